This design comes from an exercise in tuning for small area, a short achievable clock period and few clock cycles per item on the open sky130 flow, not from production work. At most, simulation tests tie the RTL to the original design; equivalence was not proved. The runs stand in the order in which they began. Some may have run side by side, so a run need not build on the results above it, and the first need not be the original design. The series may have gaps, and a smaller design here may also do less where the tests do not look. For runs 4 to 6, 11, 12, 18 and 19, only the layout was checked, not whether the RTL still works. Power is estimated from default activity; no workload was simulated.

===== flow/design.v =====
package fiem_pkg;
    localparam int FRAME_W  = 32;
    localparam int COUNT_W  = 17;
    localparam int MODE_W   = 2;
    localparam int IDX_W    = 16;
    localparam int DATA_W   = 32;
    localparam int ADDR_W   = 4;
    localparam int DIST_W   = FRAME_W + 1;
    localparam int DVD_W    = FRAME_W;
    typedef enum logic [MODE_W-1:0] {
        MODE_NONE     = 2'd0,
        MODE_REPEAT   = 2'd1,
        MODE_PINGPONG = 2'd2,
        MODE_HOLD     = 2'd3
    } mode_t;
    typedef enum logic [1:0] {
        REG_OFFSET = 2'd0,
        REG_COUNT  = 2'd1,
        REG_BEFORE = 2'd2,
        REG_AFTER  = 2'd3
    } reg_idx_t;
endpackage
module frame_index_extrapolation_mapper #(
    parameter int MAX_FRAMES = 65536
) (
    input  logic                                   aclk,
    input  logic                                   aresetn,
    input  logic                                   s_valid,
    output logic                                   s_ready,
    input  logic signed [fiem_pkg::FRAME_W-1:0]    s_frame_number,
    output logic                                   m_valid,
    input  logic                                   m_ready,
    output logic        [fiem_pkg::IDX_W-1:0]      m_stored_index,
    output logic                                   m_is_empty,
    input  logic                                   psel,
    input  logic                                   penable,
    input  logic                                   pwrite,
    input  logic        [fiem_pkg::ADDR_W-1:0]     paddr,
    input  logic        [fiem_pkg::DATA_W-1:0]     pwdata,
    output logic        [fiem_pkg::DATA_W-1:0]     prdata,
    output logic                                   pready
);
    logic [31:0] offset_reg;
    logic [16:0] count_reg;
    logic [1:0]  before_reg;
    logic [1:0]  after_reg;
    logic        cfg_write;
    logic [1:0]  reg_sel;
    logic [31:0] rd_mux;
    assign pready    = 1'b1;
    assign cfg_write = psel && penable && pwrite;
    assign reg_sel   = paddr[3:2];
    always_ff @(posedge aclk) begin
        if (!aresetn) begin
            offset_reg <= '0;
            count_reg  <= '0;
            before_reg <= '0;
            after_reg  <= '0;
        end else if (cfg_write) begin
            case (reg_sel)
                2'd0:    offset_reg <= pwdata;
                2'd1:    count_reg  <= pwdata[16:0];
                2'd2:    before_reg <= pwdata[1:0];
                default: after_reg  <= pwdata[1:0];
            endcase
        end
    end
    always_comb begin
        case (reg_sel)
            2'd0:    rd_mux = offset_reg;
            2'd1:    rd_mux = {15'd0, count_reg};
            2'd2:    rd_mux = {30'd0, before_reg};
            default: rd_mux = {30'd0, after_reg};
        endcase
    end
    logic [31:0] prdata_reg;
    always_ff @(posedge aclk) begin
        if (!aresetn) prdata_reg <= '0;
        else          prdata_reg <= rd_mux;
    end
    assign prdata = prdata_reg;
    logic [16:0] nd1;       
    logic        cnt0;
    logic        pp_b, pp_a, none_b, none_a, hold_b, hold_a;
    logic [16:0] cnt_c;
    logic        cnt1_c;
    assign cnt_c  = count_reg[16] ? 17'h10000 : count_reg;
    assign cnt1_c = (count_reg == 17'd1);
    always_ff @(posedge aclk) begin
        nd1    <= ~(cnt_c - 17'd1);
        cnt0   <= (count_reg == 17'd0);
        pp_b   <= (before_reg == 2'd2) && !cnt1_c;
        pp_a   <= (after_reg  == 2'd2) && !cnt1_c;
        none_b <= (before_reg == 2'd0);
        none_a <= (after_reg  == 2'd0);
        hold_b <= (before_reg == 2'd3);
        hold_a <= (after_reg  == 2'd3);
    end
    logic adv;
    logic skv;
    assign adv     = !skv;
    assign s_ready = adv;
    logic        v_in;
    logic [31:0] f_in;
    always_ff @(posedge aclk) begin
        if (!aresetn)  v_in <= 1'b0;
        else if (adv)  v_in <= s_valid;
        if (adv) f_in <= s_frame_number;
    end
    logic [32:0] d_s;
    logic        neg_s;
    logic [31:0] u_s;
    assign d_s   = {f_in[31], f_in} - {offset_reg[31], offset_reg};
    assign neg_s = d_s[32];
    assign u_s   = d_s[31:0] ^ {32{neg_s}};
    logic pp_0;
    assign pp_0 = neg_s ? pp_b : pp_a;
    logic [0:0] t1;
    assign t1 = u_s[31];
    logic [17:0] s1;
    logic [18:0] c1;
    assign c1 = {1'b0, 17'(t1), 1'b1} + {1'b0, nd1, pp_0};
    assign s1 = c1[18:1];
    logic [0:0] r1;
    assign r1 = s1[17] ? s1[0:0] : t1[0:0];
    logic v_0, neg_0, qnz_0;
    logic [0:0] rem_0;
    logic [30:0] dvd_0;
    always_ff @(posedge aclk) begin
        if (!aresetn)  v_0 <= 1'b0;
        else if (adv)  v_0 <= v_in;
        if (adv) begin
            neg_0 <= neg_s;
            qnz_0 <= s1[17];
            rem_0 <= r1;
            dvd_0 <= u_s[30:0];
        end
    end
    logic pp_1;
    assign pp_1 = neg_0 ? pp_b : pp_a;
    logic [1:0] t2;
    assign t2 = {rem_0, dvd_0[30]};
    logic [17:0] s2;
    logic [18:0] c2;
    assign c2 = {1'b0, 17'(t2), 1'b1} + {1'b0, nd1, pp_1};
    assign s2 = c2[18:1];
    logic [1:0] r2;
    assign r2 = s2[17] ? s2[1:0] : t2[1:0];
    logic v_1, neg_1, qnz_1;
    logic [1:0] rem_1;
    logic [29:0] dvd_1;
    always_ff @(posedge aclk) begin
        if (!aresetn)  v_1 <= 1'b0;
        else if (adv)  v_1 <= v_0;
        if (adv) begin
            neg_1 <= neg_0;
            qnz_1 <= (qnz_0 | s2[17]);
            rem_1 <= r2;
            dvd_1 <= dvd_0[29:0];
        end
    end
    logic pp_2;
    assign pp_2 = neg_1 ? pp_b : pp_a;
    logic [2:0] t3;
    assign t3 = {rem_1, dvd_1[29]};
    logic [17:0] s3;
    logic [18:0] c3;
    assign c3 = {1'b0, 17'(t3), 1'b1} + {1'b0, nd1, pp_2};
    assign s3 = c3[18:1];
    logic [2:0] r3;
    assign r3 = s3[17] ? s3[2:0] : t3[2:0];
    logic v_2, neg_2, qnz_2;
    logic [2:0] rem_2;
    logic [28:0] dvd_2;
    always_ff @(posedge aclk) begin
        if (!aresetn)  v_2 <= 1'b0;
        else if (adv)  v_2 <= v_1;
        if (adv) begin
            neg_2 <= neg_1;
            qnz_2 <= (qnz_1 | s3[17]);
            rem_2 <= r3;
            dvd_2 <= dvd_1[28:0];
        end
    end
    logic pp_3;
    assign pp_3 = neg_2 ? pp_b : pp_a;
    logic [3:0] t4;
    assign t4 = {rem_2, dvd_2[28]};
    logic [17:0] s4;
    logic [18:0] c4;
    assign c4 = {1'b0, 17'(t4), 1'b1} + {1'b0, nd1, pp_3};
    assign s4 = c4[18:1];
    logic [3:0] r4;
    assign r4 = s4[17] ? s4[3:0] : t4[3:0];
    logic v_3, neg_3, qnz_3;
    logic [3:0] rem_3;
    logic [27:0] dvd_3;
    always_ff @(posedge aclk) begin
        if (!aresetn)  v_3 <= 1'b0;
        else if (adv)  v_3 <= v_2;
        if (adv) begin
            neg_3 <= neg_2;
            qnz_3 <= (qnz_2 | s4[17]);
            rem_3 <= r4;
            dvd_3 <= dvd_2[27:0];
        end
    end
    logic pp_4;
    assign pp_4 = neg_3 ? pp_b : pp_a;
    logic [4:0] t5;
    assign t5 = {rem_3, dvd_3[27]};
    logic [17:0] s5;
    logic [18:0] c5;
    assign c5 = {1'b0, 17'(t5), 1'b1} + {1'b0, nd1, pp_4};
    assign s5 = c5[18:1];
    logic [4:0] r5;
    assign r5 = s5[17] ? s5[4:0] : t5[4:0];
    logic v_4, neg_4, qnz_4;
    logic [4:0] rem_4;
    logic [26:0] dvd_4;
    always_ff @(posedge aclk) begin
        if (!aresetn)  v_4 <= 1'b0;
        else if (adv)  v_4 <= v_3;
        if (adv) begin
            neg_4 <= neg_3;
            qnz_4 <= (qnz_3 | s5[17]);
            rem_4 <= r5;
            dvd_4 <= dvd_3[26:0];
        end
    end
    logic pp_5;
    assign pp_5 = neg_4 ? pp_b : pp_a;
    logic [5:0] t6;
    assign t6 = {rem_4, dvd_4[26]};
    logic [17:0] s6;
    logic [18:0] c6;
    assign c6 = {1'b0, 17'(t6), 1'b1} + {1'b0, nd1, pp_5};
    assign s6 = c6[18:1];
    logic [5:0] r6;
    assign r6 = s6[17] ? s6[5:0] : t6[5:0];
    logic v_5, neg_5, qnz_5;
    logic [5:0] rem_5;
    logic [25:0] dvd_5;
    always_ff @(posedge aclk) begin
        if (!aresetn)  v_5 <= 1'b0;
        else if (adv)  v_5 <= v_4;
        if (adv) begin
            neg_5 <= neg_4;
            qnz_5 <= (qnz_4 | s6[17]);
            rem_5 <= r6;
            dvd_5 <= dvd_4[25:0];
        end
    end
    logic pp_6;
    assign pp_6 = neg_5 ? pp_b : pp_a;
    logic [6:0] t7;
    assign t7 = {rem_5, dvd_5[25]};
    logic [17:0] s7;
    logic [18:0] c7;
    assign c7 = {1'b0, 17'(t7), 1'b1} + {1'b0, nd1, pp_6};
    assign s7 = c7[18:1];
    logic [6:0] r7;
    assign r7 = s7[17] ? s7[6:0] : t7[6:0];
    logic v_6, neg_6, qnz_6;
    logic [6:0] rem_6;
    logic [24:0] dvd_6;
    always_ff @(posedge aclk) begin
        if (!aresetn)  v_6 <= 1'b0;
        else if (adv)  v_6 <= v_5;
        if (adv) begin
            neg_6 <= neg_5;
            qnz_6 <= (qnz_5 | s7[17]);
            rem_6 <= r7;
            dvd_6 <= dvd_5[24:0];
        end
    end
    logic pp_7;
    assign pp_7 = neg_6 ? pp_b : pp_a;
    logic [7:0] t8;
    assign t8 = {rem_6, dvd_6[24]};
    logic [17:0] s8;
    logic [18:0] c8;
    assign c8 = {1'b0, 17'(t8), 1'b1} + {1'b0, nd1, pp_7};
    assign s8 = c8[18:1];
    logic [7:0] r8;
    assign r8 = s8[17] ? s8[7:0] : t8[7:0];
    logic v_7, neg_7, qnz_7;
    logic [7:0] rem_7;
    logic [23:0] dvd_7;
    always_ff @(posedge aclk) begin
        if (!aresetn)  v_7 <= 1'b0;
        else if (adv)  v_7 <= v_6;
        if (adv) begin
            neg_7 <= neg_6;
            qnz_7 <= (qnz_6 | s8[17]);
            rem_7 <= r8;
            dvd_7 <= dvd_6[23:0];
        end
    end
    logic pp_8;
    assign pp_8 = neg_7 ? pp_b : pp_a;
    logic [8:0] t9;
    assign t9 = {rem_7, dvd_7[23]};
    logic [17:0] s9;
    logic [18:0] c9;
    assign c9 = {1'b0, 17'(t9), 1'b1} + {1'b0, nd1, pp_8};
    assign s9 = c9[18:1];
    logic [8:0] r9;
    assign r9 = s9[17] ? s9[8:0] : t9[8:0];
    logic v_8, neg_8, qnz_8;
    logic [8:0] rem_8;
    logic [22:0] dvd_8;
    always_ff @(posedge aclk) begin
        if (!aresetn)  v_8 <= 1'b0;
        else if (adv)  v_8 <= v_7;
        if (adv) begin
            neg_8 <= neg_7;
            qnz_8 <= (qnz_7 | s9[17]);
            rem_8 <= r9;
            dvd_8 <= dvd_7[22:0];
        end
    end
    logic pp_9;
    assign pp_9 = neg_8 ? pp_b : pp_a;
    logic [9:0] t10;
    assign t10 = {rem_8, dvd_8[22]};
    logic [17:0] s10;
    logic [18:0] c10;
    assign c10 = {1'b0, 17'(t10), 1'b1} + {1'b0, nd1, pp_9};
    assign s10 = c10[18:1];
    logic [9:0] r10;
    assign r10 = s10[17] ? s10[9:0] : t10[9:0];
    logic v_9, neg_9, qnz_9;
    logic [9:0] rem_9;
    logic [21:0] dvd_9;
    always_ff @(posedge aclk) begin
        if (!aresetn)  v_9 <= 1'b0;
        else if (adv)  v_9 <= v_8;
        if (adv) begin
            neg_9 <= neg_8;
            qnz_9 <= (qnz_8 | s10[17]);
            rem_9 <= r10;
            dvd_9 <= dvd_8[21:0];
        end
    end
    logic pp_10;
    assign pp_10 = neg_9 ? pp_b : pp_a;
    logic [10:0] t11;
    assign t11 = {rem_9, dvd_9[21]};
    logic [17:0] s11;
    logic [18:0] c11;
    assign c11 = {1'b0, 17'(t11), 1'b1} + {1'b0, nd1, pp_10};
    assign s11 = c11[18:1];
    logic [10:0] r11;
    assign r11 = s11[17] ? s11[10:0] : t11[10:0];
    logic v_10, neg_10, qnz_10;
    logic [10:0] rem_10;
    logic [20:0] dvd_10;
    always_ff @(posedge aclk) begin
        if (!aresetn)  v_10 <= 1'b0;
        else if (adv)  v_10 <= v_9;
        if (adv) begin
            neg_10 <= neg_9;
            qnz_10 <= (qnz_9 | s11[17]);
            rem_10 <= r11;
            dvd_10 <= dvd_9[20:0];
        end
    end
    logic pp_11;
    assign pp_11 = neg_10 ? pp_b : pp_a;
    logic [11:0] t12;
    assign t12 = {rem_10, dvd_10[20]};
    logic [17:0] s12;
    logic [18:0] c12;
    assign c12 = {1'b0, 17'(t12), 1'b1} + {1'b0, nd1, pp_11};
    assign s12 = c12[18:1];
    logic [11:0] r12;
    assign r12 = s12[17] ? s12[11:0] : t12[11:0];
    logic v_11, neg_11, qnz_11;
    logic [11:0] rem_11;
    logic [19:0] dvd_11;
    always_ff @(posedge aclk) begin
        if (!aresetn)  v_11 <= 1'b0;
        else if (adv)  v_11 <= v_10;
        if (adv) begin
            neg_11 <= neg_10;
            qnz_11 <= (qnz_10 | s12[17]);
            rem_11 <= r12;
            dvd_11 <= dvd_10[19:0];
        end
    end
    logic pp_12;
    assign pp_12 = neg_11 ? pp_b : pp_a;
    logic [12:0] t13;
    assign t13 = {rem_11, dvd_11[19]};
    logic [17:0] s13;
    logic [18:0] c13;
    assign c13 = {1'b0, 17'(t13), 1'b1} + {1'b0, nd1, pp_12};
    assign s13 = c13[18:1];
    logic [12:0] r13;
    assign r13 = s13[17] ? s13[12:0] : t13[12:0];
    logic v_12, neg_12, qnz_12;
    logic [12:0] rem_12;
    logic [18:0] dvd_12;
    always_ff @(posedge aclk) begin
        if (!aresetn)  v_12 <= 1'b0;
        else if (adv)  v_12 <= v_11;
        if (adv) begin
            neg_12 <= neg_11;
            qnz_12 <= (qnz_11 | s13[17]);
            rem_12 <= r13;
            dvd_12 <= dvd_11[18:0];
        end
    end
    logic pp_13;
    assign pp_13 = neg_12 ? pp_b : pp_a;
    logic [13:0] t14;
    assign t14 = {rem_12, dvd_12[18]};
    logic [17:0] s14;
    logic [18:0] c14;
    assign c14 = {1'b0, 17'(t14), 1'b1} + {1'b0, nd1, pp_13};
    assign s14 = c14[18:1];
    logic [13:0] r14;
    assign r14 = s14[17] ? s14[13:0] : t14[13:0];
    logic v_13, neg_13, qnz_13;
    logic [13:0] rem_13;
    logic [17:0] dvd_13;
    always_ff @(posedge aclk) begin
        if (!aresetn)  v_13 <= 1'b0;
        else if (adv)  v_13 <= v_12;
        if (adv) begin
            neg_13 <= neg_12;
            qnz_13 <= (qnz_12 | s14[17]);
            rem_13 <= r14;
            dvd_13 <= dvd_12[17:0];
        end
    end
    logic pp_14;
    assign pp_14 = neg_13 ? pp_b : pp_a;
    logic [14:0] t15;
    assign t15 = {rem_13, dvd_13[17]};
    logic [17:0] s15;
    logic [18:0] c15;
    assign c15 = {1'b0, 17'(t15), 1'b1} + {1'b0, nd1, pp_14};
    assign s15 = c15[18:1];
    logic [14:0] r15;
    assign r15 = s15[17] ? s15[14:0] : t15[14:0];
    logic v_14, neg_14, qnz_14;
    logic [14:0] rem_14;
    logic [16:0] dvd_14;
    always_ff @(posedge aclk) begin
        if (!aresetn)  v_14 <= 1'b0;
        else if (adv)  v_14 <= v_13;
        if (adv) begin
            neg_14 <= neg_13;
            qnz_14 <= (qnz_13 | s15[17]);
            rem_14 <= r15;
            dvd_14 <= dvd_13[16:0];
        end
    end
    logic pp_15;
    assign pp_15 = neg_14 ? pp_b : pp_a;
    logic [15:0] t16;
    assign t16 = {rem_14, dvd_14[16]};
    logic [17:0] s16;
    logic [18:0] c16;
    assign c16 = {1'b0, 17'(t16), 1'b1} + {1'b0, nd1, pp_15};
    assign s16 = c16[18:1];
    logic [15:0] r16;
    assign r16 = s16[17] ? s16[15:0] : t16[15:0];
    logic v_15, neg_15, qnz_15;
    logic [15:0] rem_15;
    logic [15:0] dvd_15;
    always_ff @(posedge aclk) begin
        if (!aresetn)  v_15 <= 1'b0;
        else if (adv)  v_15 <= v_14;
        if (adv) begin
            neg_15 <= neg_14;
            qnz_15 <= (qnz_14 | s16[17]);
            rem_15 <= r16;
            dvd_15 <= dvd_14[15:0];
        end
    end
    logic pp_16;
    assign pp_16 = neg_15 ? pp_b : pp_a;
    logic [16:0] t17;
    assign t17 = {rem_15, dvd_15[15]};
    logic [17:0] s17;
    logic [18:0] c17;
    assign c17 = {1'b0, 17'(t17), 1'b1} + {1'b0, nd1, pp_16};
    assign s17 = c17[18:1];
    logic [15:0] r17;
    assign r17 = s17[17] ? s17[15:0] : t17[15:0];
    logic v_16, neg_16, qnz_16;
    logic [15:0] rem_16;
    logic [14:0] dvd_16;
    always_ff @(posedge aclk) begin
        if (!aresetn)  v_16 <= 1'b0;
        else if (adv)  v_16 <= v_15;
        if (adv) begin
            neg_16 <= neg_15;
            qnz_16 <= (qnz_15 | s17[17]);
            rem_16 <= r17;
            dvd_16 <= dvd_15[14:0];
        end
    end
    logic pp_17;
    assign pp_17 = neg_16 ? pp_b : pp_a;
    logic [16:0] t18;
    assign t18 = {rem_16, dvd_16[14]};
    logic [17:0] s18;
    logic [18:0] c18;
    assign c18 = {1'b0, 17'(t18), 1'b1} + {1'b0, nd1, pp_17};
    assign s18 = c18[18:1];
    logic [15:0] r18;
    assign r18 = s18[17] ? s18[15:0] : t18[15:0];
    logic v_17, neg_17, qnz_17;
    logic [15:0] rem_17;
    logic [13:0] dvd_17;
    always_ff @(posedge aclk) begin
        if (!aresetn)  v_17 <= 1'b0;
        else if (adv)  v_17 <= v_16;
        if (adv) begin
            neg_17 <= neg_16;
            qnz_17 <= (qnz_16 | s18[17]);
            rem_17 <= r18;
            dvd_17 <= dvd_16[13:0];
        end
    end
    logic pp_18;
    assign pp_18 = neg_17 ? pp_b : pp_a;
    logic [16:0] t19;
    assign t19 = {rem_17, dvd_17[13]};
    logic [17:0] s19;
    logic [18:0] c19;
    assign c19 = {1'b0, 17'(t19), 1'b1} + {1'b0, nd1, pp_18};
    assign s19 = c19[18:1];
    logic [15:0] r19;
    assign r19 = s19[17] ? s19[15:0] : t19[15:0];
    logic v_18, neg_18, qnz_18;
    logic [15:0] rem_18;
    logic [12:0] dvd_18;
    always_ff @(posedge aclk) begin
        if (!aresetn)  v_18 <= 1'b0;
        else if (adv)  v_18 <= v_17;
        if (adv) begin
            neg_18 <= neg_17;
            qnz_18 <= (qnz_17 | s19[17]);
            rem_18 <= r19;
            dvd_18 <= dvd_17[12:0];
        end
    end
    logic pp_19;
    assign pp_19 = neg_18 ? pp_b : pp_a;
    logic [16:0] t20;
    assign t20 = {rem_18, dvd_18[12]};
    logic [17:0] s20;
    logic [18:0] c20;
    assign c20 = {1'b0, 17'(t20), 1'b1} + {1'b0, nd1, pp_19};
    assign s20 = c20[18:1];
    logic [15:0] r20;
    assign r20 = s20[17] ? s20[15:0] : t20[15:0];
    logic v_19, neg_19, qnz_19;
    logic [15:0] rem_19;
    logic [11:0] dvd_19;
    always_ff @(posedge aclk) begin
        if (!aresetn)  v_19 <= 1'b0;
        else if (adv)  v_19 <= v_18;
        if (adv) begin
            neg_19 <= neg_18;
            qnz_19 <= (qnz_18 | s20[17]);
            rem_19 <= r20;
            dvd_19 <= dvd_18[11:0];
        end
    end
    logic pp_20;
    assign pp_20 = neg_19 ? pp_b : pp_a;
    logic [16:0] t21;
    assign t21 = {rem_19, dvd_19[11]};
    logic [17:0] s21;
    logic [18:0] c21;
    assign c21 = {1'b0, 17'(t21), 1'b1} + {1'b0, nd1, pp_20};
    assign s21 = c21[18:1];
    logic [15:0] r21;
    assign r21 = s21[17] ? s21[15:0] : t21[15:0];
    logic v_20, neg_20, qnz_20;
    logic [15:0] rem_20;
    logic [10:0] dvd_20;
    always_ff @(posedge aclk) begin
        if (!aresetn)  v_20 <= 1'b0;
        else if (adv)  v_20 <= v_19;
        if (adv) begin
            neg_20 <= neg_19;
            qnz_20 <= (qnz_19 | s21[17]);
            rem_20 <= r21;
            dvd_20 <= dvd_19[10:0];
        end
    end
    logic pp_21;
    assign pp_21 = neg_20 ? pp_b : pp_a;
    logic [16:0] t22;
    assign t22 = {rem_20, dvd_20[10]};
    logic [17:0] s22;
    logic [18:0] c22;
    assign c22 = {1'b0, 17'(t22), 1'b1} + {1'b0, nd1, pp_21};
    assign s22 = c22[18:1];
    logic [15:0] r22;
    assign r22 = s22[17] ? s22[15:0] : t22[15:0];
    logic v_21, neg_21, qnz_21;
    logic [15:0] rem_21;
    logic [9:0] dvd_21;
    always_ff @(posedge aclk) begin
        if (!aresetn)  v_21 <= 1'b0;
        else if (adv)  v_21 <= v_20;
        if (adv) begin
            neg_21 <= neg_20;
            qnz_21 <= (qnz_20 | s22[17]);
            rem_21 <= r22;
            dvd_21 <= dvd_20[9:0];
        end
    end
    logic pp_22;
    assign pp_22 = neg_21 ? pp_b : pp_a;
    logic [16:0] t23;
    assign t23 = {rem_21, dvd_21[9]};
    logic [17:0] s23;
    logic [18:0] c23;
    assign c23 = {1'b0, 17'(t23), 1'b1} + {1'b0, nd1, pp_22};
    assign s23 = c23[18:1];
    logic [15:0] r23;
    assign r23 = s23[17] ? s23[15:0] : t23[15:0];
    logic v_22, neg_22, qnz_22;
    logic [15:0] rem_22;
    logic [8:0] dvd_22;
    always_ff @(posedge aclk) begin
        if (!aresetn)  v_22 <= 1'b0;
        else if (adv)  v_22 <= v_21;
        if (adv) begin
            neg_22 <= neg_21;
            qnz_22 <= (qnz_21 | s23[17]);
            rem_22 <= r23;
            dvd_22 <= dvd_21[8:0];
        end
    end
    logic pp_23;
    assign pp_23 = neg_22 ? pp_b : pp_a;
    logic [16:0] t24;
    assign t24 = {rem_22, dvd_22[8]};
    logic [17:0] s24;
    logic [18:0] c24;
    assign c24 = {1'b0, 17'(t24), 1'b1} + {1'b0, nd1, pp_23};
    assign s24 = c24[18:1];
    logic [15:0] r24;
    assign r24 = s24[17] ? s24[15:0] : t24[15:0];
    logic v_23, neg_23, qnz_23;
    logic [15:0] rem_23;
    logic [7:0] dvd_23;
    always_ff @(posedge aclk) begin
        if (!aresetn)  v_23 <= 1'b0;
        else if (adv)  v_23 <= v_22;
        if (adv) begin
            neg_23 <= neg_22;
            qnz_23 <= (qnz_22 | s24[17]);
            rem_23 <= r24;
            dvd_23 <= dvd_22[7:0];
        end
    end
    logic pp_24;
    assign pp_24 = neg_23 ? pp_b : pp_a;
    logic [16:0] t25;
    assign t25 = {rem_23, dvd_23[7]};
    logic [17:0] s25;
    logic [18:0] c25;
    assign c25 = {1'b0, 17'(t25), 1'b1} + {1'b0, nd1, pp_24};
    assign s25 = c25[18:1];
    logic [15:0] r25;
    assign r25 = s25[17] ? s25[15:0] : t25[15:0];
    logic v_24, neg_24, qnz_24;
    logic [15:0] rem_24;
    logic [6:0] dvd_24;
    always_ff @(posedge aclk) begin
        if (!aresetn)  v_24 <= 1'b0;
        else if (adv)  v_24 <= v_23;
        if (adv) begin
            neg_24 <= neg_23;
            qnz_24 <= (qnz_23 | s25[17]);
            rem_24 <= r25;
            dvd_24 <= dvd_23[6:0];
        end
    end
    logic pp_25;
    assign pp_25 = neg_24 ? pp_b : pp_a;
    logic [16:0] t26;
    assign t26 = {rem_24, dvd_24[6]};
    logic [17:0] s26;
    logic [18:0] c26;
    assign c26 = {1'b0, 17'(t26), 1'b1} + {1'b0, nd1, pp_25};
    assign s26 = c26[18:1];
    logic [15:0] r26;
    assign r26 = s26[17] ? s26[15:0] : t26[15:0];
    logic v_25, neg_25, qnz_25;
    logic [15:0] rem_25;
    logic [5:0] dvd_25;
    always_ff @(posedge aclk) begin
        if (!aresetn)  v_25 <= 1'b0;
        else if (adv)  v_25 <= v_24;
        if (adv) begin
            neg_25 <= neg_24;
            qnz_25 <= (qnz_24 | s26[17]);
            rem_25 <= r26;
            dvd_25 <= dvd_24[5:0];
        end
    end
    logic pp_26;
    assign pp_26 = neg_25 ? pp_b : pp_a;
    logic [16:0] t27;
    assign t27 = {rem_25, dvd_25[5]};
    logic [17:0] s27;
    logic [18:0] c27;
    assign c27 = {1'b0, 17'(t27), 1'b1} + {1'b0, nd1, pp_26};
    assign s27 = c27[18:1];
    logic [15:0] r27;
    assign r27 = s27[17] ? s27[15:0] : t27[15:0];
    logic v_26, neg_26, qnz_26;
    logic [15:0] rem_26;
    logic [4:0] dvd_26;
    always_ff @(posedge aclk) begin
        if (!aresetn)  v_26 <= 1'b0;
        else if (adv)  v_26 <= v_25;
        if (adv) begin
            neg_26 <= neg_25;
            qnz_26 <= (qnz_25 | s27[17]);
            rem_26 <= r27;
            dvd_26 <= dvd_25[4:0];
        end
    end
    logic pp_27;
    assign pp_27 = neg_26 ? pp_b : pp_a;
    logic [16:0] t28;
    assign t28 = {rem_26, dvd_26[4]};
    logic [17:0] s28;
    logic [18:0] c28;
    assign c28 = {1'b0, 17'(t28), 1'b1} + {1'b0, nd1, pp_27};
    assign s28 = c28[18:1];
    logic [15:0] r28;
    assign r28 = s28[17] ? s28[15:0] : t28[15:0];
    logic v_27, neg_27, qnz_27;
    logic [15:0] rem_27;
    logic [3:0] dvd_27;
    always_ff @(posedge aclk) begin
        if (!aresetn)  v_27 <= 1'b0;
        else if (adv)  v_27 <= v_26;
        if (adv) begin
            neg_27 <= neg_26;
            qnz_27 <= (qnz_26 | s28[17]);
            rem_27 <= r28;
            dvd_27 <= dvd_26[3:0];
        end
    end
    logic pp_28;
    assign pp_28 = neg_27 ? pp_b : pp_a;
    logic [16:0] t29;
    assign t29 = {rem_27, dvd_27[3]};
    logic [17:0] s29;
    logic [18:0] c29;
    assign c29 = {1'b0, 17'(t29), 1'b1} + {1'b0, nd1, pp_28};
    assign s29 = c29[18:1];
    logic [15:0] r29;
    assign r29 = s29[17] ? s29[15:0] : t29[15:0];
    logic v_28, neg_28, qnz_28;
    logic [15:0] rem_28;
    logic [2:0] dvd_28;
    always_ff @(posedge aclk) begin
        if (!aresetn)  v_28 <= 1'b0;
        else if (adv)  v_28 <= v_27;
        if (adv) begin
            neg_28 <= neg_27;
            qnz_28 <= (qnz_27 | s29[17]);
            rem_28 <= r29;
            dvd_28 <= dvd_27[2:0];
        end
    end
    logic pp_29;
    assign pp_29 = neg_28 ? pp_b : pp_a;
    logic [16:0] t30;
    assign t30 = {rem_28, dvd_28[2]};
    logic [17:0] s30;
    logic [18:0] c30;
    assign c30 = {1'b0, 17'(t30), 1'b1} + {1'b0, nd1, pp_29};
    assign s30 = c30[18:1];
    logic [15:0] r30;
    assign r30 = s30[17] ? s30[15:0] : t30[15:0];
    logic v_29, neg_29, qnz_29;
    logic [15:0] rem_29;
    logic [1:0] dvd_29;
    always_ff @(posedge aclk) begin
        if (!aresetn)  v_29 <= 1'b0;
        else if (adv)  v_29 <= v_28;
        if (adv) begin
            neg_29 <= neg_28;
            qnz_29 <= (qnz_28 | s30[17]);
            rem_29 <= r30;
            dvd_29 <= dvd_28[1:0];
        end
    end
    logic pp_30;
    assign pp_30 = neg_29 ? pp_b : pp_a;
    logic [16:0] t31;
    assign t31 = {rem_29, dvd_29[1]};
    logic [17:0] s31;
    logic [18:0] c31;
    assign c31 = {1'b0, 17'(t31), 1'b1} + {1'b0, nd1, pp_30};
    assign s31 = c31[18:1];
    logic [15:0] r31;
    assign r31 = s31[17] ? s31[15:0] : t31[15:0];
    logic v_30, neg_30, qnz_30;
    logic [15:0] rem_30;
    logic [0:0] dvd_30;
    always_ff @(posedge aclk) begin
        if (!aresetn)  v_30 <= 1'b0;
        else if (adv)  v_30 <= v_29;
        if (adv) begin
            neg_30 <= neg_29;
            qnz_30 <= (qnz_29 | s31[17]);
            rem_30 <= r31;
            dvd_30 <= dvd_29[0:0];
        end
    end
    logic pp_31;
    assign pp_31 = neg_30 ? pp_b : pp_a;
    logic [16:0] t32;
    assign t32 = {rem_30, dvd_30[0]};
    logic [17:0] s32;
    logic [18:0] c32;
    assign c32 = {1'b0, 17'(t32), 1'b1} + {1'b0, nd1, pp_31};
    assign s32 = c32[18:1];
    logic [15:0] r32;
    assign r32 = s32[17] ? s32[15:0] : t32[15:0];
    logic v_31, neg_31, qnz_31;
    logic [15:0] rem_31;
    logic qodd_31;
    always_ff @(posedge aclk) begin
        if (!aresetn)  v_31 <= 1'b0;
        else if (adv)  v_31 <= v_30;
        if (adv) begin
            neg_31 <= neg_30;
            qnz_31 <= (qnz_30 | s32[17]);
            rem_31 <= r32;
            qodd_31 <= s32[17];
        end
    end
    logic        z_neg, z_qnz, z_qodd, z_v;
    logic [15:0] z_g;
    assign z_v    = v_31;
    assign z_neg  = neg_31;
    assign z_qnz  = qnz_31;
    assign z_qodd = qodd_31;
    assign z_g    = rem_31;
    logic        z_pp, z_none, z_hold;
    logic        z_flip, z_cin;
    logic [15:0] z_cm1;
    logic [15:0] z_sum;
    logic [15:0] z_idx;
    logic        z_empty;
    assign z_pp    = z_neg ? pp_b   : pp_a;
    assign z_none  = z_neg ? none_b : none_a;
    assign z_hold  = z_neg ? hold_b : hold_a;
    assign z_cm1   = ~nd1[15:0];
    assign z_flip  = z_pp ? z_qodd : z_neg;
    assign z_cin   = z_pp ? (z_qodd ^ z_neg) : z_neg;
    assign z_sum   = (z_flip ? z_cm1 : 16'd0) + (z_g ^ {16{z_flip}}) + 16'(z_cin);
    assign z_empty = cnt0 || (z_none && (z_neg || z_qnz));
    always_comb begin
        if (z_empty || (z_hold && z_neg)) z_idx = 16'd0;
        else if (z_hold && z_qnz)          z_idx = z_cm1;
        else                               z_idx = z_sum;
    end
    logic        mv;
    logic [16:0] m_data;
    logic [16:0] sk_data;
    logic        out_free;
    logic        pv;
    assign out_free = !mv || m_ready;
    assign pv       = z_v && adv;
    always_ff @(posedge aclk) begin
        if (!aresetn) begin
            mv  <= 1'b0;
            skv <= 1'b0;
        end else if (out_free) begin
            mv  <= skv || pv;
            skv <= 1'b0;
        end else begin
            skv <= skv || pv;
        end
        if (out_free) m_data <= skv ? sk_data : {z_idx, z_empty};
        if (!skv) sk_data <= {z_idx, z_empty};
    end
    assign m_valid        = mv;
    assign m_stored_index = m_data[16:1];
    assign m_is_empty     = m_data[0];
endmodule

===== flow/run.sh =====
#!/bin/bash
# synth_recipe.tcl (not shown) runs the flow's synth.tcl, then flattens the netlist and writes it again
# the make line also repeats each setting of config.mk as NAME=value (left out here)
make -C /OpenROAD-flow-scripts/flow DESIGN_CONFIG=/design/flow/config.mk WORK_HOME=/design/flow/orfs CLKGATE_MAP_FILE= SYNTH_SCRIPT=/design/flow/synth_recipe.tcl finish

===== flow/config.mk =====
export PLATFORM = sky130hd
export DESIGN_NAME = frame_index_extrapolation_mapper
export DESIGN_NICKNAME = frame_index_extrapolation_mapper
export VERILOG_FILES = /design/flow/design.v
export SDC_FILE = /design/flow/constraint.sdc
export NUM_CORES = 4
export LEC_CHECK = 0
export CAP_MARGIN = 20
export CORE_MARGIN = 2
export CORE_UTILIZATION = 40
export SETUP_SLACK_MARGIN = 2.5
export SLEW_MARGIN = 20

===== flow/constraint.sdc =====
create_clock -name core_clock -period 5.5 [get_ports {aclk}]
set_input_delay 1.1000 -clock core_clock [delete_from_list [all_inputs] [get_ports {aclk}]]
set_output_delay 1.1000 -clock core_clock [all_outputs]
set_load 0.01 [all_outputs]

==> run_results.csv, run 1 <==
group,metric,value,unit
critical_path,end_kind,"register",
cts,path_clk_slew,0.06,ns
global_routing,grt_pass1_wl,215000,um
sta,fmax,272,MHz
detailed_routing,vias,40000,
cts,cts_tree,"done",
floorplanning,io_pins,127,
global_routing,grt_max_degree,158,
pwr,vdd_drop_max,237,uV
global_routing,grt-ovfl-total,0,
cts,htreeDepth,4,
pwr,p_switching,11.1,mW
logic_synthesis,yosysTopAreaCell,"edfxtp_1",
detailed_routing,first_pass_iters,5,
cts,clock_path_buffers,3,
critical_path,path_delay_family,"simple AND/OR/NAND/NOR gates",
sta,tightest_slew,1.15,ns
placed_design,place_ws,0.995,ns
logic_synthesis,synth_cell_types,84,
logic_synthesis,synth_area,60800,sq um
placed_design,routabilityCongestion,0.838,
cts,cts_root_buf,"clkbuf_16",
logic_synthesis,synth-edff-count,1002,
logic_synthesis,syn_avg_cell_area,12.5,sq um
global_routing,top_usage_layer,"met2",
pwr,clkPwrFrac,24.5,%
placed_design,dp_hpwl,84000,um
floorplanning,rows,143,
floorplanning,dieHeight,394,um
critical_path,crit_buf_inv,2,
cts,insertion_delay,0.79,ns
critical_path,critical_path_class,"register to register",
final_layout,layout.nets,6058,
detailed_routing,drtIter0Drc,2171,
pwr,p_leak,30.8,nW
cts,clock-sinks,1163,
floorplanning,coreArea,152000,sq um
logic_synthesis,yosys.area.top_type_share,49.5,%
floorplanning,start_util,40.1,%
logic_synthesis,async_flop_share,0,%
sta,period_needed,3.68,ns
final_layout,areaGrowthSynthToFinish,26.0,%
global_routing,met2_usage,28.7,%
pwr,switching_share,31.2,%
global_routing,use_met1,23.2,%
sta,rsz0062_at_grt,"yes",
sta,max_slew_margin,22.4,%
pwr,pwr-share-comb,36.1,%
logic_synthesis,synth_area_leaders,"edfxtp_1 49%, ha_1 9.3%, mux2_2 5.6%, dfxtp_1 5.3%, xnor2_1 3.9%",
logic_synthesis,synth-seq-area-share,54.8,%
critical_path,critical_path.max_fanout,3,
detailed_routing,drt-vias-per-instance,5.25,
floorplanning,die_area,155000,sq um
global_routing,grtUsageTotal,17.3,%
logic_synthesis,ys_ff_latch,1163,
logic_synthesis,ys_warn_count,1,
critical_path,crit_required,6.12,ns
sta,hold_viol,0,
logic_synthesis,synth_fp_nets,5441,
critical_path,cp-start-kind,"register",
cts,hold_buffers,0,
final_layout,diodes,0,
status,status,"no timing/DRC/antenna violations",
sta,tns,0,ns
global_routing,gr-usage-met3,2.79,%
pwr,power_density,463,nW/um^2
global_routing,grt_pass1_vias,39500,
detailed_routing,routed_wl,141000,um
critical_path,worst-endpoint-arrival,4.30,ns
detailed_routing,wl_per_cell,18.5,um
cts,cts_inserted_buffers,130,
run,maxCapViolCount,0,
detailed_routing,drc,0,
critical_path,slowest_stage,"or4_4",
sta,setup_viol_count_final,0,
pwr,p_int,24.4,mW
sta,finalClockSkew,0.0693,ns
critical_path,cpPeakStageDelay,0.50,ns
detailed_routing,ant_nets,0,
min_path,hold_path_class,"register to register",
sta,fin_ws,1.82,ns
placed_design,numPortBuffers,123,
pwr,seqPwrFrac,39.4,%
critical_path,cp_cell_sequence,"inv_1 > ha_2 > inv_2 > fa_2 > a211oi_4 > o211a_1 > or4_4 > a21o_1 > o211a_1 > nor2_4 > a31oi_4 > nand2b_4 > mux2i_1 > fa_2 > nor3b_2 > mux2i_1",
final_layout,drive_gt1_share,23.8,%
global_routing,antenna_found_initial,0,
logic_synthesis,synthFlopType,"edfxtp_1",
sta,period_share,66.8,%
logic_synthesis,synth_cells,4878,
floorplanning,die_width,394,um
sta,slew_violations,0,
## cells in the mapped netlist (105+ instances only)
cell type and number:
a21oi_1 273, dfxtp_1 161, edfxtp_1 1002, ha_1 453, inv_1 153, mux2_2 305, mux2i_1 115, nand2_1 279
nor2_1 290, nor2b_1 111, nor3_1 105, o21ai_0 264, xnor2_1 270, xor2_1 115
## path summary, 6_finish.rpt
kind	start	end	slack, ns	cells after the start
worst max-delay path	f_in[0]	rem_0	1.82	16
worst min-delay path	dvd_24[1]	dvd_25[1]	0.38	0
worst max register to register	f_in[0]	rem_0	1.82	16
worst min register to register	dvd_24[1]	dvd_25[1]	0.38	0
## power groups by stage
stage | Sequential [mW] | Clock, mW | Combinational, mW
finish | 14.0 | 8.68 | 12.8
detailed placement | 14.0 | 0 | 9.38
floorplan | 13.5 | 0 | 7.69
global placement | 14.0 | 0 | 9.22
CTS | 13.9 | 8.92 | 11.2
global route | 14.2 | 9.27 | 14.0
## per-stage QoR
step / total power [mW] / cell area, sq um / utilization, % / hold WS (ns) / cells
global route: 37.4 / 76600 / 50.6 / 0.394 / 7625
detailed placement: 23.4 / 64800 / 42.8 / 0.405 / 7005
finish: 35.4 / 76600 / 50.6 / 0.378 / 7625
floorplan: 21.2 / 60900 / - / 0.400 / 4878
CTS: 34.0 / 73700 / 48.6 / 0.364 / 7490
global placement: 23.2 / 64800 / 42.8 / 0.400 / 7005
## routing by layer
metal / wire length (um) / vias to the layer above
li1: - / 19500
met2: 66300 / 738
met5: 0 / -
met3: 5650 / 242
met1: 64400 / 19500
met4: 4490 / 0
## cells in the final DEF (no fill, tap or decap), types with 120 or more instances in the layout
master and count:
nor2_1 283, a21oi_1 248, mux2_4 216, ha_1 441
o21ai_0 199, inv_1 146, nand2_1 270, clkbuf_16 138
dfxtp_1 145, xnor2_1 260, clkdlybuf4s50_1 120, edfxtp_1 1002
buf_6 137, buf_4 234
## kinds of logic (layout without fill, tap and decap cells)
family / count (synthesis) / in the layout / synth area share (%)
adders and majority gates: 488 / 488 / 10.5
AOI/OAI and AO/OA: 1072 / 1083 / 11.2
and+or+nand+nor: 1095 / 1095 / 8.71
other: 1 / 1 / 0.00616
buffers and inverters: 249 / 955 / 1.64
muxes: 425 / 425 / 7.67
xor gates and xnor gates: 385 / 385 / 5.54
DFF: 1163 / 1163 / 54.8
## layout make-up
type                    count  area [sq um]
fillers                 12900         74900
flip-flops and latches   1163         33400
multi-input cells        3477         29800
repair buffers            569          5980
clock buffers             174          3520
well taps                2030          2540
clock inverters            58           820
inverters                 154           594
## repair_timing
action,4_1_cts,5_1_grt
gates resized for setup,576,401
cloned,19,7
pin swaps,153,179
setup buffers,234,128
setup endpoints to repair,484,465
Testbench counts, summed over its fixed seeds: cycles 14,152, items 12,000.
==> run 2: changes to the inputs <==
==> flow/design.v (replaced) <==
package fiem_pkg;
    localparam int FRAME_W  = 32;
    localparam int COUNT_W  = 17;
    localparam int MODE_W   = 2;
    localparam int IDX_W    = 16;
    localparam int DATA_W   = 32;
    localparam int ADDR_W   = 4;
    localparam int DIST_W   = FRAME_W + 1;
    localparam int DVD_W    = FRAME_W;
    typedef enum logic [MODE_W-1:0] {
        MODE_NONE     = 2'd0,
        MODE_REPEAT   = 2'd1,
        MODE_PINGPONG = 2'd2,
        MODE_HOLD     = 2'd3
    } mode_t;
    typedef enum logic [1:0] {
        REG_OFFSET = 2'd0,
        REG_COUNT  = 2'd1,
        REG_BEFORE = 2'd2,
        REG_AFTER  = 2'd3
    } reg_idx_t;
endpackage
module frame_index_extrapolation_mapper #(
    parameter int MAX_FRAMES = 65536
) (
    input  logic                                   aclk,
    input  logic                                   aresetn,
    input  logic                                   s_valid,
    output logic                                   s_ready,
    input  logic signed [fiem_pkg::FRAME_W-1:0]    s_frame_number,
    output logic                                   m_valid,
    input  logic                                   m_ready,
    output logic        [fiem_pkg::IDX_W-1:0]      m_stored_index,
    output logic                                   m_is_empty,
    input  logic                                   psel,
    input  logic                                   penable,
    input  logic                                   pwrite,
    input  logic        [fiem_pkg::ADDR_W-1:0]     paddr,
    input  logic        [fiem_pkg::DATA_W-1:0]     pwdata,
    output logic        [fiem_pkg::DATA_W-1:0]     prdata,
    output logic                                   pready
);
    logic [31:0] offset_reg;
    logic [16:0] count_reg;
    logic [1:0]  before_reg;
    logic [1:0]  after_reg;
    logic        cfg_write;
    logic [1:0]  reg_sel;
    assign pready    = 1'b1;
    assign cfg_write = psel && penable && pwrite;
    assign reg_sel   = paddr[3:2];
    always_ff @(posedge aclk) begin
        if (!aresetn) begin
            offset_reg <= '0;
            count_reg  <= '0;
            before_reg <= '0;
            after_reg  <= '0;
        end else if (cfg_write) begin
            case (reg_sel)
                2'd0:    offset_reg <= pwdata;
                2'd1:    count_reg  <= pwdata[16:0];
                2'd2:    before_reg <= pwdata[1:0];
                default: after_reg  <= pwdata[1:0];
            endcase
        end
    end
    always_comb begin
        case (reg_sel)
            2'd0:    prdata = offset_reg;
            2'd1:    prdata = {15'd0, count_reg};
            2'd2:    prdata = {30'd0, before_reg};
            default: prdata = {30'd0, after_reg};
        endcase
    end
    logic [16:0] cnt_c;
    logic [16:0] nd1_c;
    logic [17:0] m3_0_c, m3_1_c;
    logic        cnt1_c;
    logic [4:0]  nlen0_c, nlen1_c;
    logic [16:0] nd1;           
    logic [17:0] m3_0, m3_1;    
    logic [4:0]  nlen0, nlen1;  
    logic        cnt0;
    logic        pp_b, pp_a, none_b, none_a, hold_b, hold_a;
    assign cnt_c  = count_reg[16] ? 17'h10000 : count_reg;
    assign cnt1_c = (count_reg == 17'd1);
    assign nd1_c  = ~(cnt_c - 17'd1);
    assign m3_0_c = 18'd0 - 18'(cnt_c) - 18'(cnt_c) - 18'(cnt_c);
    assign m3_1_c = m3_0_c + 18'd3;
    function automatic logic [4:0] bitlen17(input logic [16:0] v);
        bitlen17 = '0;
        for (int i = 0; i < 17; i++) begin
            if (v[i]) bitlen17 = 5'(i + 1);
        end
    endfunction
    assign nlen0_c = bitlen17(cnt_c);
    assign nlen1_c = bitlen17(cnt_c - 17'd1);
    always_ff @(posedge aclk) begin
        nd1    <= nd1_c;
        m3_0   <= m3_0_c;
        m3_1   <= m3_1_c;
        nlen0  <= nlen0_c;
        nlen1  <= nlen1_c;
        cnt0   <= (count_reg == 17'd0);
        pp_b   <= (before_reg == 2'd2) && !cnt1_c;
        pp_a   <= (after_reg  == 2'd2) && !cnt1_c;
        none_b <= (before_reg == 2'd0);
        none_a <= (after_reg  == 2'd0);
        hold_b <= (before_reg == 2'd3);
        hold_a <= (after_reg  == 2'd3);
    end
    logic adv;
    logic skv;
    assign adv = !skv;
    logic        busy, last;
    logic        unit_take;    
    logic        p_take;       
    logic        q_take;       
    logic        in_take;      
    logic        v_in, v_p, v_q;
    assign unit_take = adv && (!busy || last);
    assign q_take    = unit_take;
    assign p_take    = adv && (!v_q || q_take);
    assign in_take   = adv && (!v_p || p_take);
    assign s_ready   = !v_in || in_take;
    logic [31:0] f_in;
    always_ff @(posedge aclk) begin
        if (!aresetn)            v_in <= 1'b0;
        else if (s_ready)        v_in <= s_valid;
        if (s_ready) f_in <= s_frame_number;
    end
    logic [32:0] d_s;
    logic        neg_s, pp_s, force_s, after_s;
    logic [17:0] win_s;
    assign d_s     = {f_in[31], f_in} - {offset_reg[31], offset_reg};
    assign neg_s   = d_s[32];
    assign pp_s    = neg_s ? pp_b : pp_a;
    assign win_s   = {1'b0, d_s[16:0]} + {1'b0, nd1};
    assign after_s = !neg_s && ((d_s[31:17] != '0) || win_s[17]);
    assign force_s = cnt0 || (neg_s ? (none_b || hold_b) : (none_a || hold_a));
    logic [31:0] u_p;
    logic        neg_p, pp_p, force_p, after_p;
    always_ff @(posedge aclk) begin
        if (!aresetn)     v_p <= 1'b0;
        else if (in_take) v_p <= v_in;
        if (in_take) begin
            u_p     <= d_s[31:0] ^ {32{neg_s}};
            neg_p   <= neg_s;
            pp_p    <= pp_s;
            force_p <= force_s;
            after_p <= after_s;
        end
    end
    logic [5:0] ulen;
    logic [4:0] dlen;
    logic [6:0] sdiff;
    logic [3:0] jst_p;           
    always_comb begin
        ulen = '0;
        for (int i = 0; i < 32; i++) begin
            if (u_p[i]) ulen = 6'(i + 1);
        end
    end
    assign dlen  = pp_p ? nlen1 : nlen0;
    assign sdiff = 7'(ulen) - 7'(dlen) + 7'd2;    
    always_comb begin
        if (force_p || sdiff[6] || (sdiff[5:1] == 5'd0)) jst_p = 4'd0;
        else                                            jst_p = 4'(sdiff[5:1] - 5'd1);
    end
    logic [31:0] u_q;
    logic [3:0]  jst;
    logic        neg_q, pp_q, after_q;
    always_ff @(posedge aclk) begin
        if (!aresetn)    v_q <= 1'b0;
        else if (p_take) v_q <= v_p;
        if (p_take) begin
            u_q     <= u_p;
            jst     <= jst_p;
            neg_q   <= neg_p;
            pp_q    <= pp_p;
            after_q <= after_p;
        end
    end
    logic [17:0] first;
    assign first = 18'(u_q >> {jst, 1'b0});
    logic [15:0] r_u;
    logic [1:0]  pair_u;
    logic [31:0] u_u;
    logic [3:0]  j_u;
    logic        neg_u, pp_u, after_u;
    logic [17:0] t;
    logic [17:0] a1;    
    logic [16:0] a2;    
    logic [17:0] a3;    
    logic        c1, c2, c3;
    logic [19:0] s1;
    logic [18:0] s2;
    logic [18:0] s3;
    logic [17:0] m3;
    logic [15:0] r_next;
    logic        qodd_next;
    assign t  = {r_u, pair_u};
    assign m3 = pp_u ? m3_1 : m3_0;
    assign s1 = {1'b0, t, 1'b1} + {1'b0, 1'b1, nd1, pp_u};
    assign s2 = {1'b0, t[17:1], 1'b1} + {1'b0, nd1, pp_u};
    assign s3 = {1'b0, t} + {1'b0, m3};
    assign c1 = s1[19];
    assign a1 = s1[18:1];
    assign c2 = s2[18];
    assign a2 = s2[17:1];
    assign c3 = s3[18];
    assign a3 = s3[17:0];
    always_comb begin
        if (c3)      r_next = a3[15:0];
        else if (c2) r_next = {a2[14:0], t[0]};
        else if (c1) r_next = a1[15:0];
        else         r_next = t[15:0];
    end
    assign qodd_next = c3 || (c1 && !c2);
    logic [1:0] pair_next;
    assign pair_next = 2'(u_u >> {j_u - 4'd1, 1'b0});
    always_ff @(posedge aclk) begin
        if (!aresetn) begin
            busy <= 1'b0;
        end else if (adv) begin
            if (!busy || last) busy <= v_q;
        end
        if (adv) begin
            if (!busy || last) begin
                r_u     <= first[17:2];
                pair_u  <= first[1:0];
                u_u     <= u_q;
                j_u     <= jst;
                last    <= (jst == 4'd0);
                neg_u   <= neg_q;
                pp_u    <= pp_q;
                after_u <= after_q;
            end else begin
                r_u    <= r_next;
                pair_u <= pair_next;
                j_u    <= j_u - 4'd1;
                last   <= (j_u == 4'd1);
            end
        end
    end
    logic        v_z, neg_z, pp_z, after_z, qodd_z;
    logic [15:0] g_z;
    always_ff @(posedge aclk) begin
        if (!aresetn)  v_z <= 1'b0;
        else if (adv)  v_z <= busy && last;
        if (adv) begin
            g_z     <= r_next;
            qodd_z  <= qodd_next;
            neg_z   <= neg_u;
            pp_z    <= pp_u;
            after_z <= after_u;
        end
    end
    logic        z_none, z_hold;
    logic        z_flip, z_cin;
    logic [15:0] z_cm1;
    logic [16:0] z_add;
    logic [15:0] z_idx;
    logic        z_empty;
    assign z_none  = neg_z ? none_b : none_a;
    assign z_hold  = neg_z ? hold_b : hold_a;
    assign z_cm1   = ~nd1[15:0];
    assign z_flip  = pp_z ? qodd_z : neg_z;
    assign z_cin   = pp_z ? (qodd_z ^ neg_z) : neg_z;
    assign z_add   = {(z_flip ? z_cm1 : 16'd0), 1'b1} + {(g_z ^ {16{z_flip}}), z_cin};
    assign z_empty = cnt0 || (z_none && (neg_z || after_z));
    always_comb begin
        if (z_empty || (z_hold && neg_z)) z_idx = 16'd0;
        else if (z_hold && after_z)       z_idx = z_cm1;
        else                              z_idx = z_add[16:1];
    end
    logic        v_f;
    logic [16:0] f_d;
    always_ff @(posedge aclk) begin
        if (!aresetn)  v_f <= 1'b0;
        else if (adv)  v_f <= v_z;
        if (adv) f_d <= {z_idx, z_empty};
    end
    logic        mv;
    logic [16:0] m_data;
    logic [16:0] sk_data;
    logic        out_free;
    logic        pv;
    assign out_free = !mv || m_ready;
    assign pv       = v_f && adv;
    always_ff @(posedge aclk) begin
        if (!aresetn) begin
            mv  <= 1'b0;
            skv <= 1'b0;
        end else if (out_free) begin
            mv  <= skv || pv;
            skv <= 1'b0;
        end else begin
            skv <= skv || pv;
        end
        if (out_free) m_data <= skv ? sk_data : f_d;
        if (!skv) sk_data <= f_d;
    end
    assign m_valid        = mv;
    assign m_stored_index = m_data[16:1];
    assign m_is_empty     = m_data[0];
endmodule
--- a/flow/config.mk
+++ b/flow/config.mk
@@ -9,4 +9,4 @@
 export CORE_MARGIN = 2
-export CORE_UTILIZATION = 40
-export SETUP_SLACK_MARGIN = 2.5
+export CORE_UTILIZATION = 65
+export SETUP_SLACK_MARGIN = 2.2
 export SLEW_MARGIN = 20
==> run 2 against run 1 <==
Net effect: worst hold slack better by 0.043 ns; clock power is 69% lower; sequential cell count is 797 lower; first-iteration DRC count is 27% lower; core utilization is 34 points higher; maximum frequency is 12% lower; critical path type unchanged; combinational power is 62% lower; final cell count is 62% lower; sequential share of layout area is 8.9 points lower; design area is 64% lower; count of clock-buffer cells in the layout is 124 lower; highest routed layer unchanged; critical endpoint is now after_p.
==> run_results.csv, run 2 <==
group,metric,value,unit
status,status,"no timing/DRC/antenna violations",
final_layout,multiInputGateArea,12900,sq um
logic_synthesis,yosys-top-cells-count,"219 x edfxtp_1, 217 x nand2_1, 162 x nor2_1",
critical_path,rr_worst_depth,17,
logic_synthesis,yosys.area_share.simple,12.7,%
global_routing,grt_pass1_vias,17500,
min_path,hold_path_class,"register to register",
detailed_routing,drt-vias-per-instance,6.42,
logic_synthesis,synth_cells,2142,
logic_synthesis,synthAdderAreaFrac,9.78,%
logic_synthesis,synth-edff-count,219,
critical_path,cpMostUsedCell,"a21o_1",
final_layout,regArea,9540,sq um
placed_design,dp_hpwl,40600,um
final_layout,drive_gt1_share,22.7,%
placed_design,place_ws,1.16,ns
global_routing,grt-ovfl-total,0,
floorplanning,coreArea,32700,sq um
final_layout,mostFrequentLayoutCell,"edfxtp_1",
detailed_routing,wl_per_cell,22.6,um
pwr,vdd_drop_max,284,uV
final_layout,fin_util,84.4,%
sta,fin_ws,1.34,ns
logic_synthesis,yosys.area.top_type_share,30.3,%
critical_path,end_kind,"register",
cts,cts_tree,"done",
detailed_routing,vias,18500,
final_layout,fillers,1748,
critical_path,crit_required,5.77,ns
sta,hold_viol,0,
sta,tns,0,ns
logic_synthesis,synth_cell_types,85,
sta,period_needed,4.16,ns
sta,rsz0062_at_grt,"yes",
detailed_routing,ant_nets,0,
sta,tightest_slew,1.04,ns
detailed_routing,first_pass_iters,7,
global_routing,grt_pass1_wl,94300,um
cts,path_clk_slew,0.07,ns
detailed_routing,routed_wl,65000,um
logic_synthesis,ys_warn_count,1,
sta,finalClockSkew,0.0206,ns
logic_synthesis,synth_compound_area_share,16.5,%
floorplanning,dieHeight,187,um
critical_path,cpPeakStageDelay,0.44,ns
logic_synthesis,syn_avg_cell_area,10.1,sq um
sta,whs,0.422,ns
logic_synthesis,synthFlopType,"edfxtp_1",
critical_path,critical_path_class,"register to register",
critical_path,worst-endpoint-arrival,4.43,ns
critical_path,r2r_setup_slack,1.34,ns
placed_design,numPortBuffers,123,
detailed_routing,drtIter0Drc,1579,
final_layout,layout.nets,2653,
logic_synthesis,synthMuxAreaShare,6.94,%
logic_synthesis,synth_most_common_cell,"edfxtp_1",
min_path,hp-start,"after_q",
critical_path,r2r_start,"offset_reg[3]",
critical_path,critical_path.max_fanout,5,
logic_synthesis,yosysTopAreaCell,"edfxtp_1",
pwr,power_density,410,nW/um^2
cts,clock_path_buffers,3,
critical_path,cp_cell_sequence,"inv_1 > ha_2 > or4_4 > o22ai_4 > o21ai_2 > a21o_1 > a21o_1 > a21o_1 > a21oi_2 > xnor2_2 > ha_1 > a21o_1 > a211oi_2 > nor4bb_2 > nand4b_1 > nor4b_2 > a31oi_1",
min_path,hold_path_end,"after_u",
cts,clock-sinks,366,
logic_synthesis,synth_area_leaders,"edfxtp_1 30%, dfxtp_1 14%, ha_1 9.2%, xnor2_1 4.8%, nand2_1 3.8%",
critical_path,r2r_end,"after_p",
cts,htreeDepth,2,
logic_synthesis,synth_fp_nets,2383,
sta,fmax,240,MHz
cts,insertion_delay,0.55,ns
sta,slew_violations,0,
logic_synthesis,synth-seq-area-share,43.9,%
global_routing,grtUsageTotal,34.3,%
detailed_routing,drc,0,
final_layout,diodes,0,
critical_path,slowest_stage,"or4_4",
logic_synthesis,ys_ff_latch,366,
pwr,p_leak,11.1,nW
placed_design,routabilityCongestion,0.920,
logic_synthesis,synth_xor_area_share,6.86,%
min_path,hold_depth,0,
floorplanning,rows,66,
global_routing,grt_max_degree,64,
sta,setup_viol_count_final,0,
run,maxCapViolCount,0,
logic_synthesis,synth_area,21700,sq um
pwr,totalPowerFinal,11.3,mW
global_routing,antenna_found_initial,1,
final_layout,areaGrowthSynthToFinish,27.2,%
floorplanning,start_util,66.3,%
floorplanning,io_pins,127,
sta,period_share,75.6,%
cts,cts_inserted_buffers,38,
critical_path,cp-start-kind,"register",
floorplanning,die_area,34800,sq um
floorplanning,die_width,187,um
logic_synthesis,async_flop_share,0,%
logic_synthesis,synth_comb_area_leader,"compound AO/OA/AOI/OAI gates",
final_layout,layout_common_cells,"219 x edfxtp_1, 207 x nand2_1, 149 x nor2_1, 135 x buf_4, 134 x dfxtp_1",
sta,max_slew_margin,30.3,%
cts,cts_root_buf,"clkbuf_16",
## run 2: cell types whose count changed after synthesis, moves of 62 or more
| cell | delta |
|---|---|
| edfxtp_1 | -783 |
| ha_1 | -293 |
| mux2_2 | -255 |
| o21ai_0 | -186 |
| xnor2_1 | -151 |
| a21oi_1 | -144 |
| nor2_1 | -128 |
| nor2b_1 | -92 |
| o21a_1 | -64 |
| xor2_1 | -64 |
| nand2_1 | -62 |
## run 2: power by group
| group | leakage (nW) | switching, mW | internal (mW) |
|---|---|---|---|
| Sequential | 3.59 | 0.376 | 3.49 |
| Clock | 0.630 | 1.07 | 1.58 |
| Combinational | 6.92 | 2.51 | 2.30 |
## run 2: critical path, delay by kind of cell, from the launching register on
kind,cells,cell delay (ns)
XOR/XNOR,1,0.14
AND/OR/NAND/NOR,4,1.20
adder cells (fa/ha/maj),2,0.51
flip-flops,1,0.36
buffers and inverters,1,0.10
AO/OA/AOI/OAI,9,1.58
## run 2: timing repair
item,4_1_cts,5_1_grt
endpoints found under the setup margin,128,88
resized for setup,187,128
hold buffers,0,0
cloned,10,1
setup buffers,96,61
pin swaps,68,90
## run 2: through the flow
stage / instance area (sq um) / std cells
2_1_floorplan: 22000 / 2142
3_3_place_gp: 23500 / 2646
3_5_place_dp: 23500 / 2646
4_1_cts: 26500 / 2821
5_1_grt: 27600 / 2883
6_report: 27600 / 2883
## run 2: cell families after synthesis
family | after synthesis
compound gates | 528
xor+xnor | 170
fa+ha+maj | 166
buf+inv | 183
flops | 366
mux | 129
other cells | 1
simple gates | 599
## run 2: area by class of cell
cell class,count,area share (%)
inverters,107,1.58
clock buffers,50,3.91
multi-input cells,1598,46.7
well taps,442,2.00
clock inverters,19,0.757
flip-flops and latches,366,34.6
repair buffers,301,10.4
## run 2: how the worst max path moves through the flow
stage | startpoint | end | cells past startpoint
6_report | offset_reg[3] | after_p | 17
5_1_grt | f_in[1] | after_p | 17
4_1_cts | u_p[3] | jst[2] | 22
3_5_place_dp | pp_u | r_u[10] | 14
3_3_place_gp | pp_u | r_u[14] | 12
2_1_floorplan | f_in[1] | after_p | 17
## run 2: per-layer routing
| metal | global-route usage (%) | vias to the layer above | wire length (um) |
|---|---|---|---|
| met5 | 0 | - | 0 |
| met4 | 16.6 | 0 | 3850 |
| met3 | 5.27 | 276 | 5460 |
| met2 | 57.9 | 1078 | 30900 |
| met1 | 43.2 | 8811 | 24900 |
| li1 | - | 8340 | - |
Testbench counts for the RTL of run 2, summed over its fixed seeds: cycles 30,823, items 12,000.
==> run 3: changes to the inputs <==
--- a/flow/config.mk
+++ b/flow/config.mk
@@ -10,3 +10,3 @@
 export CORE_UTILIZATION = 65
-export SETUP_SLACK_MARGIN = 2.2
+export SETUP_SLACK_MARGIN = 1.2
 export SLEW_MARGIN = 20
==> run 3 against run 2 <==
Net effect: routed wire length down 18%; clock skew shrank 0.011 ns; sequential power barely moved; count of clock-buffer cells in the layout rose by 1; design area is 10% lower; non-clock buffer count shrank 147; maximum frequency fell by 0.19%; clock power is 3% lower; register-to-register slack is essentially flat; die area unchanged; via count is 9.9% lower; synthesized cell count stayed put; critical path type unchanged; critical endpoint unchanged; largest power group is now sequential cells.
==> run_results.csv, run 3 <==
group,metric,value,unit
status,status,"no timing/DRC/antenna violations",
final_layout,layout_common_cells,"219 x edfxtp_1, 217 x nand2_1, 159 x nor2_1, 159 x ha_1, 145 x dfxtp_1",
logic_synthesis,yosysTopAreaCell,"edfxtp_1",
placed_design,dp_hpwl,40700,um
sta,fmax,240,MHz
logic_synthesis,yosys-top-cells-count,"219 x edfxtp_1, 217 x nand2_1, 162 x nor2_1",
logic_synthesis,async_flop_share,0,%
placed_design,place_inst,2647,
critical_path,critical_path_class,"register to register",
pwr,vdd_drop_max,240,uV
min_path,hold_path_end,"neg_z",
cts,insertion_delay,0.53,ns
logic_synthesis,synth_area_leaders,"edfxtp_1 30%, dfxtp_1 14%, ha_1 9.2%, xnor2_1 4.8%, nand2_1 3.8%",
sta,slew_violations,0,
final_layout,layout.nets,2503,
floorplanning,die_area,34800,sq um
detailed_routing,ant_nets,0,
final_layout,drive_gt1_share,9.38,%
final_layout,final_cells,2736,
min_path,hp-start,"neg_u",
cts,clock_path_buffers,3,
critical_path,r2r_start,"f_in[1]",
logic_synthesis,ys_warn_count,1,
placed_design,numPortBuffers,123,
detailed_routing,wl_per_cell,19.6,um
critical_path,worst-endpoint-arrival,4.43,ns
cts,cts_inserted_buffers,39,
placed_design,place_ws,1.19,ns
detailed_routing,drt-vias-per-instance,6.09,
cts,clock-sinks,366,
floorplanning,dieHeight,187,um
sta,rsz0062_at_grt,"no",
critical_path,r2r_end,"after_p",
logic_synthesis,synth_cells,2142,
floorplanning,die_width,187,um
cts,htreeDepth,2,
logic_synthesis,synth_cell_types,85,
cts,cts_tree,"done",
logic_synthesis,yosys.area.top_type_share,30.3,%
pwr,totalPowerFinal,9.79,mW
global_routing,grtUsageTotal,30.1,%
detailed_routing,drtIter0Drc,1307,
floorplanning,io_pins,127,
logic_synthesis,ys_ff_latch,366,
critical_path,end_kind,"register",
logic_synthesis,synth_most_common_cell,"edfxtp_1",
run,maxCapViolCount,0,
critical_path,critical_path.max_fanout,4,
logic_synthesis,synth-seq-area-share,43.9,%
placed_design,routabilityCongestion,0.905,
critical_path,crit_required,5.76,ns
sta,period_needed,4.17,ns
global_routing,grt-ovfl-total,0,
logic_synthesis,synth-edff-count,219,
critical_path,crit_path_start,"f_in[1]",
logic_synthesis,synthFlopType,"edfxtp_1",
sta,max_slew_margin,33.0,%
floorplanning,coreArea,32700,sq um
detailed_routing,vias,16700,
logic_synthesis,synth_area,21700,sq um
cts,hold_buffers,0,
detailed_routing,routed_wl,53500,um
min_path,hold_path_class,"register to register",
global_routing,grt_pass1_vias,16000,
sta,finalClockSkew,0.00986,ns
detailed_routing,first_pass_iters,5,
critical_path,rr_worst_depth,17,
cts,path_clk_slew,0.06,ns
pwr,p_leak,9.76,nW
final_layout,fin_util,75.8,%
sta,fin_ws,1.33,ns
final_layout,areaGrowthSynthToFinish,14.3,%
logic_synthesis,syn_avg_cell_area,10.1,sq um
sta,hold_viol,0,
pwr,power_density,395,nW/um^2
floorplanning,rows,66,
sta,setup_viol_count_final,0,
global_routing,antenna_found_initial,0,
final_layout,fillers,2325,
sta,tns,0,ns
final_layout,mostFrequentLayoutCell,"edfxtp_1",
min_path,hold_depth,0,
sta,tightest_slew,0.999,ns
global_routing,grt_max_degree,64,
detailed_routing,drc,0,
critical_path,r2r_setup_slack,1.33,ns
logic_synthesis,synth_fp_nets,2383,
floorplanning,start_util,66.3,%
sta,period_share,75.8,%
cts,cts_root_buf,"clkbuf_16",
global_routing,grt_pass1_wl,84100,um
critical_path,cp-start-kind,"register",
-- run 3: cell counts after synthesis --
No cell type changed its count.
-- run 3: routing by layer --
metal	wire (um)	up-vias	share of wire, %	GRT usage [%]
li1	-	8041	-	-
met1	23000	7848	43	41.8
met2	24400	653	46	48.4
met3	3910	127	7.3	3.72
met4	2200	0	4.1	12.0
met5	0	-	0	0
-- run 3: worst max path at each step --
stage,endpoint,slack (ns),depth (start not counted)
after CTS,r_u[5],1.22,12
after detailed placement,after_p,1.19,17
after global routing,after_p,1.19,17
after global placement,after_p,1.20,17
after floorplan,s_ready,1.58,4
final,after_p,1.33,17
-- run 3: cells by family after synthesis --
kind of cell | count (synthesis) | share of synthesized area (%)
other | 1 | 0.0173
buffers and inverters | 183 | 3.29
multiplexers | 129 | 6.94
XOR/XNOR | 170 | 6.86
AND/OR/NAND/NOR | 599 | 12.7
flip-flops | 366 | 43.9
adder cells (fa/ha/maj) | 166 | 9.78
AO/OA/AOI/OAI | 528 | 16.5
-- run 3: layout make-up --
cell class	instances	area (sq um)	area share [%]
repair buffers	154	1460	5.89
flip-flops and latches	366	9520	38.4
multi-input cells	1594	11600	46.8
inverters	107	402	1.62
clock buffers	51	1070	4.32
diodes	1	2.50	0.0101
clock inverters	21	188	0.757
well taps	442	553	2.23
-- run 3: power by group --
group	switching [mW]	internal (mW)
Clock	1.08	1.48
Sequential	0.347	3.49
Combinational	1.86	1.52
-- run 3: timing repair --
| action | CTS | global route |
|---|---|---|
| setup buffers | 0 | 15 |
| cloned | 0 | 1 |
| resized for setup | 3 | 16 |
| endpoints found under the setup margin | 1 | 28 |
| pin swaps | 0 | 12 |
-- run 3: worst max-delay path, cell delays in order, from the launching register on --
cell	delay [ns]
edfxtp_1	0.43
ha_1	0.30
nor2b_1	0.15
o31a_1	0.34
o22ai_4	0.21
o21ai_2	0.11
a21o_1	0.18
a21o_1	0.19
a21o_1	0.18
a21oi_1	0.17
xnor2_1	0.17
ha_1	0.28
a21o_1	0.18
a211oi_1	0.23
nor4bb_2	0.27
nand4b_1	0.15
nor4b_2	0.25
a31oi_1	0.11
-- run 3: stage by stage --
| step | instance area, sq um | hold slack, ns |
|---|---|---|
| 3_3_place_gp | 23300 | 0.401 |
| 3_5_place_dp | 23300 | 0.405 |
| 2_1_floorplan | 21700 | 0.400 |
| 5_1_grt | 24800 | 0.425 |
| 4_1_cts | 24600 | 0.419 |
| 6_report | 24800 | 0.419 |
==> run 4: changes to the inputs <==
--- a/flow/design.v
+++ b/flow/design.v
@@ -79,2 +79,3 @@
     logic [4:0]  nlen0_c, nlen1_c;
+    logic [33:0] oc;            
     logic [16:0] nd1;           
@@ -98,2 +99,3 @@
     always_ff @(posedge aclk) begin
+        oc     <= {{2{offset_reg[31]}}, offset_reg} + 34'(cnt_c);
         nd1    <= nd1_c;
@@ -133,3 +135,3 @@
     logic        neg_s, pp_s, force_s, after_s;
-    logic [17:0] win_s;
+    logic [33:0] win_s;
     assign d_s     = {f_in[31], f_in} - {offset_reg[31], offset_reg};
@@ -137,4 +139,4 @@
     assign pp_s    = neg_s ? pp_b : pp_a;
-    assign win_s   = {1'b0, d_s[16:0]} + {1'b0, nd1};
-    assign after_s = !neg_s && ((d_s[31:17] != '0) || win_s[17]);
+    assign win_s   = {{2{f_in[31]}}, f_in} - oc;
+    assign after_s = !win_s[33];
     assign force_s = cnt0 || (neg_s ? (none_b || hold_b) : (none_a || hold_a));
@@ -153,21 +155,12 @@
     end
-    logic [5:0] ulen;
-    logic [4:0] dlen;
-    logic [6:0] sdiff;
-    logic [3:0] jst_p;           
+    logic [5:0] ulen_p;
     always_comb begin
-        ulen = '0;
+        ulen_p = '0;
         for (int i = 0; i < 32; i++) begin
-            if (u_p[i]) ulen = 6'(i + 1);
+            if (u_p[i]) ulen_p = 6'(i + 1);
         end
     end
-    assign dlen  = pp_p ? nlen1 : nlen0;
-    assign sdiff = 7'(ulen) - 7'(dlen) + 7'd2;    
-    always_comb begin
-        if (force_p || sdiff[6] || (sdiff[5:1] == 5'd0)) jst_p = 4'd0;
-        else                                            jst_p = 4'(sdiff[5:1] - 5'd1);
-    end
     logic [31:0] u_q;
-    logic [3:0]  jst;
-    logic        neg_q, pp_q, after_q;
+    logic [5:0]  ulen;
+    logic        neg_q, pp_q, after_q, force_q;
     always_ff @(posedge aclk) begin
@@ -177,3 +170,3 @@
             u_q     <= u_p;
-            jst     <= jst_p;
+            ulen    <= ulen_p;
             neg_q   <= neg_p;
@@ -181,5 +174,15 @@
             after_q <= after_p;
+            force_q <= force_p;
         end
     end
+    logic [4:0]  dlen;
+    logic [6:0]  sdiff;
+    logic [3:0]  jst;           
     logic [17:0] first;
+    assign dlen  = pp_q ? nlen1 : nlen0;
+    assign sdiff = 7'(ulen) - 7'(dlen) + 7'd2;    
+    always_comb begin
+        if (force_q || sdiff[6] || (sdiff[5:1] == 5'd0)) jst = 4'd0;
+        else                                            jst = 4'(sdiff[5:1] - 5'd1);
+    end
     assign first = 18'(u_q >> {jst, 1'b0});
@@ -198,3 +201,3 @@
     logic [18:0] s3;
-    logic [17:0] m3;
+    logic [17:0] m3;    
     logic [15:0] r_next;
@@ -202,3 +205,2 @@
     assign t  = {r_u, pair_u};
-    assign m3 = pp_u ? m3_1 : m3_0;
     assign s1 = {1'b0, t, 1'b1} + {1'b0, 1'b1, nd1, pp_u};
@@ -236,2 +238,3 @@
                 pp_u    <= pp_q;
+                m3      <= pp_q ? m3_1 : m3_0;
                 after_u <= after_q;
--- a/flow/config.mk
+++ b/flow/config.mk
@@ -10,3 +10,3 @@
 export CORE_UTILIZATION = 65
-export SETUP_SLACK_MARGIN = 1.2
+export SETUP_SLACK_MARGIN = 2.0
 export SLEW_MARGIN = 20
==> run 4 against run 3 <==
Net effect: sequential power is 14% higher; first-iteration DRC count grew 44%; maximum frequency decreased by 2.5%; clock power grew 16%; critical path type unchanged; sequential cell count grew 54; design area rose by 22%; still clean on timing, DRC and antenna; count of clock-buffer cells in the layout grew 3.
==> run_results.csv, run 4 <==
group,metric,value,unit
cts,path_clk_slew,0.06,ns
logic_synthesis,async_flop_share,0,%
cts,htreeDepth,2,
logic_synthesis,synthMuxAreaShare,5.81,%
detailed_routing,drtIter0Drc,1885,
critical_path,end_kind,"register",
pwr,vdd_drop_max,258,uV
critical_path,critical_path_class,"register to register",
min_path,hold_path_class,"register to register",
floorplanning,start_util,65.6,%
logic_synthesis,yosys.area_share.simple,13.4,%
logic_synthesis,synth_area_leaders,"edfxtp_1 29%, dfxtp_1 15%, ha_1 9.8%, xnor2_1 5.3%, nand2_1 4.0%",
sta,setup_viol_count_final,0,
logic_synthesis,yosys-top-cells-count,"261 x nand2_1, 240 x edfxtp_1, 193 x ha_1",
final_layout,fin_util,80.5,%
status,status,"no timing/DRC/antenna violations",
final_layout,drive_gt1_share,17.7,%
detailed_routing,vias,20500,
final_layout,largest_register_ffs,33,
sta,max_slew_margin,24.0,%
logic_synthesis,synth_comb_area_leader,"compound AO/OA/AOI/OAI gates",
global_routing,grt_pass1_vias,19600,
global_routing,grt_max_degree,62,
critical_path,critical_path.max_fanout,4,
logic_synthesis,syn_avg_cell_area,10.0,sq um
cts,hold_buffers,0,
logic_synthesis,synthFlopType,"edfxtp_1",
sta,finalClockSkew,0.0153,ns
cts,insertion_delay,0.57,ns
floorplanning,die_width,198,um
run,maxCapViolCount,0,
floorplanning,rows,71,
floorplanning,io_pins,127,
logic_synthesis,yosysTopAreaCell,"edfxtp_1",
global_routing,grt_pass1_wl,107000,um
logic_synthesis,synth_cells,2452,
final_layout,areaGrowthSynthToFinish,22.8,%
pwr,power_density,382,nW/um^2
detailed_routing,routed_wl,72000,um
sta,period_needed,4.27,ns
logic_synthesis,synth_compound_area_share,15.4,%
final_layout,layout.nets,2955,
sta,whs,0.418,ns
placed_design,dpl-instance-area,26400,sq um
placed_design,dp_hpwl,49900,um
critical_path,cp-start-kind,"register",
placed_design,routabilityCongestion,0.937,
sta,period_share,77.7,%
pwr,totalPowerFinal,11.5,mW
global_routing,grtUsageTotal,35.3,%
logic_synthesis,synth_cell_types,98,
final_layout,design_area,30200,sq um
cts,cts_tree,"done",
logic_synthesis,synth-edff-count,240,
logic_synthesis,synth_most_common_cell,"nand2_1",
sta,rsz0062_at_grt,"yes",
sta,hold_viol,0,
floorplanning,die_area,39400,sq um
floorplanning,coreArea,37500,sq um
critical_path,worst-endpoint-arrival,4.59,ns
floorplanning,dieHeight,198,um
pwr,p_leak,12.0,nW
logic_synthesis,synth_xor_area_share,7.05,%
logic_synthesis,synthAdderAreaFrac,10.4,%
logic_synthesis,ys_ff_latch,420,
detailed_routing,ant_nets,0,
detailed_routing,drt-vias-per-instance,6.36,
sta,tightest_slew,1.14,ns
critical_path,crit_required,5.82,ns
logic_synthesis,ys_warn_count,1,
final_layout,layout_common_cells,"248 x nand2_1, 240 x edfxtp_1, 176 x dfxtp_1, 175 x ha_1, 161 x nor2_1",
sta,slew_violations,0,
final_layout,mostFrequentLayoutCell,"nand2_1",
global_routing,grt-ovfl-total,0,
cts,cts_root_buf,"clkbuf_16",
detailed_routing,drc,0,
final_layout,largest_register,"oc",
logic_synthesis,synth-seq-area-share,44.0,%
sta,tns,0,ns
logic_synthesis,yosys.area.top_type_share,29.3,%
cts,clock-sinks,420,
detailed_routing,wl_per_cell,22.3,um
detailed_routing,first_pass_iters,6,
logic_synthesis,synth_fp_nets,2727,
placed_design,numPortBuffers,123,
sta,fmax,234,MHz
cts,cts_inserted_buffers,43,
global_routing,antenna_found_initial,1,
cts,clock_path_buffers,3,
logic_synthesis,synth_area,24600,sq um
## run 4: stage by stage
stage               std cells  setup slack, ns
floorplan                2452             1.43
global placement         3031            0.771
finish                   3226             1.23
CTS                      3172             1.39
global route             3225             1.16
detailed placement       3031            0.690
## run 4: worst max-delay path: stages, from the launching register on
cell      delay [ns]
edfxtp_1        0.45
mux2_4          0.36
ha_4            0.29
inv_2           0.04
ha_4            0.15
fa_2            0.39
xor2_2          0.22
nor3_2          0.17
xor2_1          0.23
xnor2_1         0.20
and3_4          0.29
mux2_2          0.36
a22oi_2         0.16
o22ai_2         0.11
mux2_4          0.32
mux2_2          0.27
## run 4: final timing paths
path	slack (ns)	end	start	cells past startpoint
min reg2reg	0.42	pp_q	pp_p	0
max	1.23	r_u[5]	pp_q	15
max reg2reg	1.23	r_u[5]	pp_q	15
min	0.42	pp_q	pp_p	0
## run 4: where the power goes
part / total [mW] / internal (mW) / leakage, nW / switching [mW]
clock: 2.99 / 1.77 / 0.714 / 1.22
combinational: 4.18 / 1.90 / 7.19 / 2.28
sequential: 4.36 / 3.92 / 4.08 / 0.438
## run 4: layer usage
layer  share of wire [%]  GRT usage, %  vias to the layer above
met4                 4.2          14.2                        0
met1                  41          47.3                     9832
li1                    -             -                     9351
met3                 8.5          5.49                      235
met2                  46          57.6                     1113
met5                   0             0                        -
## run 4: layout make-up
class | count | area, sq um
Clock buffer | 54 | 1190
Sequential cell | 420 | 10800
Fill cell | 2267 | 7300
Antenna cell | 2 | 5.00
Clock inverter | 24 | 246
Timing Repair Buffer | 254 | 2460
Tap cell | 511 | 639
Multi-Input combinational cell | 1800 | 14200
Inverter | 161 | 612
## run 4: logic make-up (layout without fill, tap and decap cells)
family | Yosys count | after routing
and+or+nand+nor | 709 | 711
DFF | 420 | 420
buffers and inverters | 239 | 493
adders and majority gates | 200 | 200
AOI/OAI and AO/OA | 562 | 567
muxes | 124 | 124
other | 1 | 3
xor gates and xnor gates | 197 | 197
## run 4: what timing repair did
item / in CTS / in global routing
cloned: 8 / 2
setup buffers: 55 / 50
setup endpoints to repair: 138 / 91
pin swaps: 47 / 79
gates resized for setup: 151 / 138
==> run 5: changes to the inputs <==
--- a/flow/design.v
+++ b/flow/design.v
@@ -79,3 +79,2 @@
     logic [4:0]  nlen0_c, nlen1_c;
-    logic [33:0] oc;            
     logic [16:0] nd1;           
@@ -99,3 +98,2 @@
     always_ff @(posedge aclk) begin
-        oc     <= {{2{offset_reg[31]}}, offset_reg} + 34'(cnt_c);
         nd1    <= nd1_c;
@@ -120,4 +118,3 @@
     logic        q_take;       
-    logic        in_take;      
-    logic        v_in, v_p, v_q;
+    logic        v_p, v_q;
     assign unit_take = adv && (!busy || last);
@@ -125,25 +122,18 @@
     assign p_take    = adv && (!v_q || q_take);
-    assign in_take   = adv && (!v_p || p_take);
-    assign s_ready   = !v_in || in_take;
-    logic [31:0] f_in;
-    always_ff @(posedge aclk) begin
-        if (!aresetn)            v_in <= 1'b0;
-        else if (s_ready)        v_in <= s_valid;
-        if (s_ready) f_in <= s_frame_number;
-    end
+    assign s_ready   = !v_p || p_take;
     logic [32:0] d_s;
-    logic        neg_s, pp_s, force_s, after_s;
-    logic [33:0] win_s;
-    assign d_s     = {f_in[31], f_in} - {offset_reg[31], offset_reg};
+    logic        neg_s, pp_s, force_s;
+    logic        cnt0_c;
+    assign cnt0_c  = (count_reg == 17'd0);
+    assign d_s     = {s_frame_number[31], s_frame_number} - {offset_reg[31], offset_reg};
     assign neg_s   = d_s[32];
-    assign pp_s    = neg_s ? pp_b : pp_a;
-    assign win_s   = {{2{f_in[31]}}, f_in} - oc;
-    assign after_s = !win_s[33];
-    assign force_s = cnt0 || (neg_s ? (none_b || hold_b) : (none_a || hold_a));
+    assign pp_s    = neg_s ? ((before_reg == 2'd2) && !cnt1_c) : ((after_reg == 2'd2) && !cnt1_c);
+    assign force_s = cnt0_c || (neg_s ? (before_reg == 2'd0 || before_reg == 2'd3)
+                                      : (after_reg == 2'd0 || after_reg == 2'd3));
     logic [31:0] u_p;
-    logic        neg_p, pp_p, force_p, after_p;
+    logic        neg_p, pp_p, force_p;
     always_ff @(posedge aclk) begin
         if (!aresetn)     v_p <= 1'b0;
-        else if (in_take) v_p <= v_in;
-        if (in_take) begin
+        else if (s_ready) v_p <= s_valid;
+        if (s_ready) begin
             u_p     <= d_s[31:0] ^ {32{neg_s}};
@@ -152,15 +142,36 @@
             force_p <= force_s;
-            after_p <= after_s;
         end
     end
-    logic [5:0] ulen_p;
+    logic [4:0]  upos;           
+    logic        unz;
+    logic [15:0] l16;
+    logic [7:0]  l8;
+    logic [3:0]  l4;
+    logic [1:0]  l2;
+    assign unz     = (u_p != '0);
+    assign upos[4] = (u_p[31:16] != '0);
+    assign l16     = upos[4] ? u_p[31:16] : u_p[15:0];
+    assign upos[3] = (l16[15:8] != '0);
+    assign l8      = upos[3] ? l16[15:8] : l16[7:0];
+    assign upos[2] = (l8[7:4] != '0);
+    assign l4      = upos[2] ? l8[7:4] : l8[3:0];
+    assign upos[1] = (l4[3:2] != '0);
+    assign l2      = upos[1] ? l4[3:2] : l4[1:0];
+    assign upos[0] = l2[1];
+    logic [4:0]  dlen;
+    logic [6:0]  sdiff;
+    logic [3:0]  jst_p;          
+    assign dlen  = pp_p ? nlen1 : nlen0;
+    assign sdiff = 7'(upos) - 7'(dlen) + 7'd3;    
     always_comb begin
-        ulen_p = '0;
-        for (int i = 0; i < 32; i++) begin
-            if (u_p[i]) ulen_p = 6'(i + 1);
-        end
+        if (force_p || !unz || sdiff[6] || (sdiff[5:1] == 5'd0)) jst_p = 4'd0;
+        else                                                    jst_p = 4'(sdiff[5:1] - 5'd1);
     end
+    logic [17:0] win_p;
+    logic        after_s;
+    assign win_p   = {1'b0, u_p[16:0]} + {1'b0, nd1};
+    assign after_s = !neg_p && ((u_p[31:17] != '0) || win_p[17]);
     logic [31:0] u_q;
-    logic [5:0]  ulen;
-    logic        neg_q, pp_q, after_q, force_q;
+    logic [3:0]  jst;
+    logic        neg_q, pp_q, after_q;
     always_ff @(posedge aclk) begin
@@ -170,19 +181,9 @@
             u_q     <= u_p;
-            ulen    <= ulen_p;
+            jst     <= jst_p;
             neg_q   <= neg_p;
             pp_q    <= pp_p;
-            after_q <= after_p;
-            force_q <= force_p;
+            after_q <= after_s;
         end
     end
-    logic [4:0]  dlen;
-    logic [6:0]  sdiff;
-    logic [3:0]  jst;           
     logic [17:0] first;
-    assign dlen  = pp_q ? nlen1 : nlen0;
-    assign sdiff = 7'(ulen) - 7'(dlen) + 7'd2;    
-    always_comb begin
-        if (force_q || sdiff[6] || (sdiff[5:1] == 5'd0)) jst = 4'd0;
-        else                                            jst = 4'(sdiff[5:1] - 5'd1);
-    end
     assign first = 18'(u_q >> {jst, 1'b0});
@@ -279,9 +280,2 @@
     end
-    logic        v_f;
-    logic [16:0] f_d;
-    always_ff @(posedge aclk) begin
-        if (!aresetn)  v_f <= 1'b0;
-        else if (adv)  v_f <= v_z;
-        if (adv) f_d <= {z_idx, z_empty};
-    end
     logic        mv;
@@ -292,3 +286,3 @@
     assign out_free = !mv || m_ready;
-    assign pv       = v_f && adv;
+    assign pv       = v_z && adv;
     always_ff @(posedge aclk) begin
@@ -303,4 +297,4 @@
         end
-        if (out_free) m_data <= skv ? sk_data : f_d;
-        if (!skv) sk_data <= f_d;
+        if (out_free) m_data <= skv ? sk_data : {z_idx, z_empty};
+        if (!skv) sk_data <= {z_idx, z_empty};
     end
--- a/flow/config.mk
+++ b/flow/config.mk
@@ -10,3 +10,3 @@
 export CORE_UTILIZATION = 65
-export SETUP_SLACK_MARGIN = 2.0
+export SETUP_SLACK_MARGIN = 1.6
 export SLEW_MARGIN = 20
==> run 5 against run 4 <==
Net effect: worst setup slack lost 0.20 ns; sequential share of layout area shrank 0.69 points; sequential cell count shrank 90; maximum frequency shrank 4.5%; combinational power shrank 14%; routed wire length shrank 25%; global-route usage shrank 2.7 points; synthesized cell count shrank 13%; critical endpoint is now jst[1]; largest cell class unchanged; largest power group is now combinational logic; highest routed layer unchanged.
==> run_results.csv, run 5 <==
group,metric,value,unit
logic_synthesis,yosys-top-cells-count,"242 x nand2_1, 187 x edfxtp_1, 161 x ha_1",
sta,hold_viol,0,
floorplanning,coreArea,31500,sq um
placed_design,numPortBuffers,123,
run,maxCapViolCount,0,
logic_synthesis,synth_area,20700,sq um
floorplanning,rows,65,
sta,finalClockSkew,0.0156,ns
critical_path,critical_path_class,"register to register",
logic_synthesis,ys_warn_count,1,
global_routing,antenna_found_initial,0,
floorplanning,start_util,65.7,%
cts,htreeDepth,2,
final_layout,layout.nets,2505,
critical_path,critical_path.max_fanout,9,
critical_path,r2r_start,"u_p[29]",
logic_synthesis,syn_avg_cell_area,9.71,sq um
global_routing,grt_max_degree,60,
critical_path,end_kind,"register",
logic_synthesis,synth_most_common_cell,"nand2_1",
final_layout,layout_common_cells,"241 x nand2_1, 187 x edfxtp_1, 158 x ha_1, 144 x nor2_1, 141 x dfxtp_1",
min_path,hold_path_class,"register to register",
floorplanning,dieHeight,182,um
sta,setup_viol_count_final,0,
pwr,p_switching,3.41,mW
cts,clock-sinks,330,
critical_path,r2r_end,"jst[1]",
min_path,hold_depth,0,
sta,tns,0,ns
placed_design,place_inst,2597,
final_layout,diodes,0,
detailed_routing,vias,16700,
pwr,vdd_drop_max,231,uV
pwr,clkPwrFrac,26.6,%
logic_synthesis,synth-seq-area-share,41.0,%
critical_path,worst-endpoint-arrival,4.86,ns
final_layout,drive_gt1_share,10.7,%
logic_synthesis,synth_cells,2130,
global_routing,grtUsageTotal,32.6,%
pwr,power_density,405,nW/um^2
placed_design,routabilityCongestion,0.970,
cts,cts_root_buf,"clkbuf_16",
cts,clock_path_buffers,3,
detailed_routing,ant_nets,0,
critical_path,r2r_setup_slack,1.03,ns
logic_synthesis,ys_ff_latch,330,
sta,period_share,81.3,%
sta,rsz0062_at_grt,"yes",
logic_synthesis,synth_cell_types,80,
cts,path_clk_slew,0.07,ns
critical_path,crit_required,5.88,ns
detailed_routing,routed_wl,54300,um
sta,period_needed,4.47,ns
global_routing,grt-ovfl-total,0,
final_layout,fillers,2172,
final_layout,areaGrowthSynthToFinish,16.7,%
final_layout,mostFrequentLayoutCell,"nand2_1",
cts,cts_inserted_buffers,37,
final_layout,final_cells,2694,
logic_synthesis,synth_area_leaders,"edfxtp_1 27%, dfxtp_1 14%, ha_1 9.7%, xnor2_1 5.3%, nand2_1 4.4%",
cts,hold_buffers,0,
sta,slew_violations,0,
logic_synthesis,async_flop_share,0,%
min_path,hp-start,"neg_u",
pwr,seqPwrFrac,36.6,%
critical_path,rr_worst_depth,21,
detailed_routing,drc,0,
pwr,p_int,6.36,mW
logic_synthesis,synthFlopType,"edfxtp_1",
cts,insertion_delay,0.53,ns
logic_synthesis,yosysTopAreaCell,"edfxtp_1",
critical_path,cp-start-kind,"register",
detailed_routing,drt-vias-per-instance,6.19,
sta,fmax,224,MHz
placed_design,dp_hpwl,40400,um
detailed_routing,drtIter0Drc,1544,
logic_synthesis,synth_fp_nets,2372,
pwr,p_leak,9.72,nW
floorplanning,io_pins,127,
detailed_routing,first_pass_iters,6,
pwr,switching_share,34.9,%
global_routing,grt_pass1_wl,85500,um
cts,cts_tree,"done",
global_routing,grt_pass1_vias,16200,
pwr,pwr-share-comb,36.8,%
sta,max_slew_margin,28.8,%
floorplanning,die_area,33300,sq um
logic_synthesis,yosys.area.top_type_share,27.2,%
detailed_routing,wl_per_cell,20.2,um
status,status,"no timing/DRC/antenna violations",
sta,tightest_slew,1.07,ns
min_path,hold_path_end,"neg_z",
logic_synthesis,synth-edff-count,187,
floorplanning,die_width,182,um
run 5: cell count changes in the layout (fill, tap and decap cells not counted), moves of 14 or more:
cell and change:
mux2i_1 +17, ha_1 -17, nor2_1 -17, mux2i_4 -14, o21ai_0 +26, dfxtp_1 -35, edfxtp_1 -53, buf_4 -55
inv_1 -53, xnor2_1 -18
run 5: worst max path at each step:
stage	to	slack, ns	from
final	jst[1]	1.03	u_p[29]
after detailed placement	u_p[17]	0.65	s_frame_number[0]
after CTS	jst[1]	1.18	u_p[18]
after floorplan	jst[0]	1.45	u_p[18]
after global routing	jst[1]	0.87	u_p[29]
after global placement	u_p[18]	0.72	s_frame_number[0]
run 5: cell type report:
class,instances,area (sq um),share of cell area [%]
clock buffers,50,1050,4.33
clock inverters,18,251,1.04
inverters,107,408,1.69
multi-input cells,1615,11800,48.9
flip-flops and latches,330,8480,35.1
well taps,402,503,2.08
repair buffers,172,1630,6.76
run 5: per-stage QoR:
step                power, mW  setup slack (ns)  instance area (sq um)  hold slack, ns  util, %
detailed placement       6.95             0.655                  22300           0.405     70.9
CTS                      9.64              1.18                  23900           0.400     76.0
global route             10.3             0.866                  24100           0.400     76.7
global placement         6.83             0.717                  22300           0.402     70.9
floorplan                5.97              1.45                  20700           0.400        -
finish                   9.77              1.03                  24100           0.403     76.7
run 5: power groups by stage:
stage	sequential (mW)	clock [mW]	combinational (mW)
2_1_floorplan	3.42	0	2.55
3_3_place_gp	3.58	0	3.25
3_5_place_dp	3.61	0	3.35
4_1_cts	3.56	2.63	3.46
5_1_grt	3.61	2.72	3.94
6_report	3.58	2.60	3.59
run 5: cells by family after synthesis:
kind of cell,after synthesis,synth area share [%]
buf+inv,185,3.52
fa+ha+maj,167,10.3
mux,113,6.64
compound gates,546,17.5
xor+xnor,172,7.28
other cells,1,0.0181
flops,330,41.0
simple gates,616,13.7
run 5: timing repair:
item                       in CTS  in global routing
setup buffers                  21                  8
resized for setup              30                 38
gates cloned                    0                  0
setup endpoints to repair      77                 54
pin swaps                      17                 24
run 5: critical path: stages (launching register included):
cell and delay [ns]:
edfxtp_1 0.43, nor4_2 0.29, nand3_1 0.18, nor3_4 0.27
buf_6 0.13, buf_4 0.16, o21ai_0 0.10, or3b_2 0.21
a21oi_1 0.08, o21ai_2 0.14, inv_1 0.09, a21oi_2 0.19
ha_2 0.22, inv_2 0.05, fa_1 0.42, xnor2_2 0.34
xnor2_1 0.12, ha_2 0.21, a21oi_1 0.14, a31oi_1 0.10
a311o_1 0.36, nor2_1 0.11
run 5: metal layers:
layer	wire length, um	track usage (%)	share of wire (%)	vias to the layer above
met5	0	0	0	-
met3	3990	5.39	7.3	159
met1	23800	44.4	44	7791
li1	-	-	-	8013
met4	3260	18.0	6.0	0
met2	23200	49.8	43	704
==> run 6: changes to the inputs <==
--- a/flow/config.mk
+++ b/flow/config.mk
@@ -10,3 +10,3 @@
 export CORE_UTILIZATION = 65
-export SETUP_SLACK_MARGIN = 1.6
+export SETUP_SLACK_MARGIN = 2.0
 export SLEW_MARGIN = 20
==> run 6 against run 5 <==
Net effect: still clean on timing, DRC and antenna; synthesized area did not move; first-iteration DRC count is 28% higher; non-clock buffer count grew 63; combinational power rose by 11%; largest power group unchanged.
==> run_results.csv, run 6 <==
group,metric,value,unit
detailed_routing,routed_wl,58900,um
logic_synthesis,ys_ff_latch,330,
sta,max_slew_margin,36.8,%
floorplanning,dieHeight,182,um
floorplanning,coreArea,31500,sq um
pwr,totalPowerFinal,9.98,mW
sta,finalClockSkew,0.0209,ns
logic_synthesis,synth_compound_area_share,17.5,%
final_layout,layout.nets,2566,
critical_path,slowest_stage,"fa_2",
final_layout,fillers,1905,
critical_path,worst-endpoint-arrival,4.69,ns
global_routing,grtUsageTotal,33.6,%
sta,tns,0,ns
pwr,p_leak,10.4,nW
cts,htreeDepth,2,
logic_synthesis,synthFlopType,"edfxtp_1",
sta,rsz0062_at_grt,"yes",
final_layout,areaGrowthSynthToFinish,23.3,%
critical_path,end_kind,"register",
logic_synthesis,yosys.area.top_type_share,27.2,%
pwr,vdd_drop_max,263,uV
logic_synthesis,synth_area_leaders,"edfxtp_1 27%, dfxtp_1 14%, ha_1 9.7%, xnor2_1 5.3%, nand2_1 4.4%",
critical_path,cp_cell_sequence,"nor4_2 > nand3_2 > nor3_4 > inv_2 > nor2_4 > o21ba_4 > inv_4 > o2111ai_4 > a211o_1 > o21ai_1 > a21oi_2 > ha_2 > inv_2 > fa_2 > inv_2 > buf_4 > a21oi_4 > nand2_2 > mux2i_1 > a31oi_1 > a31oi_1 > a311o_1 > nor2_1",
cts,cts_inserted_buffers,35,
logic_synthesis,yosys.area_share.simple,13.7,%
logic_synthesis,synth_cells,2130,
logic_synthesis,synth_most_common_cell,"nand2_1",
logic_synthesis,synthMuxAreaShare,6.64,%
status,status,"no timing/DRC/antenna violations",
placed_design,routabilityCongestion,0.957,
cts,path_clk_slew,0.06,ns
floorplanning,start_util,65.7,%
critical_path,critical_path_class,"register to register",
logic_synthesis,async_flop_share,0,%
logic_synthesis,synth_cell_types,80,
logic_synthesis,synth_fp_nets,2372,
logic_synthesis,synth_xor_area_share,7.28,%
floorplanning,die_area,33300,sq um
cts,hold_buffers,0,
sta,fin_ws,1.10,ns
final_layout,fin_util,81.0,%
logic_synthesis,syn_avg_cell_area,9.71,sq um
logic_synthesis,ys_warn_count,1,
critical_path,crit_required,5.79,ns
min_path,hold_path_class,"register to register",
detailed_routing,first_pass_iters,6,
placed_design,dp_hpwl,40500,um
critical_path,crit_buf_inv,5,
pwr,power_density,392,nW/um^2
detailed_routing,drt-vias-per-instance,6.35,
global_routing,grt-ovfl-total,0,
global_routing,grt_pass1_vias,16400,
global_routing,grt_max_degree,60,
cts,cts_root_buf,"clkbuf_16",
sta,slew_violations,0,
logic_synthesis,yosysTopAreaCell,"edfxtp_1",
placed_design,place_ws,0.758,ns
sta,period_needed,4.40,ns
detailed_routing,ant_nets,0,
global_routing,grt_pass1_wl,88100,um
detailed_routing,drtIter0Drc,1969,
floorplanning,rows,65,
detailed_routing,vias,17500,
final_layout,mostFrequentLayoutCell,"nand2_1",
floorplanning,die_width,182,um
logic_synthesis,synth_area,20700,sq um
critical_path,cpMostUsedCell,"inv_2",
cts,insertion_delay,0.54,ns
sta,setup_viol_count_final,0,
logic_synthesis,synthAdderAreaFrac,10.3,%
logic_synthesis,synth-seq-area-share,41.0,%
final_layout,layout_common_cells,"233 x nand2_1, 187 x edfxtp_1, 142 x nor2_1, 136 x dfxtp_1, 128 x ha_1",
cts,clock_path_buffers,3,
critical_path,critical_path.max_fanout,5,
global_routing,antenna_found_initial,1,
floorplanning,io_pins,127,
sta,period_share,80.1,%
sta,tightest_slew,0.948,ns
detailed_routing,wl_per_cell,21.4,um
critical_path,cp-start-kind,"register",
critical_path,path_delay_family,"compound AO/OA/AOI/OAI gates",
cts,cts_tree,"done",
cts,clock-sinks,330,
critical_path,cpPeakStageDelay,0.52,ns
sta,hold_viol,0,
logic_synthesis,synth_comb_area_leader,"compound AO/OA/AOI/OAI gates",
logic_synthesis,synth-edff-count,187,
logic_synthesis,yosys-top-cells-count,"242 x nand2_1, 187 x edfxtp_1, 161 x ha_1",
placed_design,numPortBuffers,123,
run,maxCapViolCount,0,
sta,fmax,227,MHz
detailed_routing,drc,0,
final_layout,drive_gt1_share,17.5,%
[run 6: final timing paths]
check	endpoint	slack (ns)	depth (start not counted)	from
worst min register to register	after_u	0.41	0	after_q
worst min-delay path	after_u	0.41	0	after_q
worst max-delay path	jst[1]	1.10	23	u_p[29]
worst max register to register	jst[1]	1.10	23	u_p[29]
[run 6: what timing repair did]
item,in CTS,in global routing
cloned,3,2
pin swaps,41,69
setup buffers,45,45
setup endpoints to repair,113,100
resized for setup,134,135
[run 6: report_power, final]
group          total [mW]  internal, mW  switching (mW)
clock                2.40          1.38            1.02
combinational        3.99          1.79            2.20
sequential           3.59          3.19           0.397
total                9.98          6.37            3.62
[run 6: kinds of logic after synthesis]
group                      Yosys count
buffers and inverters              185
AOI/OAI and AO/OA                  546
adders and majority gates          167
DFF                                330
muxes                              113
xor gates and xnor gates           172
and+or+nand+nor                    616
other                                1
[run 6: worst reg2reg max path: cells and delay by family, from the launching register on]
family	cells	cell delay, ns
AOI/OAI and AO/OA	9	1.54
and+or+nand+nor	6	1.02
adders and majority gates	2	0.71
DFF	1	0.41
buffers and inverters	5	0.36
muxes	1	0.14
[run 6: layout make-up]
| type | count | area (sq um) | share of cell area, % |
|---|---|---|---|
| Multi-Input combinational cell | 1615 | 12600 | 49.4 |
| Antenna cell | 1 | 2.50 | 0.00982 |
| Timing Repair Buffer | 235 | 2300 | 9.03 |
| Sequential cell | 330 | 8490 | 33.3 |
| Tap cell | 402 | 503 | 1.97 |
| Inverter | 107 | 423 | 1.66 |
| Clock inverter | 19 | 201 | 0.790 |
| Clock buffer | 45 | 981 | 3.85 |
[run 6: per-layer routing]
layer  routed length, um  share of wire (%)  global-route usage [%]
met5                   0                  0                       0
met4                2700                4.6                    14.6
met3                4920                8.3                    5.03
met2               27300                 46                    54.2
met1               24000                 41                    45.3
[run 6: per-stage QoR]
step / cell area, sq um / std cells / hold WS, ns
finish: 25500 / 2754 / 0.412
global route: 25500 / 2753 / 0.422
CTS: 24500 / 2706 / 0.409
detailed placement: 22400 / 2594 / 0.409
global placement: 22400 / 2594 / 0.401
floorplan: 20800 / 2130 / 0.400
==> run 7: changes to the inputs <==
--- a/flow/design.v
+++ b/flow/design.v
@@ -81,3 +81,3 @@
     logic [17:0] m3_0, m3_1;    
-    logic [4:0]  nlen0, nlen1;  
+    logic [4:0]  nlen0m, nlen1m;  
     logic        cnt0;
@@ -101,4 +101,4 @@
         m3_1   <= m3_1_c;
-        nlen0  <= nlen0_c;
-        nlen1  <= nlen1_c;
+        nlen0m <= nlen0_c - 5'd1;
+        nlen1m <= nlen1_c - 5'd1;
         cnt0   <= (count_reg == 17'd0);
@@ -144,27 +144,25 @@
     end
+    logic [32:0] uor;            
+    logic [31:0] lead;           
     logic [4:0]  upos;           
     logic        unz;
-    logic [15:0] l16;
-    logic [7:0]  l8;
-    logic [3:0]  l4;
-    logic [1:0]  l2;
-    assign unz     = (u_p != '0);
-    assign upos[4] = (u_p[31:16] != '0);
-    assign l16     = upos[4] ? u_p[31:16] : u_p[15:0];
-    assign upos[3] = (l16[15:8] != '0);
-    assign l8      = upos[3] ? l16[15:8] : l16[7:0];
-    assign upos[2] = (l8[7:4] != '0);
-    assign l4      = upos[2] ? l8[7:4] : l8[3:0];
-    assign upos[1] = (l4[3:2] != '0);
-    assign l2      = upos[1] ? l4[3:2] : l4[1:0];
-    assign upos[0] = l2[1];
-    logic [4:0]  dlen;
-    logic [6:0]  sdiff;
+    assign uor[32] = 1'b0;
+    for (genvar i = 0; i < 32; i++) begin : g_lead
+        assign uor[i]  = |u_p[31:i];
+        assign lead[i] = u_p[i] && !uor[i+1];
+    end
+    for (genvar b = 0; b < 5; b++) begin : g_upos
+        logic [31:0] sel;
+        for (genvar i = 0; i < 32; i++) begin : g_sel
+            assign sel[i] = lead[i] && (((i >> b) & 1) == 1);
+        end
+        assign upos[b] = |sel;
+    end
+    assign unz = uor[0];
+    logic [4:0]  dm1;
+    logic [5:0]  e;
     logic [3:0]  jst_p;          
-    assign dlen  = pp_p ? nlen1 : nlen0;
-    assign sdiff = 7'(upos) - 7'(dlen) + 7'd3;    
-    always_comb begin
-        if (force_p || !unz || sdiff[6] || (sdiff[5:1] == 5'd0)) jst_p = 4'd0;
-        else                                                    jst_p = 4'(sdiff[5:1] - 5'd1);
-    end
+    assign dm1 = pp_p ? nlen1m : nlen0m;
+    assign e   = {1'b0, upos} - {1'b0, dm1};
+    assign jst_p = (force_p || !unz || e[5]) ? 4'd0 : e[4:1];
     logic [17:0] win_p;
@@ -263,3 +261,3 @@
     logic        z_none, z_hold;
-    logic        z_flip, z_cin;
+    logic        z_flip;
     logic [15:0] z_cm1;
@@ -272,4 +270,6 @@
     assign z_flip  = pp_z ? qodd_z : neg_z;
-    assign z_cin   = pp_z ? (qodd_z ^ neg_z) : neg_z;
-    assign z_add   = {(z_flip ? z_cm1 : 16'd0), 1'b1} + {(g_z ^ {16{z_flip}}), z_cin};
+    logic [16:0] z_add0, z_add1;
+    assign z_add0  = {g_z, 1'b1} + {16'd0, neg_z};
+    assign z_add1  = {z_cm1, 1'b1} + {~g_z, pp_z ? !neg_z : 1'b1};
+    assign z_add   = z_flip ? z_add1 : z_add0;
     assign z_empty = cnt0 || (z_none && (neg_z || after_z));
--- a/flow/config.mk
+++ b/flow/config.mk
@@ -10,3 +10,3 @@
 export CORE_UTILIZATION = 65
-export SETUP_SLACK_MARGIN = 2.0
+export SETUP_SLACK_MARGIN = 2.1
 export SLEW_MARGIN = 20
==> run 7 against run 6 <==
Net effect: still clean on timing, DRC and antenna; final cell count is 3.1% higher; global-route usage hardly changed; maximum frequency is 16% higher; non-clock buffer count is 9 higher; die area is 1.9% higher; total power is 4.1% lower; combinational power is 9.3% lower; routed wire length is 0.23% higher; register-to-register slack better by 0.91 ns; sequential cell count stayed put; critical path depth is 10 lower; critical endpoint is now force_p.
==> run_results.csv, run 7 <==
group,metric,value,unit
critical_path,worst-endpoint-arrival,4.06,ns
placed_design,routabilityCongestion,0.947,
global_routing,grt_max_degree,60,
logic_synthesis,synth_most_common_cell,"nand2_1",
logic_synthesis,yosysTopAreaCell,"edfxtp_1",
global_routing,grtUsageTotal,33.6,%
logic_synthesis,synthFlopType,"edfxtp_1",
sta,finalClockSkew,0.0202,ns
final_layout,drive_gt1_share,17.4,%
global_routing,grt-ovfl-total,0,
sta,whs,0.419,ns
floorplanning,die_width,184,um
critical_path,end_kind,"register",
sta,fmax,264,MHz
cts,path_clk_slew,0.06,ns
final_layout,mostFrequentLayoutCell,"nand2_1",
detailed_routing,drtIter0Drc,1606,
sta,hold_viol,0,
final_layout,final_cells,2840,
placed_design,place_inst,2666,
logic_synthesis,synth-edff-count,187,
global_routing,grt_pass1_vias,17000,
final_layout,layout_common_cells,"242 x nand2_1, 187 x edfxtp_1, 138 x dfxtp_1, 133 x nor2_1, 130 x ha_1",
global_routing,top_usage_layer,"met2",
sta,tightest_slew,0.960,ns
floorplanning,die_area,33900,sq um
global_routing,grt_pass1_wl,89800,um
min_path,hold_path_class,"register to register",
final_layout,layout.nets,2652,
sta,period_needed,3.79,ns
floorplanning,io_pins,127,
pwr,switching_share,35.3,%
floorplanning,rows,65,
critical_path,cp-start-kind,"input port",
pwr,p_int,6.20,mW
logic_synthesis,ys_warn_count,1,
critical_path,critical_path.max_fanout,6,
logic_synthesis,synth_cell_types,87,
logic_synthesis,synth_area,21100,sq um
logic_synthesis,async_flop_share,0,%
run,maxCapViolCount,0,
sta,slew_violations,0,
placed_design,numPortBuffers,123,
cts,htreeDepth,2,
pwr,vdd_drop_max,266,uV
floorplanning,start_util,66.5,%
critical_path,critical_path_class,"input port to register",
logic_synthesis,synth_area_leaders,"edfxtp_1 27%, dfxtp_1 14%, ha_1 9.6%, xnor2_1 5.0%, nand2_1 4.4%",
cts,clock-sinks,330,
logic_synthesis,yosys.area.top_type_share,26.6,%
cts,cts_inserted_buffers,37,
final_layout,areaGrowthSynthToFinish,23.1,%
detailed_routing,vias,17900,
logic_synthesis,synth_fp_nets,2453,
floorplanning,dieHeight,184,um
global_routing,antenna_found_initial,0,
detailed_routing,first_pass_iters,8,
detailed_routing,ant_nets,0,
detailed_routing,wl_per_cell,20.8,um
critical_path,crit_required,5.77,ns
logic_synthesis,ys_ff_latch,330,
logic_synthesis,synth-seq-area-share,40.2,%
pwr,p_leak,10.4,nW
sta,period_share,68.9,%
global_routing,use_met1,45.4,%
global_routing,gr-usage-met3,4.68,%
detailed_routing,drt-vias-per-instance,6.31,
cts,insertion_delay,0.52,ns
status,status,"no timing/DRC/antenna violations",
sta,rsz0062_at_grt,"yes",
sta,fin_ws,1.71,ns
cts,cts_root_buf,"clkbuf_16",
global_routing,met2_usage,54.7,%
pwr,p_switching,3.38,mW
detailed_routing,routed_wl,59100,um
placed_design,dp_hpwl,41100,um
floorplanning,coreArea,31700,sq um
cts,clock_path_buffers,3,
sta,setup_viol_count_final,0,
pwr,power_density,369,nW/um^2
pwr,clkPwrFrac,25.3,%
final_layout,fillers,1909,
pwr,seqPwrFrac,36.9,%
logic_synthesis,synth_cells,2211,
sta,max_slew_margin,35.6,%
placed_design,place_ws,0.463,ns
pwr,pwr-share-comb,37.8,%
logic_synthesis,syn_avg_cell_area,9.54,sq um
cts,cts_tree,"done",
logic_synthesis,yosys-top-cells-count,"249 x nand2_1, 187 x edfxtp_1, 161 x ha_1",
detailed_routing,drc,0,
sta,tns,0,ns
-- run 7: cell types whose count changed after synthesis, moves of 7 or more --
cell / previous run / this run
nand3_1: 32 / 46
and2_1: 11 / 18
clkbuf_1: 60 / 68
nor2b_1: 19 / 30
o31ai_1: 10 / 17
a21o_1: 55 / 40
nor2_1: 148 / 139
inv_1: 107 / 137
and3_1: 14 / 21
or2_2: 16 / 3
nand2_1: 242 / 249
a21oi_1: 111 / 125
-- run 7: timing repair --
item | CTS | global route
gates resized for setup | 175 | 120
hold buffers | 0 | 0
pin swaps | 36 | 59
endpoints found under the setup margin | 125 | 97
gates cloned | 4 | 3
setup buffers | 59 | 41
-- run 7: cell families after synthesis --
group,synth area share [%]
and+or+nand+nor,14.4
AOI/OAI and AO/OA,17.8
DFF,40.2
buffers and inverters,4.20
xor gates and xnor gates,7.13
adders and majority gates,10.1
muxes,6.17
other,0.0178
-- run 7: path summary, 6_finish.rpt --
| path | startpoint | endpoint | slack, ns | cells after the start |
|---|---|---|---|---|
| worst max-delay path | s_frame_number[8] | force_p | 1.71 | 13 |
| worst min-delay path | neg_q | neg_u | 0.42 | 0 |
| worst min register to register | neg_q | neg_u | 0.42 | 0 |
| worst max register to register | count_reg[16] | m3_1[14] | 2.01 | 16 |
-- run 7: worst max-delay path, stage by stage --
cell	delay, ns
dlygate4sd2_1	0.29
ha_4	0.24
a41o_1	0.23
a221oi_2	0.26
o21ai_2	0.13
a311oi_2	0.31
o21ai_2	0.10
a311o_1	0.38
a221o_1	0.35
o21ai_4	0.21
buf_12	0.16
mux2i_1	0.08
or2_1	0.22
-- run 7: per-layer routing --
metal | share of wire [%] | wire length (um) | vias up
li1 | - | - | 8427
met1 | 42 | 24500 | 8460
met2 | 46 | 27300 | 849
met3 | 7.5 | 4430 | 172
met4 | 4.8 | 2810 | 0
met5 | 0 | 0 | -
-- run 7: layout make-up --
type,count,area [sq um],share of cell area (%)
flip-flops and latches,330,8490,32.7
diodes,1,2.50,0.00964
clock buffers,47,1000,3.87
multi-input cells,1659,12900,49.9
clock inverters,19,190,0.733
repair buffers,244,2290,8.81
well taps,402,503,1.94
inverters,138,537,2.07
-- run 7: metrics by stage --
stage	total power, mW	utilization [%]	area, sq um
5_1_grt	10.0	81.8	25900
3_5_place_dp	6.54	71.6	22700
6_report	9.57	81.8	25900
4_1_cts	9.16	79.0	25100
2_1_floorplan	5.70	-	21200
3_3_place_gp	6.42	71.6	22700
-- run 7: power groups by stage --
| stage | clock network [mW] | logic (mW) | registers [mW] |
|---|---|---|---|
| final | 2.42 | 3.62 | 3.54 |
| after global routing | 2.53 | 3.94 | 3.57 |
| after global placement | 0 | 2.89 | 3.53 |
| after floorplan | 0 | 2.31 | 3.39 |
| after CTS | 2.42 | 3.23 | 3.51 |
| after detailed placement | 0 | 2.98 | 3.56 |
Testbench counts for the RTL of run 7, summed over its fixed seeds: cycles 30,727, items 12,000.
==> run 8: changes to the inputs <==
--- a/flow/config.mk
+++ b/flow/config.mk
@@ -10,3 +10,3 @@
 export CORE_UTILIZATION = 65
-export SETUP_SLACK_MARGIN = 2.1
+export SETUP_SLACK_MARGIN = 1.7
 export SLEW_MARGIN = 20
==> run 8 against run 7 <==
Net effect: routed wire length decreased by 5.5%; register-to-register slack got worse by 0.19 ns; critical path depth increased by 1; clock skew decreased by 0.0026 ns; still clean on timing, DRC and antenna.
==> run_results.csv, run 8 <==
group,metric,value,unit
sta,max_slew_margin,39.4,%
logic_synthesis,yosys.area_share.simple,14.4,%
pwr,p_leak,9.75,nW
logic_synthesis,synth_fp_nets,2453,
detailed_routing,routed_wl,55800,um
logic_synthesis,synthMuxAreaShare,6.17,%
final_layout,areaGrowthSynthToFinish,17.1,%
critical_path,rr_worst_depth,14,
final_layout,layout.nets,2574,
sta,tightest_slew,0.903,ns
detailed_routing,first_pass_iters,5,
critical_path,critical_path_class,"input port to register",
detailed_routing,drtIter0Drc,1538,
placed_design,numPortBuffers,123,
logic_synthesis,syn_avg_cell_area,9.54,sq um
min_path,hold_depth,0,
floorplanning,start_util,66.5,%
placed_design,routabilityCongestion,0.945,
global_routing,grt_pass1_wl,86900,um
final_layout,mostFrequentLayoutCell,"nand2_1",
critical_path,worst-endpoint-arrival,4.11,ns
min_path,hold_path_class,"register to register",
floorplanning,dieHeight,184,um
floorplanning,die_area,33900,sq um
cts,cts_root_buf,"clkbuf_16",
cts,cts_tree,"done",
logic_synthesis,yosys-top-cells-count,"249 x nand2_1, 187 x edfxtp_1, 161 x ha_1",
status,status,"no timing/DRC/antenna violations",
sta,slew_violations,0,
logic_synthesis,yosys.area.top_type_share,26.6,%
logic_synthesis,synthFlopType,"edfxtp_1",
placed_design,dp_hpwl,41100,um
global_routing,grt-ovfl-total,0,
cts,clock_path_buffers,3,
logic_synthesis,ys_ff_latch,330,
sta,period_needed,3.85,ns
critical_path,critical_path.max_fanout,6,
cts,path_clk_slew,0.06,ns
detailed_routing,ant_nets,0,
global_routing,grt_pass1_vias,16500,
critical_path,r2r_setup_slack,1.82,ns
run,maxCapViolCount,0,
cts,htreeDepth,2,
global_routing,use_met1,44.5,%
logic_synthesis,synthAdderAreaFrac,10.1,%
global_routing,met2_usage,52.4,%
logic_synthesis,synth_area_leaders,"edfxtp_1 27%, dfxtp_1 14%, ha_1 9.6%, xnor2_1 5.0%, nand2_1 4.4%",
critical_path,cp-start-kind,"input port",
sta,rsz0062_at_grt,"yes",
sta,period_share,70.1,%
logic_synthesis,ys_warn_count,1,
final_layout,layout_common_cells,"244 x nand2_1, 187 x edfxtp_1, 145 x ha_1, 141 x dfxtp_1",
cts,hold_buffers,0,
floorplanning,die_width,184,um
detailed_routing,wl_per_cell,20.2,um
critical_path,crit_required,5.76,ns
pwr,vdd_drop_max,328,uV
sta,whs,0.427,ns
floorplanning,rows,65,
cts,insertion_delay,0.53,ns
logic_synthesis,synth_area,21100,sq um
logic_synthesis,synth_cells,2211,
logic_synthesis,synth_comb_area_leader,"compound AO/OA/AOI/OAI gates",
sta,hold_viol,0,
logic_synthesis,synth_compound_area_share,17.8,%
floorplanning,io_pins,127,
detailed_routing,drc,0,
logic_synthesis,async_flop_share,0,%
global_routing,grt_max_degree,60,
critical_path,end_kind,"register",
sta,finalClockSkew,0.0175,ns
sta,fmax,260,MHz
logic_synthesis,synth-seq-area-share,40.2,%
sta,setup_viol_count_final,0,
global_routing,gr-usage-met3,5.28,%
cts,cts_inserted_buffers,36,
detailed_routing,vias,17300,
pwr,power_density,369,nW/um^2
logic_synthesis,yosysTopAreaCell,"edfxtp_1",
logic_synthesis,synth_cell_types,87,
global_routing,grtUsageTotal,32.6,%
global_routing,antenna_found_initial,3,
cts,clock-sinks,330,
logic_synthesis,synth-edff-count,187,
sta,tns,0,ns
global_routing,top_usage_layer,"met2",
logic_synthesis,synth_most_common_cell,"nand2_1",
floorplanning,coreArea,31700,sq um
final_layout,drive_gt1_share,11.1,%
logic_synthesis,synth_xor_area_share,7.13,%
detailed_routing,drt-vias-per-instance,6.28,
run 8: path summary, 6_finish.rpt:
check | start | end
min | neg_q | neg_u
max | s_frame_number[11] | u_p[15]
min reg2reg | neg_q | neg_u
max reg2reg | count_reg[2] | m3_1[16]
run 8: per-stage QoR:
| stage | utilization [%] | area (sq um) | power [mW] | std cells | worst slack, ns |
|---|---|---|---|---|---|
| CTS | 76.4 | 24200 | 8.96 | 2743 | 1.58 |
| finish | 77.8 | 24700 | 9.12 | 2763 | 1.65 |
| global route | 77.8 | 24700 | 9.59 | 2762 | 1.56 |
| global placement | 71.6 | 22700 | 6.42 | 2669 | 0.515 |
| detailed placement | 71.6 | 22700 | 6.53 | 2669 | 0.390 |
| floorplan | - | 21200 | 5.70 | 2211 | 1.54 |
run 8: repair_timing:
action	CTS	global route
hold endpoints to repair	0	0
pin swaps	11	21
setup buffers	8	17
setup endpoints to repair	50	97
resized for setup	70	61
gates cloned	1	0
run 8: critical path, stage by stage:
cell and delay, ns:
dlygate4sd2_1 0.29, ha_4 0.29, and2_1 0.19, a221oi_2 0.27
o21ai_2 0.11, a311oi_2 0.35, o21ai_2 0.10, a311o_1 0.38
a221o_1 0.35, o21ai_4 0.21, buf_12 0.14, buf_16 0.12
buf_12 0.14, xnor2_4 0.06
run 8: kinds of logic (layout without fill, tap and decap cells):
logic type	Yosys count	count (layout)
and+or+nand+nor	652	652
AOI/OAI and AO/OA	559	559
DFF	330	330
buffers and inverters	225	373
xor gates and xnor gates	169	169
adders and majority gates	167	167
muxes	108	108
other	1	3
run 8: per-layer routing:
metal	share of wire (%)	up-vias	wire length, um
li1	-	8258	-
met2	46	693	25600
met5	0.023	-	13
met4	3.6	2	2030
met3	7.3	129	4080
met1	43	8256	24100
run 8: final cells by class:
| cell class | instances | area [sq um] |
|---|---|---|
| repair buffers | 170 | 1680 |
| clock inverters | 17 | 128 |
| diodes | 2 | 5.00 |
| multi-input cells | 1656 | 12300 |
| well taps | 402 | 503 |
| flip-flops and latches | 330 | 8490 |
| fillers | 2071 | 7040 |
| inverters | 138 | 534 |
| clock buffers | 48 | 1040 |
run 8: power by group:
group          internal, mW  total [mW]  switching [mW]
Clock                  1.38        2.38           0.992
Combinational          1.43        3.22            1.79
Sequential             3.15        3.52           0.373
Total                  5.96        9.12            3.16
==> run 9: changes to the inputs <==
--- a/flow/design.v
+++ b/flow/design.v
@@ -76,5 +76,3 @@
     logic [16:0] nd1_c;
-    logic [17:0] m3_0_c, m3_1_c;
     logic        cnt1_c;
-    logic [4:0]  nlen0_c, nlen1_c;
     logic [16:0] nd1;           
@@ -87,18 +85,27 @@
     assign nd1_c  = ~(cnt_c - 17'd1);
-    assign m3_0_c = 18'd0 - 18'(cnt_c) - 18'(cnt_c) - 18'(cnt_c);
-    assign m3_1_c = m3_0_c + 18'd3;
-    function automatic logic [4:0] bitlen17(input logic [16:0] v);
-        bitlen17 = '0;
-        for (int i = 0; i < 17; i++) begin
-            if (v[i]) bitlen17 = 5'(i + 1);
+    logic [17:0] cor;
+    logic [16:0] clead;
+    logic [4:0]  cpos;
+    logic        cpow2;
+    assign cor[17] = 1'b0;
+    for (genvar i = 0; i < 17; i++) begin : g_clead
+        assign cor[i]   = |cnt_c[16:i];
+        assign clead[i] = cnt_c[i] && !cor[i+1];
+    end
+    for (genvar b = 0; b < 5; b++) begin : g_cpos
+        logic [16:0] sel;
+        for (genvar i = 0; i < 17; i++) begin : g_sel
+            assign sel[i] = clead[i] && (((i >> b) & 1) == 1);
         end
-    endfunction
-    assign nlen0_c = bitlen17(cnt_c);
-    assign nlen1_c = bitlen17(cnt_c - 17'd1);
+        assign cpos[b] = |sel;
+    end
+    assign cpow2 = ((cnt_c & ~clead) == '0);
+    logic [17:0] cnt3;
     always_ff @(posedge aclk) begin
         nd1    <= nd1_c;
-        m3_0   <= m3_0_c;
-        m3_1   <= m3_1_c;
-        nlen0m <= nlen0_c - 5'd1;
-        nlen1m <= nlen1_c - 5'd1;
+        cnt3   <= 18'(cnt_c) + {cnt_c, 1'b0};
+        m3_0   <= 18'd0 - cnt3;
+        m3_1   <= 18'd3 - cnt3;
+        nlen0m <= cpos;
+        nlen1m <= cpos - 5'(cpow2);
         cnt0   <= (count_reg == 17'd0);
@@ -132,3 +139,3 @@
                                       : (after_reg == 2'd0 || after_reg == 2'd3));
-    logic [31:0] u_p;
+    logic [31:0] d_p;
     logic        neg_p, pp_p, force_p;
@@ -138,3 +145,3 @@
         if (s_ready) begin
-            u_p     <= d_s[31:0] ^ {32{neg_s}};
+            d_p     <= d_s[31:0];
             neg_p   <= neg_s;
@@ -144,2 +151,4 @@
     end
+    logic [31:0] u_p;
+    logic [32:0] dor, dand;      
     logic [32:0] uor;            
@@ -148,7 +157,12 @@
     logic        unz;
-    assign uor[32] = 1'b0;
+    assign u_p     = d_p ^ {32{neg_p}};
+    assign dor[32]  = 1'b0;
+    assign dand[32] = 1'b1;
     for (genvar i = 0; i < 32; i++) begin : g_lead
-        assign uor[i]  = |u_p[31:i];
+        assign dor[i]  = |d_p[31:i];
+        assign dand[i] = &d_p[31:i];
+        assign uor[i]  = neg_p ? !dand[i] : dor[i];
         assign lead[i] = u_p[i] && !uor[i+1];
     end
+    assign uor[32] = 1'b0;
     for (genvar b = 0; b < 5; b++) begin : g_upos
--- a/flow/config.mk
+++ b/flow/config.mk
@@ -10,3 +10,3 @@
 export CORE_UTILIZATION = 65
-export SETUP_SLACK_MARGIN = 1.7
+export SETUP_SLACK_MARGIN = 1.9
 export SLEW_MARGIN = 20
==> run 9 against run 8 <==
Net effect: die area up 5.2%; routed wire length up 5.9%; sequential power up 2%; first-iteration DRC count down 2.5%; maximum frequency up 8.7%; largest power group unchanged.
==> run_results.csv, run 9 <==
group,metric,value,unit
placed_design,numPortBuffers,123,
placed_design,dp_hpwl,43300,um
cts,path_clk_slew,0.06,ns
status,status,"no timing/DRC/antenna violations",
sta,rsz0062_at_grt,"yes",
logic_synthesis,synthMuxAreaShare,5.97,%
logic_synthesis,synth-seq-area-share,39.7,%
placed_design,place_inst,2829,
final_layout,drive_gt1_share,12.4,%
critical_path,crit_required,4.40,ns
sta,tns,0,ns
floorplanning,die_area,35700,sq um
placed_design,routabilityCongestion,0.950,
detailed_routing,top_layer_used,"met4",
logic_synthesis,ys_ff_latch,347,
global_routing,antenna_found_initial,1,
logic_synthesis,synth-edff-count,187,
global_routing,grtUsageTotal,32.2,%
floorplanning,dieHeight,189,um
critical_path,critical_path.max_fanout,9,
run,maxCapViolCount,0,
detailed_routing,first_pass_iters,7,
cts,clock_path_buffers,3,
detailed_routing,routed_wl,59100,um
floorplanning,rows,67,
global_routing,grt_max_degree,60,
logic_synthesis,async_flop_share,0,%
floorplanning,die_width,189,um
logic_synthesis,synth_xor_area_share,6.94,%
sta,max_slew_margin,33.5,%
logic_synthesis,synth_cell_types,95,
min_path,hold_depth,0,
final_layout,final_cells,2972,
final_layout,design_area,26000,sq um
critical_path,rr_worst_depth,12,
pwr,vdd_drop_max,383,uV
final_layout,layout_common_cells,"249 x nand2_1, 187 x edfxtp_1, 161 x ha_1, 156 x dfxtp_1, 153 x nor2_1",
detailed_routing,vias,18200,
critical_path,end_kind,"output pin",
logic_synthesis,synth_compound_area_share,17.6,%
cts,clock-sinks,347,
logic_synthesis,synth_comb_area_leader,"compound AO/OA/AOI/OAI gates",
pwr,totalPowerFinal,9.26,mW
cts,cts_inserted_buffers,38,
logic_synthesis,synth_cells,2335,
global_routing,grt-ovfl-total,0,
final_layout,layout.nets,2747,
global_routing,grt_pass1_wl,90800,um
sta,period_needed,3.54,ns
critical_path,worst-endpoint-arrival,2.44,ns
sta,finalClockSkew,0.0140,ns
global_routing,grt_pass1_vias,17100,
logic_synthesis,synth_area,22200,sq um
final_layout,mostFrequentLayoutCell,"nand2_1",
cts,cts_root_buf,"clkbuf_16",
logic_synthesis,synth_fp_nets,2588,
critical_path,r2r_end,"r_u[6]",
sta,setup_viol_count_final,0,
sta,period_share,64.4,%
detailed_routing,drtIter0Drc,1500,
logic_synthesis,syn_avg_cell_area,9.51,sq um
pwr,p_leak,10.6,nW
floorplanning,coreArea,33600,sq um
logic_synthesis,synthAdderAreaFrac,10.3,%
final_layout,fillers,2263,
logic_synthesis,yosys.area_share.simple,15.2,%
logic_synthesis,synthFlopType,"edfxtp_1",
pwr,power_density,356,nW/um^2
logic_synthesis,synth_area_leaders,"edfxtp_1 25%, dfxtp_1 14%, ha_1 9.6%, nand2_1 4.3%, xnor2_1 4.0%",
critical_path,critical_path_class,"input port to output pin",
sta,tightest_slew,0.998,ns
min_path,hold_path_class,"register to register",
detailed_routing,drc,0,
min_path,hp-start,"after_q",
min_path,hold_path_end,"after_u",
detailed_routing,ant_nets,0,
critical_path,r2r_setup_slack,1.99,ns
floorplanning,io_pins,127,
cts,hold_buffers,0,
floorplanning,start_util,66.1,%
cts,cts_tree,"done",
logic_synthesis,yosys.area.top_type_share,25.3,%
detailed_routing,wl_met1,25100,um
critical_path,cp-start-kind,"input port",
cts,htreeDepth,2,
sta,whs,0.425,ns
detailed_routing,wl_met2,27800,um
placed_design,dpl-instance-area,23800,sq um
logic_synthesis,yosys-top-cells-count,"252 x nand2_1, 187 x edfxtp_1, 171 x ha_1",
sta,hold_viol,0,
sta,slew_violations,0,
logic_synthesis,ys_warn_count,1,
detailed_routing,wl_met3,4100,um
detailed_routing,drt-vias-per-instance,6.13,
final_layout,areaGrowthSynthToFinish,17.0,%
logic_synthesis,synth_most_common_cell,"nand2_1",
cts,insertion_delay,0.57,ns
sta,fmax,282,MHz
logic_synthesis,yosysTopAreaCell,"edfxtp_1",
critical_path,r2r_start,"pair_u[0]",
detailed_routing,wl_per_cell,19.9,um
==> run 9: routing by layer <==
metal	track usage, %	vias up
met2	53.0	732
met5	0	-
met4	10.8	0
li1	-	8759
met1	43.1	8600
met3	5.48	130
==> run 9: cells by family (layout without fill, tap and decap cells) <==
logic type / count (synthesis) / after routing
other: 1 / 2
flip-flops: 347 / 347
AO/OA/AOI/OAI: 581 / 583
adder cells (fa/ha/maj): 178 / 178
buffers and inverters: 242 / 426
multiplexers: 108 / 108
AND/OR/NAND/NOR: 702 / 704
XOR/XNOR: 176 / 176
==> run 9: how the worst max path moves through the flow <==
stage,start,end,slack [ns]
3_3_place_gp,s_frame_number[0],force_p,0.93
4_1_cts,count_reg[16],cnt3[17],1.77
6_report,paddr[2],prdata[0],1.96
2_1_floorplan,count_reg[16],cnt3[17],1.90
5_1_grt,s_frame_number[4],d_p[30],1.83
3_5_place_dp,s_frame_number[0],force_p,0.85
==> run 9: per-stage QoR <==
stage / worst slack [ns] / utilization, %
after floorplan: 1.90 / -
after detailed placement: 0.852 / 70.7
after CTS: 1.77 / 75.3
after global routing: 1.83 / 77.3
after global placement: 0.931 / 70.6
final: 1.96 / 77.3
==> run 9: worst max-delay path, stage by stage <==
cell and delay (ns):
buf_2 0.25, mux4_2 0.55, clkdlybuf4s50_1 0.54
==> run 9: power by group <==
part	total (mW)	internal [mW]	switching (mW)
logic	3.20	1.44	1.75
clock network	2.49	1.42	1.07
registers	3.58	3.22	0.357
==> run 9: final cells by class <==
cell class / instances / area, sq um / share of cell area [%]
Sequential cell: 347 / 8830 / 34.0
Tap cell: 448 / 561 / 2.16
Multi-Input combinational cell: 1750 / 12900 / 49.5
Clock inverter: 17 / 170 / 0.655
Inverter: 146 / 556 / 2.14
Antenna cell: 1 / 2.50 / 0.00963
Timing Repair Buffer: 211 / 1950 / 7.51
Clock buffer: 52 / 1050 / 4.05
==> run 9: timing repair <==
| action | in CTS | in global routing |
|---|---|---|
| endpoints found under the setup margin | 82 | 56 |
| setup buffers | 24 | 44 |
| cloned | 1 | 3 |
| pin swaps | 7 | 29 |
| gates resized for setup | 35 | 66 |
Testbench counts for the RTL of run 9, summed over its fixed seeds: cycles 30,727, items 12,000.
==> run 10: changes to the inputs <==
--- a/flow/config.mk
+++ b/flow/config.mk
@@ -10,3 +10,3 @@
 export CORE_UTILIZATION = 65
-export SETUP_SLACK_MARGIN = 1.9
+export SETUP_SLACK_MARGIN = 1.6
 export SLEW_MARGIN = 20
==> run 10 against run 9 <==
Net effect: clock power grew 3%; combinational power is 6.9% lower; total power fell by 1.3%; largest cell class unchanged; sequential share of layout area grew 0.95 points; still clean on timing, DRC and antenna; register-to-register slack worse by 0.24 ns; die area unchanged; synthesized cell count unchanged; core utilization shrank 2.1 points; first-iteration DRC count down 6.0%.
==> run_results.csv, run 10 <==
group,metric,value,unit
critical_path,rr_worst_depth,13,
pwr,p_int,6.10,mW
logic_synthesis,synth-seq-area-share,39.7,%
logic_synthesis,synth_most_common_cell,"nand2_1",
critical_path,r2r_start,"pair_u[0]",
floorplanning,io_pins,127,
pwr,seqPwrFrac,39.3,%
final_layout,multiInputGateArea,12600,sq um
final_layout,layout.nets,2693,
logic_synthesis,yosysTopAreaCell,"edfxtp_1",
logic_synthesis,synthMuxAreaShare,5.97,%
global_routing,grt_pass1_wl,88600,um
sta,finalClockSkew,0.0158,ns
final_layout,fillers,2341,
placed_design,routabilityCongestion,0.913,
critical_path,critical_path.max_fanout,11,
sta,period_share,68.2,%
logic_synthesis,yosys.area.top_type_share,25.3,%
critical_path,worst-endpoint-arrival,3.99,ns
final_layout,drive_gt1_share,8.51,%
min_path,hold_depth,0,
logic_synthesis,ys_warn_count,1,
sta,fmax,267,MHz
cts,path_clk_slew,0.06,ns
global_routing,grt-ovfl-total,0,
sta,hold_viol,0,
sta,tightest_slew,1.03,ns
logic_synthesis,synth_cell_types,95,
min_path,hp-start,"after_q",
sta,slew_violations,0,
logic_synthesis,synth_comb_area_leader,"compound AO/OA/AOI/OAI gates",
pwr,clkPwrFrac,28.1,%
pwr,p_leak,10.3,nW
final_layout,mostFrequentLayoutCell,"nand2_1",
pwr,switching_share,33.2,%
global_routing,grt_pass1_vias,16800,
pwr,vdd_drop_max,300,uV
floorplanning,start_util,66.1,%
floorplanning,coreArea,33600,sq um
logic_synthesis,synth_compound_area_share,17.6,%
sta,setup_viol_count_final,0,
final_layout,layout_common_cells,"251 x nand2_1, 187 x edfxtp_1, 171 x ha_1, 157 x dfxtp_1, 155 x nor2_1",
sta,tns,0,ns
cts,clock-sinks,347,
pwr,pwr-share-comb,32.6,%
logic_synthesis,synthFlopType,"edfxtp_1",
run,maxCapViolCount,0,
cts,insertion_delay,0.54,ns
logic_synthesis,yosys.area_share.simple,15.2,%
logic_synthesis,synth-edff-count,187,
detailed_routing,ant_nets,0,
logic_synthesis,syn_avg_cell_area,9.51,sq um
floorplanning,die_width,189,um
critical_path,end_kind,"register",
min_path,hold_path_end,"after_u",
detailed_routing,drc,0,
global_routing,grtUsageTotal,31.3,%
detailed_routing,first_pass_iters,6,
logic_synthesis,yosys-top-cells-count,"252 x nand2_1, 187 x edfxtp_1, 171 x ha_1",
pwr,power_density,362,nW/um^2
cts,clock_path_buffers,3,
placed_design,numPortBuffers,123,
logic_synthesis,synthAdderAreaFrac,10.3,%
min_path,hold_path_class,"register to register",
detailed_routing,wl_per_cell,19.5,um
pwr,totalPowerFinal,9.14,mW
detailed_routing,routed_wl,56800,um
floorplanning,dieHeight,189,um
detailed_routing,drt-vias-per-instance,6.14,
detailed_routing,drtIter0Drc,1410,
sta,rsz0062_at_grt,"yes",
placed_design,dp_hpwl,43300,um
logic_synthesis,synth_xor_area_share,6.94,%
logic_synthesis,ys_ff_latch,347,
sta,period_needed,3.75,ns
status,status,"no timing/DRC/antenna violations",
logic_synthesis,synth_area,22200,sq um
sta,max_slew_margin,31.3,%
logic_synthesis,synth_fp_nets,2588,
critical_path,r2r_end,"r_u[3]",
final_layout,regArea,8820,sq um
cts,cts_inserted_buffers,37,
critical_path,crit_required,5.74,ns
pwr,p_switching,3.04,mW
floorplanning,die_area,35700,sq um
cts,hold_buffers,0,
final_layout,areaGrowthSynthToFinish,13.8,%
floorplanning,rows,67,
global_routing,antenna_found_initial,1,
detailed_routing,vias,17900,
critical_path,critical_path_class,"register to register",
cts,htreeDepth,2,
logic_synthesis,synth_cells,2335,
critical_path,cp-start-kind,"register",
cts,cts_root_buf,"clkbuf_16",
logic_synthesis,synth_area_leaders,"edfxtp_1 25%, dfxtp_1 14%, ha_1 9.6%, nand2_1 4.3%, xnor2_1 4.0%",
logic_synthesis,async_flop_share,0,%
critical_path,r2r_setup_slack,1.75,ns
global_routing,grt_max_degree,60,
cts,cts_tree,"done",
## run 10: cell families after synthesis
logic type | after synthesis
compound gates | 581
xor+xnor | 176
fa+ha+maj | 178
buf+inv | 242
flops | 347
mux | 108
other cells | 1
simple gates | 702
## run 10: how the worst max path moves through the flow
stage,startpoint,end,slack [ns],cells past startpoint
floorplan,busy,s_ready,1.69,3
global placement,s_frame_number[0],force_p,0.92,14
detailed placement,s_frame_number[0],force_p,0.85,14
CTS,count_reg[16],cnt3[17],1.50,15
global route,count_reg[16],cnt3[17],1.56,15
finish,pair_u[0],r_u[3],1.75,13
## run 10: cell type report
cell class / instances / share of cell area (%)
Antenna cell: 2 / 0.0198
Inverter: 146 / 2.17
Clock inverter: 15 / 0.748
Timing Repair Buffer: 161 / 5.98
Clock buffer: 53 / 4.23
Sequential cell: 347 / 34.9
Multi-Input combinational cell: 1747 / 49.7
Tap cell: 448 / 2.22
## run 10: timing repair
action                     4_1_cts  5_1_grt
pin swaps                        0        6
cloned                           0        1
setup buffers                    2       16
gates resized for setup          6       22
setup endpoints to repair       41       42
## run 10: power by group through the flow
stage	Sequential (mW)	Clock, mW	Combinational [mW]
global route	3.63	2.69	3.28
CTS	3.58	2.58	2.87
detailed placement	3.62	0	2.85
finish	3.59	2.56	2.98
global placement	3.60	0	2.75
floorplan	3.45	0	2.26
## run 10: layer usage
layer  GRT usage [%]  part of all wire [%]  vias up
met2            51.8                    46      717
met4            9.25                   3.2        0
met5               0                     0        -
met3            4.17                   6.8      112
li1                -                     -     8612
met1            43.0                    44     8483
## run 10: metrics by stage
step | hold slack [ns] | instance area, sq um | std cells | utilization [%] | setup slack [ns]
floorplan | 0.329 | 22200 | 2335 | - | 1.69
global placement | 0.403 | 23700 | 2829 | 70.6 | 0.923
detailed placement | 0.405 | 23800 | 2830 | 70.7 | 0.847
CTS | 0.419 | 25000 | 2900 | 74.5 | 1.50
global route | 0.424 | 25300 | 2918 | 75.2 | 1.56
finish | 0.420 | 25300 | 2919 | 75.2 | 1.75
## run 10: worst max-delay path, cell delays in order, from the launching register on
cell and delay [ns]:
edfxtp_1 0.55, ha_1 0.28, inv_1 0.07, fa_1 0.41
nor2b_1 0.20, o31a_1 0.21, o221ai_2 0.16, a211oi_1 0.31
o31ai_1 0.14, a21oi_2 0.26, or2_4 0.27, mux2_1 0.39
nor2_1 0.13, a21oi_1 0.06
==> run 11: changes to the inputs <==
--- a/flow/design.v
+++ b/flow/design.v
@@ -119,4 +119,4 @@
     logic adv;
-    logic skv;
-    assign adv = !skv;
+    logic mv;
+    assign adv = !mv || m_ready;
     logic        busy, last;
@@ -294,21 +294,7 @@
     end
-    logic        mv;
     logic [16:0] m_data;
-    logic [16:0] sk_data;
-    logic        out_free;
-    logic        pv;
-    assign out_free = !mv || m_ready;
-    assign pv       = v_z && adv;
     always_ff @(posedge aclk) begin
-        if (!aresetn) begin
-            mv  <= 1'b0;
-            skv <= 1'b0;
-        end else if (out_free) begin
-            mv  <= skv || pv;
-            skv <= 1'b0;
-        end else begin
-            skv <= skv || pv;
-        end
-        if (out_free) m_data <= skv ? sk_data : {z_idx, z_empty};
-        if (!skv) sk_data <= {z_idx, z_empty};
+        if (!aresetn)  mv <= 1'b0;
+        else if (adv)  mv <= v_z;
+        if (adv) m_data <= {z_idx, z_empty};
     end
==> flow/flow/run.sh (new file) <==
#!/bin/bash
# Layout flow: the standard flow, with the port buffers made from buf_2 cells instead of the
# cell buffer_ports picks by itself (a delay cell on this platform). Every port still gets a
# buffer. Each tool's full output goes to flow_standard.log in the work folder.
set -euo pipefail
printf '\nexport BUFFER_PORTS_ARGS = -buffer_cell sky130_fd_sc_hd__buf_2\n' >> config.mk
bash standard.sh > flow_standard.log 2>&1
==> flow/standard.sh (new file) <==
#!/bin/bash
# synth_recipe.tcl (not shown) runs the flow's synth.tcl, then flattens the netlist and writes it again
# the make line also repeats each setting of config.mk as NAME=value (left out here)
make -C /OpenROAD-flow-scripts/flow DESIGN_CONFIG=/design/flow/config.mk WORK_HOME=/design/flow/orfs CLKGATE_MAP_FILE= SYNTH_SCRIPT=/design/flow/synth_recipe.tcl "${@:-finish}"
--- a/flow/config.mk
+++ b/flow/config.mk
@@ -10,3 +10,5 @@
 export CORE_UTILIZATION = 65
-export SETUP_SLACK_MARGIN = 1.6
+export SETUP_SLACK_MARGIN = 1.9
 export SLEW_MARGIN = 20
+
+export BUFFER_PORTS_ARGS = -buffer_cell sky130_fd_sc_hd__buf_2
removed: flow/run.sh
==> run 11 against run 10 <==
Net effect: die area hardly changed; synthesized area is essentially flat; count of clock-buffer cells in the layout unchanged; worst hold slack gained 0.00091 ns; synthesized cell count increased by 2.7%; non-clock buffer count grew 23; sequential cell count decreased by 18; combinational power rose by 13%; highest routed layer is now met5; design area decreased by 1.0%; still clean; total power is 0.27% lower.
==> run_results.csv, run 11 <==
group,metric,value,unit
global_routing,met2_usage,54.5,%
sta,rsz0062_at_grt,"yes",
detailed_routing,drt-vias-per-instance,6.26,
final_layout,drive_gt1_share,15.1,%
cts,path_clk_slew,0.06,ns
sta,period_share,68.6,%
global_routing,top_usage_layer,"met2",
sta,max_slew_margin,24.9,%
logic_synthesis,synth_most_common_cell,"nand2_1",
run,maxCapViolCount,0,
detailed_routing,vias,18800,
logic_synthesis,yosys.area.top_type_share,25.3,%
placed_design,place_ws,1.30,ns
global_routing,grt-ovfl-total,0,
sta,finalClockSkew,0.0194,ns
logic_synthesis,ys_warn_count,1,
floorplanning,dieHeight,189,um
floorplanning,start_util,66.1,%
cts,clock_path_buffers,3,
global_routing,gr-usage-met3,5.45,%
detailed_routing,drtIter0Drc,1898,
critical_path,crit_required,5.86,ns
detailed_routing,routed_wl,60100,um
detailed_routing,ant_nets,0,
logic_synthesis,synthFlopType,"edfxtp_1",
sta,tightest_slew,1.13,ns
detailed_routing,first_pass_iters,6,
global_routing,antenna_found_initial,2,
logic_synthesis,yosysTopAreaCell,"edfxtp_1",
global_routing,use_met1,43.2,%
placed_design,dp_hpwl,44500,um
critical_path,critical_path_class,"register to register",
logic_synthesis,synth_cell_types,87,
sta,setup_viol_count_final,0,
status,status,"no timing/DRC/antenna violations",
final_layout,layout.nets,2776,
logic_synthesis,yosys-top-cells-count,"243 x nand2_1, 187 x edfxtp_1, 171 x ha_1, 171 x nor2_1, 166 x inv_1",
cts,clock-sinks,329,
logic_synthesis,synth_area_leaders,"edfxtp_1 25%, dfxtp_1 13%, ha_1 9.6%, nand2_1 4.1%, xnor2_1 4.0%",
sta,fmax,265,MHz
logic_synthesis,async_flop_share,0,%
critical_path,end_kind,"register",
logic_synthesis,synth_cells,2399,
final_layout,areaGrowthSynthToFinish,12.6,%
min_path,hold_path_class,"register to register",
pwr,p_leak,10.5,nW
pwr,power_density,364,nW/um^2
sta,slew_violations,0,
global_routing,grt_pass1_wl,93200,um
logic_synthesis,synth_fp_nets,2652,
sta,fin_ws,1.73,ns
floorplanning,die_area,35700,sq um
sta,hold_viol,0,
pwr,vdd_drop_max,290,uV
logic_synthesis,synth_area,22200,sq um
cts,insertion_delay,0.53,ns
final_layout,layout_common_cells,"243 x nand2_1, 187 x edfxtp_1, 168 x ha_1, 166 x nor2_1, 163 x inv_1",
sta,period_needed,3.77,ns
logic_synthesis,synth-seq-area-share,38.1,%
floorplanning,io_pins,127,
logic_synthesis,synth-edff-count,187,
detailed_routing,drc,0,
final_layout,diodes,0,
cts,cts_root_buf,"clkbuf_16",
placed_design,numPortBuffers,123,
cts,cts_inserted_buffers,36,
critical_path,critical_path.max_fanout,6,
critical_path,cp-start-kind,"register",
global_routing,grt_pass1_vias,17800,
floorplanning,die_width,189,um
final_layout,fillers,2469,
floorplanning,coreArea,33600,sq um
global_routing,grt_max_degree,61,
sta,tns,0,ns
final_layout,mostFrequentLayoutCell,"nand2_1",
cts,cts_tree,"done",
placed_design,routabilityCongestion,0.966,
global_routing,grtUsageTotal,32.9,%
detailed_routing,wl_per_cell,20.0,um
floorplanning,rows,67,
critical_path,worst-endpoint-arrival,4.13,ns
cts,htreeDepth,2,
logic_synthesis,ys_ff_latch,329,
logic_synthesis,syn_avg_cell_area,9.26,sq um
cts,hold_buffers,0,
run 11: worst paths after layout:
kind	from	to	slack, ns	cells past startpoint
max	neg_p	jst[2]	1.73	16
min	neg_u	neg_z	0.42	0
max reg2reg	neg_p	jst[2]	1.73	16
min reg2reg	neg_u	neg_z	0.42	0
run 11: critical path, stage by stage, from the launching register on:
cell      delay, ns
edfxtp_1       0.43
buf_12         0.17
nor4_4         0.32
nand4b_4       0.20
or4b_4         0.53
and2_4         0.15
nand4b_1       0.15
nor2_1         0.06
or4_4          0.45
ha_4           0.31
o21ai_2        0.05
nand2b_1       0.07
a21oi_1        0.06
a211oi_1       0.15
o21ai_1        0.10
a31o_2         0.26
a31oi_1        0.14
run 11: cell type report:
class                           count  area, sq um  area share, %
Multi-Input combinational cell   1806        13100           52.2
Sequential cell                   329         8470           33.9
Timing Repair Buffer              184         1180           4.71
Clock buffer                       53         1040           4.17
Inverter                          166          627           2.51
Tap cell                          448          561           2.24
Clock inverter                     13         83.8          0.335
run 11: cell families (layout without fill, tap and decap cells):
family	after synthesis	count (layout)	synth area share, %
simple gates	760	761	16.6
compound gates	558	559	16.4
flops	329	329	38.1
buf+inv	266	416	4.63
fa+ha+maj	178	178	10.3
xor+xnor	175	175	6.90
mux	132	132	7.12
other cells	1	1	0.0169
run 11: metal layers:
metal | vias up | wire [um]
met3 | 166 | 5140
met5 | - | 27
met2 | 880 | 27700
met4 | 4 | 2570
li1 | 8943 | -
met1 | 8793 | 24700
run 11: metrics by stage:
step	utilization (%)	hold slack (ns)	total power, mW	area (sq um)	std cells
CTS	73.3	0.420	8.89	24700	2980
global placement	69.0	0.402	6.36	23200	2886
floorplan	-	0.371	5.69	22300	2399
finish	74.4	0.421	9.11	25000	2999
detailed placement	69.0	0.407	6.48	23200	2886
global route	74.4	0.422	9.56	25000	2999
run 11: power breakdown:
part           switching (mW)  internal, mW  leakage, nW  total, mW
combinational            1.91          1.45         6.76       3.36
clock                   0.986          1.33        0.561       2.32
sequential              0.357          3.08         3.19       3.44
run 11: what timing repair did:
action                     in CTS  in global routing
cloned                          1                  3
gates resized for setup        32                 41
setup buffers                  27                 16
pin swaps                      11                 12
setup endpoints to repair      50                 48
==> run 12: changes to the inputs <==
--- a/flow/config.mk
+++ b/flow/config.mk
@@ -10,3 +10,3 @@
 export CORE_UTILIZATION = 65
-export SETUP_SLACK_MARGIN = 1.9
+export SETUP_SLACK_MARGIN = 2.2
 export SLEW_MARGIN = 20
==> run 12 against run 11 <==
Net effect: combinational power rose by 7.1%; synthesized area did not move; sequential power barely moved; global-route usage rose by 0.085 points; design area rose by 2.6%; count of clock-buffer cells in the layout fell by 5; core utilization rose by 1.9 points; clock power barely moved; critical endpoint unchanged; largest cell class unchanged.
==> run_results.csv, run 12 <==
group,metric,value,unit
status,status,"no timing/DRC/antenna violations",
cts,cts_tree,"done",
logic_synthesis,synth_fp_nets,2652,
logic_synthesis,synth_most_common_cell,"nand2_1",
final_layout,areaGrowthSynthToFinish,15.5,%
global_routing,top_usage_layer,"met2",
global_routing,grtUsageTotal,33.0,%
detailed_routing,vias,19000,
sta,rsz0062_at_grt,"yes",
floorplanning,coreArea,33600,sq um
floorplanning,die_area,35700,sq um
logic_synthesis,syn_avg_cell_area,9.26,sq um
logic_synthesis,synth-edff-count,187,
final_layout,fin_util,76.3,%
logic_synthesis,synth-seq-area-share,38.1,%
sta,tightest_slew,1.13,ns
pwr,p_switching,3.36,mW
final_layout,layout.nets,2805,
floorplanning,io_pins,127,
pwr,pwr-share-comb,38.4,%
critical_path,end_kind,"register",
logic_synthesis,ys_warn_count,1,
logic_synthesis,synth_area_leaders,"edfxtp_1 25%, dfxtp_1 13%, ha_1 9.6%, nand2_1 4.1%, xnor2_1 4.0%",
critical_path,cp-start-kind,"register",
cts,htreeDepth,2,
detailed_routing,wl_per_cell,20.0,um
critical_path,critical_path.max_fanout,6,
sta,slew_violations,0,
critical_path,crit_required,5.88,ns
floorplanning,die_width,189,um
cts,cts_root_buf,"clkbuf_16",
pwr,p_int,6.02,mW
critical_path,slowest_stage,"or4b_2",
global_routing,antenna_found_initial,1,
logic_synthesis,synth_area,22200,sq um
pwr,power_density,365,nW/um^2
cts,path_clk_slew,0.06,ns
logic_synthesis,yosysTopAreaCell,"edfxtp_1",
sta,max_slew_margin,23.8,%
pwr,p_leak,10.7,nW
logic_synthesis,async_flop_share,0,%
pwr,clkPwrFrac,24.9,%
final_layout,mostFrequentLayoutCell,"nand2_1",
cts,insertion_delay,0.54,ns
sta,tns,0,ns
floorplanning,dieHeight,189,um
detailed_routing,routed_wl,60700,um
detailed_routing,ant_nets,0,
logic_synthesis,ys_ff_latch,329,
sta,period_needed,3.68,ns
placed_design,dp_hpwl,44100,um
detailed_routing,drtIter0Drc,1730,
global_routing,gr-usage-met3,4.36,%
placed_design,numPortBuffers,123,
cts,clock-sinks,329,
critical_path,cpPeakStageDelay,0.71,ns
critical_path,worst-endpoint-arrival,4.06,ns
logic_synthesis,synth_cell_types,87,
pwr,switching_share,35.8,%
logic_synthesis,synthFlopType,"edfxtp_1",
cts,cts_inserted_buffers,35,
detailed_routing,drc,0,
sta,period_share,66.8,%
final_layout,drive_gt1_share,18.3,%
floorplanning,rows,67,
logic_synthesis,yosys-top-cells-count,"243 x nand2_1, 187 x edfxtp_1, 171 x ha_1, 171 x nor2_1, 166 x inv_1",
sta,fmax,272,MHz
global_routing,grt-ovfl-total,0,
global_routing,grt_max_degree,65,
global_routing,grt_pass1_vias,17700,
sta,setup_viol_count_final,0,
global_routing,grt_pass1_wl,93700,um
cts,hold_buffers,0,
pwr,vdd_drop_max,278,uV
min_path,hold_path_class,"register to register",
critical_path,cp_cell_sequence,"buf_4 > and4_2 > nand4_2 > nor2_1 > a221oi_1 > nand3_1 > or4b_2 > ha_1 > a21oi_2 > a211oi_2 > o21ai_1 > a31o_2 > a31oi_1",
global_routing,met2_usage,52.9,%
detailed_routing,first_pass_iters,7,
final_layout,diodes,0,
sta,finalClockSkew,0.0242,ns
cts,clock_path_buffers,3,
pwr,seqPwrFrac,36.7,%
sta,hold_viol,0,
detailed_routing,drt-vias-per-instance,6.27,
logic_synthesis,synth_cells,2399,
critical_path,critical_path_class,"register to register",
placed_design,routabilityCongestion,0.945,
logic_synthesis,yosys.area.top_type_share,25.3,%
floorplanning,start_util,66.1,%
run,maxCapViolCount,0,
global_routing,use_met1,45.0,%
final_layout,layout_common_cells,"240 x nand2_1, 187 x edfxtp_1, 166 x nor2_1, 159 x inv_1, 159 x ha_1",
## run 12: path summary, 6_finish.rpt
check                           startpoint      end  slack (ns)  depth (start not counted)
worst max-delay path               d_p[30]   jst[2]        1.82                         13
worst min-delay path               after_u  after_z        0.42                          0
worst max register to register     d_p[30]   jst[2]        1.82                         13
worst min register to register     after_u  after_z        0.42                          0
## run 12: repair_timing
item                                    4_1_cts  5_1_grt
cloned                                        4        1
setup buffers                                40       33
pin swaps                                    17       30
resized for setup                            68       73
endpoints found under the setup margin       80       54
## run 12: kinds of logic after synthesis
kind of cell | Yosys count | synth area share (%)
and+or+nand+nor | 760 | 16.6
AOI/OAI and AO/OA | 558 | 16.4
DFF | 329 | 38.1
buffers and inverters | 266 | 4.63
adders and majority gates | 178 | 10.3
xor gates and xnor gates | 175 | 6.90
muxes | 132 | 7.12
other | 1 | 0.0169
## run 12: through the flow
stage / area, sq um / total power, mW / worst slack [ns] / std cells / hold slack [ns]
global placement: 23300 / 6.39 / 1.38 / 2885 / 0.404
CTS: 25100 / 9.09 / 1.84 / 2993 / 0.429
detailed placement: 23300 / 6.51 / 1.33 / 2885 / 0.407
finish: 25700 / 9.38 / 1.82 / 3027 / 0.421
global route: 25700 / 9.79 / 1.62 / 3027 / 0.432
floorplan: 22400 / 5.71 / 1.77 / 2399 / 0.371
## run 12: power groups by stage
| stage | Clock, mW | Combinational, mW | Sequential [mW] |
|---|---|---|---|
| 6_report | 2.33 | 3.60 | 3.44 |
| 5_1_grt | 2.44 | 3.88 | 3.47 |
| 4_1_cts | 2.36 | 3.30 | 3.43 |
| 3_5_place_dp | 0 | 3.01 | 3.50 |
| 3_3_place_gp | 0 | 2.91 | 3.48 |
| 2_1_floorplan | 0 | 2.41 | 3.31 |
## run 12: layout make-up
| class | count | area (sq um) |
|---|---|---|
| multi-input cells | 1807 | 13400 |
| flip-flops and latches | 329 | 8480 |
| fillers | 2328 | 7960 |
| repair buffers | 213 | 1420 |
| clock buffers | 48 | 966 |
| inverters | 166 | 646 |
| well taps | 448 | 561 |
| clock inverters | 16 | 179 |
## run 12: critical path: cells and delay by family, from the launching register on
kind | cells | cell delay, ns
adder cells (fa/ha/maj) | 1 | 0.37
AO/OA/AOI/OAI | 6 | 1.06
buffers and inverters | 1 | 0.16
AND/OR/NAND/NOR | 5 | 1.54
flip-flops | 1 | 0.40
## run 12: layer usage
metal,vias up,part of all wire [%]
met3,140,8.4
li1,9004,-
met1,8952,41
met2,898,46
met4,0,4.5
met5,-,0
==> run 13: changes to the inputs <==
--- a/flow/design.v
+++ b/flow/design.v
@@ -119,4 +119,4 @@
     logic adv;
-    logic mv;
-    assign adv = !mv || m_ready;
+    logic skv;
+    assign adv = !skv;
     logic        busy, last;
@@ -294,7 +294,21 @@
     end
+    logic        mv;
     logic [16:0] m_data;
+    logic [16:0] sk_data;
+    logic        out_free;
+    logic        pv;
+    assign out_free = !mv || m_ready;
+    assign pv       = v_z && adv;
     always_ff @(posedge aclk) begin
-        if (!aresetn)  mv <= 1'b0;
-        else if (adv)  mv <= v_z;
-        if (adv) m_data <= {z_idx, z_empty};
+        if (!aresetn) begin
+            mv  <= 1'b0;
+            skv <= 1'b0;
+        end else if (out_free) begin
+            mv  <= skv || pv;
+            skv <= 1'b0;
+        end else begin
+            skv <= skv || pv;
+        end
+        if (out_free) m_data <= skv ? sk_data : {z_idx, z_empty};
+        if (!skv) sk_data <= {z_idx, z_empty};
     end
--- a/flow/config.mk
+++ b/flow/config.mk
@@ -10,3 +10,3 @@
 export CORE_UTILIZATION = 65
-export SETUP_SLACK_MARGIN = 2.2
+export SETUP_SLACK_MARGIN = 1.9
 export SLEW_MARGIN = 20
==> run 13 against run 12 <==
Net effect: still clean; die area about the same; via count is 4.8% lower; sequential power rose by 4%; count of clock-buffer cells in the layout decreased by 4; total power shrank 0.55%; global-route usage fell by 0.99 points; maximum frequency grew 4.3%; clock power increased by 15%; largest cell class unchanged; largest power group is now sequential cells; routed wire length down 4.5%.
==> run_results.csv, run 13 <==
group,metric,value,unit
floorplanning,coreArea,33600,sq um
logic_synthesis,synth_area_leaders,"edfxtp_1 25%, dfxtp_1 14%, ha_1 9.6%, nand2_1 4.3%, xnor2_1 4.0%",
final_layout,design_area,25000,sq um
global_routing,grt-ovfl-total,0,
critical_path,worst-endpoint-arrival,3.95,ns
global_routing,grt_pass1_vias,17100,
run,maxCapViolCount,0,
global_routing,grt_pass1_wl,90200,um
floorplanning,start_util,66.1,%
detailed_routing,vias,18100,
detailed_routing,wl_per_cell,19.7,um
detailed_routing,routed_wl,57900,um
sta,max_slew_margin,30.4,%
placed_design,numPortBuffers,123,
final_layout,areaGrowthSynthToFinish,12.8,%
sta,rsz0062_at_grt,"yes",
pwr,totalPowerFinal,9.33,mW
sta,hold_viol,0,
global_routing,grt_max_degree,60,
placed_design,dp_hpwl,42500,um
critical_path,crit_required,5.93,ns
placed_design,routabilityCongestion,0.946,
logic_synthesis,synth_fp_nets,2588,
logic_synthesis,synth-seq-area-share,39.7,%
logic_synthesis,synth_area,22200,sq um
logic_synthesis,ys_warn_count,1,
min_path,hold_path_class,"register to register",
floorplanning,die_width,189,um
cts,cts_root_buf,"clkbuf_16",
logic_synthesis,yosys.area.top_type_share,25.3,%
detailed_routing,drc,0,
final_layout,layout_common_cells,"251 x nand2_1, 187 x edfxtp_1, 170 x ha_1, 157 x dfxtp_1, 154 x nor2_1",
critical_path,rr_worst_depth,15,
logic_synthesis,async_flop_share,0,%
cts,cts_inserted_buffers,39,
sta,finalClockSkew,0.0259,ns
detailed_routing,ant_nets,0,
placed_design,place_inst,2823,
detailed_routing,drtIter0Drc,1568,
cts,path_clk_slew,0.07,ns
sta,period_needed,3.52,ns
pwr,p_leak,10.5,nW
min_path,hold_depth,0,
cts,hold_buffers,0,
cts,clock-sinks,347,
cts,htreeDepth,2,
sta,tns,0,ns
logic_synthesis,synth_most_common_cell,"nand2_1",
final_layout,regArea,8830,sq um
placed_design,dpl-instance-area,23100,sq um
final_layout,final_cells,2938,
critical_path,end_kind,"register",
pwr,power_density,372,nW/um^2
final_layout,drive_gt1_share,15.0,%
sta,slew_violations,0,
sta,period_share,64.1,%
critical_path,critical_path.max_fanout,16,
cts,clock_path_buffers,3,
logic_synthesis,synth_cells,2335,
logic_synthesis,synth-edff-count,187,
logic_synthesis,syn_avg_cell_area,9.51,sq um
critical_path,r2r_setup_slack,1.98,ns
global_routing,grtUsageTotal,32.0,%
final_layout,multiInputGateArea,12700,sq um
critical_path,cp-start-kind,"register",
logic_synthesis,ys_ff_latch,347,
floorplanning,rows,67,
detailed_routing,first_pass_iters,6,
floorplanning,io_pins,127,
global_routing,antenna_found_initial,4,
final_layout,mostFrequentLayoutCell,"nand2_1",
sta,setup_viol_count_final,0,
cts,insertion_delay,0.54,ns
logic_synthesis,yosys-top-cells-count,"252 x nand2_1, 187 x edfxtp_1, 171 x ha_1",
sta,fmax,284,MHz
final_layout,layout.nets,2712,
logic_synthesis,synth_cell_types,95,
status,status,"no timing/DRC/antenna violations",
logic_synthesis,yosysTopAreaCell,"edfxtp_1",
pwr,vdd_drop_max,284,uV
final_layout,fillers,2414,
critical_path,critical_path_class,"register to register",
floorplanning,dieHeight,189,um
cts,cts_tree,"done",
final_layout,diodes,0,
detailed_routing,drt-vias-per-instance,6.15,
sta,tightest_slew,1.04,ns
logic_synthesis,synthFlopType,"edfxtp_1",
floorplanning,die_area,35700,sq um
## run 13: where the power goes
group	switching, mW	internal (mW)
clock	1.09	1.60
sequential	0.358	3.22
combinational	1.70	1.36
## run 13: kinds of logic after synthesis
group / Yosys count / synth area share (%)
AND/OR/NAND/NOR: 702 / 15.2
AO/OA/AOI/OAI: 581 / 17.6
flip-flops: 347 / 39.7
buffers and inverters: 242 / 4.32
adder cells (fa/ha/maj): 178 / 10.3
XOR/XNOR: 176 / 6.94
multiplexers: 108 / 5.97
other: 1 / 0.0169
## run 13: area by class of cell
class	instances	share of cell area, %
clock buffer	44	4.10
clock inverter	28	1.23
inverter	146	2.20
multi-input combinational	1749	50.8
sequential	347	35.3
tap	448	2.24
timing repair buffer	176	4.16
## run 13: layer usage
metal  vias up  GRT usage, %  share of wire, %  wire length, um
met1      8523          42.8                42            24500
met4         6          12.6               4.2             2440
met5         -             0             0.062               36
met2       723          52.0                46            26600
li1       8685             -                 -                -
met3       145          5.49               7.6             4380
## run 13: final timing paths
check	startpoint	end
worst min-delay path	after_q	after_u
worst max-delay path	count_reg[16]	cnt3[17]
worst max register to register	count_reg[16]	cnt3[17]
worst min register to register	after_q	after_u
## run 13: what timing repair did
| item | CTS | global route |
|---|---|---|
| resized for setup | 23 | 35 |
| endpoints found under the setup margin | 46 | 30 |
| gates cloned | 2 | 1 |
| pin swaps | 4 | 13 |
| setup buffers | 16 | 24 |
## run 13: critical path, cell delays in order (launching register included)
cell       delay [ns]
dfxtp_4          0.43
nand2b_2         0.22
inv_1            0.11
ha_1             0.22
inv_1            0.07
fa_1             0.21
nor2b_1          0.07
o21ai_1          0.18
a21oi_1          0.13
o21a_1           0.22
o211a_1          0.23
o21a_1           0.20
o41ai_4          0.29
nor2_1           0.11
a2111oi_2        0.36
mux2_1           0.35
## run 13: through the flow
stage | worst slack (ns) | hold slack, ns | utilization, %
after detailed placement | 1.27 | 0.411 | 68.7
after global routing | 1.74 | 0.426 | 74.5
final | 1.98 | 0.424 | 74.5
after CTS | 1.69 | 0.426 | 73.3
after global placement | 1.32 | 0.402 | 68.7
after floorplan | 1.90 | 0.329 | -
Testbench counts for the RTL of run 13, summed over its fixed seeds: cycles 30,727, items 12,000.
==> run 14: changes to the inputs <==
--- a/flow/design.v
+++ b/flow/design.v
@@ -78,3 +78,2 @@
     logic [16:0] nd1;           
-    logic [17:0] m3_0, m3_1;    
     logic [4:0]  nlen0m, nlen1m;  
@@ -102,2 +101,3 @@
     assign cpow2 = ((cnt_c & ~clead) == '0);
+    logic [16:0] cnt_r;
     logic [17:0] cnt3;
@@ -105,5 +105,4 @@
         nd1    <= nd1_c;
-        cnt3   <= 18'(cnt_c) + {cnt_c, 1'b0};
-        m3_0   <= 18'd0 - cnt3;
-        m3_1   <= 18'd3 - cnt3;
+        cnt_r  <= cnt_c;
+        cnt3   <= 18'(cnt_r) + {cnt_r, 1'b0};
         nlen0m <= cpos;
@@ -251,3 +250,3 @@
                 pp_u    <= pp_q;
-                m3      <= pp_q ? m3_1 : m3_0;
+                m3      <= (pp_q ? 18'd3 : 18'd0) - cnt3;
                 after_u <= after_q;
--- a/flow/config.mk
+++ b/flow/config.mk
@@ -9,3 +9,3 @@
 export CORE_MARGIN = 2
-export CORE_UTILIZATION = 65
+export CORE_UTILIZATION = 75
 export SETUP_SLACK_MARGIN = 1.9
==> run 14 against run 13 <==
Net effect: global-route usage is 6.4 points higher; synthesized area fell by 3.7%; total power shrank 3.1%; clock power decreased by 11%; sequential cell count is 19 lower; die area down 16%; register-to-register slack lost 0.07 ns; critical path type unchanged; maximum frequency shrank 1.8%; routed wire length up 3.6%; non-clock buffer count up 10.
==> run_results.csv, run 14 <==
group,metric,value,unit
logic_synthesis,yosysTopAreaCell,"edfxtp_1",
final_layout,layout_common_cells,"264 x nand2_1, 187 x edfxtp_1, 153 x nor2_1, 145 x ha_1, 136 x dfxtp_1",
sta,max_slew_margin,25.2,%
global_routing,grt_pass1_vias,17800,
sta,slew_violations,0,
floorplanning,coreArea,27900,sq um
final_layout,layout.nets,2649,
critical_path,critical_path_class,"register to register",
run,maxCapViolCount,0,
sta,period_share,65.2,%
floorplanning,io_pins,127,
sta,finalClockSkew,0.0184,ns
global_routing,grt-ovfl-total,0,
placed_design,dp_hpwl,42800,um
logic_synthesis,ys_warn_count,1,
logic_synthesis,synth_area_leaders,"edfxtp_1 26%, dfxtp_1 13%, ha_1 8.6%, nand2_1 4.7%, xnor2_1 3.8%",
global_routing,grt_max_degree,60,
pwr,vdd_drop_max,314,uV
critical_path,crit_required,5.87,ns
floorplanning,dieHeight,173,um
detailed_routing,routed_wl,60000,um
min_path,hold_path_class,"register to register",
final_layout,drive_gt1_share,14.8,%
cts,cts_tree,"done",
detailed_routing,drtIter0Drc,2581,
logic_synthesis,synth-edff-count,187,
pwr,p_leak,9.82,nW
cts,clock-sinks,328,
detailed_routing,wl_per_cell,21.3,um
floorplanning,start_util,76.6,%
global_routing,grtUsageTotal,38.4,%
logic_synthesis,synth_fp_nets,2517,
cts,cts_root_buf,"clkbuf_16",
sta,fmax,279,MHz
logic_synthesis,syn_avg_cell_area,9.35,sq um
detailed_routing,drc,0,
sta,setup_viol_count_final,0,
sta,period_needed,3.59,ns
logic_synthesis,synthFlopType,"edfxtp_1",
floorplanning,die_area,29900,sq um
critical_path,critical_path.max_fanout,5,
detailed_routing,first_pass_iters,6,
logic_synthesis,yosys-top-cells-count,"265 x nand2_1, 187 x edfxtp_1, 156 x nor2_1",
logic_synthesis,synth_cell_types,105,
final_layout,fillers,1486,
critical_path,worst-endpoint-arrival,3.96,ns
logic_synthesis,ys_ff_latch,328,
detailed_routing,drt-vias-per-instance,6.71,
detailed_routing,vias,19000,
sta,tns,0,ns
cts,path_clk_slew,0.06,ns
sta,tightest_slew,1.12,ns
logic_synthesis,synth_area,21400,sq um
cts,htreeDepth,2,
status,status,"no timing/DRC/antenna violations",
global_routing,antenna_found_initial,1,
final_layout,diodes,0,
final_layout,areaGrowthSynthToFinish,12.1,%
cts,cts_inserted_buffers,36,
global_routing,grt_pass1_wl,92800,um
logic_synthesis,async_flop_share,0,%
placed_design,routabilityCongestion,1.00,
critical_path,cp-start-kind,"register",
cts,clock_path_buffers,3,
critical_path,end_kind,"register",
logic_synthesis,synth-seq-area-share,39.5,%
floorplanning,rows,61,
floorplanning,die_width,173,um
logic_synthesis,synth_most_common_cell,"nand2_1",
sta,whs,0.407,ns
pwr,power_density,377,nW/um^2
logic_synthesis,synth_cells,2287,
sta,rsz0062_at_grt,"yes",
cts,insertion_delay,0.53,ns
final_layout,mostFrequentLayoutCell,"nand2_1",
detailed_routing,ant_nets,0,
sta,hold_viol,0,
logic_synthesis,yosys.area.top_type_share,26.3,%
placed_design,numPortBuffers,123,
-- run 14: cell types whose count changed after synthesis, moves of 16 or more --
cell     previous run  this run
mux2_2             32        16
nor3_1             60        83
dfxtp_1           160       141
inv_1             145       127
ha_1              171       147
-- run 14: metrics by stage --
stage	total power, mW	instance area, sq um	worst slack (ns)	cells	utilization, %
6_report	9.04	24000	1.91	2824	85.8
5_1_grt	9.39	24000	1.76	2824	85.8
4_1_cts	8.69	23500	1.90	2788	84.2
3_5_place_dp	6.27	22200	1.43	2707	79.4
3_3_place_gp	6.11	22200	1.52	2707	79.4
2_1_floorplan	5.51	21400	1.96	2287	-
-- run 14: report_power, final --
group,switching [mW],internal (mW)
Clock,0.993,1.39
Sequential,0.349,3.04
Combinational,1.91,1.35
Total,3.25,5.79
-- run 14: path summary, 6_finish.rpt --
check / startpoint / to / slack [ns] / cells past startpoint
worst max-delay path: d_p[30] / jst[3] / 1.91 / 13
worst min-delay path: neg_u / neg_z / 0.41 / 0
worst max register to register: d_p[30] / jst[3] / 1.91 / 13
worst min register to register: neg_u / neg_z / 0.41 / 0
-- run 14: final cells by class --
| cell class | count | area, sq um | area share, % |
|---|---|---|---|
| timing repair buffer | 186 | 1090 | 4.57 |
| sequential | 328 | 8450 | 35.2 |
| tap | 378 | 473 | 1.97 |
| multi-input combinational | 1739 | 12300 | 51.3 |
| inverter | 128 | 480 | 2.00 |
| clock buffer | 47 | 1040 | 4.36 |
| clock inverter | 18 | 133 | 0.553 |
-- run 14: timing repair --
item,CTS,global route
hold buffers,0,0
resized for setup,14,40
setup buffers,15,35
hold endpoints to repair,0,0
pin swaps,1,4
endpoints found under the setup margin,37,42
gates cloned,1,1
-- run 14: logic make-up (layout without fill, tap and decap cells) --
group | count (synthesis) | count (layout) | synth area share [%]
buf+inv | 222 | 379 | 4.29
xor+xnor | 155 | 155 | 6.35
mux | 87 | 87 | 4.93
fa+ha+maj | 156 | 156 | 9.40
other cells | 1 | 1 | 0.0175
flops | 328 | 328 | 39.5
simple gates | 753 | 754 | 17.1
compound gates | 585 | 586 | 18.5
-- run 14: critical path, cell delays in order (launching register included) --
cell      delay, ns
edfxtp_1       0.42
buf_4          0.18
nor4_4         0.38
nand4_4        0.21
or2_2          0.37
a22oi_1        0.27
a311oi_2       0.11
o211a_1        0.24
nand4_1        0.18
fa_1           0.25
a21o_1         0.14
a21oi_1        0.09
or3b_2         0.46
a21oi_1        0.14
-- run 14: layer usage --
metal	global-route usage [%]	vias up	wire (um)
li1	-	8623	-
met1	50.0	8835	22800
met2	62.5	1244	27300
met3	6.60	254	6510
met4	18.8	2	3450
met5	0	-	14
Testbench counts for the RTL of run 14, summed over its fixed seeds: cycles 30,727, items 12,000.
==> run 15: changes to the inputs <==
--- a/flow/config.mk
+++ b/flow/config.mk
@@ -9,3 +9,3 @@
 export CORE_MARGIN = 2
-export CORE_UTILIZATION = 75
+export CORE_UTILIZATION = 65
 export SETUP_SLACK_MARGIN = 1.9
==> run 15 against run 14 <==
Net effect: still clean; first-iteration DRC count shrank 41%; combinational power shrank 3%; total power shrank 2.3%; register-to-register slack gained 0.099 ns; synthesized area is the same; synthesized cell count is the same; design area is essentially flat; largest power group unchanged.
==> run_results.csv, run 15 <==
group,metric,value,unit
logic_synthesis,synth_fp_nets,2517,
floorplanning,start_util,65.9,%
run,maxCapViolCount,0,
final_layout,layout.nets,2651,
logic_synthesis,synthFlopType,"edfxtp_1",
cts,insertion_delay,0.53,ns
global_routing,grt_pass1_vias,16700,
cts,clock-sinks,328,
floorplanning,dieHeight,185,um
sta,finalClockSkew,0.0234,ns
cts,path_clk_slew,0.06,ns
critical_path,path_depth,3,
critical_path,crit_buf_inv,2,
critical_path,cpMostUsedCell,"buf_2",
global_routing,grtUsageTotal,32.9,%
global_routing,grt-ovfl-total,0,
pwr,power_density,368,nW/um^2
logic_synthesis,synth-edff-count,187,
detailed_routing,routed_wl,57500,um
sta,whs,0.418,ns
sta,setup_viol_count_final,0,
critical_path,critical_path_class,"input port to output pin",
global_routing,antenna_found_initial,2,
sta,fmax,284,MHz
sta,max_slew_margin,27.4,%
logic_synthesis,async_flop_share,0,%
pwr,vdd_drop_max,225,uV
final_layout,areaGrowthSynthToFinish,12.1,%
detailed_routing,vias,18100,
final_layout,layout_common_cells,"264 x nand2_1, 187 x edfxtp_1, 154 x nor2_1, 145 x ha_1, 137 x dfxtp_1",
cts,cts_root_buf,"clkbuf_16",
sta,slew_violations,0,
sta,fin_ws,1.98,ns
logic_synthesis,yosys.area.top_type_share,26.3,%
placed_design,dp_hpwl,43500,um
logic_synthesis,ys_warn_count,1,
final_layout,fin_util,73.9,%
floorplanning,coreArea,32500,sq um
cts,clock_path_buffers,3,
detailed_routing,wl_per_cell,19.9,um
pwr,p_leak,9.80,nW
floorplanning,io_pins,127,
placed_design,routabilityCongestion,0.978,
detailed_routing,drc,0,
min_path,hold_path_class,"register to register",
logic_synthesis,ys_ff_latch,328,
sta,period_share,64.1,%
final_layout,drive_gt1_share,14.6,%
critical_path,critical_path.max_fanout,38,
critical_path,slowest_stage,"mux4_2",
detailed_routing,drtIter0Drc,1515,
cts,htreeDepth,2,
cts,cts_tree,"done",
sta,tightest_slew,1.08,ns
global_routing,grt_pass1_wl,88400,um
critical_path,path_delay_family,"buffers and inverters",
min_path,hold_depth,0,
sta,hold_viol,0,
floorplanning,die_area,34400,sq um
global_routing,grt_max_degree,60,
logic_synthesis,synth_most_common_cell,"nand2_1",
floorplanning,die_width,185,um
status,status,"no timing/DRC/antenna violations",
logic_synthesis,synth_cell_types,105,
critical_path,crit_required,4.40,ns
placed_design,numPortBuffers,123,
detailed_routing,first_pass_iters,5,
detailed_routing,drt-vias-per-instance,6.26,
critical_path,cpPeakStageDelay,0.58,ns
logic_synthesis,synth_cells,2287,
logic_synthesis,synth-seq-area-share,39.5,%
critical_path,cp-start-kind,"input port",
sta,tns,0,ns
final_layout,mostFrequentLayoutCell,"nand2_1",
logic_synthesis,synth_area,21400,sq um
sta,rsz0062_at_grt,"yes",
logic_synthesis,syn_avg_cell_area,9.35,sq um
pwr,totalPowerFinal,8.83,mW
sta,period_needed,3.52,ns
detailed_routing,ant_nets,0,
placed_design,place_ws,1.38,ns
logic_synthesis,yosysTopAreaCell,"edfxtp_1",
critical_path,end_kind,"output pin",
cts,cts_inserted_buffers,35,
logic_synthesis,synth_area_leaders,"edfxtp_1 26%, dfxtp_1 13%, ha_1 8.6%, nand2_1 4.7%, xnor2_1 3.8%",
logic_synthesis,yosys-top-cells-count,"265 x nand2_1, 187 x edfxtp_1, 156 x nor2_1",
critical_path,cp_cell_sequence,"buf_2 > mux4_2 > buf_2",
critical_path,worst-endpoint-arrival,2.42,ns
floorplanning,rows,66,
critical_path,rr_worst_depth,13,
## run 15: cell types whose count changed in the layout (fill, tap and decap cells not counted), sizes merged
cell and delta:
buf +4, bufinv -1, clkbuf +4, clkinv -4, diode +1, inv -1
nand2b -1, o21a -1, o21ai +1
## run 15: path summary, 6_finish.rpt
| path | endpoint | slack, ns | from |
|---|---|---|---|
| setup / recovery | prdata[0] | 1.98 | paddr[3] |
| hold / removal | neg_z | 0.42 | neg_u |
| setup reg to reg | r_u[8] | 2.01 | pair_u[0] |
| hold reg to reg | neg_z | 0.42 | neg_u |
## run 15: what timing repair did
action                                  in CTS  in global routing
endpoints found under the setup margin      17                 39
gates resized for setup                     11                 36
setup buffers                               18                 29
gates cloned                                 0                  1
pin swaps                                    2                 13
hold buffers                                 0                  0
## run 15: cell type report
cell class	instances	area [sq um]
sequential	328	8440
fill	2407	8470
tap	442	553
antenna	1	2.50
inverter	128	480
clock inverter	12	78.8
multi-input combinational	1738	12200
clock buffer	51	1040
timing repair buffer	190	1150
## run 15: cell families (layout without fill, tap and decap cells)
group                    after synthesis  after routing  synth area share [%]
adder cells (fa/ha/maj)              156            156                  9.40
other                                  1              2                0.0175
flip-flops                           328            328                  39.5
AO/OA/AOI/OAI                        585            586                  18.5
buffers and inverters                222            381                  4.29
multiplexers                          87             87                  4.93
AND/OR/NAND/NOR                      753            753                  17.1
XOR/XNOR                             155            155                  6.35
## run 15: through the flow
step	std cells	area [sq um]
2_1_floorplan	2287	21400
3_3_place_gp	2778	22300
3_5_place_dp	2778	22300
4_1_cts	2859	23600
5_1_grt	2889	24000
6_report	2890	24000
## run 15: where the power goes
group | total [mW] | switching [mW] | internal (mW)
combinational | 3.16 | 1.81 | 1.35
clock | 2.28 | 0.961 | 1.32
sequential | 3.39 | 0.349 | 3.04
## run 15: metal layers
| metal | part of all wire, % | up-vias | routed length [um] | GRT usage [%] |
|---|---|---|---|---|
| met3 | 7.9 | 130 | 4530 | 5.11 |
| met4 | 3.7 | 0 | 2160 | 11.5 |
| met2 | 45 | 793 | 26100 | 53.1 |
| li1 | - | 8612 | - | - |
| met1 | 43 | 8565 | 24700 | 45.1 |
| met5 | 0 | - | 0 | 0 |
==> run 16: changes to the inputs <==
--- a/flow/design.v
+++ b/flow/design.v
@@ -118,4 +118,4 @@
     logic adv;
-    logic skv;
-    assign adv = !skv;
+    logic mv;
+    assign adv = !mv || m_ready;
     logic        busy, last;
@@ -293,21 +293,7 @@
     end
-    logic        mv;
     logic [16:0] m_data;
-    logic [16:0] sk_data;
-    logic        out_free;
-    logic        pv;
-    assign out_free = !mv || m_ready;
-    assign pv       = v_z && adv;
     always_ff @(posedge aclk) begin
-        if (!aresetn) begin
-            mv  <= 1'b0;
-            skv <= 1'b0;
-        end else if (out_free) begin
-            mv  <= skv || pv;
-            skv <= 1'b0;
-        end else begin
-            skv <= skv || pv;
-        end
-        if (out_free) m_data <= skv ? sk_data : {z_idx, z_empty};
-        if (!skv) sk_data <= {z_idx, z_empty};
+        if (!aresetn)  mv <= 1'b0;
+        else if (adv)  mv <= v_z;
+        if (adv) m_data <= {z_idx, z_empty};
     end
==> run 16 against run 15 <==
Net effect: count of clock-buffer cells in the layout shrank 4; final cell count down 3.5%; via count down 1.4%; worst setup slack lost 0.0071 ns; design area decreased by 2.9%; critical path type unchanged; highest routed layer unchanged.
==> run_results.csv, run 16 <==
group,metric,value,unit
status,status,"no timing/DRC/antenna violations",
cts,cts_tree,"done",
final_layout,mostFrequentLayoutCell,"nand2_1",
final_layout,fillers,2326,
critical_path,rr_worst_depth,10,
cts,clock-sinks,310,
detailed_routing,wl_per_cell,20.3,um
logic_synthesis,synth_cells,2249,
run,maxCapViolCount,0,
detailed_routing,ant_nets,0,
logic_synthesis,synth_area,20900,sq um
detailed_routing,vias,17800,
detailed_routing,drc,0,
detailed_routing,drtIter0Drc,1810,
pwr,p_leak,9.66,nW
detailed_routing,first_pass_iters,6,
detailed_routing,routed_wl,56700,um
sta,hold_viol,0,
floorplanning,die_area,33600,sq um
critical_path,path_delay_family,"buffers and inverters",
cts,htreeDepth,2,
floorplanning,dieHeight,183,um
cts,insertion_delay,0.52,ns
sta,period_needed,3.53,ns
critical_path,cpPeakStageDelay,0.60,ns
critical_path,slowest_stage,"mux4_2",
logic_synthesis,yosys-top-cells-count,"247 x nand2_1, 187 x edfxtp_1, 164 x nor2_1",
placed_design,dp_hpwl,42200,um
critical_path,path_depth,3,
critical_path,crit_path_start,"paddr[3]",
global_routing,grt_max_degree,59,
floorplanning,die_width,183,um
critical_path,crit_buf_inv,2,
sta,slew_violations,0,
final_layout,layout_common_cells,"246 x nand2_1, 187 x edfxtp_1, 162 x nor2_1, 147 x ha_1, 128 x inv_1",
logic_synthesis,synth_area_leaders,"edfxtp_1 27%, dfxtp_1 12%, ha_1 8.8%, nand2_1 4.4%, xnor2_1 3.8%",
placed_design,place_inst,2689,
critical_path,critical_path_class,"input port to output pin",
sta,max_slew_margin,25.9,%
global_routing,grt_pass1_vias,16800,
cts,clock_path_buffers,3,
sta,tightest_slew,1.11,ns
global_routing,grtUsageTotal,33.6,%
logic_synthesis,synth-seq-area-share,38.7,%
logic_synthesis,synth_most_common_cell,"nand2_1",
final_layout,design_area,23300,sq um
global_routing,grt-ovfl-total,0,
pwr,vdd_drop_max,305,uV
floorplanning,io_pins,127,
placed_design,routabilityCongestion,0.940,
critical_path,r2r_start,"r_u[3]",
critical_path,r2r_end,"r_u[12]",
logic_synthesis,yosys.area.top_type_share,26.9,%
sta,fmax,283,MHz
critical_path,setup.worst_path.end,"prdata[0]",
logic_synthesis,ys_warn_count,1,
critical_path,end_kind,"output pin",
global_routing,antenna_found_initial,1,
critical_path,r2r_setup_slack,2.06,ns
logic_synthesis,async_flop_share,0,%
min_path,hold_path_class,"register to register",
floorplanning,rows,65,
logic_synthesis,synthFlopType,"edfxtp_1",
sta,finalClockSkew,0.0198,ns
sta,tns,0,ns
global_routing,grt_pass1_wl,89500,um
logic_synthesis,ys_ff_latch,310,
sta,setup_viol_count_final,0,
logic_synthesis,synth-edff-count,187,
sta,rsz0062_at_grt,"no",
cts,cts_inserted_buffers,35,
floorplanning,coreArea,31600,sq um
final_layout,layout.nets,2591,
logic_synthesis,yosysTopAreaCell,"edfxtp_1",
placed_design,numPortBuffers,123,
detailed_routing,drt-vias-per-instance,6.40,
sta,whs,0.416,ns
critical_path,crit_required,4.40,ns
cts,cts_root_buf,"clkbuf_16",
cts,path_clk_slew,0.06,ns
logic_synthesis,syn_avg_cell_area,9.28,sq um
logic_synthesis,synth_fp_nets,2479,
critical_path,cp-start-kind,"input port",
critical_path,cpMostUsedCell,"buf_2",
sta,period_share,64.2,%
placed_design,dpl-instance-area,21700,sq um
floorplanning,start_util,66.2,%
critical_path,critical_path.max_fanout,37,
final_layout,final_cells,2789,
final_layout,drive_gt1_share,13.5,%
logic_synthesis,synth_cell_types,92,
pwr,power_density,370,nW/um^2
final_layout,fin_util,73.8,%
final_layout,areaGrowthSynthToFinish,11.5,%
critical_path,cp_cell_sequence,"buf_2 > mux4_2 > buf_2",
critical_path,worst-endpoint-arrival,2.43,ns
## run 16: changes by cell type in the layout (fill, tap and decap cells not counted), sizes merged, moves of 17 or more
cell | before | now
buf | 189 | 172
dfxtp | 141 | 123
a211oi | 22 | 48
a21oi | 135 | 112
o21ai | 116 | 89
nand2 | 265 | 248
## run 16: metrics by stage
step                total power, mW  worst slack [ns]
floorplan                      5.39              1.77
global placement               6.06              1.38
detailed placement             6.18              1.29
CTS                            8.48              1.88
global route                   9.05              1.89
finish                         8.62              1.97
## run 16: cells by family (layout without fill, tap and decap cells)
| family | count (synthesis) | in the layout | share of synthesized area, % |
|---|---|---|---|
| adders and majority gates | 155 | 155 | 9.58 |
| xor gates and xnor gates | 156 | 156 | 6.54 |
| DFF | 310 | 310 | 38.7 |
| buffers and inverters | 230 | 366 | 4.27 |
| AOI/OAI and AO/OA | 556 | 556 | 18.1 |
| muxes | 89 | 89 | 5.29 |
| other | 1 | 2 | 0.0180 |
| and+or+nand+nor | 752 | 753 | 17.5 |
## run 16: final cells by class
| type | instances | area [sq um] | share of cell area (%) |
|---|---|---|---|
| clock inverter | 15 | 128 | 0.548 |
| tap | 402 | 503 | 2.16 |
| clock buffer | 47 | 983 | 4.22 |
| inverter | 132 | 499 | 2.14 |
| timing repair buffer | 172 | 1000 | 4.29 |
| multi-input combinational | 1710 | 12100 | 51.9 |
| antenna | 1 | 2.50 | 0.0107 |
| sequential | 310 | 8080 | 34.7 |
## run 16: worst min path at each step
stage	start	endpoint	depth (start not counted)
after global placement	neg_u	neg_z	0
after CTS	neg_u	neg_z	0
after detailed placement	after_u	after_z	0
final	neg_u	neg_z	0
after floorplan	count_reg[16]	nlen0m[4]	0
after global routing	after_u	after_z	0
## run 16: per-layer routing
metal / track usage, % / part of all wire [%]
met5: 0 / 0
met1: 45.0 / 42
met4: 14.0 / 4.4
met3: 4.75 / 8.1
met2: 54.9 / 46
## run 16: worst reg2reg max path, cell delays in order, from the launching register on
cell       delay, ns
edfxtp_1        0.52
ha_1            0.39
a21o_1          0.21
or3_1           0.32
o211a_1         0.25
o21ai_1         0.29
a2111oi_0       0.16
a311oi_1        0.39
o221ai_2        0.16
mux2_2          0.31
o21a_1          0.20
## run 16: timing repair
item / CTS / global route
setup buffers: 4 / 32
gates cloned: 1 / 0
setup endpoints to repair: 12 / 23
pin swaps: 2 / 2
hold buffers: 0 / 0
resized for setup: 12 / 20
## run 16: where the power goes
group,switching [mW],total (mW),internal (mW)
Combinational,1.77,3.09,1.31
Clock,0.925,2.27,1.35
Sequential,0.351,3.26,2.91
Testbench counts for the RTL of run 16, summed over its fixed seeds: cycles 30,727, items 12,000.
==> run 17: changes to the inputs <==
--- a/flow/config.mk
+++ b/flow/config.mk
@@ -10,3 +10,3 @@
 export CORE_UTILIZATION = 65
-export SETUP_SLACK_MARGIN = 1.9
+export SETUP_SLACK_MARGIN = 1.7
 export SLEW_MARGIN = 20
==> run 17 against run 16 <==
Net effect: via count down 0.76%; sequential share of layout area up 0.43 points; core utilization down 0.92 points; final cell count down 0.97%; combinational power down 3%; critical path depth up 8; first-iteration DRC count up 6.4%; worst hold slack about the same; clock skew about the same; maximum frequency down 2.7%; die area unchanged; non-clock buffer count down 27.
==> run_results.csv, run 17 <==
group,metric,value,unit
final_layout,areaGrowthSynthToFinish,10.1,%
critical_path,cpMostUsedCell,"nor3_1",
sta,setup_viol_count_final,0,
placed_design,dp_hpwl,42200,um
logic_synthesis,yosys.area.top_type_share,26.9,%
critical_path,path_delay_family,"compound AO/OA/AOI/OAI gates",
logic_synthesis,synth_fp_nets,2479,
critical_path,end_kind,"register",
sta,hold_viol,0,
floorplanning,die_area,33600,sq um
detailed_routing,wl_per_cell,20.4,um
cts,clock_path_buffers,3,
sta,fin_ws,1.87,ns
floorplanning,rows,65,
sta,rsz0062_at_grt,"yes",
critical_path,crit_required,5.73,ns
sta,max_slew_margin,25.4,%
cts,cts_inserted_buffers,35,
detailed_routing,routed_wl,56300,um
global_routing,grt_pass1_vias,16800,
logic_synthesis,ys_warn_count,1,
global_routing,grt_pass1_wl,89200,um
cts,htreeDepth,2,
global_routing,grtUsageTotal,33.5,%
sta,period_share,66.0,%
pwr,vdd_drop_max,306,uV
critical_path,slowest_stage,"edfxtp_1",
status,status,"no timing/DRC/antenna violations",
sta,period_needed,3.63,ns
critical_path,crit_buf_inv,0,
logic_synthesis,syn_avg_cell_area,9.28,sq um
critical_path,worst-endpoint-arrival,3.86,ns
cts,cts_root_buf,"clkbuf_16",
global_routing,grt_max_degree,59,
logic_synthesis,synth_area_leaders,"edfxtp_1 27%, dfxtp_1 12%, ha_1 8.8%, nand2_1 4.4%, xnor2_1 3.8%",
min_path,hold_depth,0,
floorplanning,dieHeight,183,um
global_routing,antenna_found_initial,1,
detailed_routing,drtIter0Drc,1925,
cts,hold_buffers,0,
cts,path_clk_slew,0.06,ns
logic_synthesis,synthFlopType,"edfxtp_1",
logic_synthesis,synth-seq-area-share,38.7,%
sta,slew_violations,0,
critical_path,cp-start-kind,"register",
logic_synthesis,ys_ff_latch,310,
sta,fmax,276,MHz
floorplanning,coreArea,31600,sq um
sta,finalClockSkew,0.0201,ns
critical_path,r2r_setup_slack,1.87,ns
sta,tightest_slew,1.12,ns
cts,cts_tree,"done",
critical_path,r2r_end,"m_data[16]",
final_layout,final_cells,2762,
floorplanning,die_width,183,um
global_routing,grt-ovfl-total,0,
detailed_routing,drt-vias-per-instance,6.41,
min_path,hold_path_end,"neg_z",
pwr,totalPowerFinal,8.54,mW
min_path,hold_path_class,"register to register",
sta,tns,0,ns
logic_synthesis,synth-edff-count,187,
final_layout,drive_gt1_share,11.9,%
critical_path,cp_cell_sequence,"nand2_1 > fa_1 > a211oi_1 > o21a_1 > nor3_1 > nor3_1 > nor3_1 > o31a_1 > o31ai_1 > mux2i_1 > o31ai_1",
cts,clock-sinks,310,
placed_design,place_inst,2689,
placed_design,numPortBuffers,123,
logic_synthesis,yosysTopAreaCell,"edfxtp_1",
floorplanning,io_pins,127,
critical_path,critical_path_class,"register to register",
floorplanning,start_util,66.2,%
logic_synthesis,synth_cells,2249,
logic_synthesis,yosys-top-cells-count,"247 x nand2_1, 187 x edfxtp_1, 164 x nor2_1",
critical_path,cpPeakStageDelay,0.62,ns
critical_path,rr_worst_depth,11,
placed_design,routabilityCongestion,0.940,
cts,insertion_delay,0.52,ns
detailed_routing,drc,0,
critical_path,r2r_start,"neg_z",
detailed_routing,first_pass_iters,7,
logic_synthesis,synth_most_common_cell,"nand2_1",
logic_synthesis,async_flop_share,0,%
placed_design,place_ws,1.29,ns
detailed_routing,ant_nets,0,
detailed_routing,vias,17700,
run,maxCapViolCount,0,
final_layout,mostFrequentLayoutCell,"nand2_1",
logic_synthesis,synth_cell_types,92,
min_path,hp-start,"neg_u",
pwr,power_density,371,nW/um^2
final_layout,fin_util,72.9,%
critical_path,critical_path.max_fanout,10,
pwr,p_leak,9.52,nW
logic_synthesis,synth_area,20900,sq um
final_layout,layout_common_cells,"246 x nand2_1, 187 x edfxtp_1, 162 x nor2_1, 147 x ha_1, 129 x inv_1",
final_layout,layout.nets,2564,
[run 17: cell types whose count changed in the layout (fill, tap and decap cells not counted), sizes merged]
cell,before,now
buf,172,145
clkinvlp,3,2
inv,130,131
[run 17: report_power, final]
| part | switching [mW] | total (mW) | internal, mW | leakage [nW] |
|---|---|---|---|---|
| registers | 0.365 | 3.27 | 2.91 | 3.03 |
| logic | 1.73 | 3.00 | 1.26 | 5.94 |
| clock network | 0.925 | 2.27 | 1.35 | 0.544 |
| total | 3.02 | 8.54 | 5.52 | 9.52 |
[run 17: cell type report]
type	instances	area, sq um
Antenna cell	1	2.50
Clock buffer	47	983
Clock inverter	15	128
Fill cell	2358	8560
Inverter	132	495
Multi-Input combinational cell	1710	12000
Sequential cell	310	8080
Tap cell	402	503
Timing Repair Buffer	145	781
[run 17: kinds of logic after synthesis]
family | Yosys count | share of synthesized area, %
fa+ha+maj | 155 | 9.58
flops | 310 | 38.7
simple gates | 752 | 17.5
buf+inv | 230 | 4.27
mux | 89 | 5.29
other cells | 1 | 0.0180
compound gates | 556 | 18.1
xor+xnor | 156 | 6.54
[run 17: timing repair]
item / in CTS / in global routing
setup endpoints to repair: 5 / 16
setup buffers: 0 / 9
pin swaps: 0 / 2
resized for setup: 5 / 9
gates cloned: 0 / 1
[run 17: metrics by stage]
step	cell area [sq um]	hold slack, ns
after floorplan	20900	0.391
after global placement	21700	0.401
after detailed placement	21700	0.407
after CTS	22900	0.420
after global routing	23000	0.422
final	23000	0.416
[run 17: worst max path at each step]
stage,end,from,cells after the start
finish,m_data[16],neg_z,11
global route,r_u[15],nd1[4],10
CTS,jst[0],d_p[31],15
detailed placement,force_p,s_frame_number[0],13
global placement,force_p,s_frame_number[0],13
floorplan,s_ready,m_ready,3
[run 17: metal layers]
layer | track usage, % | routed length (um) | vias to the layer above
met5 | 0 | 0 | -
met4 | 13.0 | 2230 | 0
met3 | 4.35 | 4440 | 123
met2 | 55.1 | 25700 | 786
met1 | 45.1 | 23900 | 8391
li1 | - | - | 8411
==> run 18: changes to the inputs <==
--- a/flow/design.v
+++ b/flow/design.v
@@ -66,10 +66,11 @@
     end
-    always_comb begin
-        case (reg_sel)
-            2'd0:    prdata = offset_reg;
-            2'd1:    prdata = {15'd0, count_reg};
-            2'd2:    prdata = {30'd0, before_reg};
-            default: prdata = {30'd0, after_reg};
-        endcase
-    end
+    logic [3:0] rsel;
+    assign rsel[0] = (reg_sel == 2'd0);
+    assign rsel[1] = (reg_sel == 2'd1);
+    assign rsel[2] = (reg_sel == 2'd2);
+    assign rsel[3] = (reg_sel == 2'd3);
+    assign prdata  = ({32{rsel[0]}} & offset_reg)
+                   | ({32{rsel[1]}} & {15'd0, count_reg})
+                   | ({32{rsel[2]}} & {30'd0, before_reg})
+                   | ({32{rsel[3]}} & {30'd0, after_reg});
     logic [16:0] cnt_c;
@@ -202,3 +203,3 @@
     logic [1:0]  pair_u;
-    logic [31:0] u_u;
+    logic [29:0] u_u;           
     logic [3:0]  j_u;
@@ -245,3 +246,3 @@
                 pair_u  <= first[1:0];
-                u_u     <= u_q;
+                u_u     <= u_q[29:0];
                 j_u     <= jst;
--- a/flow/config.mk
+++ b/flow/config.mk
@@ -10,3 +10,3 @@
 export CORE_UTILIZATION = 65
-export SETUP_SLACK_MARGIN = 1.7
+export SETUP_SLACK_MARGIN = 1.9
 export SLEW_MARGIN = 20
==> run 18 against run 17 <==
Net effect: still clean; routed wire length fell by 4.0%; final cell count fell by 0.43%; clock power barely moved; register-to-register slack improved by 0.02 ns; maximum frequency rose by 0.57%; design area rose by 1.3%; worst hold slack improved by 0.0038 ns; sequential power barely moved; non-clock buffer count rose by 48; via count fell by 2.6%; combinational power rose by 3%; clock skew rose by 0.0031 ns; critical path type unchanged; largest power group unchanged; highest routed layer unchanged.
==> run_results.csv, run 18 <==
group,metric,value,unit
status,status,"no timing/DRC/antenna violations",
logic_synthesis,synthFlopType,"edfxtp_1",
logic_synthesis,synth_cell_types,96,
sta,slew_violations,0,
cts,cts_inserted_buffers,34,
cts,clock-sinks,308,
critical_path,critical_path.max_fanout,4,
floorplanning,coreArea,31300,sq um
global_routing,grt_pass1_wl,84400,um
detailed_routing,drc,0,
logic_synthesis,ys_ff_latch,308,
cts,clock_path_buffers,3,
global_routing,grt-ovfl-total,0,
logic_synthesis,synth-seq-area-share,39.1,%
final_layout,fillers,2321,
placed_design,dp_hpwl,40300,um
critical_path,cp-start-kind,"register",
final_layout,layout.nets,2552,
detailed_routing,drt-vias-per-instance,6.27,
pwr,power_density,370,nW/um^2
logic_synthesis,yosys.area_share.simple,16.1,%
sta,setup_viol_count_final,0,
sta,tightest_slew,1.13,ns
logic_synthesis,synth_cells,2180,
critical_path,critical_path_class,"register to register",
logic_synthesis,yosys-top-cells-count,"225 x nand2_1, 185 x edfxtp_1, 150 x nor2_1",
cts,cts_tree,"done",
floorplanning,dieHeight,182,um
sta,fmax,277,MHz
logic_synthesis,synth_area,20500,sq um
global_routing,grtUsageTotal,31.9,%
critical_path,worst-endpoint-arrival,3.88,ns
floorplanning,die_width,182,um
global_routing,grt_max_degree,59,
cts,cts_root_buf,"clkbuf_16",
detailed_routing,ant_nets,0,
global_routing,antenna_found_initial,1,
detailed_routing,wl_per_cell,19.7,um
logic_synthesis,yosys.area.top_type_share,27.1,%
floorplanning,io_pins,127,
logic_synthesis,synth_most_common_cell,"nand2_1",
detailed_routing,drtIter0Drc,1517,
sta,tns,0,ns
run,maxCapViolCount,0,
final_layout,layout_common_cells,"223 x nand2_1, 185 x edfxtp_1, 148 x nor2_1, 145 x ha_1, 130 x inv_1",
logic_synthesis,synth-edff-count,185,
critical_path,crit_required,5.77,ns
min_path,hold_path_class,"register to register",
sta,hold_viol,0,
logic_synthesis,synth_area_leaders,"edfxtp_1 27%, dfxtp_1 12%, ha_1 9.0%, nand2_1 4.1%, xnor2_1 3.8%",
logic_synthesis,synth_fp_nets,2410,
sta,period_needed,3.61,ns
final_layout,final_cells,2750,
final_layout,areaGrowthSynthToFinish,13.7,%
detailed_routing,vias,17300,
floorplanning,start_util,65.4,%
floorplanning,rows,65,
sta,rsz0062_at_grt,"yes",
final_layout,drive_gt1_share,15.1,%
detailed_routing,first_pass_iters,6,
logic_synthesis,syn_avg_cell_area,9.40,sq um
pwr,p_leak,9.59,nW
global_routing,grt_pass1_vias,16000,
floorplanning,die_area,32900,sq um
critical_path,end_kind,"register",
final_layout,mostFrequentLayoutCell,"nand2_1",
logic_synthesis,yosysTopAreaCell,"edfxtp_1",
logic_synthesis,synth_xor_area_share,6.80,%
pwr,vdd_drop_max,207,uV
placed_design,numPortBuffers,123,
cts,insertion_delay,0.51,ns
placed_design,routabilityCongestion,0.923,
sta,finalClockSkew,0.0232,ns
placed_design,place_inst,2628,
logic_synthesis,synth_comb_area_leader,"compound AO/OA/AOI/OAI gates",
cts,path_clk_slew,0.06,ns
logic_synthesis,async_flop_share,0,%
logic_synthesis,synthMuxAreaShare,5.05,%
logic_synthesis,synth_compound_area_share,18.9,%
detailed_routing,routed_wl,54100,um
sta,max_slew_margin,25.0,%
logic_synthesis,synthAdderAreaFrac,9.81,%
sta,period_share,65.6,%
cts,htreeDepth,2,
cts,hold_buffers,0,
logic_synthesis,ys_warn_count,1,
[run 18: cell count changes in the layout (fill, tap and decap cells not counted), moves of 10 or more]
cell     delta
a21oi_1    +10
a31oi_1    -12
and3_1     -10
buf_4      +38
nand2_1    -23
nand3_1    -14
nor2_1     -14
o21ai_0    +12
o31ai_1    -11
[run 18: path summary, 6_finish.rpt]
| kind | start | endpoint | slack (ns) | cells past startpoint |
|---|---|---|---|---|
| max reg2reg | neg_p | jst[3] | 1.89 | 15 |
| max | neg_p | jst[3] | 1.89 | 15 |
| min | neg_q | neg_u | 0.42 | 0 |
| min reg2reg | neg_q | neg_u | 0.42 | 0 |
[run 18: repair_timing]
item                                    4_1_cts  5_1_grt
resized for setup                            33       44
setup buffers                                37       21
gates cloned                                  0        1
pin swaps                                    17       25
endpoints found under the setup margin       34       34
[run 18: area by class of cell]
| class | count | area (sq um) | share of cell area (%) |
|---|---|---|---|
| antenna | 2 | 5.00 | 0.0215 |
| clock inverter | 11 | 129 | 0.553 |
| tap | 402 | 503 | 2.16 |
| timing repair buffer | 193 | 1200 | 5.14 |
| clock buffer | 49 | 990 | 4.25 |
| multi-input combinational | 1650 | 11900 | 51.2 |
| sequential | 308 | 8020 | 34.4 |
| inverter | 135 | 518 | 2.22 |
[run 18: logic make-up after synthesis]
family / after synthesis
simple gates: 679
other cells: 1
compound gates: 570
flops: 308
buf+inv: 223
xor+xnor: 159
fa+ha+maj: 156
mux: 84
[run 18: metrics by stage]
stage | hold slack, ns | area [sq um] | utilization (%) | total power [mW] | worst slack, ns
after detailed placement | 0.406 | 21300 | 68.2 | 6.05 | 0.994
final | 0.420 | 23300 | 74.4 | 8.62 | 1.89
after floorplan | 0.347 | 20500 | - | 5.32 | 1.77
after CTS | 0.420 | 22900 | 73.1 | 8.41 | 1.83
after global routing | 0.427 | 23300 | 74.4 | 9.05 | 1.74
after global placement | 0.405 | 21300 | 68.2 | 5.95 | 1.04
[run 18: power breakdown]
part	total [mW]	internal, mW	switching (mW)
sequential	3.25	2.89	0.358
combinational	3.10	1.34	1.76
clock	2.26	1.36	0.910
[run 18: critical path, stage by stage (launching register included)]
cell and delay (ns):
edfxtp_1 0.39, buf_6 0.13, buf_6 0.10, nor4_4 0.05, nand4_1 0.15, buf_4 0.14
mux2_2 0.17, nand4_1 0.14, nand4b_1 0.26, a2111o_1 0.36, or3b_2 0.48, fa_2 0.41
a21o_1 0.21, a21oi_2 0.13, xnor2_1 0.09, and2_4 0.13
[run 18: metal layers]
metal / GRT usage [%] / share of wire [%] / up-vias
met5: 0 / 0 / -
met4: 11.8 / 3.9 / 0
met3: 4.39 / 7.3 / 124
met2: 51.4 / 46 / 712
met1: 44.2 / 43 / 8134
li1: - / - / 8280
==> run 19: changes to the inputs <==
--- a/flow/config.mk
+++ b/flow/config.mk
@@ -9,3 +9,3 @@
 export CORE_MARGIN = 2
-export CORE_UTILIZATION = 65
+export CORE_UTILIZATION = 55
 export SETUP_SLACK_MARGIN = 1.9
==> run 19 against run 18 <==
Net effect: still clean on timing, DRC and antenna; clock skew down 0.0012 ns; sequential cell count unchanged; first-iteration DRC count down 24%; global-route usage down 3.4 points; final cell count up 2.5%; sequential power about the same; sequential share of layout area about the same; critical path depth down 2; synthesized area unchanged; synthesized cell count unchanged; register-to-register slack about the same; highest routed layer unchanged.
==> run_results.csv, run 19 <==
group,metric,value,unit
pwr,power_density,368,nW/um^2
cts,cts_inserted_buffers,35,
floorplanning,die_width,197,um
critical_path,slowest_stage,"or3b_2",
run,maxCapViolCount,0,
logic_synthesis,synth-edff-count,185,
logic_synthesis,synth_cells,2180,
logic_synthesis,yosys.area.top_type_share,27.1,%
cts,clock-sinks,308,
sta,finalClockSkew,0.0220,ns
logic_synthesis,synth_most_common_cell,"nand2_1",
status,status,"no timing/DRC/antenna violations",
final_layout,mostFrequentLayoutCell,"nand2_1",
pwr,p_leak,9.56,nW
sta,slew_violations,0,
logic_synthesis,syn_avg_cell_area,9.40,sq um
global_routing,grt_pass1_wl,86400,um
cts,cts_root_buf,"clkbuf_16",
sta,fin_ws,1.88,ns
detailed_routing,first_pass_iters,5,
floorplanning,die_area,38800,sq um
floorplanning,coreArea,36600,sq um
detailed_routing,wl_per_cell,19.7,um
logic_synthesis,synth_cell_types,96,
cts,hold_buffers,0,
logic_synthesis,ys_ff_latch,308,
sta,tns,0,ns
sta,period_share,65.8,%
placed_design,place_inst,2696,
placed_design,routabilityCongestion,0.926,
sta,period_needed,3.62,ns
final_layout,layout_common_cells,"223 x nand2_1, 185 x edfxtp_1, 148 x nor2_1, 145 x ha_1, 130 x inv_1",
min_path,hold_path_class,"register to register",
critical_path,crit_required,5.80,ns
logic_synthesis,synth_area,20500,sq um
final_layout,areaGrowthSynthToFinish,13.8,%
floorplanning,start_util,56.0,%
sta,setup_viol_count_final,0,
logic_synthesis,synth-seq-area-share,39.1,%
min_path,hold_depth,0,
global_routing,grt-ovfl-total,0,
sta,max_slew_margin,24.8,%
placed_design,place_ws,1.17,ns
detailed_routing,routed_wl,55600,um
sta,hold_viol,0,
placed_design,dp_hpwl,42200,um
final_layout,drive_gt1_share,15.0,%
critical_path,critical_path.max_fanout,7,
global_routing,grt_pass1_vias,15900,
sta,tightest_slew,1.10,ns
global_routing,grtUsageTotal,28.5,%
critical_path,end_kind,"register",
final_layout,design_area,23300,sq um
critical_path,cpPeakStageDelay,0.46,ns
critical_path,cp-start-kind,"register",
sta,rsz0062_at_grt,"yes",
logic_synthesis,async_flop_share,0,%
critical_path,cp_cell_sequence,"buf_8 > nor4_4 > and3_2 > a32oi_2 > nand4_1 > nand4b_1 > a2111o_1 > or3b_2 > fa_2 > a21o_1 > a21oi_2 > xnor2_1 > and2_1",
detailed_routing,ant_nets,0,
logic_synthesis,synthFlopType,"edfxtp_1",
logic_synthesis,synth_area_leaders,"edfxtp_1 27%, dfxtp_1 12%, ha_1 9.0%, nand2_1 4.1%, xnor2_1 3.8%",
detailed_routing,drc,0,
floorplanning,dieHeight,197,um
detailed_routing,vias,16900,
detailed_routing,drtIter0Drc,1149,
logic_synthesis,ys_warn_count,1,
final_layout,final_cells,2819,
pwr,vdd_drop_max,201,uV
logic_synthesis,yosys-top-cells-count,"225 x nand2_1, 185 x edfxtp_1, 150 x nor2_1",
placed_design,numPortBuffers,123,
detailed_routing,drt-vias-per-instance,6.00,
floorplanning,io_pins,127,
logic_synthesis,yosysTopAreaCell,"edfxtp_1",
global_routing,grt_max_degree,59,
cts,htreeDepth,2,
final_layout,layout.nets,2550,
critical_path,worst-endpoint-arrival,3.92,ns
global_routing,antenna_found_initial,3,
sta,fmax,276,MHz
floorplanning,rows,70,
cts,cts_tree,"done",
cts,path_clk_slew,0.06,ns
cts,clock_path_buffers,3,
placed_design,dpl-instance-area,21400,sq um
critical_path,critical_path_class,"register to register",
logic_synthesis,synth_fp_nets,2410,
cts,insertion_delay,0.55,ns
critical_path,rr_worst_depth,13,
==> run 19: cell counts after synthesis <==
No cell type changed its count.
==> run 19: layer usage <==
metal	up-vias	track usage [%]	share of wire (%)
met3	92	3.92	6.6
met1	7979	39.7	45
met2	559	45.3	45
met5	-	0	0
met4	0	11.1	3.4
li1	8278	-	-
==> run 19: through the flow <==
| step | hold slack [ns] | power, mW | util [%] |
|---|---|---|---|
| after floorplan | 0.347 | 5.32 | - |
| after global placement | 0.404 | 6.01 | 58.6 |
| after detailed placement | 0.413 | 6.09 | 58.6 |
| after CTS | 0.424 | 8.48 | 62.7 |
| after global routing | 0.443 | 9.03 | 63.6 |
| final | 0.429 | 8.57 | 63.7 |
==> run 19: timing repair <==
item,in CTS,in global routing
endpoints found under the hold margin,0,0
gates resized for setup,27,33
setup buffers,29,26
pin swaps,11,25
setup endpoints to repair,29,24
==> run 19: worst paths after layout <==
path / start / to / slack [ns]
max: neg_p / jst[3] / 1.88
max reg2reg: neg_p / jst[3] / 1.88
min: after_u / after_z / 0.43
min reg2reg: after_u / after_z / 0.43
==> run 19: final cells by class <==
| class | count | area [sq um] |
|---|---|---|
| Antenna cell | 5 | 12.5 |
| Clock buffer | 49 | 1020 |
| Clock inverter | 14 | 120 |
| Fill cell | 3145 | 13300 |
| Inverter | 135 | 509 |
| Multi-Input combinational cell | 1649 | 11900 |
| Sequential cell | 308 | 8020 |
| Tap cell | 468 | 586 |
| Timing Repair Buffer | 191 | 1150 |
==> run 19: cell families (layout without fill, tap and decap cells) <==
family | after synthesis | in the layout | synth area share, %
compound gates | 570 | 570 | 18.9
xor+xnor | 159 | 159 | 6.80
fa+ha+maj | 156 | 156 | 9.81
buf+inv | 223 | 389 | 4.28
flops | 308 | 308 | 39.1
mux | 84 | 84 | 5.05
other cells | 1 | 6 | 0.0183
simple gates | 679 | 679 | 16.1
==> run 19: critical path, delay by kind of cell, from the launching register on <==
family / cells / cell delay [ns]
and+or+nand+nor: 6 / 1.42
AOI/OAI and AO/OA: 4 / 0.87
DFF: 1 / 0.45
xor gates and xnor gates: 1 / 0.07
adders and majority gates: 1 / 0.36
buffers and inverters: 1 / 0.20
==> run 19: power by group <==
group	switching [mW]	internal [mW]	leakage, nW
registers	0.355	2.89	3.01
clock network	0.945	1.36	0.559
logic	1.72	1.30	5.99
==> run 20: changes to the inputs <==
--- a/flow/design.v
+++ b/flow/design.v
@@ -66,11 +66,10 @@
     end
-    logic [3:0] rsel;
-    assign rsel[0] = (reg_sel == 2'd0);
-    assign rsel[1] = (reg_sel == 2'd1);
-    assign rsel[2] = (reg_sel == 2'd2);
-    assign rsel[3] = (reg_sel == 2'd3);
-    assign prdata  = ({32{rsel[0]}} & offset_reg)
-                   | ({32{rsel[1]}} & {15'd0, count_reg})
-                   | ({32{rsel[2]}} & {30'd0, before_reg})
-                   | ({32{rsel[3]}} & {30'd0, after_reg});
+    always_comb begin
+        case (reg_sel)
+            2'd0:    prdata = offset_reg;
+            2'd1:    prdata = {15'd0, count_reg};
+            2'd2:    prdata = {30'd0, before_reg};
+            default: prdata = {30'd0, after_reg};
+        endcase
+    end
     logic [16:0] cnt_c;
@@ -203,3 +202,3 @@
     logic [1:0]  pair_u;
-    logic [29:0] u_u;           
+    logic [31:0] u_u;
     logic [3:0]  j_u;
@@ -246,3 +245,3 @@
                 pair_u  <= first[1:0];
-                u_u     <= u_q[29:0];
+                u_u     <= u_q;
                 j_u     <= jst;
--- a/flow/config.mk
+++ b/flow/config.mk
@@ -9,3 +9,6 @@
 export CORE_MARGIN = 2
-export CORE_UTILIZATION = 55
+export CORE_UTILIZATION = 65
+export CTS_BUF_LIST = sky130_fd_sc_hd__clkbuf_8 sky130_fd_sc_hd__clkbuf_16
+export CTS_CLUSTER_DIAMETER = 60
+export CTS_CLUSTER_SIZE = 20
 export SETUP_SLACK_MARGIN = 1.9
==> run 20 against run 19 <==
Net effect: still clean on timing, DRC and antenna; critical path depth is 10 lower; total power decreased by 1.6%; first-iteration DRC count is 64% higher; sequential cell count increased by 2; global-route usage is 4.6 points higher; clock skew fell by 0.0071 ns; sequential power is essentially flat.
==> run_results.csv, run 20 <==
group,metric,value,unit
final_layout,layout.nets,2581,
floorplanning,die_width,183,um
final_layout,fillers,2327,
pwr,seqPwrFrac,38.6,%
pwr,clkPwrFrac,24.8,%
sta,rsz0062_at_grt,"yes",
critical_path,end_kind,"output pin",
critical_path,worst-endpoint-arrival,2.44,ns
global_routing,grt_max_degree,59,
logic_synthesis,ys_ff_latch,310,
final_layout,mostFrequentLayoutCell,"nand2_1",
logic_synthesis,synth_cell_types,92,
sta,tightest_slew,1.12,ns
pwr,pwr-share-comb,36.7,%
cts,cts_inserted_buffers,28,
global_routing,grt-ovfl-total,0,
detailed_routing,drtIter0Drc,1885,
floorplanning,die_area,33600,sq um
sta,period_share,64.3,%
cts,cts_tree,"done",
critical_path,cp-start-kind,"input port",
logic_synthesis,ys_warn_count,1,
sta,hold_viol,0,
logic_synthesis,synth_most_common_cell,"nand2_1",
global_routing,grtUsageTotal,33.1,%
floorplanning,io_pins,127,
cts,clock_path_buffers,3,
placed_design,routabilityCongestion,0.940,
logic_synthesis,synth-seq-area-share,38.7,%
critical_path,critical_path_class,"input port to output pin",
cts,insertion_delay,0.57,ns
floorplanning,coreArea,31600,sq um
cts,htreeDepth,1,
placed_design,dp_hpwl,42200,um
logic_synthesis,synth-edff-count,187,
logic_synthesis,synth_area,20900,sq um
logic_synthesis,yosys-top-cells-count,"247 x nand2_1, 187 x edfxtp_1, 164 x nor2_1",
logic_synthesis,yosysTopAreaCell,"edfxtp_1",
critical_path,setup.worst_path.end,"prdata[0]",
status,status,"no timing/DRC/antenna violations",
pwr,vdd_drop_max,288,uV
detailed_routing,ant_nets,0,
logic_synthesis,async_flop_share,0,%
logic_synthesis,synth_area_leaders,"edfxtp_1 27%, dfxtp_1 12%, ha_1 8.8%, nand2_1 4.4%, xnor2_1 3.8%",
detailed_routing,drt-vias-per-instance,6.41,
global_routing,grt_pass1_wl,88700,um
sta,finalClockSkew,0.0149,ns
final_layout,layout_common_cells,"247 x nand2_1, 187 x edfxtp_1, 162 x nor2_1, 147 x ha_1, 131 x inv_1",
critical_path,crit_path_start,"paddr[3]",
pwr,p_int,5.29,mW
sta,period_needed,3.54,ns
sta,fmax,283,MHz
sta,max_slew_margin,25.6,%
final_layout,drive_gt1_share,13.2,%
sta,fin_ws,1.96,ns
run,maxCapViolCount,0,
critical_path,critical_path.max_fanout,37,
floorplanning,dieHeight,183,um
critical_path,crit_required,4.40,ns
placed_design,place_ws,1.29,ns
floorplanning,start_util,66.2,%
cts,path_clk_slew,0.08,ns
detailed_routing,wl_per_cell,20.2,um
global_routing,grt_pass1_vias,16700,
detailed_routing,first_pass_iters,6,
cts,hold_buffers,0,
detailed_routing,vias,17800,
cts,clock-sinks,310,
final_layout,areaGrowthSynthToFinish,10.8,%
sta,tns,0,ns
floorplanning,rows,65,
detailed_routing,routed_wl,56200,um
logic_synthesis,synth_cells,2249,
critical_path,r2r_setup_slack,2.05,ns
logic_synthesis,synth_fp_nets,2479,
pwr,p_leak,9.59,nW
critical_path,r2r_start,"d_p[22]",
pwr,power_density,364,nW/um^2
placed_design,numPortBuffers,123,
critical_path,r2r_end,"jst[3]",
pwr,switching_share,37.2,%
sta,slew_violations,0,
detailed_routing,drc,0,
sta,setup_viol_count_final,0,
min_path,hold_path_class,"register to register",
critical_path,rr_worst_depth,14,
logic_synthesis,yosys.area.top_type_share,26.9,%
logic_synthesis,synthFlopType,"edfxtp_1",
cts,cts_root_buf,"clkbuf_16",
pwr,p_switching,3.14,mW
global_routing,antenna_found_initial,1,
logic_synthesis,syn_avg_cell_area,9.28,sq um
## run 20: cell count changes after synthesis, sizes merged, moves of 7 or more
| cell | before | now |
|---|---|---|
| nand3 | 39 | 51 |
| and3 | 20 | 28 |
| a31oi | 18 | 27 |
| a21oi | 125 | 112 |
| o21a | 39 | 30 |
| nand2 | 225 | 248 |
| o211ai | 14 | 22 |
| o21ai | 106 | 89 |
| or3 | 17 | 24 |
| and2 | 9 | 18 |
| nor2 | 151 | 165 |
| o31ai | 4 | 14 |
## run 20: power by group through the flow
stage | registers, mW | clock network [mW] | logic, mW
global placement | 3.29 | 0 | 2.77
floorplan | 3.12 | 0 | 2.27
finish | 3.25 | 2.09 | 3.09
global route | 3.28 | 2.19 | 3.39
CTS | 3.25 | 2.11 | 2.93
detailed placement | 3.30 | 0 | 2.87
## run 20: what timing repair did
item,4_1_cts,5_1_grt
cloned,1,0
endpoints found under the hold margin,0,0
pin swaps,2,2
setup buffers,4,28
endpoints found under the setup margin,10,29
resized for setup,10,22
## run 20: final cells by class
cell class | instances | area, sq um | area share [%]
multi-input combinational | 1710 | 12100 | 52.2
sequential | 310 | 8080 | 34.9
timing repair buffer | 169 | 988 | 4.27
clock buffer | 29 | 726 | 3.14
tap | 402 | 503 | 2.17
inverter | 132 | 499 | 2.16
clock inverter | 23 | 265 | 1.15
antenna | 1 | 2.50 | 0.0108
## run 20: metrics by stage
stage | cell area, sq um | power [mW] | cells | utilization (%) | hold slack [ns]
floorplan | 20900 | 5.39 | 2249 | - | 0.391
global placement | 21700 | 6.06 | 2689 | 68.9 | 0.401
detailed placement | 21700 | 6.18 | 2689 | 68.9 | 0.407
CTS | 22800 | 8.28 | 2746 | 72.3 | 0.419
global route | 23100 | 8.86 | 2775 | 73.3 | 0.426
finish | 23100 | 8.43 | 2776 | 73.3 | 0.417
## run 20: critical path: stages
cell and delay (ns):
buf_2 0.56, mux4_2 0.60, buf_2 0.17
## run 20: worst min path at each step
| stage | cells past startpoint | to | startpoint |
|---|---|---|---|
| 2_1_floorplan | 0 | nlen0m[4] | count_reg[16] |
| 3_3_place_gp | 0 | neg_z | neg_u |
| 3_5_place_dp | 0 | after_z | after_u |
| 4_1_cts | 0 | neg_z | neg_u |
| 5_1_grt | 0 | after_z | after_u |
| 6_report | 0 | neg_z | neg_u |
## run 20: per-layer routing
| metal | share of wire [%] | global-route usage (%) | vias up |
|---|---|---|---|
| met1 | 43 | 45.6 | 8437 |
| met5 | 0 | 0 | - |
| met3 | 7.5 | 3.36 | 120 |
| li1 | - | - | 8452 |
| met4 | 4.3 | 13.5 | 0 |
| met2 | 45 | 53.9 | 792 |
## run 20: cell families (layout without fill, tap and decap cells)
kind of cell,count (synthesis),in the layout,synth area share (%)
XOR/XNOR,156,156,6.54
flip-flops,310,310,38.7
AND/OR/NAND/NOR,752,753,17.5
buffers and inverters,230,353,4.27
multiplexers,89,89,5.29
AO/OA/AOI/OAI,556,556,18.1
adder cells (fa/ha/maj),155,155,9.58
other,1,2,0.0180
Testbench counts for the RTL of run 20, summed over its fixed seeds: cycles 30,727, items 12,000.
==> run 21: changes to the inputs <==
--- a/flow/config.mk
+++ b/flow/config.mk
@@ -10,5 +10,5 @@
 export CORE_UTILIZATION = 65
-export CTS_BUF_LIST = sky130_fd_sc_hd__clkbuf_8 sky130_fd_sc_hd__clkbuf_16
-export CTS_CLUSTER_DIAMETER = 60
-export CTS_CLUSTER_SIZE = 20
+export CTS_BUF_LIST = sky130_fd_sc_hd__clkbuf_16
+export CTS_CLUSTER_DIAMETER = 100
+export CTS_CLUSTER_SIZE = 30
 export SETUP_SLACK_MARGIN = 1.9
==> run 21 against run 20 <==
Net effect: still clean on timing, DRC and antenna; routed wire length is 1.1% lower; non-clock buffer count is 7 higher; synthesized cell count stayed put; register-to-register slack worse by 0.03 ns; total power is 9.5% lower; die area stayed put; sequential power hardly changed; critical path depth stayed put; sequential cell count stayed put; via count is 0.83% lower; critical path type unchanged.
==> run_results.csv, run 21 <==
group,metric,value,unit
detailed_routing,wl_met3,3860,um
pwr,totalPowerFinal,7.62,mW
min_path,hold_depth,0,
placed_design,numPortBuffers,123,
critical_path,rr_worst_depth,11,
critical_path,cp_cell_sequence,"buf_2 > mux4_2 > buf_2",
floorplanning,coreArea,31600,sq um
logic_synthesis,yosys.area.top_type_share,26.9,%
critical_path,cp-start-kind,"input port",
pwr,p_leak,9.37,nW
sta,rsz0062_at_grt,"yes",
logic_synthesis,synth-edff-count,187,
cts,insertion_delay,0.52,ns
detailed_routing,drt-vias-per-instance,6.41,
pwr,power_density,337,nW/um^2
logic_synthesis,synth_area,20900,sq um
critical_path,critical_path_class,"input port to output pin",
run,maxCapViolCount,0,
floorplanning,rows,65,
logic_synthesis,async_flop_share,0,%
logic_synthesis,yosys.area_share.simple,17.5,%
logic_synthesis,synthAdderAreaFrac,9.58,%
critical_path,r2r_start,"cnt_r[0]",
logic_synthesis,synthFlopType,"edfxtp_1",
min_path,hold_path_end,"neg_z",
critical_path,r2r_setup_slack,2.02,ns
cts,path_clk_slew,0.11,ns
cts,clock_path_buffers,3,
critical_path,cpMostUsedCell,"buf_2",
sta,setup_viol_count_final,0,
logic_synthesis,synthMuxAreaShare,5.29,%
final_layout,final_cells,2756,
detailed_routing,top_layer_used,"met4",
critical_path,critical_path.max_fanout,37,
logic_synthesis,synth_area_leaders,"edfxtp_1 27%, dfxtp_1 12%, ha_1 8.8%, nand2_1 4.4%, xnor2_1 3.8%",
logic_synthesis,synth-seq-area-share,38.7,%
sta,period_share,64.3,%
detailed_routing,routed_wl,55500,um
cts,cts_tree,"done",
logic_synthesis,synth_xor_area_share,6.54,%
sta,max_slew_margin,26.1,%
floorplanning,io_pins,127,
logic_synthesis,synth_compound_area_share,18.1,%
critical_path,end_kind,"output pin",
floorplanning,die_area,33600,sq um
critical_path,crit_path_start,"paddr[3]",
floorplanning,die_width,183,um
detailed_routing,drc,0,
logic_synthesis,synth_cells,2249,
detailed_routing,wl_met2,25100,um
logic_synthesis,synth_comb_area_leader,"compound AO/OA/AOI/OAI gates",
global_routing,grt_pass1_wl,87400,um
critical_path,cpPeakStageDelay,0.60,ns
critical_path,slowest_stage,"mux4_2",
sta,hold_viol,0,
sta,tightest_slew,1.11,ns
critical_path,worst-endpoint-arrival,2.44,ns
placed_design,routabilityCongestion,0.940,
logic_synthesis,synth_most_common_cell,"nand2_1",
critical_path,r2r_end,"m_data[16]",
sta,period_needed,3.54,ns
pwr,vdd_drop_max,279,uV
sta,slew_violations,0,
placed_design,place_inst,2689,
global_routing,grt_max_degree,59,
cts,htreeDepth,1,
logic_synthesis,yosysTopAreaCell,"edfxtp_1",
min_path,hold_path_class,"register to register",
cts,cts_inserted_buffers,15,
final_layout,layout.nets,2575,
detailed_routing,first_pass_iters,6,
logic_synthesis,yosys-top-cells-count,"247 x nand2_1, 187 x edfxtp_1, 164 x nor2_1",
detailed_routing,drtIter0Drc,1821,
sta,whs,0.429,ns
logic_synthesis,ys_warn_count,1,
global_routing,grt-ovfl-total,0,
floorplanning,start_util,66.2,%
status,status,"no timing/DRC/antenna violations",
min_path,hp-start,"neg_u",
cts,clock-sinks,310,
critical_path,crit_required,4.40,ns
detailed_routing,ant_nets,0,
global_routing,antenna_found_initial,1,
logic_synthesis,synth_fp_nets,2479,
logic_synthesis,ys_ff_latch,310,
final_layout,drive_gt1_share,12.4,%
placed_design,dp_hpwl,42200,um
logic_synthesis,syn_avg_cell_area,9.28,sq um
sta,finalClockSkew,0.0202,ns
final_layout,layout_common_cells,"245 x nand2_1, 187 x edfxtp_1, 162 x nor2_1, 147 x ha_1, 133 x inv_1",
detailed_routing,wl_met1,24200,um
detailed_routing,wl_per_cell,20.1,um
global_routing,grt_pass1_vias,16400,
detailed_routing,vias,17700,
final_layout,areaGrowthSynthToFinish,8.45,%
global_routing,grtUsageTotal,32.7,%
sta,tns,0,ns
cts,cts_root_buf,"clkbuf_16",
sta,fmax,283,MHz
floorplanning,dieHeight,183,um
logic_synthesis,synth_cell_types,92,
final_layout,mostFrequentLayoutCell,"nand2_1",
==> run 21: how the worst max path moves through the flow <==
stage,depth (start not counted),end
6_report,3,prdata[0]
5_1_grt,11,jst[3]
4_1_cts,15,jst[0]
3_5_place_dp,13,force_p
3_3_place_gp,13,force_p
2_1_floorplan,3,s_ready
==> run 21: where the power goes <==
group	internal [mW]	total [mW]	switching, mW
combinational	1.32	3.08	1.76
clock	0.529	1.30	0.767
sequential	2.90	3.25	0.347
total	4.75	7.62	2.88
==> run 21: kinds of logic (layout without fill, tap and decap cells) <==
family	after synthesis	after routing
and+or+nand+nor	752	753
AOI/OAI and AO/OA	556	556
DFF	310	310
buffers and inverters	230	333
xor gates and xnor gates	156	156
adders and majority gates	155	155
muxes	89	89
other	1	2
==> run 21: cell type report <==
class                   count  area [sq um]
multi-input cells        1710         12100
fillers                  2400          8910
flip-flops and latches    310          8080
repair buffers            176          1030
well taps                 402           503
inverters                 132           499
clock buffers              15           375
clock inverters            10          78.8
diodes                      1          2.50
==> run 21: repair_timing <==
item	in CTS	in global routing
gates cloned	1	0
pin swaps	2	2
hold buffers	0	0
endpoints found under the setup margin	11	23
resized for setup	9	21
setup buffers	6	34
==> run 21: layer usage <==
layer / track usage (%) / vias to the layer above
met5: 0 / -
met4: 12.6 / 0
met3: 3.30 / 108
met2: 53.3 / 753
met1: 45.1 / 8388
li1: - / 8404
==> run 21: per-stage QoR <==
step | worst slack [ns] | instance area, sq um | utilization, %
6_report | 1.96 | 22600 | 71.8
3_3_place_gp | 1.38 | 21700 | 68.9
5_1_grt | 1.84 | 22600 | 71.8
2_1_floorplan | 1.77 | 20900 | -
3_5_place_dp | 1.29 | 21700 | 68.9
4_1_cts | 1.88 | 22300 | 70.6
==> run 21: critical path: cells and delay by family <==
kind                   cells  cell delay (ns)
buffers and inverters      2             0.73
multiplexers               1             0.60
==> run 22: changes to the inputs <==
--- a/flow/config.mk
+++ b/flow/config.mk
@@ -13,3 +13,3 @@
 export CTS_CLUSTER_SIZE = 30
-export SETUP_SLACK_MARGIN = 1.9
+export SETUP_SLACK_MARGIN = 2.0
 export SLEW_MARGIN = 20
==> run 22 against run 21 <==
Net effect: die area did not move; sequential cell count did not move; synthesized area did not move; total power rose by 0.48%; largest power group unchanged; maximum frequency rose by 2.5%; clock power barely moved; sequential power barely moved.
==> run_results.csv, run 22 <==
group,metric,value,unit
status,status,"no timing/DRC/antenna violations",
logic_synthesis,synth_cell_types,92,
cts,path_clk_slew,0.11,ns
critical_path,r2r_setup_slack,2.05,ns
pwr,totalPowerFinal,7.66,mW
placed_design,routabilityCongestion,0.935,
critical_path,r2r_start,"r_u[3]",
detailed_routing,drc,0,
critical_path,critical_path_class,"register to register",
sta,tns,0,ns
sta,fin_ws,2.05,ns
critical_path,rr_worst_depth,10,
detailed_routing,wl_per_cell,20.1,um
sta,finalClockSkew,0.0269,ns
critical_path,crit_path_start,"r_u[3]",
run,maxCapViolCount,0,
logic_synthesis,ys_ff_latch,310,
global_routing,antenna_found_initial,1,
sta,setup_viol_count_final,0,
min_path,hold_path_end,"neg_z",
cts,cts_root_buf,"clkbuf_16",
placed_design,place_ws,1.39,ns
logic_synthesis,ys_warn_count,1,
sta,slew_violations,0,
cts,hold_buffers,0,
global_routing,grt_pass1_wl,85800,um
cts,clock-sinks,310,
cts,cts_inserted_buffers,15,
logic_synthesis,synth_fp_nets,2479,
floorplanning,start_util,66.2,%
global_routing,grt-ovfl-total,0,
sta,period_needed,3.45,ns
logic_synthesis,synth_cells,2249,
detailed_routing,drt-vias-per-instance,6.34,
floorplanning,dieHeight,183,um
placed_design,dpl-instance-area,21700,sq um
global_routing,grtUsageTotal,32.2,%
placed_design,numPortBuffers,123,
cts,htreeDepth,1,
detailed_routing,drtIter0Drc,1515,
logic_synthesis,synth-seq-area-share,38.7,%
detailed_routing,routed_wl,55300,um
cts,insertion_delay,0.52,ns
final_layout,mostFrequentLayoutCell,"nand2_1",
detailed_routing,vias,17500,
sta,tightest_slew,1.13,ns
floorplanning,io_pins,127,
critical_path,cp-start-kind,"register",
sta,rsz0062_at_grt,"yes",
final_layout,final_cells,2757,
sta,max_slew_margin,24.8,%
logic_synthesis,yosys.area.top_type_share,26.9,%
final_layout,drive_gt1_share,12.7,%
pwr,vdd_drop_max,253,uV
detailed_routing,first_pass_iters,6,
floorplanning,coreArea,31600,sq um
cts,cts_tree,"done",
min_path,hp-start,"neg_u",
logic_synthesis,yosysTopAreaCell,"edfxtp_1",
floorplanning,die_area,33600,sq um
sta,fmax,290,MHz
critical_path,end_kind,"register",
logic_synthesis,synthFlopType,"edfxtp_1",
final_layout,fin_util,72.0,%
sta,whs,0.435,ns
final_layout,layout.nets,2577,
global_routing,grt_max_degree,59,
logic_synthesis,synth-edff-count,187,
detailed_routing,ant_nets,0,
logic_synthesis,synth_area_leaders,"edfxtp_1 27%, dfxtp_1 12%, ha_1 8.8%, nand2_1 4.4%, xnor2_1 3.8%",
floorplanning,die_width,183,um
floorplanning,rows,65,
logic_synthesis,async_flop_share,0,%
final_layout,areaGrowthSynthToFinish,8.84,%
logic_synthesis,synth_area,20900,sq um
critical_path,worst-endpoint-arrival,3.74,ns
min_path,hold_path_class,"register to register",
critical_path,r2r_end,"r_u[12]",
sta,hold_viol,0,
placed_design,dp_hpwl,42000,um
critical_path,crit_required,5.78,ns
pwr,p_leak,9.39,nW
logic_synthesis,syn_avg_cell_area,9.28,sq um
sta,period_share,62.8,%
final_layout,design_area,22700,sq um
cts,clock_path_buffers,3,
min_path,hold_depth,0,
pwr,power_density,337,nW/um^2
placed_design,place_inst,2691,
critical_path,critical_path.max_fanout,7,
final_layout,layout_common_cells,"246 x nand2_1, 187 x edfxtp_1, 162 x nor2_1, 147 x ha_1, 133 x inv_1",
logic_synthesis,yosys-top-cells-count,"247 x nand2_1, 187 x edfxtp_1, 164 x nor2_1",
global_routing,grt_pass1_vias,16300,
logic_synthesis,synth_most_common_cell,"nand2_1",
==> run 22: cell counts after synthesis <==
Identical to the previous run, type by type.
==> run 22: worst max path at each step <==
stage / end
final: r_u[12]
after global routing: m_data[16]
after CTS: s_ready
after detailed placement: force_p
after global placement: force_p
after floorplan: s_ready
==> run 22: what timing repair did <==
action	4_1_cts	5_1_grt
pin swaps	2	11
gates resized for setup	16	26
setup buffers	19	20
setup endpoints to repair	20	23
gates cloned	1	1
==> run 22: kinds of logic after synthesis <==
logic type	after synthesis	share of synthesized area (%)
AO/OA/AOI/OAI	556	18.1
other	1	0.0180
flip-flops	310	38.7
multiplexers	89	5.29
adder cells (fa/ha/maj)	155	9.58
XOR/XNOR	156	6.54
AND/OR/NAND/NOR	752	17.5
buffers and inverters	230	4.27
==> run 22: worst max-delay path, stage by stage (launching register included) <==
cell	delay [ns]
edfxtp_1	0.52
ha_1	0.38
a21o_1	0.20
or3_1	0.33
o211a_1	0.26
o21a_1	0.26
o2111a_2	0.36
o21ai_4	0.26
o221ai_2	0.13
mux2_2	0.32
o21a_1	0.20
==> run 22: metal layers <==
metal	share of wire (%)	GRT usage [%]
met1	43	44.0
met4	4.8	14.5
met3	7.5	3.97
met2	45	51.7
met5	0	0
==> run 22: layout make-up <==
class | instances | area [sq um]
tap | 402 | 503
fill | 2436 | 8830
inverter | 132 | 499
clock buffer | 15 | 375
sequential | 310 | 8080
antenna | 1 | 2.50
clock inverter | 9 | 111
multi-input combinational | 1711 | 12100
timing repair buffer | 177 | 1040
==> run 22: power by group <==
group	total [mW]	switching (mW)	internal (mW)
Sequential	3.25	0.347	2.90
Clock	1.33	0.761	0.572
Combinational	3.08	1.77	1.31
Total	7.66	2.88	4.78
==> run 23: changes to the inputs <==
--- a/flow/config.mk
+++ b/flow/config.mk
@@ -13,3 +13,3 @@
 export CTS_CLUSTER_SIZE = 30
-export SETUP_SLACK_MARGIN = 2.0
+export SETUP_SLACK_MARGIN = 2.2
 export SLEW_MARGIN = 20
==> run 23 against run 22 <==
Net effect: sequential cell count unchanged; synthesized cell count unchanged; count of clock-buffer cells in the layout unchanged; largest cell class unchanged; register-to-register slack improved by 0.11 ns.
==> run_results.csv, run 23 <==
group,metric,value,unit
logic_synthesis,async_flop_share,0,%
logic_synthesis,synthFlopType,"edfxtp_1",
logic_synthesis,synth_most_common_cell,"nand2_1",
sta,period_share,60.8,%
critical_path,end_kind,"register",
global_routing,grt_max_degree,59,
critical_path,r2r_end,"jst[2]",
logic_synthesis,synth-edff-count,187,
critical_path,critical_path_class,"register to register",
global_routing,antenna_found_initial,1,
detailed_routing,first_pass_iters,6,
final_layout,mostFrequentLayoutCell,"nand2_1",
sta,whs,0.434,ns
critical_path,rr_worst_depth,15,
critical_path,r2r_setup_slack,2.16,ns
cts,hold_buffers,0,
min_path,hp-start,"neg_u",
logic_synthesis,ys_ff_latch,310,
run,maxCapViolCount,0,
pwr,power_density,337,nW/um^2
global_routing,grt_pass1_wl,86600,um
min_path,hold_depth,0,
sta,max_slew_margin,31.2,%
min_path,hold_path_end,"neg_z",
placed_design,numPortBuffers,123,
sta,period_needed,3.34,ns
global_routing,gr-usage-met3,4.75,%
detailed_routing,drc,0,
detailed_routing,drtIter0Drc,1670,
cts,htreeDepth,1,
sta,tns,0,ns
min_path,hold_path_class,"register to register",
logic_synthesis,synth_fp_nets,2479,
final_layout,final_cells,2790,
final_layout,areaGrowthSynthToFinish,11.4,%
cts,path_clk_slew,0.11,ns
global_routing,grt_pass1_vias,16300,
logic_synthesis,ys_warn_count,1,
critical_path,worst-endpoint-arrival,3.61,ns
pwr,vdd_drop_max,257,uV
sta,slew_violations,0,
pwr,p_leak,9.61,nW
status,status,"no timing/DRC/antenna violations",
logic_synthesis,yosys-top-cells-count,"247 x nand2_1, 187 x edfxtp_1, 164 x nor2_1",
placed_design,place_inst,2690,
final_layout,diodes,0,
global_routing,use_met1,44.2,%
final_layout,regArea,8090,sq um
detailed_routing,wl_per_cell,20.3,um
placed_design,place_ws,1.51,ns
logic_synthesis,synth_cells,2249,
cts,clock-sinks,310,
floorplanning,io_pins,127,
sta,fin_ws,2.16,ns
final_layout,fillers,2381,
placed_design,routabilityCongestion,0.944,
global_routing,met2_usage,52.3,%
sta,fmax,299,MHz
critical_path,r2r_start,"d_p[31]",
detailed_routing,drt-vias-per-instance,6.38,
critical_path,cp-start-kind,"register",
logic_synthesis,synth_area_leaders,"edfxtp_1 27%, dfxtp_1 12%, ha_1 8.8%, nand2_1 4.4%, xnor2_1 3.8%",
cts,clock_path_buffers,3,
floorplanning,die_area,33600,sq um
sta,rsz0062_at_grt,"yes",
sta,setup_viol_count_final,0,
detailed_routing,ant_nets,0,
final_layout,layout_common_cells,"243 x nand2_1, 187 x edfxtp_1, 161 x nor2_1, 143 x ha_1, 130 x inv_1",
cts,cts_tree,"done",
floorplanning,dieHeight,183,um
logic_synthesis,syn_avg_cell_area,9.28,sq um
logic_synthesis,synth-seq-area-share,38.7,%
cts,insertion_delay,0.51,ns
detailed_routing,routed_wl,56700,um
floorplanning,start_util,66.2,%
sta,tightest_slew,1.02,ns
logic_synthesis,yosysTopAreaCell,"edfxtp_1",
sta,finalClockSkew,0.0235,ns
logic_synthesis,synth_cell_types,92,
cts,cts_root_buf,"clkbuf_16",
cts,cts_inserted_buffers,15,
sta,hold_viol,0,
floorplanning,coreArea,31600,sq um
final_layout,multiInputGateArea,12400,sq um
floorplanning,die_width,183,um
logic_synthesis,yosys.area.top_type_share,26.9,%
logic_synthesis,synth_area,20900,sq um
critical_path,critical_path.max_fanout,3,
critical_path,crit_required,5.76,ns
final_layout,drive_gt1_share,16.2,%
global_routing,grt-ovfl-total,0,
global_routing,top_usage_layer,"met2",
global_routing,grtUsageTotal,32.4,%
final_layout,layout.nets,2611,
floorplanning,rows,65,
detailed_routing,vias,17800,
placed_design,dp_hpwl,42000,um
## run 23: critical path, stage by stage, from the launching register on
cell and delay [ns]:
edfxtp_1 0.44, or4_4 0.61, nor3_4 0.20, and2_4 0.20
a21oi_4 0.06, a21oi_2 0.16, a21boi_4 0.20, o21ai_1 0.07
and3_1 0.17, nand4_1 0.16, ha_1 0.26, o21ai_1 0.13
nand2b_1 0.11, o21ai_2 0.09, xor2_1 0.18, a21oi_1 0.07
## run 23: final cells by class
cell class	instances	share of cell area, %
timing repair buffer	210	5.73
sequential	310	34.8
tap	402	2.16
clock buffer	15	1.61
multi-input combinational	1712	53.2
inverter	132	2.16
clock inverter	9	0.344
## run 23: stage by stage
| step | area (sq um) | util, % | total power, mW |
|---|---|---|---|
| after detailed placement | 21800 | 69.0 | 6.16 |
| after global routing | 23300 | 73.7 | 8.24 |
| after global placement | 21800 | 69.0 | 6.05 |
| after floorplan | 20900 | - | 5.39 |
| after CTS | 22700 | 71.9 | 7.51 |
| final | 23300 | 73.7 | 7.84 |
## run 23: worst max path at each step
stage,slack (ns),endpoint,startpoint
after floorplan,1.77,s_ready,m_ready
after global placement,1.59,s_ready,m_ready
after detailed placement,1.51,s_ready,m_ready
after CTS,2.07,s_ready,m_ready
after global routing,2.04,jst[2],d_p[27]
final,2.16,jst[2],d_p[31]
## run 23: cells by family (layout without fill, tap and decap cells)
kind of cell | count (synthesis) | after routing | share of synthesized area, %
buf+inv | 230 | 366 | 4.27
flops | 310 | 310 | 38.7
simple gates | 752 | 755 | 17.5
xor+xnor | 156 | 156 | 6.54
mux | 89 | 89 | 5.29
other cells | 1 | 1 | 0.0180
fa+ha+maj | 155 | 155 | 9.58
compound gates | 556 | 556 | 18.1
## run 23: what timing repair did
action / 4_1_cts / 5_1_grt
endpoints found under the setup margin: 60 / 43
pin swaps: 8 / 35
setup buffers: 35 / 35
resized for setup: 35 / 74
cloned: 2 / 4
## run 23: power breakdown
group	switching [mW]	internal, mW	leakage, nW
clock network	0.744	0.525	0.237
logic	1.87	1.45	6.33
registers	0.342	2.90	3.04
total	2.96	4.88	9.61
## run 23: layer usage
layer / routed length (um) / part of all wire, %
met1: 23800 / 42
met2: 25500 / 45
met3: 4780 / 8.4
met4: 2670 / 4.7
met5: 0 / 0
==> run 24: changes to the inputs <==
--- a/flow/config.mk
+++ b/flow/config.mk
@@ -13,3 +13,3 @@
 export CTS_CLUSTER_SIZE = 30
-export SETUP_SLACK_MARGIN = 2.2
+export SETUP_SLACK_MARGIN = 2.5
 export SLEW_MARGIN = 20
==> run 24 against run 23 <==
Net effect: clock skew increased by 0.0030 ns; maximum frequency increased by 2.0%; sequential share of layout area decreased by 2.0 points; die area unchanged; routed wire length increased by 11%; critical path type unchanged.
==> run_results.csv, run 24 <==
group,metric,value,unit
status,status,"no timing/DRC/antenna violations",
final_layout,regArea,8120,sq um
logic_synthesis,ys_warn_count,1,
sta,rsz0062_at_grt,"yes",
logic_synthesis,yosys.area.top_type_share,26.9,%
floorplanning,dieHeight,183,um
logic_synthesis,synth_area,20900,sq um
global_routing,grt_max_degree,59,
floorplanning,die_area,33600,sq um
min_path,hold_path_class,"register to register",
logic_synthesis,synth_cells,2249,
floorplanning,io_pins,127,
global_routing,grt_pass1_wl,91500,um
pwr,vdd_drop_max,238,uV
critical_path,critical_path.max_fanout,6,
logic_synthesis,syn_avg_cell_area,9.28,sq um
logic_synthesis,synth_most_common_cell,"nand2_1",
pwr,p_leak,10.2,nW
pwr,power_density,351,nW/um^2
floorplanning,coreArea,31600,sq um
cts,cts_tree,"done",
logic_synthesis,async_flop_share,0,%
final_layout,mostFrequentLayoutCell,"nand2_1",
sta,setup_viol_count_final,0,
sta,tightest_slew,1.13,ns
placed_design,dp_hpwl,42300,um
logic_synthesis,synth_cell_types,92,
final_layout,diodes,0,
logic_synthesis,synth-edff-count,187,
sta,finalClockSkew,0.0265,ns
detailed_routing,first_pass_iters,8,
final_layout,fin_util,78.5,%
sta,tns,0,ns
cts,insertion_delay,0.53,ns
detailed_routing,vias,18800,
sta,hold_viol,0,
logic_synthesis,yosysTopAreaCell,"edfxtp_1",
pwr,totalPowerFinal,8.70,mW
sta,slew_violations,0,
placed_design,numPortBuffers,123,
sta,period_share,59.6,%
logic_synthesis,ys_ff_latch,310,
detailed_routing,ant_nets,0,
cts,clock_path_buffers,3,
sta,fmax,305,MHz
sta,whs,0.430,ns
global_routing,antenna_found_initial,2,
final_layout,multiInputGateArea,13000,sq um
logic_synthesis,synth_fp_nets,2479,
sta,max_slew_margin,24.3,%
sta,period_needed,3.28,ns
logic_synthesis,synthFlopType,"edfxtp_1",
critical_path,crit_required,5.80,ns
global_routing,grt_pass1_vias,17300,
cts,htreeDepth,1,
placed_design,routabilityCongestion,0.936,
cts,cts_inserted_buffers,15,
critical_path,end_kind,"register",
final_layout,areaGrowthSynthToFinish,18.6,%
critical_path,critical_path_class,"register to register",
final_layout,fillers,2089,
logic_synthesis,yosys-top-cells-count,"247 x nand2_1, 187 x edfxtp_1, 164 x nor2_1",
critical_path,cp-start-kind,"register",
cts,path_clk_slew,0.11,ns
floorplanning,die_width,183,um
logic_synthesis,synth_area_leaders,"edfxtp_1 27%, dfxtp_1 12%, ha_1 8.8%, nand2_1 4.4%, xnor2_1 3.8%",
detailed_routing,drtIter0Drc,1764,
run,maxCapViolCount,0,
final_layout,layout_common_cells,"239 x nand2_1, 187 x edfxtp_1, 153 x nor2_1, 138 x buf_4",
final_layout,layout.nets,2691,
logic_synthesis,synth-seq-area-share,38.7,%
detailed_routing,wl_per_cell,21.9,um
global_routing,grtUsageTotal,34.4,%
cts,cts_root_buf,"clkbuf_16",
cts,clock-sinks,310,
detailed_routing,routed_wl,62800,um
floorplanning,rows,65,
critical_path,worst-endpoint-arrival,3.58,ns
detailed_routing,drc,0,
global_routing,grt-ovfl-total,0,
floorplanning,start_util,66.2,%
final_layout,drive_gt1_share,22.6,%
detailed_routing,drt-vias-per-instance,6.54,
run 24: changes by cell type in the layout (fill, tap and decap cells not counted), moves of 11 or more:
cell / change
buf_6: +18
a21oi_1: -11
ha_1: -14
o21ai_0: -16
buf_4: +57
ha_4: +11
run 24: cells by family (layout without fill, tap and decap cells):
family | after synthesis | count (layout) | share of synthesized area (%)
simple gates | 752 | 756 | 17.5
other cells | 1 | 1 | 0.0180
flops | 310 | 310 | 38.7
xor+xnor | 156 | 156 | 6.54
buf+inv | 230 | 446 | 4.27
fa+ha+maj | 155 | 155 | 9.58
compound gates | 556 | 556 | 18.1
mux | 89 | 89 | 5.29
run 24: what timing repair did:
item                       in CTS  in global routing
setup buffers                  93                 56
resized for setup             145                119
hold buffers                    0                  0
pin swaps                      69                 88
gates cloned                    9                  0
setup endpoints to repair      88                 60
run 24: area by class of cell:
type,instances,area share (%)
multi-input combinational,1713,52.6
sequential,310,32.8
timing repair buffer,289,8.57
inverter,132,2.08
tap,402,2.03
clock buffer,15,1.52
clock inverter,10,0.409
run 24: worst paths after layout:
kind,to,depth (start not counted),from,slack (ns)
worst max-delay path,r_u[12],10,r_u[3],2.22
worst min-delay path,after_z,0,after_u,0.43
worst max register to register,r_u[12],10,r_u[3],2.22
worst min register to register,after_z,0,after_u,0.43
run 24: per-layer routing:
layer	routed length [um]	part of all wire (%)	up-vias	GRT usage [%]
met5	14	0.022	-	0
met4	3370	5.4	2	16.3
met3	6040	9.6	238	6.12
met2	28800	46	1084	56.3
met1	24600	39	8801	44.5
li1	-	-	8647	-
run 24: where the power goes:
| group | total, mW | internal, mW | switching [mW] |
|---|---|---|---|
| Clock | 1.35 | 0.574 | 0.772 |
| Sequential | 3.23 | 2.90 | 0.335 |
| Combinational | 4.12 | 1.84 | 2.28 |
| Total | 8.70 | 5.31 | 3.39 |
run 24: metrics by stage:
stage	worst slack, ns	std cells	area, sq um
3_3_place_gp	1.73	2688	21900
5_1_grt	2.13	2871	24800
2_1_floorplan	2.02	2249	21100
6_report	2.22	2871	24800
3_5_place_dp	1.59	2688	21900
4_1_cts	2.31	2815	23800
run 24: worst max-delay path, stage by stage (launching register included):
cell	delay, ns
edfxtp_1	0.47
ha_4	0.25
a21o_1	0.18
or3_4	0.34
o211a_4	0.28
o21a_4	0.20
o2111a_2	0.37
o21ai_4	0.30
o221ai_2	0.15
mux2_4	0.31
o21a_1	0.19

-- re-timing with driven ports --
The results above use ideal ports. As a check the final layouts listed here were re-extracted and re-timed, cells and wires unchanged. Step 1 assumes that a clkbuf_16 drives the clock port and a buf_2 every other input. Step 2 adds t to the input delays and takes it off the output delays; t is the mean of the earliest and latest rising clock arrival at the registers after step 1. Input paths then give back, and output paths get back, about the clock's delay inside the block. Three values: ideal ports, drivers, drivers and shift; two values: the first two.
run	shift t [ns]	setup slack, ns	slew at the worst register clock pin (ns)
run 1	0.837	1.824 / 1.824 / 1.824	0.06 / 0.06
run 2	0.595	1.341 / 1.341 / 1.341	0.07 / 0.07
run 3	0.577	1.333 / 1.323 / 1.323	0.07 / 0.07
run 4	0.621	1.227 / 1.227 / 1.227	0.07 / 0.07
run 5	0.579	1.027 / 1.027 / 1.027	0.07 / 0.07
run 6	0.587	1.096 / 1.096 / 1.096	0.07 / 0.07
run 7	0.566	1.711 / 1.724 / 1.158	0.07 / 0.07
run 8	0.577	1.647 / 1.684 / 1.107	0.07 / 0.07
run 9	0.619	1.956 / 1.935 / 1.351	0.06 / 0.06
run 10	0.587	1.749 / 1.749 / 1.221	0.07 / 0.07
run 11	0.575	1.728 / 1.728 / 1.542	0.06 / 0.06
run 12	0.581	1.825 / 1.825 / 1.729	0.07 / 0.07
run 13	0.591	1.977 / 1.977 / 1.513	0.07 / 0.07
run 14	0.571	1.911 / 1.911 / 1.500	0.06 / 0.06
run 15	0.574	1.977 / 1.955 / 1.570	0.06 / 0.06
run 16	0.565	1.970 / 1.947 / 1.620	0.06 / 0.06
run 17	0.565	1.871 / 1.871 / 1.444	0.06 / 0.06
run 18	0.557	1.891 / 1.891 / 1.508	0.06 / 0.06
run 19	0.597	1.882 / 1.882 / 1.552	0.07 / 0.07
run 20	0.617	1.964 / 1.941 / 1.551	0.08 / 0.08
run 21	0.565	1.961 / 1.939 / 1.641	0.12 / 0.12
run 22	0.562	2.047 / 2.047 / 1.665	0.12 / 0.12
run 23	0.556	2.156 / 2.156 / 1.760	0.11 / 0.11
run 24	0.572	2.220 / 2.220 / 1.818	0.11 / 0.11
After both steps setup and hold are still met in every run listed. The setup slack of run 9, which loses most, moves by -0.021 ns with the drivers and by -0.605 ns with both steps.
